What follows belongs to an exercise in optimizing a design on an open flow for small area, a short achievable clock period and few clock cycles; a production flow would make more cautious choices. RTL that was checked went through simulation tests only; none was proved equivalent to the original. Order is by start time. A run may have started before the one above it ended, and the first run may already hold edits. The series may have gaps, and a smaller design here may also do less where the tests do not look. The RTL of runs 8, 10 and 11 was laid out without a check of its function. Power figures rest on the tool's default switching activity, not on a simulated workload.

--- flow/design.v ---
`timescale 1ns/1ns
`default_nettype none
module board_store #(
    parameter int board_cols = 10,
    parameter int board_rows = 20
) (
    input  logic                              sysclk,
    input  logic                              reset,
    input  logic                              wb_cyc,
    input  logic                              wb_stb,
    input  logic                              wb_we,
    input  logic [7:0]                        wb_adr,
    input  logic [7:0]                        wb_dat_w,
    input  logic [7:0]                        scan_index,
    output logic [7:0]                        wb_dat_r,
    output logic                              wb_ack,
    output logic [board_cols*board_rows-1:0]  occupied,
    output logic [2:0]                        scan_color
);
    localparam int board_cells = board_cols * board_rows;
    logic [2:0] cells [board_cells];
    logic       wb_req;
    logic       adr_ok;
    assign wb_req = wb_cyc && wb_stb && !wb_ack;
    assign adr_ok = (wb_adr < 8'(board_cells));
    always_ff @(posedge sysclk) begin
        if (reset) begin
            wb_ack <= 1'b0;
            for (int i = 0; i < board_cells; i++) begin
                cells[i] <= '0;
            end
        end else begin
            wb_ack <= wb_req;
            if (wb_req && wb_we && adr_ok) begin
                cells[wb_adr] <= wb_dat_w[2:0];
            end
        end
    end
    always_ff @(posedge sysclk) begin
        if (wb_req) begin
            wb_dat_r <= adr_ok ? {5'b0, cells[wb_adr]} : 8'h00;
        end
    end
    always_comb begin
        for (int i = 0; i < board_cells; i++) begin
            occupied[i] = |cells[i];
        end
    end
    assign scan_color = (scan_index < 8'(board_cells)) ? cells[scan_index] : '0;
endmodule
`default_nettype wire
`timescale 1ns/1ns
`default_nettype none
module face_scanner #(
    parameter int board_cols = 10,
    parameter int board_rows = 20,
    parameter int cell_pitch = 24,
    parameter int origin_x   = 200,
    parameter int origin_y   = 100
) (
    input  logic                              sysclk,
    input  logic                              reset,
    input  logic                              scan_start,
    input  logic [board_cols*board_rows-1:0]  occupied,
    input  logic [2:0]                        scan_color,
    input  logic                              in_ready,
    output logic [7:0]                        scan_index,
    output logic                              scan_busy,
    output logic                              scan_done,
    output logic                              entry_valid,
    output logic [28:0]                       entry
);
    localparam int board_cells = board_cols * board_rows;
    localparam int coord_w = 11;
    localparam int row_w = $clog2(board_rows);
    localparam int col_w = $clog2(board_cols);
    logic [row_w-1:0]      row;
    logic [col_w-1:0]      col;
    logic [coord_w-1:0]    pos_x;
    logic [coord_w-1:0]    pos_y;
    logic                  here;
    logic                  last_cell;
    logic                  step;
    logic                  at_top;
    logic                  at_bottom;
    logic                  at_left;
    logic                  at_right;
    logic [7:0]            up_idx;
    logic [7:0]            down_idx;
    logic [7:0]            left_idx;
    logic [7:0]            right_idx;
    logic                  face_up;
    logic                  face_down;
    logic                  face_left;
    logic                  face_right;
    assign here      = occupied[scan_index];
    assign last_cell = (scan_index == 8'(board_cells - 1));
    assign step = scan_busy && (!here || in_ready);
    assign at_top    = (row == '0);
    assign at_bottom = (row == row_w'(board_rows - 1));
    assign at_left   = (col == '0);
    assign at_right  = (col == col_w'(board_cols - 1));
    assign up_idx    = at_top    ? scan_index : scan_index - 8'(board_cols);
    assign down_idx  = at_bottom ? scan_index : scan_index + 8'(board_cols);
    assign left_idx  = at_left   ? scan_index : scan_index - 1'b1;
    assign right_idx = at_right  ? scan_index : scan_index + 1'b1;
    always_comb begin
        face_up    = at_top    || !occupied[up_idx];
        face_down  = at_bottom || !occupied[down_idx];
        face_left  = at_left   || !occupied[left_idx];
        face_right = at_right  || !occupied[right_idx];
    end
    assign entry_valid = scan_busy && here;
    assign entry       = {face_up, face_down, face_left, face_right, scan_color, pos_x, pos_y};
    always_ff @(posedge sysclk) begin
        if (reset) begin
            scan_busy  <= 1'b0;
            scan_done  <= 1'b0;
            scan_index <= '0;
            row        <= '0;
            col        <= '0;
        end else begin
            scan_done <= 1'b0;
            if (!scan_busy) begin
                if (scan_start) begin
                    scan_busy  <= 1'b1;
                    scan_index <= '0;
                    row        <= '0;
                    col        <= '0;
                end
            end else if (step) begin
                if (last_cell) begin
                    scan_busy <= 1'b0;
                    scan_done <= 1'b1;
                end else begin
                    scan_index <= scan_index + 1'b1;
                    if (at_right) begin
                        col <= '0;
                        row <= row + 1'b1;
                    end else begin
                        col <= col + 1'b1;
                    end
                end
            end
        end
    end
    always_ff @(posedge sysclk) begin
        if (!scan_busy) begin
            pos_x <= coord_w'(origin_x);
            pos_y <= coord_w'(origin_y);
        end else if (step && !last_cell) begin
            if (at_right) begin
                pos_x <= coord_w'(origin_x);
                pos_y <= pos_y + coord_w'(cell_pitch);
            end else begin
                pos_x <= pos_x + coord_w'(cell_pitch);
            end
        end
    end
endmodule
`default_nettype wire
`timescale 1ns/1ns
`default_nettype none
module entry_fifo #(
    parameter int width      = 8,
    parameter int fifo_depth = 4
) (
    input  logic             sysclk,
    input  logic             reset,
    input  logic             in_valid,
    input  logic [width-1:0] in_data,
    input  logic             out_ready,
    output logic             in_ready,
    output logic             out_valid,
    output logic [width-1:0] out_data
);
    localparam int ptr_w = (fifo_depth > 1) ? $clog2(fifo_depth) : 1;
    localparam int cnt_w = $clog2(fifo_depth + 1);
    logic [width-1:0] mem [fifo_depth];
    logic [ptr_w-1:0] wr_ptr;
    logic [ptr_w-1:0] rd_ptr;
    logic [cnt_w-1:0] count;
    logic             push;
    logic             pop;
    logic [ptr_w-1:0] wr_next;
    logic [ptr_w-1:0] rd_next;
    assign wr_next = (wr_ptr == ptr_w'(fifo_depth - 1)) ? '0 : wr_ptr + 1'b1;
    assign rd_next = (rd_ptr == ptr_w'(fifo_depth - 1)) ? '0 : rd_ptr + 1'b1;
    assign in_ready  = (count != cnt_w'(fifo_depth));
    assign out_valid = (count != '0);
    assign out_data  = mem[rd_ptr];
    assign push      = in_valid && in_ready;
    assign pop       = out_valid && out_ready;
    always_ff @(posedge sysclk) begin
        if (reset) begin
            wr_ptr <= '0;
            rd_ptr <= '0;
            count  <= '0;
        end else begin
            if (push) begin
                wr_ptr <= wr_next;
            end
            if (pop) begin
                rd_ptr <= rd_next;
            end
            case ({push, pop})
                2'b10:   count <= count + 1'b1;
                2'b01:   count <= count - 1'b1;
                default: count <= count;
            endcase
        end
    end
    always_ff @(posedge sysclk) begin
        if (push) begin
            mem[wr_ptr] <= in_data;
        end
    end
endmodule
`default_nettype wire
`timescale 1ns/1ns
`default_nettype none
module cube_corner_gen #(
    parameter int cell_pitch  = 24,
    parameter int block_depth = 24
) (
    input  logic        sysclk,
    input  logic        reset,
    input  logic        entry_valid,
    input  logic [28:0] entry,
    input  logic        vtx_out_ready,
    output logic        entry_ready,
    output logic        vtx_out_valid,
    output logic [35:0] vtx_out
);
    localparam int coord_w = 11;
    localparam int depth_w = 6;
    logic [28:0] held;
    logic        loaded;
    logic [2:0]  corner;
    logic        vtx_fire;
    logic        last_corner;
    logic [3:0]         held_faces;
    logic [2:0]         held_color;
    logic [coord_w-1:0] held_x;
    logic [coord_w-1:0] held_y;
    assign {held_faces, held_color, held_x, held_y} = held;
    assign last_corner   = (corner == 3'd7);
    assign vtx_fire      = loaded && vtx_out_ready;
    assign vtx_out_valid = loaded;
    assign entry_ready = !loaded || (vtx_fire && last_corner);
    always_ff @(posedge sysclk) begin
        if (reset) begin
            loaded <= 1'b0;
            corner <= '0;
        end else if (entry_valid && entry_ready) begin
            loaded <= 1'b1;
            corner <= '0;
        end else if (vtx_fire) begin
            corner <= corner + 1'b1;
            if (last_corner) begin
                loaded <= 1'b0;
            end
        end
    end
    always_ff @(posedge sysclk) begin
        if (entry_valid && entry_ready) begin
            held <= entry;
        end
    end
    always_comb begin
        vtx_out = {
            held_x + (corner[0] ? coord_w'(cell_pitch) : '0),
            held_y + (corner[1] ? coord_w'(cell_pitch) : '0),
            corner[2] ? depth_w'(block_depth) : depth_w'(0),
            held_color,
            held_faces,
            last_corner
        };
    end
endmodule
`default_nettype wire
`timescale 1ns/1ns
`default_nettype none
module block_render_top #(
    parameter int cell_pitch  = 24,
    parameter int origin_x    = 200,
    parameter int origin_y    = 100,
    parameter int block_depth = 24,
    parameter int fifo_depth  = 4
) (
    input  logic        sysclk,
    input  logic        reset,
    input  logic        wb_cyc,
    input  logic        wb_stb,
    input  logic        wb_we,
    input  logic [7:0]  wb_adr,
    input  logic [7:0]  wb_dat_w,
    input  logic        scan_start,
    input  logic        vtx_ready,
    output logic [7:0]  wb_dat_r,
    output logic        wb_ack,
    output logic        scan_busy,
    output logic        scan_done,
    output logic        vtx_valid,
    output logic [10:0] vtx_x,
    output logic [10:0] vtx_y,
    output logic [5:0]  vtx_z,
    output logic [2:0]  vtx_color,
    output logic [3:0]  vtx_faces,
    output logic        vtx_last
);
    localparam int board_cols  = 10;
    localparam int board_rows  = 20;
    localparam int board_cells = board_cols * board_rows;
    logic [board_cells-1:0] occupied;
    logic [7:0]             scan_index;
    logic [2:0]             scan_color;
    logic                   scan_valid;
    logic                   scan_ready;
    logic [28:0]            scan_entry;
    logic                   ent_valid;
    logic                   ent_ready;
    logic [28:0]            ent_data;
    logic                   gen_valid;
    logic                   gen_ready;
    logic [35:0]            gen_vtx;
    logic [35:0]            vtx_q;
    board_store #(
        .board_cols (board_cols),
        .board_rows (board_rows)
    ) u_board_store (
        .sysclk     (sysclk),
        .reset      (reset),
        .wb_cyc     (wb_cyc),
        .wb_stb     (wb_stb),
        .wb_we      (wb_we),
        .wb_adr     (wb_adr),
        .wb_dat_w   (wb_dat_w),
        .scan_index (scan_index),
        .wb_dat_r   (wb_dat_r),
        .wb_ack     (wb_ack),
        .occupied   (occupied),
        .scan_color (scan_color)
    );
    face_scanner #(
        .board_cols (board_cols),
        .board_rows (board_rows),
        .cell_pitch (cell_pitch),
        .origin_x   (origin_x),
        .origin_y   (origin_y)
    ) u_face_scanner (
        .sysclk      (sysclk),
        .reset       (reset),
        .scan_start  (scan_start),
        .occupied    (occupied),
        .scan_color  (scan_color),
        .in_ready    (scan_ready),
        .scan_index  (scan_index),
        .scan_busy   (scan_busy),
        .scan_done   (scan_done),
        .entry_valid (scan_valid),
        .entry       (scan_entry)
    );
    entry_fifo #(
        .width      (29),
        .fifo_depth (fifo_depth)
    ) u_entry_fifo (
        .sysclk    (sysclk),
        .reset     (reset),
        .in_valid  (scan_valid),
        .in_data   (scan_entry),
        .out_ready (ent_ready),
        .in_ready  (scan_ready),
        .out_valid (ent_valid),
        .out_data  (ent_data)
    );
    cube_corner_gen #(
        .cell_pitch  (cell_pitch),
        .block_depth (block_depth)
    ) u_cube_corner_gen (
        .sysclk        (sysclk),
        .reset         (reset),
        .entry_valid   (ent_valid),
        .entry         (ent_data),
        .vtx_out_ready (gen_ready),
        .entry_ready   (ent_ready),
        .vtx_out_valid (gen_valid),
        .vtx_out       (gen_vtx)
    );
    entry_fifo #(
        .width      (36),
        .fifo_depth (fifo_depth)
    ) u_vertex_fifo (
        .sysclk    (sysclk),
        .reset     (reset),
        .in_valid  (gen_valid),
        .in_data   (gen_vtx),
        .out_ready (vtx_ready),
        .in_ready  (gen_ready),
        .out_valid (vtx_valid),
        .out_data  (vtx_q)
    );
    assign {vtx_x, vtx_y, vtx_z, vtx_color, vtx_faces, vtx_last} = vtx_q;
endmodule
`default_nettype wire
--- flow/run.sh ---
#!/bin/bash
# synth_recipe.tcl (not shown) runs the flow's synth.tcl, then flattens the netlist and writes it again
# the make line also repeats each setting of config.mk as NAME=value (left out here)
make -C /OpenROAD-flow-scripts/flow DESIGN_CONFIG=/design/flow/config.mk WORK_HOME=/design/flow/orfs CLKGATE_MAP_FILE= SYNTH_SCRIPT=/design/flow/synth_recipe.tcl finish
--- flow/config.mk ---
export PLATFORM = sky130hd
export DESIGN_NAME = block_render_top
export DESIGN_NICKNAME = block_render_top
export VERILOG_FILES = /design/flow/design.v
export SDC_FILE = /design/flow/constraint.sdc
export NUM_CORES = 4
export LEC_CHECK = 0
export CAP_MARGIN = 20
export CORE_MARGIN = 2
export CORE_UTILIZATION = 40
export SLEW_MARGIN = 20
--- flow/constraint.sdc ---
create_clock -name core_clock -period 8.0 [get_ports {sysclk}]
set_input_delay 1.6000 -clock core_clock [delete_from_list [all_inputs] [get_ports {sysclk}]]
set_output_delay 1.6000 -clock core_clock [all_outputs]
set_load 0.01 [all_outputs]
==> summary.txt, run 1 <==
status=no timing/DRC/antenna violations; DRT iter0 DRCs=about 7.6k; RSZ-0062 raised after global routing=false; CTS Buf Count=~120; fmax=approximately 170 MHz; crit-path max FO=35; crit path capture type=flop; placed cell area=between 60000 and 70000 um2; crit path max-delay cell type=a311oi_1; # IOs=71; Worst Skew=around 0.11 ns; # setup viols final=0; Critical Path Max Stage Delay=roughly 0.84 ns; antenna-violating nets left=0; Hold Buf Count CTS=0; clk latency of the worst-skew pair=between 0.8 and 0.9 ns; Post CTS Setup Buffer Count=0; share of cells above drive strength 1=0.223; CP Cell Sequence=buf_4 -> inv_2 -> buf_4 -> ha_2 -> buf_4 -> a21o_2 -> a211oi_1 -> a311oi_1 -> a31oi_1 -> a2111oi_0 -> nor2_1 -> a31o_2 -> a31oi_1; worst hold path type=flop to flop; Die X=394 um; static leakage=21.9 nW; syn avg cell area=13.1 um2; Fin. Hold Viols=0; Core ar.=around 150000 um2; most used cell, CP=buf_4; YS warnings=5; Synth area leader=edfxtp_1; WP data arrival=roughly 6.4 ns; Post-synth EDFFs=slightly below 1k; GRT Resource Usage Total=0.302; Yosys reg bits=between 1k and 1.5k; Detail Placement HPWL=around 170000 um; pwr dens=about 230 nW/um2; clk root buf=clkbuf_16; Slew Viols, Final=0; row count=143; WL per Instance=between 30 and 40 um; Syn Inst Count=roughly 4.7k; max-cap check violation count=0; Starting Density=0.401; Port Buf Inserts=50; worst-margin pin slew=around 1.3 ns; Clock Path Buffers=3; period utilization=0.747; final setup TNS=0 ns; max_slew headroom=0.120; first-pass GRT wire length=roughly 330000 um; Clock transition at path regs=0.06 ns; grt ovf=0; Via Count=46.6k; Worst setup SP type=flop; CTS tree=built; Via density=6.75; VDD IR-drop max=0.174 mV; DRT Pass-1 Iters=12; top cells by area, synth=edfxtp_1 49%, mux4_2 23%, nor2_1 4.6%, nand2_1 2.8%, mux2i_1 2.7%; WS Path Type=flop to flop; Finished Cell Area=around 70000 um2; Gates resized, CTS repair=0; die footprint=155000 um2; number of remaining DRC errors=0; Cell Area, Synth=about 61000 um2; P&R area growth vs syn=12.2%; Die Y=roughly 400 um; final wirelength=between 200000 and 250000 um; synth unique cells=83; ys async rst share=0; CTS Sinks=between 1k and 1.5k; initial antenna violation count=20; H-tree levels=3; largest net degree at the start of global routing=approximately 100; sequential fraction of the synthesis area=0.508; area share of the largest cell type after synthesis=0.487; Final min period=between 5 and 6 ns; Post-synth top flop=edfxtp_1; vias in the first global route=around 44k; # fillers=13.8k; GPL Wtd Cong=1.08; WP data required=roughly 8.4 ns; Net count, final=4814
## worst max-delay path: cells and delay by family (launching register included)
| family | cells | cell delay (ns) |
|---|---|---|
| adders and majority gates | 1 | 0.42 |
| DFF | 1 | 0.31 |
| AOI/OAI and AO/OA | 7 | 3.19 |
| buffers and inverters | 4 | 1.60 |
| and+or+nand+nor | 1 | 0.08 |
## cell type report
class / instances / area [um2] / area share
Inverter: 46 / 180 / 0.00264
Tap cell: 2030 / 2540 / 0.0372
Clock inverter: 79 / 807 / 0.0118
Multi-Input combinational cell: 3331 / 28900 / 0.424
Clock buffer: 135 / 2970 / 0.0436
Sequential cell: 1050 / 30900 / 0.453
Timing Repair Buffer: 212 / 1870 / 0.0275
Antenna cell: 17 / 42.5 / 0.000623
## synth_stat cells, drive strengths merged (9+ instances only)
| master | instances |
|---|---|
| ha | 30 |
| inv | 46 |
| a221oi | 11 |
| nor4b | 17 |
| xor2 | 9 |
| o21ai | 197 |
| nand3 | 74 |
| edfxtp | 986 |
| a22oi | 12 |
| nor2 | 738 |
| dfxtp | 64 |
| nor4 | 45 |
| a31oi | 30 |
| a221o | 9 |
| o31ai | 9 |
| nor3 | 197 |
| a311oi | 20 |
| mux4 | 625 |
| xnor2 | 42 |
| nand4 | 20 |
| a211oi | 50 |
| mux2i | 165 |
| mux2 | 32 |
| nor2b | 17 |
| nand2b | 14 |
| or3 | 64 |
| buf | 162 |
| clkbuf | 251 |
| nand2 | 451 |
| o221ai | 9 |
| a21oi | 72 |
| and3 | 26 |
| o22ai | 17 |
| o32ai | 12 |
| o211ai | 30 |
## final timing paths
check	from	endpoint	slack, ns	depth (start not counted)
worst max-delay path	u_face_scanner.scan_index[1]	u_entry_fifo.mem[3][26]	2.02	13
worst min-delay path	u_vertex_fifo.rd_ptr[1]	flop	0.48	2
worst max register to register	u_face_scanner.scan_index[1]	u_entry_fifo.mem[3][26]	2.02	13
worst min register to register	u_vertex_fifo.rd_ptr[1]	flop	0.48	2
## logic make-up (layout without fill, tap and decap cells)
kind of cell	count (synthesis)	count (layout)	share of synthesized area
DFF	1050	1050	0.508
and+or+nand+nor	1702	1702	0.123
muxes	822	822	0.265
other	2	200	0.000123
adders and majority gates	34	34	0.00749
xor gates and xnor gates	51	51	0.00734
AOI/OAI and AO/OA	539	539	0.0574
buffers and inverters	459	472	0.0326
## cells in the final DEF, fill, tap and decap left out, drive strengths merged, types with 32 or more instances in the layout
master,Yosys,final
buf,162,171
nand2,451,451
inv,46,48
nor2,738,738
clkbuf,251,136
dfxtp,64,64
mux2,32,32
nand3,74,74
mux4,625,625
mux2i,165,165
a21oi,72,72
clkinv,0,58
or3,64,64
nor4,45,45
edfxtp,986,986
o21ai,197,197
clkdlybuf4s50,0,40
xnor2,42,42
conb,2,183
nor3,197,197
a211oi,50,50
## per-layer routing
metal | vias to the layer above | part of all wire | wire [um] | GRT usage
li1 | 18300 | - | - | -
met1 | 23300 | 0.34 | 81400 | 0.379
met2 | 3921 | 0.43 | 102000 | 0.438
met3 | 976 | 0.15 | 35600 | 0.113
met4 | 22 | 0.080 | 19200 | 0.195
met5 | - | 0.0016 | 376 | 0.00554
## state kept, by name, summed over array words and instances (netlist names), 3 cells and up, named ones only
signal and cells:
u_board_store.cells 768, u_board_store.wb_dat_r 3, u_cube_corner_gen.corner 3, u_cube_corner_gen.held 23
u_entry_fifo.count 3, u_entry_fifo.mem 92, u_face_scanner.col 4, u_face_scanner.pos_x 8
u_face_scanner.pos_y 8, u_face_scanner.row 5, u_face_scanner.scan_index 8, u_vertex_fifo.count 3
u_vertex_fifo.mem 100
## metrics by stage
stage | power (mW) | worst slack (ns) | hold slack, ns | utilization | std cells
CTS | 15.4 | 2.37 | 0.486 | 0.449 | 6881
finish | 15.5 | 2.02 | 0.484 | 0.450 | 6900
global route | 15.9 | 2.08 | 0.520 | 0.450 | 6884
global placement | 10.0 | 2.44 | 0.475 | 0.424 | 6663
floorplan | 8.89 | 3.38 | 0.454 | - | 4840
detailed placement | 10.1 | 2.40 | 0.477 | 0.424 | 6667
## report_power, final
group          switching (mW)  total [mW]  leakage (nW)  internal [mW]
registers               0.324        6.83          10.2           6.51
clock network            2.36        5.39          1.82           3.02
logic                    1.87        3.24          9.92           1.37
Testbench counts, summed over its fixed seeds: cycles 149,373.
==> run 2, diff against run 1 <==
==> flow/design.v (replaced) <==
`timescale 1ns/1ns
`default_nettype none
module board_store (
    input  logic        sysclk,
    input  logic        clear,       
    input  logic        wr_en,       
    input  logic [7:0]  wr_adr,
    input  logic [2:0]  wr_dat,      
    input  logic [4:0]  rd_row,      
    output logic [29:0] rd_data      
);
    localparam int board_cells = 200;
    logic [2:0]  cells [board_cells];
    logic [12:0] hsel;
    logic [15:0] lsel;
    logic [19:0] rsel;
    always_comb begin
        for (int g = 0; g < 13; g++) hsel[g] = clear || (wr_en && wr_adr[7:4] == 4'(g));
        for (int l = 0; l < 16; l++) lsel[l] = clear || (wr_adr[3:0] == 4'(l));
        for (int r = 0; r < 20; r++) rsel[r] = (rd_row == 5'(r));
    end
    always_ff @(posedge sysclk) begin
        for (int i = 0; i < board_cells; i++) begin
            if (hsel[i / 16] && lsel[i % 16]) cells[i] <= wr_dat;
        end
    end
    always_comb begin
        rd_data = '0;
        for (int r = 0; r < 20; r++) begin
            for (int c = 0; c < 10; c++) begin
                rd_data[c*3 +: 3] = rd_data[c*3 +: 3] | (cells[r*10 + c] & {3{rsel[r]}});
            end
        end
    end
endmodule
`default_nettype wire
`timescale 1ns/1ns
`default_nettype none
module block_render_top (
    input  logic        sysclk,
    input  logic        reset,
    input  logic        wb_cyc,
    input  logic        wb_stb,
    input  logic        wb_we,
    input  logic [7:0]  wb_adr,
    input  logic [7:0]  wb_dat_w,
    input  logic        scan_start,
    input  logic        vtx_ready,
    output logic [7:0]  wb_dat_r,
    output logic        wb_ack,
    output logic        scan_busy,
    output logic        scan_done,
    output logic        vtx_valid,
    output logic [10:0] vtx_x,
    output logic [10:0] vtx_y,
    output logic [5:0]  vtx_z,
    output logic [2:0]  vtx_color,
    output logic [3:0]  vtx_faces,
    output logic        vtx_last
);
    logic       rst_q;       
    logic [7:0] areg;        
    logic [2:0] dreg;        
    logic       wr_go;       
    logic       rd1, rd2, rd3;
    logic       new_req;
    logic [2:0] rd_dat;
    assign new_req = wb_cyc && wb_stb && !wb_ack && !rd1 && !rd2 && !rd3;
    always_ff @(posedge sysclk) begin
        rst_q <= reset;
        areg  <= wb_adr;
        dreg  <= reset ? 3'd0 : wb_dat_w[2:0];
        if (reset) begin
            wb_ack <= 1'b0;
            wr_go  <= 1'b0;
            rd1    <= 1'b0;
            rd2    <= 1'b0;
            rd3    <= 1'b0;
        end else begin
            wb_ack <= (new_req && wb_we) || rd3;
            wr_go  <= new_req && wb_we;
            rd1    <= new_req && !wb_we;
            rd2    <= rd1;
            rd3    <= rd2;
        end
    end
    logic [4:0] a_row;
    logic [9:0] a_col;
    always_comb begin
        a_row = 5'(areg / 8'd10);
        a_col = 10'b1 << (areg - 8'(a_row) * 8'd10);
    end
    logic [4:0]  mrow;       
    logic [29:0] mux;        
    logic [9:0]  mocc;       
    board_store u_board_store (
        .sysclk  (sysclk),
        .clear   (rst_q),
        .wr_en   (wr_go),
        .wr_adr  (areg),
        .wr_dat  (dreg),
        .rd_row  (mrow),
        .rd_data (mux)
    );
    always_comb begin
        for (int c = 0; c < 10; c++) mocc[c] = |mux[c*3 +: 3];
    end
    logic [29:0] cur;
    logic [9:0]  cocc;
    logic [9:0]  pocc;       
    logic [9:0]  rem;        
    logic [9:0]  pick;       
    logic        have;       
    logic        last_row;   
    logic        take;
    logic        emit_free;
    logic        do_pick;
    logic [2:0]  p_color;
    logic [3:0]  p_faces;
    logic [5:0]  p_x;
    logic [6:0]  p_y;
    always_comb begin
        for (int c = 0; c < 10; c++) cocc[c] = |cur[c*3 +: 3];
    end
    assign have     = |rem;
    assign last_row = (mrow == 5'd20);
    always_comb begin
        logic seen;
        seen = 1'b0;
        for (int c = 0; c < 10; c++) begin
            pick[c] = rem[c] && !seen;
            seen    = seen || rem[c];
        end
    end
    always_comb begin
        p_color = '0;
        p_faces = '0;
        p_x     = '0;
        for (int c = 0; c < 10; c++) begin
            logic [3:0] f;
            f[3] = !pocc[c];
            f[2] = !mocc[c];
            f[1] = (c == 0) ? 1'b1 : !cocc[(c == 0) ? 0 : c - 1];
            f[0] = (c == 9) ? 1'b1 : !cocc[(c == 9) ? 9 : c + 1];
            p_color = p_color | (cur[c*3 +: 3] & {3{pick[c]}});
            p_faces = p_faces | (f & {4{pick[c]}});
            p_x     = p_x | (6'(25 + 3 * c) & {6{pick[c]}});
        end
        p_y = 7'(3 * mrow + 9);
    end
    logic [5:0] ox;
    logic [6:0] oy;
    logic [2:0] ok;
    logic [2:0] ocolor;
    logic [3:0] ofaces;
    logic       olast;
    logic       ovalid;
    assign take      = ovalid && vtx_ready;
    assign emit_free = !ovalid || (olast && vtx_ready);
    assign do_pick   = scan_busy && have && emit_free;
    always_ff @(posedge sysclk) begin
        if (reset) begin
            ovalid <= 1'b0;
        end else if (do_pick) begin
            ovalid <= 1'b1;
        end else if (take && olast) begin
            ovalid <= 1'b0;
        end
    end
    always_ff @(posedge sysclk) begin
        if (do_pick) begin
            ox     <= p_x;
            oy     <= p_y;
            ok     <= 3'd0;
            olast  <= 1'b0;
            ocolor <= p_color;
            ofaces <= p_faces;
        end else if (take) begin
            ok    <= ok + 3'd1;
            olast <= (ok == 3'd6);
            ox    <= ok[0] ? ox - 6'd3 : ox + 6'd3;
            if (ok[0]) oy <= ok[1] ? oy - 7'd3 : oy + 7'd3;
        end
    end
    always_ff @(posedge sysclk) begin
        if (reset) begin
            scan_busy <= 1'b0;
            scan_done <= 1'b0;
            mrow      <= 5'd31;
        end else begin
            scan_done <= 1'b0;
            if (!scan_busy) begin
                if (scan_start) begin
                    scan_busy <= 1'b1;
                    mrow      <= 5'd1;
                end else if (rd1) begin
                    mrow      <= a_row;
                end else begin
                    mrow      <= 5'd0;
                end
            end else if (!have) begin
                if (last_row) begin
                    scan_busy <= 1'b0;
                    scan_done <= 1'b1;
                    mrow      <= 5'd0;
                end else begin
                    mrow      <= mrow + 5'd1;
                end
            end
        end
    end
    always_ff @(posedge sysclk) begin
        if (!scan_busy) begin
            if (scan_start || rd2) begin
                cur <= mux;
            end
            if (scan_start) begin
                rem  <= mocc;
                pocc <= '0;
            end else if (rd1) begin
                rem  <= a_col;
            end
        end else if (!have) begin
            if (!last_row) begin
                pocc <= cocc;
                cur  <= mux;
                rem  <= mocc;
            end
        end else if (do_pick) begin
            rem <= rem & ~pick;
        end
    end
    always_ff @(posedge sysclk) begin
        if (rd3) rd_dat <= p_color;
    end
    assign wb_dat_r  = {5'd0, rd_dat};
    assign vtx_valid = ovalid;
    assign vtx_x     = {2'b00, ox, 3'b000};
    assign vtx_y     = {1'b0, oy, 3'b100};
    assign vtx_z     = {1'b0, ok[2], ok[2], 3'b000};
    assign vtx_color = ocolor;
    assign vtx_faces = ofaces;
    assign vtx_last  = olast;
endmodule
`default_nettype wire
==> summary.txt, run 2 <==
Worst setup SP type=flop; # IOs=a little over 70; Most flops, register=u_board_store.cells; top cells by area, synth=edfxtp_1 69%, nor2_1 3.6%, a22oi_1 3.4%, dfxtp_1 2.0%, ha_1 1.7%; row count=99; grt ovf=0; CTS tree=built; status=no timing/DRC/antenna violations; pwr dens=between 200 and 300 nW/um2; Multi-input gate area=just under 8000 um2; Slew Viols, Final=0; Post-Place Cells=between 2k and 3k; crit path max-delay cell type=dfxtp_1; Fin. Hold Viols=0; DRT iter0 DRCs=~3.2k; Hold Buf Count CTS=0; # fillers=about 6.4k; Hold WS=just under 0.5 ns; initial antenna violation count=3; period utilization=0.703; area share of the largest cell type after synthesis=0.691; most common cell after layout, fill and taps aside=edfxtp_1; Via density=roughly 6.4; largest net degree at the start of global routing=about 100; CTS Buf Count=75; Post-synth EDFFs=around 670; static leakage=11.2 nW; max-cap check violation count=0; Clock Path Buffers=3; # setup viols final=0; H-tree levels=3; Worst Skew=about 0.024 ns; Port Buf Inserts=47; syn avg cell area=roughly 14 um2; GPL Wtd Cong=around 0.9; final setup TNS=0 ns; WL per Instance=just over 30 um; clk latency of the worst-skew pair=just over 0.6 ns; GRT Resource Usage Total=0.247; CTS Sinks=roughly 700; placed cell area=between 30000 and 40000 um2; crit path capture type=flop; Finished Cell Area=about 33000 um2; WP data arrival=a little over 6 ns; P&R area growth vs syn=13.1%; register area=20800 um2; most frequent cell after synthesis=edfxtp_1; WP data required=~8.5 ns; clk root buf=clkbuf_16; VDD IR-drop max=between 0.15 and 0.2 mV; Core ar.=72700 um2; ys async rst share=0; Clock transition at path regs=approximately 0.06 ns; Via Count=approximately 20k; Detail Placement HPWL=between 50000 and 60000 um; CP Cell Sequence=nor2b_1 -> o21ai_0 -> a21oi_1 -> o31ai_1 -> nand3_1 -> inv_1 -> ha_1 -> inv_1 -> o32ai_1 -> o2111ai_1 -> ha_1 -> ha_1 -> inv_1 -> fa_1 -> ha_1 -> nor3b_1 -> o211ai_1 -> nor4_1 -> a211oi_1 -> nor4_1 -> nand3b_1 -> o221ai_1; most used cell, CP=ha_1; Syn Inst Count=between 2k and 2.5k; Largest register FFs=600; # diodes=0; die footprint=between 70000 and 80000 um2; final wirelength=approximately 94000 um; Starting Density=0.402; DRT Pass-1 Iters=6; Synth area leader=edfxtp_1; Post-synth top flop=edfxtp_1; Finished Layout Cells=around 3.1k; worst hold path type=flop to flop; sequential fraction of the synthesis area=0.711; fmax=~180 MHz; Gates resized, CTS repair=0; first-pass GRT wire length=roughly 140000 um; Post CTS Setup Buffer Count=0; number of remaining DRC errors=0; Die Y=about 270 um; Final min period=~5.6 ns; Yosys reg bits=~700; worst-margin pin slew=roughly 1.2 ns; RSZ-0062 raised after global routing=false; commonest non-fill, non-tap cells in the layout=673 x edfxtp_1, 279 x nor2_1, 132 x a22oi_1; YS warnings=3; WS Path Type=flop to flop; synth unique cells=75; Critical Path Max Stage Delay=0.66 ns; vias in the first global route=19.5k; Net count, final=about 2.2k; share of cells above drive strength 1=0.0909; Regs by FF count=u_board_store.cells x600, cur x30; commonest cells in the netlist=673 x edfxtp_1, 279 x nor2_1, 132 x a22oi_1, 88 x clkbuf_1, 83 x a21oi_1; max_slew headroom=0.170; crit-path max FO=14; Cell Area, Synth=between 20000 and 30000 um2; antenna-violating nets left=0; Die X=~270 um
==> run 2: path summary, 6_finish.rpt <==
| path | start | end | slack (ns) | cells after the start |
|---|---|---|---|---|
| max | areg[3] | rem[2] | 2.38 | 22 |
| min | rd2 | rd3 | 0.49 | 1 |
| max reg2reg | areg[3] | rem[2] | 2.38 | 22 |
| min reg2reg | rd2 | rd3 | 0.49 | 1 |
==> run 2: cell families after synthesis <==
family | share of synthesized area
flops | 0.711
xor+xnor | 0.00659
mux | 0.00454
simple gates | 0.0878
other cells | 0.000257
fa+ha+maj | 0.0209
buf+inv | 0.0313
compound gates | 0.138
==> run 2: cell type report <==
| cell class | instances | area share |
|---|---|---|
| tap | 959 | 0.0363 |
| sequential | 702 | 0.629 |
| clock inverter | 41 | 0.0101 |
| timing repair buffer | 94 | 0.0255 |
| inverter | 36 | 0.00416 |
| clock buffer | 88 | 0.0588 |
| multi-input combinational | 1184 | 0.236 |
==> run 2: power breakdown <==
part	internal, mW	switching (mW)	leakage (nW)
Combinational	0.376	0.797	3.16
Sequential	4.28	0.137	6.95
Clock	1.87	1.43	1.11
==> run 2: worst max-delay path: cells and delay by family (launching register included) <==
kind                     cells  cell delay, ns
flip-flops                   1            0.66
buffers and inverters        3            0.23
AO/OA/AOI/OAI                8            1.29
AND/OR/NAND/NOR              6            1.67
adder cells (fa/ha/maj)      5            1.60
==> run 2: through the flow <==
stage          worst slack [ns]   util  power, mW
2_1_floorplan              3.45      -       5.16
3_3_place_gp               2.51  0.423       5.61
3_5_place_dp               2.45  0.424       5.64
4_1_cts                    2.45  0.455       8.89
5_1_grt                    1.76  0.455       9.14
6_report                   2.38  0.455       8.89
==> run 2: metal layers <==
metal / track usage / share of wire / vias up
met5: 0 / 0.00047 / -
met4: 0.104 / 0.047 / 6
met2: 0.389 / 0.46 / 1390
met1: 0.331 / 0.38 / 9985
met3: 0.0516 / 0.11 / 251
li1: - / - / 8219
Testbench counts for the RTL of run 2, summed over its fixed seeds: cycles 137,742.
==> run 3, diff against run 2 <==
--- a/flow/design.v
+++ b/flow/design.v
@@ -63,8 +63,8 @@
     logic [2:0] dreg;        
     logic       wr_go;       
-    logic       rd1, rd2, rd3;
+    logic       rd1, rd2;
     logic       new_req;
     logic [2:0] rd_dat;
-    assign new_req = wb_cyc && wb_stb && !wb_ack && !rd1 && !rd2 && !rd3;
+    assign new_req = wb_cyc && wb_stb && !wb_ack && !rd1 && !rd2;
     always_ff @(posedge sysclk) begin
         rst_q <= reset;
@@ -76,11 +76,9 @@
             rd1    <= 1'b0;
             rd2    <= 1'b0;
-            rd3    <= 1'b0;
         end else begin
-            wb_ack <= (new_req && wb_we) || rd3;
+            wb_ack <= (new_req && wb_we) || rd2;
             wr_go  <= new_req && wb_we;
             rd1    <= new_req && !wb_we;
             rd2    <= rd1;
-            rd3    <= rd2;
         end
     end
@@ -88,6 +86,30 @@
     logic [9:0] a_col;
     always_comb begin
-        a_row = 5'(areg / 8'd10);
-        a_col = 10'b1 << (areg - 8'(a_row) * 8'd10);
+        logic [4:0] rh;
+        logic [3:0] d;
+        logic [4:0] s;
+        case (areg[7:4])
+            4'd0:    begin rh = 5'd0;  d = 4'd0; end
+            4'd1:    begin rh = 5'd1;  d = 4'd6; end
+            4'd2:    begin rh = 5'd3;  d = 4'd2; end
+            4'd3:    begin rh = 5'd4;  d = 4'd8; end
+            4'd4:    begin rh = 5'd6;  d = 4'd4; end
+            4'd5:    begin rh = 5'd8;  d = 4'd0; end
+            4'd6:    begin rh = 5'd9;  d = 4'd6; end
+            4'd7:    begin rh = 5'd11; d = 4'd2; end
+            4'd8:    begin rh = 5'd12; d = 4'd8; end
+            4'd9:    begin rh = 5'd14; d = 4'd4; end
+            4'd10:   begin rh = 5'd16; d = 4'd0; end
+            4'd11:   begin rh = 5'd17; d = 4'd6; end
+            4'd12:   begin rh = 5'd19; d = 4'd2; end
+            default: begin rh = 5'd31; d = 4'd0; end
+        endcase
+        s     = 5'(areg[3:0]) + 5'(d);
+        a_row = rh + ((s >= 5'd20) ? 5'd2 : (s >= 5'd10) ? 5'd1 : 5'd0);
+        if (areg[7:4] > 4'd12) a_row = 5'd31;
+        a_col = '0;
+        for (int v = 0; v < 24; v++) begin
+            if (s == 5'(v)) a_col = 10'(1 << (v % 10));
+        end
     end
     logic [4:0]  mrow;       
@@ -106,11 +128,10 @@
         for (int c = 0; c < 10; c++) mocc[c] = |mux[c*3 +: 3];
     end
-    logic [29:0] cur;
-    logic [9:0]  cocc;
+    logic        ph_p;
     logic [9:0]  pocc;       
+    logic [9:0]  nocc;       
     logic [9:0]  rem;        
     logic [9:0]  pick;       
-    logic        have;       
-    logic        last_row;   
+    logic        have;
     logic        take;
     logic        emit_free;
@@ -120,9 +141,5 @@
     logic [5:0]  p_x;
     logic [6:0]  p_y;
-    always_comb begin
-        for (int c = 0; c < 10; c++) cocc[c] = |cur[c*3 +: 3];
-    end
-    assign have     = |rem;
-    assign last_row = (mrow == 5'd20);
+    assign have = |rem;
     always_comb begin
         logic seen;
@@ -140,12 +157,12 @@
             logic [3:0] f;
             f[3] = !pocc[c];
-            f[2] = !mocc[c];
-            f[1] = (c == 0) ? 1'b1 : !cocc[(c == 0) ? 0 : c - 1];
-            f[0] = (c == 9) ? 1'b1 : !cocc[(c == 9) ? 9 : c + 1];
-            p_color = p_color | (cur[c*3 +: 3] & {3{pick[c]}});
+            f[2] = !nocc[c];
+            f[1] = (c == 0) ? 1'b1 : !mocc[(c == 0) ? 0 : c - 1];
+            f[0] = (c == 9) ? 1'b1 : !mocc[(c == 9) ? 9 : c + 1];
+            p_color = p_color | (mux[c*3 +: 3] & {3{pick[c]}});
             p_faces = p_faces | (f & {4{pick[c]}});
             p_x     = p_x | (6'(25 + 3 * c) & {6{pick[c]}});
         end
-        p_y = 7'(3 * mrow + 9);
+        p_y = 7'(3 * mrow + 12);
     end
     logic [5:0] ox;
@@ -158,5 +175,5 @@
     assign take      = ovalid && vtx_ready;
     assign emit_free = !ovalid || (olast && vtx_ready);
-    assign do_pick   = scan_busy && have && emit_free;
+    assign do_pick   = scan_busy && ph_p && have && emit_free;
     always_ff @(posedge sysclk) begin
         if (reset) begin
@@ -188,7 +205,9 @@
             scan_done <= 1'b0;
             mrow      <= 5'd31;
+            ph_p      <= 1'b0;
         end else begin
             scan_done <= 1'b0;
             if (!scan_busy) begin
+                ph_p <= 1'b0;
                 if (scan_start) begin
                     scan_busy <= 1'b1;
@@ -199,12 +218,24 @@
                     mrow      <= 5'd0;
                 end
-            end else if (!have) begin
-                if (last_row) begin
+            end else if (!ph_p) begin
+                if (have) begin
+                    ph_p <= 1'b1;
+                    mrow <= mrow - 5'd1;
+                end else if (mrow == 5'd20) begin
                     scan_busy <= 1'b0;
                     scan_done <= 1'b1;
                     mrow      <= 5'd0;
                 end else begin
-                    mrow      <= mrow + 5'd1;
+                    mrow <= mrow + 5'd1;
                 end
+            end else if (!have) begin
+                ph_p <= 1'b0;
+                if (mrow == 5'd19) begin
+                    scan_busy <= 1'b0;
+                    scan_done <= 1'b1;
+                    mrow      <= 5'd0;
+                end else begin
+                    mrow <= mrow + 5'd2;
+                end
             end
         end
@@ -212,7 +243,4 @@
     always_ff @(posedge sysclk) begin
         if (!scan_busy) begin
-            if (scan_start || rd2) begin
-                cur <= mux;
-            end
             if (scan_start) begin
                 rem  <= mocc;
@@ -221,10 +249,14 @@
                 rem  <= a_col;
             end
+        end else if (!ph_p) begin
+            if (have) begin
+                nocc <= mocc;
+            end else begin
+                pocc <= '0;
+                rem  <= mocc;
+            end
         end else if (!have) begin
-            if (!last_row) begin
-                pocc <= cocc;
-                cur  <= mux;
-                rem  <= mocc;
-            end
+            pocc <= mocc;
+            rem  <= nocc;
         end else if (do_pick) begin
             rem <= rem & ~pick;
@@ -232,5 +264,5 @@
     end
     always_ff @(posedge sysclk) begin
-        if (rd3) rd_dat <= p_color;
+        if (rd2) rd_dat <= p_color;
     end
     assign wb_dat_r  = {5'd0, rd_dat};
==> summary.txt, run 3 <==
register area=between 20000 and 25000 um2; Finished Layout Cells=around 3k; Detail Placement HPWL=~55000 um; worst slack at placement=3.43 ns; # IOs=between 70 and 80; period utilization=0.610; max-cap check violation count=0; antenna-violating nets left=0; Final min period=~4.9 ns; crit path max-delay cell type=nor2_2; Hold Buf Count CTS=0; sequential fraction of the synthesis area=0.706; M1 GR Usage=0.335; clk root buf=clkbuf_16; status=no timing/DRC/antenna violations; Multi-input gate area=~7700 um2; Via density=roughly 6.4; Clock transition at path regs=about 0.060 ns; CP startpoint=mrow[3]; Clock Path Buffers=3; RSZ-0062 raised after global routing=false; reg2reg start=mrow[3]; Critical Path Max Stage Delay=roughly 0.82 ns; Starting Density=0.404; P&R area growth vs syn=12.8%; GRT busiest layer=met2; top cells by area, synth=edfxtp_1 68%, nor2_1 3.6%, a22oi_1 3.0%, dfxtp_1 2.6%, ha_1 1.7%; Fin. Hold Viols=0; GPL Wtd Cong=0.892; number of remaining DRC errors=0; CP bufs+invs=3; most frequent cell after synthesis=edfxtp_1; Comb power frac=0.139; fmax=a little over 200 MHz; placed cell area=around 30000 um2; Die X=between 200 and 300 um; Int Pwr=roughly 6.5 mW; CTS Sinks=690; share of cells above drive strength 1=0.0922; Finished Cell Area=32500 um2; WS Path Type=flop to flop; die footprint=between 70000 and 80000 um2; WL per Instance=30.4 um; WP data arrival=between 5 and 6 ns; row count=98; Yosys reg bits=690; YS warnings=3; pwr dens=~270 nW/um2; ys async rst share=0; Core ar.=71400 um2; Net count, final=between 2k and 2.5k; met2 Use GR=0.379; WP data required=around 8.3 ns; max_slew headroom=0.157; GRT Resource Usage Total=0.248; WP depth=10; static leakage=10.5 nW; worst hold path type=flop to flop; syn avg cell area=14.1 um2; commonest non-fill, non-tap cells in the layout=653 x edfxtp_1, 273 x nor2_1, 117 x a22oi_1; initial antenna violation count=2; CTS tree=built; sw power=2.42 mW; Most flops, register=u_board_store.cells; grt ovf=0; Worst R2R Setup Slack=3.12 ns; most used cell, CP=inv_1; Synth area leader=edfxtp_1; DRT Pass-1 Iters=6; worst setup margin=about 3.1 ns; clock network power share=0.362; # diodes=0; # setup viols final=0; family with the most delay on the worst path=simple AND/OR/NAND/NOR gates; Via Count=between 15k and 20k; clk latency of the worst-skew pair=0.65 ns; Die Y=272 um; R2R depth=10; Worst setup SP type=flop; # fillers=around 6.3k; Critical Path End=ofaces[1]; vias in the first global route=19.0k; largest net degree at the start of global routing=slightly below 100; area share of the largest cell type after synthesis=0.680; CP Cell Sequence=inv_1 -> ha_2 -> buf_4 -> inv_1 -> nor2_2 -> a221oi_1 -> nand3_1 -> nor3_1 -> a222oi_1 -> nand4_1; Slew Viols, Final=0; crit-path max FO=31; grt met3 use=0.0630; DRT iter0 DRCs=roughly 3.4k; final wirelength=approximately 93000 um; worst r2r dst=ofaces[1]; Gates resized, CTS repair=0; Post-synth top flop=edfxtp_1; crit path capture type=flop; Flop pwr share=0.499; Port Buf Inserts=47; worst-margin pin slew=1.26 ns; Cell Area, Synth=about 29000 um2; Syn Inst Count=between 2k and 2.5k; synth unique cells=~80; Post-Place Cells=2939; first-pass GRT wire length=roughly 130000 um; most common cell after layout, fill and taps aside=edfxtp_1; Largest register FFs=600; Net Sw Frac=0.272; Post-synth EDFFs=653; H-tree levels=3; CTS Buf Count=72; final setup TNS=0 ns; commonest cells in the netlist=653 x edfxtp_1, 273 x nor2_1, 117 x a22oi_1, 91 x a21oi_1, 83 x nand2_1; Worst Skew=approximately 0.055 ns; Post CTS Setup Buffer Count=0; VDD IR-drop max=0.149 mV
[run 3: changes by cell type in the layout (fill, tap and decap cells not counted), sizes merged, moves of 8 or more]
cell,before,now
nand2,60,84
inv,39,50
a22oi,132,117
a22o,25,53
a21oi,83,91
edfxtp,673,653
nand3,37,18
dfxtp,29,37
[run 3: power by group through the flow]
stage	clock [mW]	sequential, mW	combinational, mW
floorplan	0	4.48	0.742
global placement	0	4.50	1.18
detailed placement	0	4.51	1.20
CTS	3.25	4.43	1.21
global route	3.38	4.46	1.31
finish	3.22	4.44	1.24
[run 3: cells by family (layout without fill, tap and decap cells)]
family	after synthesis	after routing	share of synthesized area
compound gates	554	554	0.145
other cells	2	18	0.000261
buf+inv	212	260	0.0352
fa+ha+maj	44	44	0.0204
mux	13	13	0.00464
simple gates	513	513	0.0821
flops	690	690	0.706
xor+xnor	22	22	0.00669
[run 3: area by class of cell]
| class | instances | area share |
|---|---|---|
| sequential | 690 | 0.626 |
| clock inverter | 35 | 0.0105 |
| multi-input combinational | 1164 | 0.238 |
| tap | 950 | 0.0366 |
| inverter | 46 | 0.00531 |
| timing repair buffer | 89 | 0.0253 |
| clock buffer | 90 | 0.0575 |
[run 3: worst min-delay path by stage]
stage	start	to	slack [ns]	cells after the start
2_1_floorplan	rd1	rd2	0.48	1
3_3_place_gp	ok[2]	olast	0.52	2
3_5_place_dp	olast	olast	0.54	2
4_1_cts	olast	olast	0.54	2
5_1_grt	dreg[0]	u_board_store.cells[179][0]	0.58	0
6_report	olast	olast	0.54	2
[run 3: metal layers]
layer | up-vias | wire [um]
met3 | 240 | 11400
met1 | 9817 | 35900
met5 | - | 22
met4 | 4 | 4320
li1 | 8064 | -
met2 | 1469 | 41700
[run 3: tightest hold or removal path, cell delays in order (launching register included)]
cell	delay [ns]
dfxtp_1	0.34
inv_1	0.07
o22ai_1	0.08
[run 3: through the flow]
step | utilization | power (mW) | hold WS [ns]
floorplan | - | 5.22 | 0.479
global placement | 0.424 | 5.68 | 0.520
detailed placement | 0.424 | 5.71 | 0.539
CTS | 0.455 | 8.89 | 0.542
global route | 0.455 | 9.15 | 0.577
finish | 0.455 | 8.90 | 0.544
Testbench counts for the RTL of run 3, summed over its fixed seeds: cycles 137,758.
==> run 4, diff against run 3 <==
--- a/flow/config.mk
+++ b/flow/config.mk
@@ -8,4 +8,5 @@
 export CAP_MARGIN = 20
 export CORE_MARGIN = 2
-export CORE_UTILIZATION = 40
+export CORE_UTILIZATION = 65
+export SETUP_SLACK_MARGIN = 5
 export SLEW_MARGIN = 20
==> summary.txt, run 4 <==
status=no timing/DRC/antenna violations; Largest register FFs=600; WP data arrival=3.51 ns; worst-margin pin slew=around 1.3 ns; WS Path Type=flop to flop; Post-synth top flop=edfxtp_1; CP startpoint=mrow[3]; Detail Placement HPWL=53700 um; CTS tree=built; Worst setup SP type=flop; pwr dens=around 270 nW/um2; # setup viols final=0; antenna-violating nets left=0; vias in the first global route=about 20k; ys async rst share=0; WP data required=about 8.3 ns; worst hold path type=flop to flop; most common cell after layout, fill and taps aside=edfxtp_1; max-cap check violation count=0; largest net degree at the start of global routing=about 110; Die Y=around 210 um; grt ovf=0; HP Start=olast; number of remaining DRC errors=0; RSZ-0062 raised after global routing=true; P&R area growth vs syn=19.3%; WL per Instance=about 34 um; max_slew headroom=0.131; # IOs=slightly above 70; initial antenna violation count=4; share of cells above drive strength 1=0.198; GRT Resource Usage Total=0.418; Hold Buf Count CTS=0; final wirelength=97900 um; YS warnings=3; top cells by area, synth=edfxtp_1 68%, nor2_1 3.6%, a22oi_1 3.0%, dfxtp_1 2.6%, ha_1 1.7%; Clock transition at path regs=~0.060 ns; static leakage=approximately 12 nW; sequential fraction of the synthesis area=0.706; first-pass GRT wire length=137000 um; crit path capture type=flop; Core ar.=44000 um2; Fin. Hold Viols=0; syn avg cell area=~14 um2; Final min period=3.22 ns; GPL Wtd Cong=0.977; Port Buf Inserts=47; Via density=roughly 7.4; Die X=215 um; DRT Pass-1 Iters=8; CTS Sinks=690; Worst Skew=slightly below 0.03 ns; clk latency of the worst-skew pair=roughly 0.62 ns; H-tree levels=3; Post-synth EDFFs=between 600 and 700; Most flops, register=u_board_store.cells; total design power=between 9 and 10 mW; crit-path max FO=5; Starting Density=0.655; DRT iter0 DRCs=between 4k and 5k; fmax=slightly above 300 MHz; final setup TNS=0 ns; commonest non-fill, non-tap cells in the layout=653 x edfxtp_1, 270 x nor2_1, 117 x buf_4; VDD IR-drop max=roughly 0.21 mV; Yosys reg bits=690; row count=between 70 and 80; Via Count=between 20k and 25k; die footprint=between 40000 and 50000 um2; clk root buf=clkbuf_16; commonest cells in the netlist=653 x edfxtp_1, 273 x nor2_1, 117 x a22oi_1, 91 x a21oi_1, 83 x nand2_1; Clock Path Buffers=3; Synth area leader=edfxtp_1; CTS Buf Count=70; Net count, final=2267; Syn Inst Count=just over 2k; Slew Viols, Final=0; synth unique cells=approximately 80; reg2reg start=mrow[3]; area share of the largest cell type after synthesis=0.680; most frequent cell after synthesis=edfxtp_1; Cell Area, Synth=roughly 29000 um2; period utilization=0.402
==> run 4: cell types whose count changed in the layout (fill, tap and decap cells not counted), moves of 9 or more <==
| cell | delta |
|---|---|
| a221oi_1 | -12 |
| a221oi_2 | +12 |
| buf_12 | +21 |
| buf_4 | +78 |
| buf_6 | +22 |
| clkdlybuf4s50_1 | -30 |
| dfxtp_1 | -12 |
| dlygate4sd2_1 | +30 |
| inv_1 | -9 |
==> run 4: area by class of cell <==
class	count	area (um2)
fillers	2617	9640
well taps	592	741
multi-input cells	1165	8400
diodes	1	2.50
clock inverters	34	277
repair buffers	227	2490
inverters	46	194
flip-flops and latches	690	20400
clock buffers	86	1880
==> run 4: path summary, 6_finish.rpt <==
path,end,slack [ns],cells past startpoint
worst min register to register,olast,0.52,2
worst max-delay path,rd_dat[0],4.78,11
worst min-delay path,olast,0.52,2
worst max register to register,rd_dat[0],4.78,11
==> run 4: stage by stage <==
step	cell area (um2)	utilization	cells	hold WS, ns	worst slack [ns]
after global placement	29800	0.676	2580	0.522	3.79
after global routing	34400	0.781	2840	0.533	4.82
after CTS	33700	0.766	2796	0.521	4.91
after floorplan	28900	-	2066	0.479	5.04
final	34400	0.781	2841	0.519	4.78
after detailed placement	29800	0.677	2580	0.535	3.74
==> run 4: cell families (layout without fill, tap and decap cells) <==
kind of cell    Yosys count  count (layout)  synth area share
compound gates          554             554             0.145
xor+xnor                 22              22           0.00669
fa+ha+maj                44              44            0.0204
buf+inv                 212             393            0.0352
flops                   690             690             0.706
mux                      13              13           0.00464
other cells               2              19          0.000261
simple gates            513             514            0.0821
==> run 4: power breakdown <==
part | internal (mW) | switching [mW] | total, mW
clock network | 1.82 | 1.36 | 3.17
logic | 0.604 | 0.969 | 1.57
registers | 4.30 | 0.158 | 4.46
total | 6.72 | 2.48 | 9.20
==> run 4: layer usage <==
layer | global-route usage | vias to the layer above | part of all wire
met1 | 0.555 | 10300 | 0.33
met4 | 0.271 | 4 | 0.077
met3 | 0.125 | 500 | 0.16
met5 | 0 | - | 0.00029
li1 | - | 8356 | -
met2 | 0.607 | 2035 | 0.43
==> run 4: timing repair <==
action / CTS / global route
cloned: 11 / 2
setup buffers: 85 / 41
resized for setup: 232 / 54
pin swaps: 65 / 44
endpoints found under the setup margin: 132 / 72
==> run 4: worst max-delay path: stages (launching register included) <==
cell and delay [ns]:
dfxtp_4 0.38, clkinvlp_4 0.14, buf_6 0.14, ha_4 0.21, buf_6 0.16, buf_16 0.14, a222oi_1 0.40, o22ai_2 0.15
a211oi_2 0.22, nand3_2 0.23, a222oi_1 0.47, nand4_1 0.24
==> run 5, diff against run 4 <==
--- a/flow/design.v
+++ b/flow/design.v
@@ -7,5 +7,5 @@
     input  logic [7:0]  wr_adr,
     input  logic [2:0]  wr_dat,      
-    input  logic [4:0]  rd_row,      
+    input  logic [19:0] rd_sel,      
     output logic [29:0] rd_data      
 );
@@ -14,9 +14,7 @@
     logic [12:0] hsel;
     logic [15:0] lsel;
-    logic [19:0] rsel;
     always_comb begin
         for (int g = 0; g < 13; g++) hsel[g] = clear || (wr_en && wr_adr[7:4] == 4'(g));
         for (int l = 0; l < 16; l++) lsel[l] = clear || (wr_adr[3:0] == 4'(l));
-        for (int r = 0; r < 20; r++) rsel[r] = (rd_row == 5'(r));
     end
     always_ff @(posedge sysclk) begin
@@ -29,5 +27,5 @@
         for (int r = 0; r < 20; r++) begin
             for (int c = 0; c < 10; c++) begin
-                rd_data[c*3 +: 3] = rd_data[c*3 +: 3] | (cells[r*10 + c] & {3{rsel[r]}});
+                rd_data[c*3 +: 3] = rd_data[c*3 +: 3] | (cells[r*10 + c] & {3{rd_sel[r]}});
             end
         end
@@ -83,35 +81,26 @@
         end
     end
-    logic [4:0] a_row;
-    logic [9:0] a_col;
-    always_comb begin
-        logic [4:0] rh;
+    logic [20:0] a_rs;
+    logic [9:0]  a_col;
+    always_comb begin
         logic [3:0] d;
         logic [4:0] s;
         case (areg[7:4])
-            4'd0:    begin rh = 5'd0;  d = 4'd0; end
-            4'd1:    begin rh = 5'd1;  d = 4'd6; end
-            4'd2:    begin rh = 5'd3;  d = 4'd2; end
-            4'd3:    begin rh = 5'd4;  d = 4'd8; end
-            4'd4:    begin rh = 5'd6;  d = 4'd4; end
-            4'd5:    begin rh = 5'd8;  d = 4'd0; end
-            4'd6:    begin rh = 5'd9;  d = 4'd6; end
-            4'd7:    begin rh = 5'd11; d = 4'd2; end
-            4'd8:    begin rh = 5'd12; d = 4'd8; end
-            4'd9:    begin rh = 5'd14; d = 4'd4; end
-            4'd10:   begin rh = 5'd16; d = 4'd0; end
-            4'd11:   begin rh = 5'd17; d = 4'd6; end
-            4'd12:   begin rh = 5'd19; d = 4'd2; end
-            default: begin rh = 5'd31; d = 4'd0; end
+            4'd1, 4'd6, 4'd11: d = 4'd6;
+            4'd2, 4'd7, 4'd12: d = 4'd2;
+            4'd3, 4'd8:        d = 4'd8;
+            4'd4, 4'd9:        d = 4'd4;
+            default:           d = 4'd0;
         endcase
-        s     = 5'(areg[3:0]) + 5'(d);
-        a_row = rh + ((s >= 5'd20) ? 5'd2 : (s >= 5'd10) ? 5'd1 : 5'd0);
-        if (areg[7:4] > 4'd12) a_row = 5'd31;
+        s = 5'(areg[3:0]) + 5'(d);
         a_col = '0;
         for (int v = 0; v < 24; v++) begin
             if (s == 5'(v)) a_col = 10'(1 << (v % 10));
         end
-    end
-    logic [4:0]  mrow;       
+        for (int r = 0; r < 21; r++) begin
+            a_rs[r] = (r < 20) && (areg >= 8'(10 * r)) && (areg <= 8'(10 * r + 9));
+        end
+    end
+    logic [20:0] rs;         
     logic [29:0] mux;        
     logic [9:0]  mocc;       
@@ -122,5 +111,5 @@
         .wr_adr  (areg),
         .wr_dat  (dreg),
-        .rd_row  (mrow),
+        .rd_sel  (rs[19:0]),
         .rd_data (mux)
     );
@@ -154,4 +143,5 @@
         p_faces = '0;
         p_x     = '0;
+        p_y     = '0;
         for (int c = 0; c < 10; c++) begin
             logic [3:0] f;
@@ -164,5 +154,7 @@
             p_x     = p_x | (6'(25 + 3 * c) & {6{pick[c]}});
         end
-        p_y = 7'(3 * mrow + 12);
+        for (int r = 0; r < 20; r++) begin
+            p_y = p_y | (7'(12 + 3 * r) & {7{rs[r]}});
+        end
     end
     logic [5:0] ox;
@@ -204,5 +196,5 @@
             scan_busy <= 1'b0;
             scan_done <= 1'b0;
-            mrow      <= 5'd31;
+            rs        <= '0;
             ph_p      <= 1'b0;
         end else begin
@@ -212,29 +204,29 @@
                 if (scan_start) begin
                     scan_busy <= 1'b1;
-                    mrow      <= 5'd1;
+                    rs        <= 21'd2;
                 end else if (rd1) begin
-                    mrow      <= a_row;
+                    rs        <= a_rs;
                 end else begin
-                    mrow      <= 5'd0;
+                    rs        <= 21'd1;
                 end
             end else if (!ph_p) begin
                 if (have) begin
                     ph_p <= 1'b1;
-                    mrow <= mrow - 5'd1;
-                end else if (mrow == 5'd20) begin
+                    rs   <= rs >> 1;
+                end else if (rs[20]) begin
                     scan_busy <= 1'b0;
                     scan_done <= 1'b1;
-                    mrow      <= 5'd0;
+                    rs        <= 21'd1;
                 end else begin
-                    mrow <= mrow + 5'd1;
+                    rs <= rs << 1;
                 end
             end else if (!have) begin
                 ph_p <= 1'b0;
-                if (mrow == 5'd19) begin
+                if (rs[19]) begin
                     scan_busy <= 1'b0;
                     scan_done <= 1'b1;
-                    mrow      <= 5'd0;
+                    rs        <= 21'd1;
                 end else begin
-                    mrow <= mrow + 5'd2;
+                    rs <= rs << 2;
                 end
             end
==> summary.txt, run 5 <==
Regs by FF count=u_board_store.cells x600, rs x21; commonest cells in the netlist=653 x edfxtp_1, 291 x nor2_1, 114 x a221oi_1, 111 x clkbuf_1, 109 x a22o_1; Port Buf Inserts=47; top cells by area, synth=edfxtp_1 69%, nor2_1 3.8%, a221oi_1 3.5%, dfxtp_1 3.4%, a22o_1 3.4%; Via density=around 7.2; total design power=around 8.5 mW; Hold WS=about 0.52 ns; # setup viols final=0; row count=76; Post-Route Utilization=0.735; WP data required=8.31 ns; Worst Skew=0.0260 ns; # fillers=about 2.8k; initial antenna violation count=0; VDD IR-drop max=0.239 mV; clk root buf=clkbuf_16; Cell Area, Synth=roughly 28000 um2; area share of the largest cell type after synthesis=0.689; period utilization=0.376; final wirelength=83300 um; Slew Viols, Final=0; H-tree levels=3; static leakage=approximately 10 nW; status=no timing/DRC/antenna violations; DRT iter0 DRCs=~2.8k; worst slack at placement=between 4 and 5 ns; antenna-violating nets left=0; Synth area leader=edfxtp_1; pwr dens=between 200 and 300 nW/um2; die footprint=45400 um2; worst hold path type=flop to flop; max_slew headroom=0.184; first-pass GRT wire length=~120000 um; P&R area growth vs syn=11.6%; commonest non-fill, non-tap cells in the layout=653 x edfxtp_1, 286 x nor2_1, 114 x a221oi_1; Fin. Hold Viols=0; Hold Buf Count CTS=0; Clock transition at path regs=roughly 0.06 ns; Yosys reg bits=~700; Core ar.=between 40000 and 50000 um2; sequential fraction of the synthesis area=0.723; clk latency of the worst-skew pair=approximately 0.61 ns; # IOs=between 70 and 80; syn avg cell area=approximately 14 um2; Via Count=roughly 19k; Clock Path Buffers=3; grt ovf=0; crit path capture type=flop; final setup TNS=0 ns; worst setup margin=4.99 ns; most frequent cell after synthesis=edfxtp_1; max-cap check violation count=0; Die Y=roughly 210 um; Largest register FFs=600; Post-synth EDFFs=653; CTS tree=built; WS Path Type=flop to flop; WL per Instance=roughly 31 um; GRT Resource Usage Total=0.373; synth unique cells=68; ys async rst share=0; CTS Sinks=roughly 700; Worst setup SP type=flop; number of remaining DRC errors=0; most common cell after layout, fill and taps aside=edfxtp_1; DRT Pass-1 Iters=7; Detail Placement HPWL=48500 um; largest net degree at the start of global routing=about 110; Most flops, register=u_board_store.cells; Starting Density=0.659; RSZ-0062 raised after global routing=true; share of cells above drive strength 1=0.101; fmax=about 330 MHz; GPL Wtd Cong=between 0.9 and 1; Net count, final=about 2.1k; WP data arrival=roughly 3.3 ns; Final min period=approximately 3 ns; Syn Inst Count=2017; worst-margin pin slew=approximately 1.2 ns; vias in the first global route=about 18k; Post-synth top flop=edfxtp_1; Die X=213 um; CTS Buf Count=between 60 and 70; crit-path max FO=33; YS warnings=3
==> run 5: area by class of cell <==
cell class                      instances  area (um2)  area share
Inverter                               29         113     0.00355
Timing Repair Buffer                   85         753      0.0237
Tap cell                              585         732      0.0231
Antenna cell                            1        2.50   0.0000789
Sequential cell                       701       20600       0.650
Clock inverter                         33         288     0.00907
Clock buffer                           93        1900      0.0599
Multi-Input combinational cell       1132        7320       0.231
Timing Repair inverter                  1        7.51    0.000237
==> run 5: cells by family (layout without fill, tap and decap cells) <==
group | count (synthesis) | in the layout | share of synthesized area
buffers and inverters | 200 | 241 | 0.0315
and+or+nand+nor | 566 | 566 | 0.0932
adders and majority gates | 20 | 20 | 0.00959
muxes | 8 | 8 | 0.00330
other | 2 | 19 | 0.000264
AOI/OAI and AO/OA | 506 | 506 | 0.135
DFF | 701 | 701 | 0.723
xor gates and xnor gates | 14 | 14 | 0.00431
==> run 5: through the flow <==
stage / instance area, um2 / cells
global placement: 29400 / 2527
floorplan: 28500 / 2033
detailed placement: 29400 / 2527
finish: 31700 / 2660
CTS: 31700 / 2658
global route: 31700 / 2659
==> run 5: report_power, final <==
part,switching [mW],internal (mW),total (mW)
logic,0.555,0.255,0.809
registers,0.150,4.34,4.49
clock network,1.38,1.81,3.18
==> run 5: metal layers <==
layer,routed length [um],share of wire,GRT usage
met4,3370,0.040,0.155
met2,38200,0.46,0.569
met5,0,0,0
met1,30400,0.36,0.512
met3,11300,0.14,0.105
==> run 5: what timing repair did <==
action                                  CTS  global route
gates cloned                              1             0
resized for setup                        48            18
endpoints found under the setup margin   98            36
pin swaps                                 0             2
setup buffers                             4             1
==> run 5: worst paths after layout <==
kind	start	end	slack, ns	cells past startpoint
max reg2reg	rs[16]	ocolor[2]	4.99	8
max	rs[16]	ocolor[2]	4.99	8
min	olast	olast	0.52	2
min reg2reg	olast	olast	0.52	2
==> run 5: worst max-delay path, cell delays in order (launching register included) <==
cell and delay, ns:
dfxtp_2 0.34, buf_4 0.30, a22o_1 0.30, a221oi_1 0.27, and3_1 0.23, nand4_1 0.36, a22oi_1 0.38, nand4_1 0.14
a221o_1 0.36
Testbench counts for the RTL of run 5, summed over its fixed seeds: cycles 137,758.
==> run 6, diff against run 5 <==
--- a/flow/config.mk
+++ b/flow/config.mk
@@ -9,4 +9,6 @@
 export CORE_MARGIN = 2
 export CORE_UTILIZATION = 65
+export CTS_CLUSTER_DIAMETER = 100
+export CTS_CLUSTER_SIZE = 30
 export SETUP_SLACK_MARGIN = 5
 export SLEW_MARGIN = 20
==> summary.txt, run 6 <==
DRT Pass-1 Iters=6; most frequent cell after synthesis=edfxtp_1; clk root buf=clkbuf_16; Via density=between 7 and 8; post-synthesis adder-cell area fraction=0.00959; period utilization=0.378; Yosys reg bits=roughly 700; reg2reg start=rs[5]; most common cell after layout, fill and taps aside=edfxtp_1; Die X=~210 um; Fin. Hold Viols=0; total design power=approximately 7.0 mW; worst hold path type=flop to flop; final wirelength=81100 um; crit path capture type=flop; Regs by FF count=u_board_store.cells x600, rs x21; synth unique cells=68; Hold Buf Count CTS=0; Synth area leader=edfxtp_1; # IOs=71; pwr dens=231 nW/um2; clk latency of the worst-skew pair=between 0.6 and 0.7 ns; Via Count=18.6k; DRT iter0 DRCs=approximately 2.8k; number of remaining DRC errors=0; RSZ-0062 raised after global routing=true; commonest non-fill, non-tap cells in the layout=653 x edfxtp_1, 286 x nor2_1, 114 x a221oi_1; worst r2r dst=ofaces[1]; complex-gate fraction of the synthesized area=0.135; Critical Path End=ofaces[1]; static leakage=around 9.5 nW; Starting Density=0.659; GPL Wtd Cong=a little under 1; R2R depth=8; Finished Cell Area=a little over 30000 um2; max-cap check violation count=0; sequential fraction of the synthesis area=0.723; final setup TNS=0 ns; row count=76; placed cell area=29400 um2; CTS tree=built; Post-synth EDFFs=roughly 650; Post-synth top flop=edfxtp_1; Most flops, register=u_board_store.cells; Net count, final=2026; grt ovf=0; top cells by area, synth=edfxtp_1 69%, nor2_1 3.8%, a221oi_1 3.5%, dfxtp_1 3.4%, a22o_1 3.4%; Worst R2R Setup Slack=~5 ns; GRT Resource Usage Total=0.361; # fillers=2965; XOR/XNOR Fraction of Synth Area=0.00431; Post-Route Utilization=0.703; Simple-Gate Fraction of Synth Area=0.0932; Die Y=around 210 um; share of cells above drive strength 1=0.0758; worst-margin pin slew=1.25 ns; mux contribution to synthesized area=0.00330; main combinational cell family by area after synthesis=compound AO/OA/AOI/OAI gates; ys async rst share=0; fmax=between 300 and 400 MHz; Core ar.=roughly 43000 um2; Syn Inst Count=2017; CTS Buf Count=27; commonest cells in the netlist=653 x edfxtp_1, 291 x nor2_1, 114 x a221oi_1, 111 x clkbuf_1, 109 x a22o_1; vias in the first global route=about 18k; YS warnings=3; antenna-violating nets left=0; max_slew headroom=0.169; Slew Viols, Final=0; WP data required=8.32 ns; # setup viols final=0; WS Path Type=flop to flop; crit-path max FO=24; CTS Sinks=701; Cell Area, Synth=~28000 um2; Worst Skew=just under 0.03 ns; status=no timing/DRC/antenna violations; VDD IR-drop max=about 0.29 mV; Worst setup SP type=flop; die footprint=45400 um2; P&R area growth vs syn=6.74%; Detail Placement HPWL=between 40000 and 50000 um; CP startpoint=rs[5]; H-tree levels=1; WP data arrival=between 3 and 4 ns; initial antenna violation count=0; largest net degree at the start of global routing=113; syn avg cell area=14.1 um2; WL per Instance=~31 um; area share of the largest cell type after synthesis=0.689; first-pass GRT wire length=roughly 120000 um; Clock transition at path regs=about 0.12 ns; Largest register FFs=600; Port Buf Inserts=between 40 and 50; Clock Path Buffers=3; Final min period=just over 3 ns
## run 6: cell counts after synthesis
Identical to the previous run, type by type.
## run 6: per-layer routing
metal  GRT usage  part of all wire
met5           0                 0
met4       0.120             0.036
met3      0.0685              0.12
met2       0.559              0.46
met1       0.524              0.38
## run 6: power breakdown
| group | switching [mW] | total [mW] | internal [mW] |
|---|---|---|---|
| logic | 0.552 | 0.807 | 0.255 |
| clock network | 1.06 | 1.72 | 0.657 |
| registers | 0.148 | 4.48 | 4.33 |
| total | 1.76 | 7.01 | 5.24 |
## run 6: timing repair
item	CTS	global route
setup buffers	7	2
cloned	1	2
endpoints found under the setup margin	97	37
pin swaps	0	3
resized for setup	49	12
## run 6: how the worst min path moves through the flow
stage                       from      to  depth (start not counted)
after detailed placement  rs[16]  rs[16]                          2
after global routing       ok[2]   olast                          2
final                      olast   olast                          2
after global placement    rs[16]  rs[16]                          2
after floorplan            ok[2]   olast                          2
after CTS                  olast   olast                          2
## run 6: area by class of cell
type | count | area, um2 | area share
antenna | 2 | 5.00 | 0.000165
clock buffer | 47 | 751 | 0.0247
clock inverter | 3 | 32.5 | 0.00107
inverter | 29 | 113 | 0.00371
multi-input combinational | 1132 | 7330 | 0.241
sequential | 701 | 20600 | 0.679
tap | 585 | 732 | 0.0241
timing repair buffer | 90 | 772 | 0.0254
timing repair inverter | 2 | 12.5 | 0.000412
## run 6: logic make-up (layout without fill, tap and decap cells)
group,after synthesis,in the layout
simple gates,566,566
mux,8,8
compound gates,506,506
xor+xnor,14,14
other cells,2,20
flops,701,701
buf+inv,200,171
fa+ha+maj,20,20
## run 6: worst max-delay path, cell delays in order (launching register included)
cell and delay, ns:
dfxtp_2 0.61, buf_4 0.53, a22o_1 0.25, a221oi_1 0.05, and3_1 0.22, nand4_1 0.16, nor3_1 0.15, a2111oi_0 0.47
nand3_1 0.25
## run 6: metrics by stage
step                      setup slack [ns]  hold WS [ns]  instances
after floorplan                       5.14         0.492       2033
after global placement                4.27         0.513       2527
after detailed placement              4.14         0.530       2527
after CTS                             4.99         0.532       2585
after global routing                  4.88         0.582       2589
final                                 4.98         0.533       2591
==> run 7, diff against run 6 <==
--- a/flow/config.mk
+++ b/flow/config.mk
@@ -9,6 +9,6 @@
 export CORE_MARGIN = 2
 export CORE_UTILIZATION = 65
-export CTS_CLUSTER_DIAMETER = 100
-export CTS_CLUSTER_SIZE = 30
+export CTS_CLUSTER_DIAMETER = 120
+export CTS_CLUSTER_SIZE = 25
 export SETUP_SLACK_MARGIN = 5
 export SLEW_MARGIN = 20
==> summary.txt, run 7 <==
fmax=roughly 330 MHz; largest net degree at the start of global routing=around 110; pwr dens=approximately 240 nW/um2; H-tree levels=2; Worst setup SP type=flop; most frequent cell after synthesis=edfxtp_1; final setup TNS=0 ns; GPL Wtd Cong=approximately 1; Post-synth top flop=edfxtp_1; XOR/XNOR Fraction of Synth Area=0.00431; register area=roughly 21000 um2; Multi-input gate area=between 7000 and 8000 um2; status=no timing/DRC/antenna violations; # fillers=2948; DRT Pass-1 Iters=6; Post-Place Cells=between 2k and 3k; initial antenna violation count=1; commonest non-fill, non-tap cells in the layout=653 x edfxtp_1, 286 x nor2_1, 114 x a221oi_1; post-synthesis adder-cell area fraction=0.00959; row count=76; clk root buf=clkbuf_16; sequential fraction of the synthesis area=0.723; RSZ-0062 raised after global routing=true; ys async rst share=0; antenna-violating nets left=0; CTS Sinks=around 700; first-pass GRT wire length=roughly 120000 um; GRT Resource Usage Total=0.365; Fin. Hold Viols=0; CP startpoint=rs[8]; main combinational cell family by area after synthesis=compound AO/OA/AOI/OAI gates; Clock transition at path regs=0.10 ns; worst r2r dst=ofaces[1]; R2R depth=9; WP data arrival=3.43 ns; Starting Density=0.659; crit-path max FO=21; commonest cells in the netlist=653 x edfxtp_1, 291 x nor2_1, 114 x a221oi_1, 111 x clkbuf_1, 109 x a22o_1; worst setup margin=around 5 ns; YS warnings=3; vias in the first global route=around 18k; worst-margin pin slew=around 1.2 ns; Detail Placement HPWL=48500 um; Worst R2R Setup Slack=4.98 ns; Hold Buf Count CTS=0; Post-synth EDFFs=roughly 650; Die X=between 200 and 250 um; Regs by FF count=u_board_store.cells x600, rs x21; die footprint=45400 um2; placed cell area=29400 um2; syn avg cell area=~14 um2; Simple-Gate Fraction of Synth Area=0.0932; Net count, final=2029; Largest register FFs=600; Synth area leader=edfxtp_1; Final min period=about 3.0 ns; Most flops, register=u_board_store.cells; max-cap check violation count=0; most common cell after layout, fill and taps aside=edfxtp_1; Finished Cell Area=between 30000 and 40000 um2; WS Path Type=flop to flop; VDD IR-drop max=around 0.31 mV; Die Y=~210 um; Via density=around 7.2; Yosys reg bits=about 700; mux contribution to synthesized area=0.00330; share of cells above drive strength 1=0.0776; worst hold path type=flop to flop; worst slack at placement=4.14 ns; P&R area growth vs syn=7.27%; CTS Buf Count=34; number of remaining DRC errors=0; Slew Viols, Final=0; Cell Area, Synth=about 28000 um2; Core ar.=approximately 43000 um2; final wirelength=81700 um; static leakage=roughly 9.5 nW; Worst Skew=0.0326 ns; Clock Path Buffers=3; # diodes=0; clk latency of the worst-skew pair=approximately 0.6 ns; Critical Path End=ofaces[1]; reg2reg start=rs[8]; Finished Layout Cells=2583; max_slew headroom=0.177; Syn Inst Count=2017; synth unique cells=68; grt ovf=0; # IOs=a little over 70; complex-gate fraction of the synthesized area=0.135; DRT iter0 DRCs=around 2.9k; period utilization=0.377; Via Count=around 19k; area share of the largest cell type after synthesis=0.689; WP data required=~8.4 ns; WL per Instance=between 30 and 40 um; # setup viols final=0; top cells by area, synth=edfxtp_1 69%, nor2_1 3.8%, a221oi_1 3.5%, dfxtp_1 3.4%, a22o_1 3.4%; crit path capture type=flop; CTS tree=built; Port Buf Inserts=47
==> run 7: kinds of logic (layout without fill, tap and decap cells) <==
family | after synthesis | in the layout
flops | 701 | 701
simple gates | 566 | 566
compound gates | 506 | 506
buf+inv | 200 | 165
fa+ha+maj | 20 | 20
xor+xnor | 14 | 14
mux | 8 | 8
other cells | 2 | 18
==> run 7: how the worst min path moves through the flow <==
stage | depth (start not counted) | slack (ns) | to | from
global route | 2 | 0.58 | olast | ok[2]
finish | 2 | 0.53 | olast | olast
global placement | 2 | 0.51 | rs[16] | rs[16]
floorplan | 2 | 0.49 | olast | ok[2]
detailed placement | 2 | 0.53 | rs[16] | rs[16]
CTS | 2 | 0.53 | olast | olast
==> run 7: worst max-delay path, cell delays in order, from the launching register on <==
cell      delay (ns)
dfxtp_1         0.31
buf_4           0.25
buf_4           0.29
a22o_1          0.25
a221oi_1        0.30
and3_1          0.25
nand4_1         0.20
nor3_1          0.62
a21oi_1         0.15
nand3_1         0.22
==> run 7: power by group <==
part,leakage [nW],internal (mW),switching [mW],total [mW]
Combinational,2.92,0.253,0.552,0.805
Clock,0.460,0.819,1.11,1.93
Sequential,6.17,4.33,0.148,4.48
Total,9.55,5.40,1.81,7.21
==> run 7: metal layers <==
layer | wire length [um] | up-vias | GRT usage
met5 | 13 | - | 0
met4 | 3210 | 2 | 0.133
met3 | 10400 | 203 | 0.0815
met2 | 37500 | 1372 | 0.564
met1 | 30500 | 9193 | 0.519
li1 | - | 7802 | -
==> run 7: metrics by stage <==
stage | util | power, mW | hold slack (ns)
after floorplan | - | 5.00 | 0.492
after global placement | 0.681 | 5.31 | 0.513
after detailed placement | 0.681 | 5.33 | 0.530
after CTS | 0.705 | 7.19 | 0.530
after global routing | 0.707 | 7.40 | 0.580
final | 0.707 | 7.21 | 0.530
==> run 7: what timing repair did <==
action / 4_1_cts / 5_1_grt
cloned: 1 / 2
setup buffers: 5 / 0
resized for setup: 49 / 15
setup endpoints to repair: 96 / 35
pin swaps: 0 / 2
==> run 7: area by class of cell <==
cell class	instances	area share
inverter	29	0.00369
clock buffer	46	0.0301
timing repair buffer	86	0.0246
clock inverter	2	0.00127
sequential	701	0.676
multi-input combinational	1132	0.240
timing repair inverter	2	0.000410
tap	585	0.0240
==> run 8, diff against run 7 <==
--- a/flow/design.v
+++ b/flow/design.v
@@ -5,16 +5,24 @@
     input  logic        clear,       
     input  logic        wr_en,       
-    input  logic [7:0]  wr_adr,
+    input  logic [7:0]  adr,
     input  logic [2:0]  wr_dat,      
     input  logic [19:0] rd_sel,      
-    output logic [29:0] rd_data      
+    output logic [29:0] rd_data,     
+    output logic [19:0] adr_row,     
+    output logic [9:0]  adr_col      
 );
     localparam int board_cells = 200;
     logic [2:0]  cells [board_cells];
+    logic [15:0] hraw;
+    logic [15:0] lraw;
     logic [12:0] hsel;
     logic [15:0] lsel;
-    always_comb begin
-        for (int g = 0; g < 13; g++) hsel[g] = clear || (wr_en && wr_adr[7:4] == 4'(g));
-        for (int l = 0; l < 16; l++) lsel[l] = clear || (wr_adr[3:0] == 4'(l));
+    logic [4:0]  h5;
+    logic [9:0]  l10;
+    always_comb begin
+        for (int g = 0; g < 16; g++) hraw[g] = (adr[7:4] == 4'(g));
+        for (int l = 0; l < 16; l++) lraw[l] = (adr[3:0] == 4'(l));
+        for (int g = 0; g < 13; g++) hsel[g] = clear || (wr_en && hraw[g]);
+        for (int l = 0; l < 16; l++) lsel[l] = clear || lraw[l];
     end
     always_ff @(posedge sysclk) begin
@@ -28,4 +36,35 @@
             for (int c = 0; c < 10; c++) begin
                 rd_data[c*3 +: 3] = rd_data[c*3 +: 3] | (cells[r*10 + c] & {3{rd_sel[r]}});
+            end
+        end
+    end
+    logic [15:0] lge;    
+    logic [15:0] lle;    
+    always_comb begin
+        for (int x = 0; x < 16; x++) begin
+            lge[x] = (adr[3:0] >= 4'(x));
+            lle[x] = (adr[3:0] <= 4'(x));
+        end
+        for (int r = 0; r < 20; r++) begin
+            int g0, g1;
+            g0 = (10 * r) / 16;
+            g1 = (10 * r + 9) / 16;
+            if (g0 == g1) begin
+                adr_row[r] = hraw[g0] && lge[10 * r - 16 * g0] && lle[10 * r + 9 - 16 * g0];
+            end else begin
+                adr_row[r] = (hraw[g0] && lge[10 * r - 16 * g0]) ||
+                             (hraw[g1] && lle[10 * r + 9 - 16 * g1]);
+            end
+        end
+    end
+    always_comb begin
+        h5  = '0;
+        l10 = '0;
+        adr_col = '0;
+        for (int g = 0; g < 16; g++) h5[g % 5] = h5[g % 5] | hraw[g];
+        for (int l = 0; l < 16; l++) l10[l % 10] = l10[l % 10] | lraw[l];
+        for (int c = 0; c < 10; c++) begin
+            for (int j = 0; j < 5; j++) begin
+                adr_col[c] = adr_col[c] | (h5[j] && l10[(c + 40 - 6 * j) % 10]);
             end
         end
@@ -63,5 +102,4 @@
     logic       rd1, rd2;
     logic       new_req;
-    logic [2:0] rd_dat;
     assign new_req = wb_cyc && wb_stb && !wb_ack && !rd1 && !rd2;
     always_ff @(posedge sysclk) begin
@@ -81,25 +119,6 @@
         end
     end
-    logic [20:0] a_rs;
-    logic [9:0]  a_col;
-    always_comb begin
-        logic [3:0] d;
-        logic [4:0] s;
-        case (areg[7:4])
-            4'd1, 4'd6, 4'd11: d = 4'd6;
-            4'd2, 4'd7, 4'd12: d = 4'd2;
-            4'd3, 4'd8:        d = 4'd8;
-            4'd4, 4'd9:        d = 4'd4;
-            default:           d = 4'd0;
-        endcase
-        s = 5'(areg[3:0]) + 5'(d);
-        a_col = '0;
-        for (int v = 0; v < 24; v++) begin
-            if (s == 5'(v)) a_col = 10'(1 << (v % 10));
-        end
-        for (int r = 0; r < 21; r++) begin
-            a_rs[r] = (r < 20) && (areg >= 8'(10 * r)) && (areg <= 8'(10 * r + 9));
-        end
-    end
+    logic [19:0] a_rs;        
+    logic [9:0]  a_col;       
     logic [20:0] rs;         
     logic [29:0] mux;        
@@ -109,8 +128,10 @@
         .clear   (rst_q),
         .wr_en   (wr_go),
-        .wr_adr  (areg),
+        .adr     (areg),
         .wr_dat  (dreg),
         .rd_sel  (rs[19:0]),
-        .rd_data (mux)
+        .rd_data (mux),
+        .adr_row (a_rs),
+        .adr_col (a_col)
     );
     always_comb begin
@@ -185,4 +206,6 @@
             ocolor <= p_color;
             ofaces <= p_faces;
+        end else if (rd2) begin
+            ocolor <= p_color;
         end else if (take) begin
             ok    <= ok + 3'd1;
@@ -206,5 +229,5 @@
                     rs        <= 21'd2;
                 end else if (rd1) begin
-                    rs        <= a_rs;
+                    rs        <= {1'b0, a_rs};
                 end else begin
                     rs        <= 21'd1;
@@ -255,8 +278,5 @@
         end
     end
-    always_ff @(posedge sysclk) begin
-        if (rd2) rd_dat <= p_color;
-    end
-    assign wb_dat_r  = {5'd0, rd_dat};
+    assign wb_dat_r  = {5'd0, ocolor};
     assign vtx_valid = ovalid;
     assign vtx_x     = {2'b00, ox, 3'b000};
==> summary.txt, run 8 <==
status=no timing/DRC/antenna violations; YS warnings=3; die footprint=between 40000 and 50000 um2; worst slack at placement=between 4 and 5 ns; Via density=7.21; Syn Inst Count=2097; period utilization=0.375; placed cell area=roughly 30000 um2; # IOs=slightly above 70; # setup viols final=0; Most flops, register=u_board_store.cells; # fillers=roughly 3.0k; Regs by FF count=u_board_store.cells x600, rs x21; HP Start=olast; first-pass GRT wire length=between 100000 and 150000 um; largest net degree at the start of global routing=about 110; Detail Placement HPWL=approximately 50000 um; Cell Area, Synth=28600 um2; RSZ-0062 raised after global routing=true; Fin. Hold Viols=0; CTS tree=built; row count=76; grt ovf=0; DRT iter0 DRCs=around 2.9k; ys async rst share=0; DRT Pass-1 Iters=6; CTS Sinks=695; WS Path Type=flop to flop; WP data arrival=approximately 3.4 ns; area share of the largest cell type after synthesis=0.681; pwr dens=roughly 230 nW/um2; Port Buf Inserts=47; GRT Resource Usage Total=0.364; Worst setup SP type=flop; crit-path max FO=25; fmax=334 MHz; # diodes=0; clk latency of the worst-skew pair=0.64 ns; Slew Viols, Final=0; commonest cells in the netlist=650 x edfxtp_1, 286 x nor2_1, 133 x a22oi_1, 124 x nand2_1, 103 x clkbuf_1; most frequent cell after synthesis=edfxtp_1; top cells by area, synth=edfxtp_1 68%, nor2_1 3.7%, a22oi_1 3.5%, dfxtp_1 3.1%, a22o_1 2.7%; synth unique cells=78; max_slew headroom=0.229; worst-margin pin slew=roughly 1.2 ns; Net count, final=approximately 2.1k; reg2reg start=rs[19]; vias in the first global route=18.3k; worst hold path type=flop to flop; worst setup margin=between 5 and 6 ns; Die X=around 210 um; Post-synth top flop=edfxtp_1; initial antenna violation count=0; VDD IR-drop max=around 0.18 mV; WP data required=8.39 ns; register area=20500 um2; Finished Cell Area=just over 30000 um2; GPL Wtd Cong=0.949; Clock transition at path regs=between 0.1 and 0.15 ns; WL per Instance=approximately 31 um; Multi-input gate area=7630 um2; CTS Buf Count=31; sequential fraction of the synthesis area=0.713; max-cap check violation count=0; Hold WS=around 0.5 ns; Post-Place Cells=2598; Yosys reg bits=~700; Largest register FFs=600; antenna-violating nets left=0; commonest non-fill, non-tap cells in the layout=650 x edfxtp_1, 280 x nor2_1, 133 x a22oi_1; H-tree levels=1; Worst Skew=between 0.02 and 0.03 ns; crit path capture type=flop; Via Count=19.3k; number of remaining DRC errors=0; P&R area growth vs syn=7.05%; Final min period=approximately 3 ns; Synth area leader=edfxtp_1; final setup TNS=0 ns; final wirelength=approximately 84000 um; Die Y=214 um; Starting Density=0.662; share of cells above drive strength 1=0.0825; Clock Path Buffers=3; syn avg cell area=13.7 um2; most common cell after layout, fill and taps aside=edfxtp_1; static leakage=9.72 nW; clk root buf=clkbuf_16; Core ar.=between 40000 and 50000 um2; Post-synth EDFFs=650; CP startpoint=rs[19]; Finished Layout Cells=~2.7k
-- run 8: changes by cell type after synthesis, moves of 8 or more --
cell,before,now
a221oi_1,114,86
a22o_1,109,88
a22oi_1,96,133
buf_1,10,20
buf_2,22,33
clkbuf_1,111,103
nand2_1,70,124
nor3_1,37,46
o22ai_1,10,26
-- run 8: path summary, 6_finish.rpt --
| kind | slack [ns] | cells past startpoint | end |
|---|---|---|---|
| max | 5.00 | 8 | rem[6] |
| min | 0.49 | 2 | olast |
| max reg2reg | 5.00 | 8 | rem[6] |
| min reg2reg | 0.49 | 2 | olast |
-- run 8: layer usage --
metal  routed length (um)  up-vias  GRT usage
met3                 9940      211     0.0714
met2                38400     1337      0.558
met5                    0        -          0
met1                31700     9658      0.518
met4                 3860        0      0.150
li1                     -     8052          -
-- run 8: logic make-up after synthesis --
| kind of cell | Yosys count | synth area share |
|---|---|---|
| xor+xnor | 15 | 0.00459 |
| buf+inv | 212 | 0.0335 |
| simple gates | 615 | 0.0980 |
| compound gates | 535 | 0.141 |
| fa+ha+maj | 13 | 0.00620 |
| other cells | 2 | 0.000262 |
| flops | 695 | 0.713 |
| mux | 10 | 0.00402 |
-- run 8: area by class of cell --
type | count | share of cell area
inverters | 27 | 0.00330
well taps | 585 | 0.0239
clock inverters | 1 | 0.000163
repair buffers | 100 | 0.0278
multi-input cells | 1206 | 0.249
flip-flops and latches | 695 | 0.668
clock buffers | 56 | 0.0287
-- run 8: report_power, final --
group / internal [mW] / leakage (nW) / switching, mW
clock network: 0.748 / 0.421 / 1.08
logic: 0.266 / 3.18 / 0.566
registers: 4.30 / 6.12 / 0.148
-- run 8: metrics by stage --
step / util / total power [mW]
final: 0.709 / 7.10
after global routing: 0.709 / 7.30
after CTS: 0.707 / 7.07
after detailed placement: 0.683 / 5.31
after global placement: 0.683 / 5.29
after floorplan: - / 4.98
-- run 8: worst max-delay path: stages, from the launching register on --
cell	delay [ns]
dfxtp_2	0.47
buf_6	0.27
a22oi_1	0.27
nand2_1	0.13
nor3_2	0.45
nand4_1	0.27
nor2_1	0.47
o22ai_1	0.15
a21o_1	0.20
-- run 8: timing repair --
action / 4_1_cts / 5_1_grt
gates resized for setup: 53 / 22
cloned: 0 / 0
hold buffers: 0 / 0
setup buffers: 15 / 0
pin swaps: 1 / 0
endpoints found under the setup margin: 132 / 222
==> run 9, diff against run 8 <==
==> flow/design.v (replaced) <==
`timescale 1ns/1ns
`default_nettype none
module board_store (
    input  logic             sysclk,
    input  logic             clear,      
    input  logic             wr_go,      
    input  logic [4:0]       wr_row,     
    input  logic [3:0]       wr_col,
    input  logic [2:0]       wr_dat,
    output logic [3:0][29:0] tap,        
    output logic [3:0][29:0] nxt         
);
    logic [29:0] ring [4][5];
    always_comb begin
        for (int j = 0; j < 4; j++) begin
            for (int c = 0; c < 10; c++) begin
                if (clear) begin
                    tap[j][c*3 +: 3] = 3'd0;
                end else if (wr_go && wr_row[1:0] == 2'(j) && wr_col == 4'(c)) begin
                    tap[j][c*3 +: 3] = wr_dat;
                end else begin
                    tap[j][c*3 +: 3] = ring[j][4][c*3 +: 3];
                end
            end
        end
    end
    always_comb begin
        for (int j = 0; j < 4; j++) nxt[j] = ring[j][3];
    end
    always_ff @(posedge sysclk) begin
        for (int j = 0; j < 4; j++) begin
            ring[j][0] <= tap[j];
            for (int i = 1; i < 5; i++) ring[j][i] <= ring[j][i-1];
        end
    end
endmodule
`default_nettype wire
`timescale 1ns/1ns
`default_nettype none
module block_render_top (
    input  logic        sysclk,
    input  logic        reset,
    input  logic        wb_cyc,
    input  logic        wb_stb,
    input  logic        wb_we,
    input  logic [7:0]  wb_adr,
    input  logic [7:0]  wb_dat_w,
    input  logic        scan_start,
    input  logic        vtx_ready,
    output logic [7:0]  wb_dat_r,
    output logic        wb_ack,
    output logic        scan_busy,
    output logic        scan_done,
    output logic        vtx_valid,
    output logic [10:0] vtx_x,
    output logic [10:0] vtx_y,
    output logic [5:0]  vtx_z,
    output logic [2:0]  vtx_color,
    output logic [3:0]  vtx_faces,
    output logic        vtx_last
);
    logic [2:0]       ph;         
    logic [2:0]       phn;        
    logic [2:0]       clr_cnt;    
    logic             clearing;
    logic             clearing_d;
    logic             wr_go;      
    logic             wr_go_d;
    logic [4:0]       wrow;       
    logic [4:0]       wrow_d;
    logic [3:0]       wcol;
    logic [2:0]       wdat;
    logic             wpend;
    logic             wpend_d;
    logic             wload;      
    logic [3:0][29:0] tap;
    logic [4:0]       a_row;
    logic [3:0]       a_col;
    logic             a_ok;
    assign phn        = (ph == 3'd4) ? 3'd0 : ph + 3'd1;
    assign clearing_d = reset || (clr_cnt > 3'd1);
    assign wpend_d    = !reset && ((wload && a_ok) || (wpend && !wr_go));
    assign wrow_d     = wload ? a_row : wrow;
    assign wr_go_d    = wpend_d && !clearing_d && (phn == wrow_d[4:2]);
    always_ff @(posedge sysclk) begin
        if (reset) begin
            ph      <= 3'd0;
            clr_cnt <= 3'd5;
        end else begin
            ph      <= phn;
            clr_cnt <= (clr_cnt != 3'd0) ? clr_cnt - 3'd1 : 3'd0;
        end
        clearing <= clearing_d;
        wpend    <= wpend_d;
        wr_go    <= wr_go_d;
    end
    board_store u_board_store (
        .sysclk (sysclk),
        .clear  (clearing),
        .wr_go  (wr_go),
        .wr_row (wrow),
        .wr_col (wcol),
        .wr_dat (wdat),
        .tap    (tap),
        .nxt    (nxt)
    );
    logic [3:0][9:0]  tocc;       
    logic [3:0][29:0] nxt;        
    logic [3:0]       tany;       
    always_comb begin
        for (int j = 0; j < 4; j++) begin
            for (int c = 0; c < 10; c++) tocc[j][c] = |tap[j][c*3 +: 3];
        end
    end
    always_ff @(posedge sysclk) begin
        for (int j = 0; j < 4; j++) tany[j] <= (|nxt[j]) || wpend || wload;
    end
    logic [7:0] areg;        
    logic [2:0] dreg;        
    logic       rdp;         
    logic       rd2;         
    logic       rdv;         
    logic [4:0] q_row;       
    logic [3:0] q_col;
    logic       q_ok;
    logic       new_req;
    logic       wfree;
    logic       rd_go;
    assign wfree   = !wpend || wr_go || wr_go_d;
    assign new_req = wb_cyc && wb_stb && !wb_ack && !rdp && !rdv && !rd2 && !clearing;
    always_comb begin
        logic [4:0] rh;
        logic [3:0] d;
        logic [4:0] s;
        case (areg[7:4])
            4'd0:    begin rh = 5'd0;  d = 4'd0; end
            4'd1:    begin rh = 5'd1;  d = 4'd6; end
            4'd2:    begin rh = 5'd3;  d = 4'd2; end
            4'd3:    begin rh = 5'd4;  d = 4'd8; end
            4'd4:    begin rh = 5'd6;  d = 4'd4; end
            4'd5:    begin rh = 5'd8;  d = 4'd0; end
            4'd6:    begin rh = 5'd9;  d = 4'd6; end
            4'd7:    begin rh = 5'd11; d = 4'd2; end
            4'd8:    begin rh = 5'd12; d = 4'd8; end
            4'd9:    begin rh = 5'd14; d = 4'd4; end
            4'd10:   begin rh = 5'd16; d = 4'd0; end
            4'd11:   begin rh = 5'd17; d = 4'd6; end
            4'd12:   begin rh = 5'd19; d = 4'd2; end
            default: begin rh = 5'd19; d = 4'd0; end
        endcase
        s = 5'(areg[3:0]) + 5'(d);
        if (s >= 5'd20) begin
            a_row = rh + 5'd2;
            a_col = 4'(s - 5'd20);
        end else if (s >= 5'd10) begin
            a_row = rh + 5'd1;
            a_col = 4'(s - 5'd10);
        end else begin
            a_row = rh;
            a_col = 4'(s);
        end
        a_ok = (areg < 8'd200);
    end
    assign rd_go = rdv && (!q_ok || ph == q_row[4:2]);
    always_ff @(posedge sysclk) begin
        areg  <= wb_adr;
        dreg  <= wb_dat_w[2:0];
        q_row <= a_row;
        q_col <= a_col;
        q_ok  <= a_ok;
        if (reset) begin
            wb_ack <= 1'b0;
            wload  <= 1'b0;
            rdp    <= 1'b0;
            rdv    <= 1'b0;
            rd2    <= 1'b0;
        end else begin
            wb_ack <= (new_req && wb_we && wfree) || rd2;
            wload  <= new_req && wb_we && wfree;
            rdp    <= new_req && !wb_we;
            if (rdp)        rdv <= 1'b1;
            else if (rd_go) rdv <= 1'b0;
            rd2    <= rd_go;
        end
    end
    always_ff @(posedge sysclk) begin
        if (wload) begin
            wrow <= a_row;
            wcol <= a_col;
            wdat <= dreg;
        end
    end
    localparam logic [1:0] S_SEEK = 2'd0, S_NOCC = 2'd1, S_PICK = 2'd2;
    logic [1:0]  st;
    logic [4:0]  srow;       
    logic [29:0] cur;        
    logic [9:0]  cocc;
    logic [9:0]  pocc;       
    logic [9:0]  nocc;       
    logic [9:0]  rem;        
    logic [9:0]  pick;
    logic        have;
    logic        at_band;
    logic [3:0]  cand;
    logic [3:0]  jsel;       
    logic        found;
    logic        do_pick;
    logic        emit_free;
    logic        take;
    logic [29:0] tsel;
    logic [9:0]  tsel_occ;
    always_comb begin
        for (int c = 0; c < 10; c++) tsel_occ[c] = |tsel[c*3 +: 3];
    end
    logic [9:0]  tsel_below;
    always_comb begin
        for (int c = 0; c < 10; c++) cocc[c] = |cur[c*3 +: 3];
    end
    assign have    = |rem;
    assign at_band = (ph == srow[4:2]);
    always_comb begin
        logic seen;
        for (int j = 0; j < 4; j++) cand[j] = tany[j] && (2'(j) >= srow[1:0]);
        seen = 1'b0;
        for (int j = 0; j < 4; j++) begin
            jsel[j] = cand[j] && !seen;
            seen    = seen || cand[j];
        end
        found = seen;
        if (!scan_busy) begin
            for (int j = 0; j < 4; j++) jsel[j] = (q_row[1:0] == 2'(j));
        end
        tsel       = '0;
        tsel_below = '0;
        for (int j = 0; j < 4; j++) begin
            tsel     = tsel | (tap[j] & {30{jsel[j]}});
            if (j < 3) tsel_below = tsel_below | (tocc[(j < 3) ? j + 1 : 0] & {10{jsel[j]}});
        end
    end
    always_comb begin
        logic seen;
        seen = 1'b0;
        for (int c = 0; c < 10; c++) begin
            pick[c] = rem[c] && !seen;
            seen    = seen || rem[c];
        end
    end
    always_ff @(posedge sysclk) begin
        if (reset) begin
            scan_busy <= 1'b0;
            scan_done <= 1'b0;
            st        <= S_SEEK;
        end else begin
            scan_done <= 1'b0;
            if (!scan_busy) begin
                if (scan_start) begin
                    scan_busy <= 1'b1;
                    st        <= S_SEEK;
                end
            end else begin
                case (st)
                    S_SEEK: begin
                        if (at_band) begin
                            if (found) begin
                                st <= (jsel[3] && srow[4:2] != 3'd4) ? S_NOCC : S_PICK;
                            end else if (srow[4:2] == 3'd4) begin
                                scan_busy <= 1'b0;
                                scan_done <= 1'b1;
                            end
                        end
                    end
                    S_NOCC: st <= S_PICK;
                    default: begin
                        if (!have) begin
                            if (srow == 5'd19) begin
                                scan_busy <= 1'b0;
                                scan_done <= 1'b1;
                            end
                            st <= S_SEEK;
                        end
                    end
                endcase
            end
        end
    end
    always_ff @(posedge sysclk) begin
        if (!scan_busy) begin
            if (scan_start) begin
                srow <= 5'd0;
                pocc <= '0;
            end
            if (rd_go) begin
                cur <= tsel;
                rem <= q_ok ? 10'(1 << q_col) : 10'd0;
            end
        end else begin
            case (st)
                S_SEEK: begin
                    if (at_band) begin
                        if (found) begin
                            srow <= {srow[4:2], jsel[3] ? 2'd3 : jsel[2] ? 2'd2 : jsel[1] ? 2'd1 : 2'd0};
                            cur  <= tsel;
                            rem  <= tsel_occ;
                            nocc <= tsel_below;
                            if (!jsel[srow[1:0]]) pocc <= '0;
                        end else begin
                            srow <= {srow[4:2] + 3'd1, 2'd0};
                            pocc <= '0;
                        end
                    end
                end
                S_NOCC: nocc <= tocc[0];
                default: begin
                    if (!have) begin
                        srow <= srow + 5'd1;
                        pocc <= cocc;
                    end else if (do_pick) begin
                        rem <= rem & ~pick;
                    end
                end
            endcase
        end
    end
    logic [2:0] p_color;
    logic [3:0] p_faces;
    logic [5:0] p_x;
    logic [6:0] p_y;
    always_comb begin
        p_color = '0;
        p_faces = '0;
        p_x     = '0;
        for (int c = 0; c < 10; c++) begin
            logic [3:0] f;
            f[3] = !pocc[c];
            f[2] = !nocc[c];
            f[1] = (c == 0) ? 1'b1 : !cocc[(c == 0) ? 0 : c - 1];
            f[0] = (c == 9) ? 1'b1 : !cocc[(c == 9) ? 9 : c + 1];
            p_color = p_color | (cur[c*3 +: 3] & {3{pick[c]}});
            p_faces = p_faces | (f & {4{pick[c]}});
            p_x     = p_x | (6'(25 + 3 * c) & {6{pick[c]}});
        end
        p_y = 7'(12 + 3 * srow);
    end
    logic [5:0] ox;
    logic [6:0] oy;
    logic [2:0] ok;
    logic [2:0] ocolor;
    logic [3:0] ofaces;
    logic       olast;
    logic       ovalid;
    assign take      = ovalid && vtx_ready;
    assign emit_free = !ovalid || (olast && vtx_ready);
    assign do_pick   = scan_busy && (st == S_PICK) && have && emit_free;
    always_ff @(posedge sysclk) begin
        if (reset) begin
            ovalid <= 1'b0;
        end else if (do_pick) begin
            ovalid <= 1'b1;
        end else if (take && olast) begin
            ovalid <= 1'b0;
        end
    end
    always_ff @(posedge sysclk) begin
        if (do_pick) begin
            ox     <= p_x;
            oy     <= p_y;
            ok     <= 3'd0;
            olast  <= 1'b0;
            ocolor <= p_color;
            ofaces <= p_faces;
        end else if (rd2) begin
            ocolor <= p_color;
        end else if (take) begin
            ok    <= ok + 3'd1;
            olast <= (ok == 3'd6);
            ox    <= ok[0] ? ox - 6'd3 : ox + 6'd3;
            if (ok[0]) oy <= ok[1] ? oy - 7'd3 : oy + 7'd3;
        end
    end
    assign wb_dat_r  = {5'd0, ocolor};
    assign vtx_valid = ovalid;
    assign vtx_x     = {2'b00, ox, 3'b000};
    assign vtx_y     = {1'b0, oy, 3'b100};
    assign vtx_z     = {1'b0, ok[2], ok[2], 3'b000};
    assign vtx_color = ocolor;
    assign vtx_faces = ofaces;
    assign vtx_last  = olast;
endmodule
`default_nettype wire
==> summary.txt, run 9 <==
status=no timing/DRC/antenna violations; synth unique cells=a little under 80; crit-path max FO=11; clk root buf=clkbuf_16; Detail Placement HPWL=about 34000 um; most frequent cell after synthesis=dfxtp_1; top cells by area, synth=dfxtp_1 57%, edfxtp_1 12%, nand2_1 3.7%, a21oi_1 3.4%, nand3_1 2.8%; # diodes=0; CP Cell Sequence=clkdlybuf4s50_1 -> a21boi_1 -> or4_4 -> buf_12 -> nor4_1 -> a21oi_1; sequential fraction of the synthesis area=0.692; worst r2r dst=wr_go; WP data required=roughly 8.3 ns; Worst R2R Setup Slack=~5 ns; Clock transition at path regs=0.10 ns; RSZ-0062 raised after global routing=true; Worst Skew=about 0.022 ns; final wirelength=52900 um; pwr dens=245 nW/um2; commonest cells in the netlist=659 x dfxtp_1, 226 x nand2_1, 156 x a21oi_1, 131 x nand3_1, 94 x edfxtp_1; Post-synth EDFFs=94; HP Start=u_board_store.ring[5][4]; crit path max-delay cell type=or4_4; number of remaining DRC errors=0; Net count, final=2115; Fin. Hold Viols=0; Die Y=~190 um; met2 routed WL=approximately 24000 um; P&R area growth vs syn=11.5%; Regs by FF count=u_board_store.ring x600, cur x30; # IOs=71; WP data arrival=around 3.4 ns; Finished Cell Area=between 20000 and 30000 um2; die footprint=37100 um2; Hold Path Stages=0; syn avg cell area=about 12 um2; Largest register FFs=600; Slew Viols, Final=0; period utilization=0.382; R2R depth=15; max_slew headroom=0.338; first-pass GRT wire length=between 70000 and 80000 um; ys async rst share=0; worst-margin pin slew=roughly 0.99 ns; Hold Buf Count CTS=0; register area=about 16000 um2; Most flops, register=u_board_store.ring; VDD IR-drop max=about 0.23 mV; CTS Sinks=approximately 750; commonest non-fill, non-tap cells in the layout=655 x dfxtp_1, 224 x nand2_1, 150 x a21oi_1; total design power=6.33 mW; placed cell area=23800 um2; GPL Wtd Cong=roughly 0.85; CTS Buf Count=36; clk latency of the worst-skew pair=0.57 ns; # setup viols final=0; CTS tree=built; routed length on met3=roughly 3600 um; vias in the first global route=13.7k; worst hold endpoint=u_board_store.ring[6][4]; H-tree levels=2; most common cell after layout, fill and taps aside=dfxtp_1; Synth area leader=dfxtp_1; routed metal-1 wirelength=23500 um; WS Path Type=input port to flop; Via Count=between 10k and 15k; area share of the largest cell type after synthesis=0.570; Die X=193 um; worst slack at placement=roughly 3.5 ns; worst setup margin=between 4 and 5 ns; Post-synth top flop=dfxtp_1; share of cells above drive strength 1=0.102; DRT Pass-1 Iters=7; Final min period=approximately 3 ns; Multi-input gate area=about 6800 um2; fmax=between 300 and 400 MHz; Core ar.=between 30000 and 40000 um2; worst hold path type=flop to flop; Post-Route Utilization=0.731; highest metal used=met4; YS warnings=3; # fillers=2462; final setup TNS=0 ns; Port Buf Inserts=47; Syn Inst Count=slightly below 2k; Critical Path Max Stage Delay=about 0.59 ns; largest net degree at the start of global routing=77; static leakage=~9.6 nW; Clock Path Buffers=3; Worst setup SP type=input port; crit path capture type=flop; grt ovf=0; initial antenna violation count=0; antenna-violating nets left=0; WL per Instance=between 20 and 25 um; max-cap check violation count=0; Starting Density=0.656; DRT iter0 DRCs=1382; GRT Resource Usage Total=0.281; Yosys reg bits=between 700 and 800; Via density=just under 6; row count=roughly 70; Cell Area, Synth=23200 um2
## run 9: area by class of cell
type	instances	share of cell area
Tap cell	461	0.0223
Clock inverter	3	0.00184
Sequential cell	753	0.621
Timing Repair Buffer	140	0.0484
Clock buffer	48	0.0375
Timing Repair inverter	2	0.000485
Multi-Input combinational cell	1075	0.263
Inverter	38	0.00577
## run 9: worst max path at each step
| stage | startpoint | to | slack [ns] | cells after the start |
|---|---|---|---|---|
| 6_report | vtx_ready | ox[0] | 4.95 | 6 |
| 3_5_place_dp | vtx_ready | rem[8] | 3.49 | 6 |
| 2_1_floorplan | vtx_ready | oy[0] | 5.00 | 5 |
| 4_1_cts | areg[1] | wload | 5.00 | 13 |
| 3_3_place_gp | vtx_ready | rem[6] | 3.59 | 6 |
| 5_1_grt | areg[1] | wload | 4.86 | 14 |
## run 9: logic make-up (layout without fill, tap and decap cells)
group,after synthesis,count (layout),synth area share
muxes,18,18,0.00838
DFF,753,753,0.692
xor gates and xnor gates,29,29,0.0110
and+or+nand+nor,612,612,0.130
AOI/OAI and AO/OA,351,352,0.0992
buffers and inverters,164,231,0.0334
other,2,18,0.000324
adders and majority gates,46,46,0.0262
## run 9: per-layer routing
| layer | vias up | global-route usage |
|---|---|---|
| li1 | 7008 | - |
| met1 | 7161 | 0.400 |
| met2 | 628 | 0.444 |
| met3 | 111 | 0.0369 |
| met4 | 0 | 0.0989 |
| met5 | - | 0 |
## run 9: critical path: cells and delay by family
family / cells / cell delay, ns
simple gates: 2 / 0.90
buf+inv: 2 / 0.65
compound gates: 2 / 0.19
## run 9: per-stage QoR
stage / hold slack, ns / std cells
after floorplan: 0.310 / 1991
after global placement: 0.309 / 2393
after detailed placement: 0.312 / 2393
after CTS: 0.328 / 2492
after global routing: 0.331 / 2520
final: 0.323 / 2520
## run 9: repair_timing
| action | in CTS | in global routing |
|---|---|---|
| resized for setup | 68 | 44 |
| endpoints found under the setup margin | 113 | 37 |
| hold endpoints to repair | 0 | 0 |
| cloned | 2 | 4 |
| setup buffers | 46 | 23 |
| pin swaps | 8 | 24 |
## run 9: where the power goes
group / total, mW / internal [mW] / switching (mW)
sequential: 3.91 / 3.86 / 0.0425
combinational: 0.440 / 0.164 / 0.275
clock: 1.98 / 0.865 / 1.12
Testbench counts for the RTL of run 9, summed over its fixed seeds: cycles 141,944.
==> run 10, diff against run 9 <==
--- a/flow/design.v
+++ b/flow/design.v
@@ -62,6 +62,5 @@
     logic [2:0]       ph;         
     logic [2:0]       phn;        
-    logic [2:0]       clr_cnt;    
-    logic             clearing;
+    logic             clearing;   
     logic             clearing_d;
     logic             wr_go;      
@@ -79,16 +78,10 @@
     logic             a_ok;
     assign phn        = (ph == 3'd4) ? 3'd0 : ph + 3'd1;
-    assign clearing_d = reset || (clr_cnt > 3'd1);
+    assign clearing_d = reset || (clearing && ph != 3'd4);
     assign wpend_d    = !reset && ((wload && a_ok) || (wpend && !wr_go));
     assign wrow_d     = wload ? a_row : wrow;
     assign wr_go_d    = wpend_d && !clearing_d && (phn == wrow_d[4:2]);
     always_ff @(posedge sysclk) begin
-        if (reset) begin
-            ph      <= 3'd0;
-            clr_cnt <= 3'd5;
-        end else begin
-            ph      <= phn;
-            clr_cnt <= (clr_cnt != 3'd0) ? clr_cnt - 3'd1 : 3'd0;
-        end
+        ph       <= reset ? 3'd0 : phn;
         clearing <= clearing_d;
         wpend    <= wpend_d;
@@ -117,11 +110,7 @@
     end
     logic [7:0] areg;        
-    logic [2:0] dreg;        
     logic       rdp;         
     logic       rd2;         
     logic       rdv;         
-    logic [4:0] q_row;       
-    logic [3:0] q_col;
-    logic       q_ok;
     logic       new_req;
     logic       wfree;
@@ -162,11 +151,7 @@
         a_ok = (areg < 8'd200);
     end
-    assign rd_go = rdv && (!q_ok || ph == q_row[4:2]);
+    assign rd_go = (rdp && !a_ok) || (rdv && ph == wrow[4:2]);
     always_ff @(posedge sysclk) begin
         areg  <= wb_adr;
-        dreg  <= wb_dat_w[2:0];
-        q_row <= a_row;
-        q_col <= a_col;
-        q_ok  <= a_ok;
         if (reset) begin
             wb_ack <= 1'b0;
@@ -178,16 +163,16 @@
             wb_ack <= (new_req && wb_we && wfree) || rd2;
             wload  <= new_req && wb_we && wfree;
-            rdp    <= new_req && !wb_we;
-            if (rdp)        rdv <= 1'b1;
-            else if (rd_go) rdv <= 1'b0;
+            rdp    <= new_req && !wb_we && wfree;
+            if (rdp && a_ok) rdv <= 1'b1;
+            else if (rd_go)  rdv <= 1'b0;
             rd2    <= rd_go;
         end
     end
     always_ff @(posedge sysclk) begin
-        if (wload) begin
+        if (wload || rdp) begin
             wrow <= a_row;
             wcol <= a_col;
-            wdat <= dreg;
         end
+        if (wload) wdat <= wb_dat_w[2:0];
     end
     localparam logic [1:0] S_SEEK = 2'd0, S_NOCC = 2'd1, S_PICK = 2'd2;
@@ -229,5 +214,5 @@
         found = seen;
         if (!scan_busy) begin
-            for (int j = 0; j < 4; j++) jsel[j] = (q_row[1:0] == 2'(j));
+            for (int j = 0; j < 4; j++) jsel[j] = (wrow[1:0] == 2'(j));
         end
         tsel       = '0;
@@ -292,5 +277,5 @@
             if (rd_go) begin
                 cur <= tsel;
-                rem <= q_ok ? 10'(1 << q_col) : 10'd0;
+                rem <= rdv ? 10'(1 << wcol) : 10'd0;
             end
         end else begin
==> summary.txt, run 10 <==
WS Path Type=flop to flop; clk root buf=clkbuf_16; GRT Resource Usage Total=0.289; status=no timing/DRC/antenna violations; R2R depth=9; vias in the first global route=around 15k; Post-Place Cells=between 2k and 2.5k; area share of the largest cell type after synthesis=0.563; commonest cells in the netlist=640 x dfxtp_1, 271 x nand2_1, 149 x a21oi_1, 123 x nand3_1, 97 x edfxtp_1; WP data required=~8.3 ns; Port Buf Inserts=between 40 and 50; Syn Inst Count=roughly 2k; placed cell area=roughly 23000 um2; fmax=311 MHz; most frequent cell after synthesis=dfxtp_1; YS warnings=3; worst-margin pin slew=1.03 ns; CTS tree=built; Finished Cell Area=between 20000 and 30000 um2; period utilization=0.402; Slew Viols, Final=0; worst slack at placement=approximately 3.8 ns; worst hold endpoint=u_board_store.ring[3][10]; Yosys reg bits=around 740; CTS Sinks=737; max_slew headroom=0.310; final setup TNS=0 ns; first-pass GRT wire length=about 80000 um; worst r2r dst=rem[4]; die footprint=around 37000 um2; crit-path max FO=7; clk latency of the worst-skew pair=roughly 0.57 ns; # setup viols final=0; Detail Placement HPWL=~33000 um; VDD IR-drop max=between 0.2 and 0.25 mV; # fillers=about 2.3k; DRT Pass-1 Iters=9; P&R area growth vs syn=14.0%; Via Count=between 15k and 20k; Core ar.=about 35000 um2; Worst R2R Setup Slack=around 4.8 ns; Hold Path Stages=0; initial antenna violation count=0; number of remaining DRC errors=0; Post-synth top flop=dfxtp_1; Worst Skew=approximately 0.027 ns; Finished Layout Cells=~2.5k; Die X=approximately 190 um; largest net degree at the start of global routing=64; Post-synth EDFFs=97; worst hold path type=flop to flop; Clock transition at path regs=approximately 0.1 ns; Net count, final=about 2.1k; reg2reg start=wcol[3]; met2 Use GR=0.472; CTS Buf Count=35; Largest register FFs=600; crit path capture type=flop; HP Start=u_board_store.ring[2][10]; top cells by area, synth=dfxtp_1 56%, edfxtp_1 13%, nand2_1 4.5%, a21oi_1 3.3%, nand3_1 2.7%; commonest non-fill, non-tap cells in the layout=632 x dfxtp_1, 263 x nand2_1, 131 x a21oi_1; final wirelength=between 50000 and 60000 um; GPL Wtd Cong=around 0.9; Via density=approximately 6.0; grt met3 use=0.0477; max-cap check violation count=0; Clock Path Buffers=3; worst setup margin=4.79 ns; M1 GR Usage=0.384; Most flops, register=u_board_store.ring; H-tree levels=2; static leakage=between 9 and 10 nW; Die Y=~190 um; # diodes=0; Cell Area, Synth=approximately 23000 um2; row count=between 60 and 70; pwr dens=240 nW/um2; Starting Density=0.659; Final min period=~3.2 ns; antenna-violating nets left=0; total design power=6.23 mW; synth unique cells=75; share of cells above drive strength 1=0.134; GRT busiest layer=met2; ys async rst share=0; # IOs=71; syn avg cell area=about 12 um2; WP data arrival=approximately 3.6 ns; grt ovf=0; most common cell after layout, fill and taps aside=dfxtp_1; sequential fraction of the synthesis area=0.691; Hold Buf Count CTS=0; Synth area leader=dfxtp_1; Fin. Hold Viols=0; WL per Instance=approximately 21 um; RSZ-0062 raised after global routing=true; DRT iter0 DRCs=roughly 2k; Worst setup SP type=flop; Regs by FF count=u_board_store.ring x600, cur x30
==> run 10: cell count changes in the layout (fill, tap and decap cells not counted), sizes merged, moves of 16 or more <==
cell,previous run,this run
buf,90,141
a222oi,10,31
dfxtp,659,640
o31ai,11,27
a22o,17,1
nand2,227,273
==> run 10: kinds of logic after synthesis <==
| group | share of synthesized area |
|---|---|
| adder cells (fa/ha/maj) | 0.0250 |
| XOR/XNOR | 0.0108 |
| other | 0.000330 |
| multiplexers | 0.00808 |
| buffers and inverters | 0.0340 |
| AO/OA/AOI/OAI | 0.0956 |
| AND/OR/NAND/NOR | 0.135 |
| flip-flops | 0.691 |
==> run 10: critical path: stages (launching register included) <==
cell and delay, ns:
edfxtp_1 0.52, nor4b_4 0.59, buf_4 0.23, nand2_4 0.07, nand2_4 0.08, a21oi_4 0.07
a222oi_1 0.47, nand2_1 0.17, or4_4 0.55, a32o_1 0.23
==> run 10: layout make-up <==
| class | instances | area (um2) | area share |
|---|---|---|---|
| clock buffers | 46 | 938 | 0.0362 |
| repair buffers | 191 | 1740 | 0.0670 |
| flip-flops and latches | 737 | 15700 | 0.607 |
| inverters | 39 | 150 | 0.00579 |
| repair inverters | 1 | 7.51 | 0.000289 |
| well taps | 455 | 569 | 0.0219 |
| clock inverters | 3 | 41.3 | 0.00159 |
| multi-input cells | 1077 | 6770 | 0.261 |
==> run 10: timing repair <==
item                       CTS  global route
gates resized for setup    103            55
pin swaps                   45            56
setup buffers               67            51
setup endpoints to repair  108            40
gates cloned                 4             2
==> run 10: worst max-delay path by stage <==
stage | cells after the start | to | start
6_report | 9 | rem[4] | wcol[3]
5_1_grt | 9 | rem[4] | wcol[3]
4_1_cts | 9 | rem[7] | wrow[0]
3_5_place_dp | 5 | ox[1] | vtx_ready
3_3_place_gp | 5 | ox[1] | vtx_ready
2_1_floorplan | 6 | oy[3] | vtx_ready
==> run 10: routing by layer <==
layer  routed length [um]  vias to the layer above
met2                25300                      743
met1                22700                     7252
met3                 4050                      178
li1                     -                     7077
met4                 2160                        0
met5                    0                        -
==> run 10: power breakdown <==
group | switching (mW) | leakage, nW | internal [mW]
clock network | 1.09 | 0.474 | 0.838
logic | 0.256 | 3.29 | 0.205
registers | 0.0431 | 6.10 | 3.80
==> run 10: through the flow <==
| step | util | hold WS (ns) |
|---|---|---|
| finish | 0.751 | 0.320 |
| CTS | 0.732 | 0.321 |
| detailed placement | 0.680 | 0.312 |
| floorplan | - | 0.310 |
| global route | 0.751 | 0.328 |
| global placement | 0.680 | 0.310 |
==> run 11, diff against run 10 <==
--- a/flow/design.v
+++ b/flow/design.v
@@ -12,23 +12,25 @@
 );
     logic [29:0] ring [4][5];
+    logic [3:0][29:0] ins;
+    logic [3:0][9:0] wsel;
+    logic [2:0]      wd;
     always_comb begin
+        wd = clear ? 3'd0 : wr_dat;
         for (int j = 0; j < 4; j++) begin
             for (int c = 0; c < 10; c++) begin
-                if (clear) begin
-                    tap[j][c*3 +: 3] = 3'd0;
-                end else if (wr_go && wr_row[1:0] == 2'(j) && wr_col == 4'(c)) begin
-                    tap[j][c*3 +: 3] = wr_dat;
-                end else begin
-                    tap[j][c*3 +: 3] = ring[j][4][c*3 +: 3];
-                end
+                wsel[j][c] = clear || (wr_go && wr_row[1:0] == 2'(j) && wr_col == 4'(c));
+                ins[j][c*3 +: 3] = wsel[j][c] ? wd : ring[j][4][c*3 +: 3];
             end
         end
     end
     always_comb begin
-        for (int j = 0; j < 4; j++) nxt[j] = ring[j][3];
+        for (int j = 0; j < 4; j++) begin
+            tap[j] = ring[j][4];
+            nxt[j] = ring[j][3];
+        end
     end
     always_ff @(posedge sysclk) begin
         for (int j = 0; j < 4; j++) begin
-            ring[j][0] <= tap[j];
+            ring[j][0] <= ins[j];
             for (int i = 1; i < 5; i++) ring[j][i] <= ring[j][i-1];
         end
@@ -107,5 +109,5 @@
     end
     always_ff @(posedge sysclk) begin
-        for (int j = 0; j < 4; j++) tany[j] <= (|nxt[j]) || wpend || wload;
+        for (int j = 0; j < 4; j++) tany[j] <= |nxt[j];
     end
     logic [7:0] areg;        
@@ -203,5 +205,5 @@
     end
     assign have    = |rem;
-    assign at_band = (ph == srow[4:2]);
+    assign at_band = (ph == srow[4:2]) && !wpend && !clearing;
     always_comb begin
         logic seen;
==> summary.txt, run 11 <==
Detail Placement HPWL=33300 um; Flop pwr share=0.620; Post-synth top flop=dfxtp_1; clock network power share=0.310; family with the most delay on the worst path=compound AO/OA/AOI/OAI gates; H-tree levels=2; Critical Path Max Stage Delay=0.54 ns; # diodes=0; Worst Skew=about 0.035 ns; WP data arrival=roughly 3.3 ns; Die X=between 150 and 200 um; CP Cell Sequence=ha_1 -> o21a_1 -> nand3_2 -> o21ai_4 -> buf_12 -> a22o_1 -> a221o_1 -> or4_4 -> a32o_1; commonest cells in the netlist=640 x dfxtp_1, 212 x nand2_1, 161 x a21oi_1, 127 x nand3_1, 97 x edfxtp_1; # IOs=between 70 and 80; max-cap check violation count=0; GRT Resource Usage Total=0.273; P&R area growth vs syn=9.55%; worst-margin pin slew=~1.0 ns; Syn Inst Count=approximately 1.9k; commonest non-fill, non-tap cells in the layout=635 x dfxtp_1, 211 x nand2_1, 157 x a21oi_1; Comb power frac=0.069; CTS Sinks=around 740; Die Y=191 um; row count=~70; Post-synth EDFFs=between 90 and 100; Net Sw Frac=0.217; most common cell after layout, fill and taps aside=dfxtp_1; Starting Density=0.657; Synth area leader=dfxtp_1; crit-path max FO=40; Finished Cell Area=about 25000 um2; top cells by area, synth=dfxtp_1 57%, edfxtp_1 13%, a21oi_1 3.6%, nand2_1 3.5%, nand3_1 2.8%; placed cell area=between 20000 and 25000 um2; CTS Buf Count=35; Int Pwr=4.84 mW; Via Count=approximately 14k; max_slew headroom=0.302; fmax=between 300 and 400 MHz; Core ar.=roughly 34000 um2; Most flops, register=u_board_store.ring; crit path max-delay cell type=or4_4; Net count, final=a little over 2k; CP bufs+invs=1; DRT Pass-1 Iters=5; syn avg cell area=11.8 um2; VDD IR-drop max=approximately 0.27 mV; Post-Place Cells=approximately 2.3k; most frequent cell after synthesis=dfxtp_1; first-pass GRT wire length=~76000 um; largest net degree at the start of global routing=76; Yosys reg bits=about 740; die footprint=36300 um2; initial antenna violation count=0; Final min period=2.97 ns; Port Buf Inserts=47; crit path capture type=flop; sw power=approximately 1.3 mW; number of remaining DRC errors=0; Post-Route Utilization=0.720; final setup TNS=0 ns; WS Path Type=flop to flop; Slew Viols, Final=0; DRT iter0 DRCs=1154; Regs by FF count=u_board_store.ring x600, cur x30; WL per Instance=20.7 um; area share of the largest cell type after synthesis=0.566; pwr dens=between 200 and 250 nW/um2; CTS tree=built; grt ovf=0; Finished Layout Cells=about 2.4k; WP data required=8.33 ns; sequential fraction of the synthesis area=0.694; Cell Area, Synth=between 20000 and 25000 um2; antenna-violating nets left=0; ys async rst share=0; RSZ-0062 raised after global routing=true; worst hold path type=flop to flop; Via density=a little under 6; synth unique cells=65; Clock transition at path regs=0.11 ns; Fin. Hold Viols=0; Hold Buf Count CTS=0; # setup viols final=0; Worst setup SP type=flop; clk latency of the worst-skew pair=0.56 ns; YS warnings=3; clk root buf=clkbuf_16; final wirelength=around 50000 um; period utilization=0.371; worst setup margin=just over 5 ns; worst slack at placement=slightly above 4 ns; status=no timing/DRC/antenna violations; Clock Path Buffers=3; Largest register FFs=600; vias in the first global route=13.7k; static leakage=just over 9 nW; GPL Wtd Cong=around 0.86; share of cells above drive strength 1=0.0732
## run 11: changes by cell type after synthesis, sizes merged, moves of 7 or more
cell	change
nor2	+7
nand2	-61
a21oi	+9
buf	-16
a221o	+28
a222oi	-31
a22o	+30
## run 11: cell type report
class,instances,area (um2)
flip-flops and latches,737,15700
fillers,2479,9650
multi-input cells,1048,6470
clock buffers,46,960
repair buffers,99,925
well taps,455,569
inverters,36,140
clock inverters,1,16.3
## run 11: through the flow
stage                     hold slack [ns]  total power [mW]
final                               0.307              6.18
after global routing                0.319              6.40
after CTS                           0.306              6.20
after detailed placement            0.312              4.31
after global placement              0.310              4.29
after floorplan                     0.310              4.22
## run 11: cells by family (layout without fill, tap and decap cells)
group	Yosys count	after routing	share of synthesized area
AO/OA/AOI/OAI	371	371	0.109
XOR/XNOR	30	30	0.0119
adder cells (fa/ha/maj)	43	43	0.0251
buffers and inverters	157	182	0.0313
flip-flops	737	737	0.694
multiplexers	18	18	0.00912
other	2	18	0.000332
AND/OR/NAND/NOR	568	568	0.119
## run 11: power groups by stage
stage | Clock [mW] | Combinational [mW] | Sequential, mW
finish | 1.92 | 0.427 | 3.83
global route | 2.08 | 0.476 | 3.84
CTS | 1.95 | 0.412 | 3.83
detailed placement | 0 | 0.387 | 3.92
global placement | 0 | 0.372 | 3.92
floorplan | 0 | 0.307 | 3.91
## run 11: layer usage
metal / part of all wire / up-vias / wire (um) / GRT usage
li1: - / 6771 / - / -
met1: 0.45 / 7039 / 22300 / 0.385
met2: 0.47 / 496 / 23800 / 0.452
met3: 0.056 / 75 / 2790 / 0.0304
met4: 0.024 / 0 / 1220 / 0.0769
met5: 0 / - / 0 / 0
## run 11: repair_timing
action                                  in CTS  in global routing
pin swaps                                    8                 12
endpoints found under the hold margin        0                  0
endpoints found under the setup margin      95                 26
gates resized for setup                     55                 20
cloned                                       1                  1
setup buffers                               19                  6
## run 11: worst register-to-register path: cells and delay by family (launching register included)
kind | cells | cell delay [ns]
simple gates | 2 | 0.64
compound gates | 5 | 1.23
buf+inv | 1 | 0.17
fa+ha+maj | 1 | 0.22
flops | 1 | 0.47
## run 11: final timing paths
path	startpoint	end	slack [ns]	depth (start not counted)
worst min register to register	u_board_store.ring[16][4]	u_board_store.ring[17][4]	0.31	0
worst max register to register	srow[0]	rem[4]	5.03	9
worst max-delay path	srow[0]	rem[4]	5.03	9
worst min-delay path	u_board_store.ring[16][4]	u_board_store.ring[17][4]	0.31	0
==> run 12, diff against run 11 <==
--- a/flow/design.v
+++ b/flow/design.v
@@ -118,5 +118,5 @@
     logic       wfree;
     logic       rd_go;
-    assign wfree   = !wpend || wr_go || wr_go_d;
+    assign wfree   = !wpend || wr_go || (phn == wrow[4:2]);
     assign new_req = wb_cyc && wb_stb && !wb_ack && !rdp && !rdv && !rd2 && !clearing;
     always_comb begin
==> summary.txt, run 12 <==
status=no timing/DRC/antenna violations; die footprint=around 36000 um2; Simple-Gate Fraction of Synth Area=0.125; Hold Buf Count CTS=0; # setup viols final=0; worst hold path type=flop to flop; Starting Density=0.657; Yosys reg bits=737; vias in the first global route=~14k; most frequent cell after synthesis=dfxtp_1; RSZ-0062 raised after global routing=true; Finished Layout Cells=roughly 2.5k; area share of the largest cell type after synthesis=0.566; CTS tree=built; YS warnings=3; commonest cells in the netlist=640 x dfxtp_1, 263 x nand2_1, 147 x a21oi_1, 122 x nand3_1, 97 x edfxtp_1; Port Buf Inserts=between 40 and 50; Clock transition at path regs=about 0.11 ns; Worst Skew=0.0339 ns; fmax=330 MHz; initial antenna violation count=0; WP data arrival=about 3.4 ns; Regs by FF count=u_board_store.ring x600, cur x30; first-pass GRT wire length=79200 um; WP data required=approximately 8.3 ns; Via Count=14.6k; Largest register FFs=600; WL per Instance=21.0 um; Die X=roughly 190 um; crit path capture type=flop; Core ar.=between 30000 and 40000 um2; max-cap check violation count=0; clk root buf=clkbuf_16; Slew Viols, Final=0; CTS Buf Count=35; Net count, final=2055; syn avg cell area=roughly 12 um2; sequential fraction of the synthesis area=0.695; main combinational cell family by area after synthesis=simple AND/OR/NAND/NOR gates; XOR/XNOR Fraction of Synth Area=0.0124; top cells by area, synth=dfxtp_1 57%, edfxtp_1 13%, nand2_1 4.4%, a21oi_1 3.2%, nand3_1 2.7%; number of remaining DRC errors=0; max_slew headroom=0.296; largest net degree at the start of global routing=between 80 and 90; antenna-violating nets left=0; period utilization=0.379; Fin. Hold Viols=0; ys async rst share=0; Hold WS=around 0.32 ns; static leakage=approximately 9.3 nW; GPL Wtd Cong=~0.87; Syn Inst Count=just under 2k; crit-path max FO=11; Cell Area, Synth=approximately 23000 um2; Final min period=between 3 and 4 ns; worst-margin pin slew=1.05 ns; CTS Sinks=around 740; DRT iter0 DRCs=about 1.3k; Synth area leader=dfxtp_1; mux contribution to synthesized area=0.00763; pwr dens=approximately 250 nW/um2; clk latency of the worst-skew pair=0.57 ns; DRT Pass-1 Iters=5; synth unique cells=66; share of cells above drive strength 1=0.0745; final setup TNS=0 ns; grt ovf=0; Detail Placement HPWL=roughly 34000 um; row count=68; VDD IR-drop max=between 0.2 and 0.25 mV; complex-gate fraction of the synthesized area=0.104; final wirelength=51600 um; Post-Place Cells=2373; WS Path Type=flop to flop; Post-synth top flop=dfxtp_1; commonest non-fill, non-tap cells in the layout=638 x dfxtp_1, 258 x nand2_1, 144 x a21oi_1; H-tree levels=2; Die Y=191 um; # diodes=0; post-synthesis adder-cell area fraction=0.0251; P&R area growth vs syn=9.94%; Via density=5.94; # IOs=71; Worst setup SP type=flop; Most flops, register=u_board_store.ring; Clock Path Buffers=3; Post-synth EDFFs=97; most common cell after layout, fill and taps aside=dfxtp_1; GRT Resource Usage Total=0.286
## run 12: critical path, stage by stage (launching register included)
cell,delay [ns]
edfxtp_1,0.44
inv_2,0.14
ha_4,0.15
nor2b_4,0.05
o21a_1,0.19
a32o_2,0.33
buf_12,0.16
a222oi_1,0.37
nand2_1,0.17
or4_4,0.54
a32o_1,0.25
## run 12: report_power, final
part           total [mW]  leakage, nW  switching (mW)  internal, mW
Sequential           3.82         6.09          0.0325          3.79
Clock                1.94        0.474            1.08         0.852
Combinational       0.424         2.74           0.234         0.190
## run 12: cell families (layout without fill, tap and decap cells)
logic type	Yosys count	after routing
muxes	16	16
buffers and inverters	158	190
other	2	18
AOI/OAI and AO/OA	355	355
xor gates and xnor gates	32	32
and+or+nand+nor	608	608
adders and majority gates	43	43
DFF	737	737
## run 12: routing by layer
| metal | share of wire | wire length [um] | vias to the layer above | GRT usage |
|---|---|---|---|---|
| met5 | 0 | 0 | - | 0 |
| met4 | 0.024 | 1230 | 0 | 0.0790 |
| met3 | 0.054 | 2760 | 86 | 0.0340 |
| met2 | 0.48 | 24600 | 516 | 0.470 |
| met1 | 0.45 | 23000 | 7135 | 0.404 |
| li1 | - | - | 6845 | - |
## run 12: metrics by stage
| stage | total power [mW] | util | area [um2] | setup slack (ns) |
|---|---|---|---|---|
| global placement | 4.28 | 0.681 | 23500 | 3.49 |
| floorplan | 4.20 | - | 22700 | 5.03 |
| finish | 6.18 | 0.722 | 24900 | 4.97 |
| detailed placement | 4.30 | 0.681 | 23500 | 3.35 |
| CTS | 6.19 | 0.718 | 24700 | 4.90 |
| global route | 6.40 | 0.722 | 24900 | 4.90 |
## run 12: area by class of cell
type / instances / area [um2]
clock buffer: 46 / 960
clock inverter: 1 / 16.3
fill: 2461 / 9570
inverter: 40 / 154
multi-input combinational: 1072 / 6550
sequential: 737 / 15700
tap: 455 / 569
timing repair buffer: 102 / 907
timing repair inverter: 1 / 7.51
## run 12: repair_timing
action / CTS / global route
gates resized for setup: 62 / 17
setup buffers: 22 / 10
cloned: 2 / 0
pin swaps: 13 / 14
setup endpoints to repair: 91 / 29
## run 12: worst paths after layout
check / startpoint / to / slack [ns] / cells past startpoint
worst max register to register: srow[1] / rem[4] / 4.97 / 10
worst min register to register: u_board_store.ring[10][23] / u_board_store.ring[11][23] / 0.32 / 0
worst min-delay path: u_board_store.ring[10][23] / u_board_store.ring[11][23] / 0.32 / 0
worst max-delay path: srow[1] / rem[4] / 4.97 / 10
Testbench counts for the RTL of run 12, summed over its fixed seeds: cycles 142,189.
==> run 13, diff against run 12 <==
--- a/flow/config.mk
+++ b/flow/config.mk
@@ -8,5 +8,5 @@
 export CAP_MARGIN = 20
 export CORE_MARGIN = 2
-export CORE_UTILIZATION = 65
+export CORE_UTILIZATION = 55
 export CTS_CLUSTER_DIAMETER = 120
 export CTS_CLUSTER_SIZE = 25
==> summary.txt, run 13 <==
commonest non-fill, non-tap cells in the layout=635 x dfxtp_1, 261 x nand2_1, 145 x a21oi_1; mux contribution to synthesized area=0.00763; CTS Buf Count=35; max-cap check violation count=0; Worst setup SP type=flop; Hold Path Stages=0; Syn Inst Count=1951; Most flops, register=u_board_store.ring; most common cell after layout, fill and taps aside=dfxtp_1; syn avg cell area=around 12 um2; die footprint=42800 um2; Net count, final=approximately 2.1k; # diodes=0; WP data arrival=about 3.4 ns; static leakage=9.39 nW; CTS Sinks=~740; fmax=330 MHz; CP Cell Sequence=buf_4 -> ha_4 -> nor2b_4 -> o32ai_4 -> buf_12 -> a222oi_1 -> nand2_1 -> or4_4 -> a32o_1; VDD IR-drop max=0.185 mV; ys async rst share=0; Die X=approximately 210 um; RSZ-0062 raised after global routing=true; Post-synth top flop=dfxtp_1; Yosys reg bits=roughly 740; complex-gate fraction of the synthesized area=0.104; Via Count=approximately 14k; status=no timing/DRC/antenna violations; largest net degree at the start of global routing=74; Cell Area, Synth=between 20000 and 25000 um2; sequential fraction of the synthesis area=0.695; WP data required=about 8.4 ns; clk root buf=clkbuf_16; share of cells above drive strength 1=0.0786; WL per Instance=20.7 um; first-pass GRT wire length=80300 um; family with the most delay on the worst path=compound AO/OA/AOI/OAI gates; WP depth=9; total design power=6.21 mW; worst hold path type=flop to flop; synth unique cells=66; number of remaining DRC errors=0; DRT Pass-1 Iters=6; XOR/XNOR Fraction of Synth Area=0.0124; final wirelength=around 53000 um; DRT iter0 DRCs=about 1.2k; crit path capture type=flop; # setup viols final=0; YS warnings=3; period utilization=0.379; Starting Density=0.556; commonest cells in the netlist=640 x dfxtp_1, 263 x nand2_1, 147 x a21oi_1, 122 x nand3_1, 97 x edfxtp_1; Clock Path Buffers=3; worst slack at placement=~3.5 ns; R2R depth=9; Post-synth EDFFs=97; crit path max-delay cell type=or4_4; crit-path max FO=40; vias in the first global route=around 14k; area share of the largest cell type after synthesis=0.566; clk latency of the worst-skew pair=a little under 0.6 ns; placed cell area=around 24000 um2; Simple-Gate Fraction of Synth Area=0.125; Final min period=approximately 3.0 ns; worst-margin pin slew=approximately 1.1 ns; final setup TNS=0 ns; antenna-violating nets left=0; most frequent cell after synthesis=dfxtp_1; Detail Placement HPWL=34300 um; Core ar.=a little over 40000 um2; CP bufs+invs=2; grt ovf=0; Hold WS=roughly 0.32 ns; WS Path Type=flop to flop; top cells by area, synth=dfxtp_1 57%, edfxtp_1 13%, nand2_1 4.4%, a21oi_1 3.2%, nand3_1 2.7%; worst setup margin=a little under 5 ns; # IOs=between 70 and 80; Regs by FF count=u_board_store.ring x600, cur x30; Clock transition at path regs=about 0.11 ns; # fillers=3352; main combinational cell family by area after synthesis=simple AND/OR/NAND/NOR gates; Slew Viols, Final=0; P&R area growth vs syn=10.9%; GRT Resource Usage Total=0.248; row count=74; Via density=5.62; Largest register FFs=600; Port Buf Inserts=47; Finished Cell Area=roughly 25000 um2; max_slew headroom=0.260; Hold Buf Count CTS=0; Die Y=approximately 210 um; GPL Wtd Cong=about 0.9; Worst Skew=~0.045 ns; Critical Path Max Stage Delay=0.55 ns; Synth area leader=dfxtp_1; CTS tree=built; post-synthesis adder-cell area fraction=0.0251; initial antenna violation count=0; Fin. Hold Viols=0; H-tree levels=2; pwr dens=between 200 and 250 nW/um2
[run 13: cell counts after synthesis]
No cell type changed its count.
[run 13: area by class of cell]
type / count / area (um2) / area share
Sequential cell: 737 / 15700 / 0.626
Multi-Input combinational cell: 1072 / 6530 / 0.260
Timing Repair Buffer: 112 / 1040 / 0.0414
Clock buffer: 48 / 967 / 0.0385
Tap cell: 532 / 666 / 0.0265
Inverter: 40 / 154 / 0.00613
Clock inverter: 1 / 16.3 / 0.000648
Timing Repair inverter: 1 / 7.51 / 0.000299
[run 13: worst paths after layout]
path / from / end / slack, ns
setup / recovery: srow[0] / rem[8] / 4.97
hold / removal: u_board_store.ring[11][23] / u_board_store.ring[12][23] / 0.32
setup reg to reg: srow[0] / rem[8] / 4.97
hold reg to reg: u_board_store.ring[11][23] / u_board_store.ring[12][23] / 0.32
[run 13: layer usage]
metal,vias to the layer above,track usage,share of wire
met3,72,0.0327,0.050
met5,-,0,0
met4,0,0.0707,0.023
li1,6874,-,-
met2,395,0.400,0.46
met1,6941,0.353,0.47
[run 13: metrics by stage]
stage          instances   util
3_5_place_dp        2452  0.579
6_report            2543  0.617
2_1_floorplan       1967      -
4_1_cts             2524  0.610
3_3_place_gp        2452  0.579
5_1_grt             2543  0.617
[run 13: repair_timing]
action	CTS	global route
gates cloned	3	1
setup endpoints to repair	94	32
setup buffers	20	18
resized for setup	64	21
pin swaps	8	17
[run 13: kinds of logic (layout without fill, tap and decap cells)]
group                    Yosys count  count (layout)
AND/OR/NAND/NOR                  608             608
multiplexers                      16              16
other                              2              18
AO/OA/AOI/OAI                    355             355
XOR/XNOR                          32              32
flip-flops                       737             737
buffers and inverters            158             202
adder cells (fa/ha/maj)           43              43
[run 13: report_power, final]
group | switching, mW | internal [mW]
sequential | 0.0353 | 3.79
clock | 1.10 | 0.855
combinational | 0.232 | 0.200
[run 13: worst reg2reg max path: cells and delay by family, from the launching register on]
| kind | cells | cell delay [ns] |
|---|---|---|
| AO/OA/AOI/OAI | 3 | 0.98 |
| adder cells (fa/ha/maj) | 1 | 0.16 |
| buffers and inverters | 2 | 0.36 |
| flip-flops | 1 | 0.46 |
| AND/OR/NAND/NOR | 3 | 0.84 |
==> run 14, diff against run 13 <==
--- a/flow/config.mk
+++ b/flow/config.mk
@@ -8,5 +8,5 @@
 export CAP_MARGIN = 20
 export CORE_MARGIN = 2
-export CORE_UTILIZATION = 55
+export CORE_UTILIZATION = 75
 export CTS_CLUSTER_DIAMETER = 120
 export CTS_CLUSTER_SIZE = 25
==> summary.txt, run 14 <==
GRT Resource Usage Total=0.348; worst hold path type=flop to flop; CP Cell Sequence=inv_2 -> ha_4 -> nor2b_4 -> o21a_4 -> a32o_4 -> buf_12 -> a222oi_1 -> nand2_1 -> or4_4 -> a32o_1; DRT iter0 DRCs=between 1.5k and 2k; clk latency of the worst-skew pair=roughly 0.55 ns; # diodes=0; vias in the first global route=approximately 15k; Core ar.=~30000 um2; WL per Instance=around 23 um; YS warnings=3; Via Count=around 15k; Syn Inst Count=1951; WS Path Type=flop to flop; worst setup margin=approximately 5 ns; most frequent cell after synthesis=dfxtp_1; R2R depth=10; WP data arrival=about 3.4 ns; CTS Sinks=between 700 and 800; P&R area growth vs syn=10.0%; Worst R2R Setup Slack=just under 5 ns; Regs by FF count=u_board_store.ring x600, cur x30; worst hold endpoint=u_board_store.ring[12][8]; pwr dens=roughly 250 nW/um2; Die Y=178 um; DRT Pass-1 Iters=6; Fin. Hold Viols=0; most common cell after layout, fill and taps aside=dfxtp_1; clk root buf=clkbuf_16; commonest non-fill, non-tap cells in the layout=637 x dfxtp_1, 260 x nand2_1, 145 x a21oi_1; Die X=between 150 and 200 um; area share of the largest cell type after synthesis=0.566; die footprint=31600 um2; worst-margin pin slew=about 1.0 ns; synth unique cells=66; status=no timing/DRC/antenna violations; max_slew headroom=0.323; row count=63; CP bufs+invs=2; syn avg cell area=11.6 um2; # IOs=just over 70; # setup viols final=0; Post-Place Cells=between 2k and 2.5k; commonest cells in the netlist=640 x dfxtp_1, 263 x nand2_1, 147 x a21oi_1, 122 x nand3_1, 97 x edfxtp_1; crit-path max FO=8; family with the most delay on the worst path=compound AO/OA/AOI/OAI gates; Worst setup SP type=flop; H-tree levels=2; static leakage=9.36 nW; antenna-violating nets left=0; VDD IR-drop max=0.229 mV; Clock Path Buffers=3; RSZ-0062 raised after global routing=true; final wirelength=54700 um; Largest register FFs=600; worst r2r dst=rem[8]; Critical Path Max Stage Delay=0.55 ns; Port Buf Inserts=47; number of remaining DRC errors=0; reg2reg start=srow[1]; WP depth=10; GPL Wtd Cong=a little under 0.9; Cell Area, Synth=around 23000 um2; worst slack at placement=between 3 and 4 ns; WP data required=around 8.3 ns; share of cells above drive strength 1=0.0753; max-cap check violation count=0; Synth area leader=dfxtp_1; ys async rst share=0; Hold Path Stages=0; Net count, final=between 2k and 2.5k; top cells by area, synth=dfxtp_1 57%, edfxtp_1 13%, nand2_1 4.4%, a21oi_1 3.2%, nand3_1 2.7%; # fillers=~1.5k; fmax=324 MHz; CTS Buf Count=35; Yosys reg bits=roughly 740; Post-synth EDFFs=97; Hold WS=roughly 0.32 ns; Final min period=between 3 and 4 ns; period utilization=0.385; HP Start=u_board_store.ring[11][8]; CTS tree=built; first-pass GRT wire length=approximately 83000 um; Finished Cell Area=roughly 25000 um2; crit path capture type=flop; largest net degree at the start of global routing=82; Via density=about 6.3; Most flops, register=u_board_store.ring; Finished Layout Cells=~2.4k; Worst Skew=0.0248 ns; Clock transition at path regs=around 0.10 ns; Detail Placement HPWL=~34000 um; placed cell area=23400 um2; final setup TNS=0 ns; sequential fraction of the synthesis area=0.695; grt ovf=0; crit path max-delay cell type=or4_4; Slew Viols, Final=0; Starting Density=0.762; Post-synth top flop=dfxtp_1; initial antenna violation count=1
## run 14: worst max-delay path by stage
stage,start,to,slack (ns)
final,srow[1],rem[8],4.92
after global routing,flop,wr_go,4.84
after CTS,srow[1],rem[6],4.99
after detailed placement,vtx_ready,rem[1],3.50
after global placement,vtx_ready,rem[0],3.61
after floorplan,areg[1],wr_go,5.03
## run 14: layout make-up
cell class	count	area [um2]	share of cell area
Clock buffer	46	938	0.0377
Multi-Input combinational cell	1073	6560	0.263
Timing Repair Buffer	104	986	0.0396
Tap cell	390	488	0.0196
Sequential cell	737	15700	0.632
Timing Repair inverter	1	7.51	0.000301
Inverter	40	154	0.00618
Clock inverter	3	41.3	0.00166
## run 14: what timing repair did
action | in CTS | in global routing
pin swaps | 12 | 13
hold buffers | 0 | 0
setup buffers | 22 | 10
gates cloned | 5 | 0
setup endpoints to repair | 93 | 38
hold endpoints to repair | 0 | 0
resized for setup | 71 | 14
## run 14: kinds of logic after synthesis
logic type,count (synthesis),synth area share
AO/OA/AOI/OAI,355,0.104
multiplexers,16,0.00763
adder cells (fa/ha/maj),43,0.0251
XOR/XNOR,32,0.0124
buffers and inverters,158,0.0311
flip-flops,737,0.695
other,2,0.000332
AND/OR/NAND/NOR,608,0.125
## run 14: power breakdown
group	internal, mW	switching, mW	leakage (nW)	total (mW)
sequential	3.79	0.0330	6.09	3.82
clock	0.838	1.08	0.474	1.92
combinational	0.194	0.238	2.79	0.432
## run 14: per-stage QoR
step	power (mW)	util
after CTS	6.16	0.833
after detailed placement	4.29	0.787
after global routing	6.37	0.838
final	6.17	0.838
after floorplan	4.20	-
after global placement	4.27	0.787
## run 14: per-layer routing
| layer | vias up | share of wire | wire length, um | global-route usage |
|---|---|---|---|---|
| li1 | 6869 | - | - | - |
| met1 | 7272 | 0.40 | 21800 | 0.465 |
| met2 | 846 | 0.47 | 25800 | 0.570 |
| met3 | 156 | 0.085 | 4660 | 0.0514 |
| met4 | 2 | 0.044 | 2430 | 0.151 |
| met5 | - | 0.00024 | 13 | 0 |
## run 14: worst reg2reg max path: stages (launching register included)
cell,delay [ns]
edfxtp_1,0.44
inv_2,0.14
ha_4,0.15
nor2b_4,0.05
o21a_4,0.20
a32o_4,0.37
buf_12,0.16
a222oi_1,0.38
nand2_1,0.17
or4_4,0.55
a32o_1,0.22
==> run 15, diff against run 14 <==
--- a/flow/config.mk
+++ b/flow/config.mk
@@ -8,7 +8,7 @@
 export CAP_MARGIN = 20
 export CORE_MARGIN = 2
-export CORE_UTILIZATION = 75
-export CTS_CLUSTER_DIAMETER = 120
-export CTS_CLUSTER_SIZE = 25
+export CORE_UTILIZATION = 65
+export CTS_CLUSTER_DIAMETER = 100
+export CTS_CLUSTER_SIZE = 28
 export SETUP_SLACK_MARGIN = 5
 export SLEW_MARGIN = 20
==> summary.txt, run 15 <==
first-pass GRT wire length=roughly 80000 um; Regs by FF count=u_board_store.ring x600, cur x30; # diodes=0; worst-margin pin slew=1.03 ns; area share of the largest cell type after synthesis=0.566; Via density=5.89; top cells by area, synth=dfxtp_1 57%, edfxtp_1 13%, nand2_1 4.4%, a21oi_1 3.2%, nand3_1 2.7%; Multi-input gate area=about 6500 um2; clk root buf=clkbuf_16; P&R area growth vs syn=9.26%; ys async rst share=0; Net Sw Frac=0.221; Detail Placement HPWL=~34000 um; Comb power frac=0.070; final wirelength=51400 um; RSZ-0062 raised after global routing=true; WS Path Type=flop to flop; Flop pwr share=0.634; CTS tree=built; clock network power share=0.296; Post-Route Utilization=0.718; WL per Instance=~21 um; Post-Place Cells=roughly 2.4k; commonest cells in the netlist=640 x dfxtp_1, 263 x nand2_1, 147 x a21oi_1, 122 x nand3_1, 97 x edfxtp_1; most frequent cell after synthesis=dfxtp_1; register area=15700 um2; Final min period=around 3.1 ns; Clock Path Buffers=3; number of remaining DRC errors=0; H-tree levels=1; Largest register FFs=600; pwr dens=243 nW/um2; placed cell area=between 20000 and 25000 um2; crit path max-delay cell type=or4_4; # IOs=71; YS warnings=3; Worst Skew=between 0.02 and 0.03 ns; GRT Resource Usage Total=0.285; CP Cell Sequence=buf_6 -> ha_2 -> nor2b_4 -> o21a_1 -> a32o_2 -> buf_12 -> a222oi_1 -> nand2_1 -> or4_4 -> a32o_1; grt ovf=0; Clock transition at path regs=0.11 ns; vias in the first global route=14.0k; initial antenna violation count=0; Core ar.=34500 um2; HP Start=u_board_store.ring[15][16]; worst r2r dst=rem[4]; antenna-violating nets left=0; DRT Pass-1 Iters=7; reg2reg start=srow[0]; Hold Path Stages=0; total design power=between 6 and 7 mW; status=no timing/DRC/antenna violations; Synth area leader=dfxtp_1; largest net degree at the start of global routing=86; worst slack at placement=between 3 and 4 ns; sequential fraction of the synthesis area=0.695; share of cells above drive strength 1=0.0726; row count=just under 70; DRT iter0 DRCs=~1.4k; Die Y=approximately 190 um; WP data required=roughly 8.4 ns; commonest non-fill, non-tap cells in the layout=638 x dfxtp_1, 261 x nand2_1, 145 x a21oi_1; CTS Buf Count=30; die footprint=about 36000 um2; Finished Layout Cells=2453; max_slew headroom=0.310; Cell Area, Synth=about 23000 um2; Net count, final=~2.1k; clk latency of the worst-skew pair=~0.62 ns; R2R depth=10; Port Buf Inserts=47; # setup viols final=0; Yosys reg bits=~740; Slew Viols, Final=0; sw power=between 1 and 1.5 mW; Worst setup SP type=flop; family with the most delay on the worst path=compound AO/OA/AOI/OAI gates; Fin. Hold Viols=0; period utilization=0.383; syn avg cell area=11.6 um2; Syn Inst Count=approximately 2.0k; crit-path max FO=11; VDD IR-drop max=~0.22 mV; Post-synth EDFFs=slightly below 100; # fillers=roughly 2.5k; worst hold path type=flop to flop; Int Pwr=4.69 mW; most common cell after layout, fill and taps aside=dfxtp_1; Worst R2R Setup Slack=between 4 and 5 ns; worst hold endpoint=u_board_store.ring[16][16]; CTS Sinks=between 700 and 800; max-cap check violation count=0; Starting Density=0.657; Via Count=14.5k; Most flops, register=u_board_store.ring; Hold Buf Count CTS=0; worst setup margin=4.93 ns; CP bufs+invs=2; final setup TNS=0 ns; crit path capture type=flop; Post-synth top flop=dfxtp_1; synth unique cells=between 60 and 70; fmax=between 300 and 400 MHz; GPL Wtd Cong=~0.87; Die X=about 190 um; static leakage=approximately 9.3 nW; Hold WS=about 0.32 ns; Finished Cell Area=approximately 25000 um2; WP data arrival=around 3.5 ns; Critical Path Max Stage Delay=roughly 0.54 ns
-- run 15: cell counts after synthesis --
No cell type changed its count.
-- run 15: timing repair --
item                       4_1_cts  5_1_grt
setup endpoints to repair       93       41
resized for setup               61       12
gates cloned                     2        0
pin swaps                        9       19
setup buffers                   19       18
-- run 15: metal layers --
layer  routed length [um]  global-route usage
met5                    0                   0
met1                22700               0.401
met2                24100               0.469
met4                 1660              0.0799
met3                 2940              0.0329
-- run 15: worst reg2reg max path: cells and delay by family, from the launching register on --
family,cells,cell delay (ns)
compound gates,4,1.15
simple gates,3,0.76
flops,1,0.44
buf+inv,2,0.29
fa+ha+maj,1,0.18
-- run 15: area by class of cell --
type	count	share of cell area
Clock inverter	2	0.000910
Multi-Input combinational cell	1072	0.263
Clock buffer	39	0.0326
Tap cell	455	0.0230
Inverter	40	0.00622
Timing Repair inverter	1	0.000303
Sequential cell	737	0.636
Timing Repair Buffer	107	0.0377
-- run 15: power groups by stage --
stage / sequential (mW) / clock (mW) / combinational (mW)
6_report: 3.82 / 1.78 / 0.421
5_1_grt: 3.83 / 1.93 / 0.472
4_1_cts: 3.82 / 1.80 / 0.407
3_5_place_dp: 3.91 / 0 / 0.387
3_3_place_gp: 3.91 / 0 / 0.372
2_1_floorplan: 3.90 / 0 / 0.297
-- run 15: cells by family after synthesis --
| family | share of synthesized area |
|---|---|
| AND/OR/NAND/NOR | 0.125 |
| XOR/XNOR | 0.0124 |
| flip-flops | 0.695 |
| buffers and inverters | 0.0311 |
| multiplexers | 0.00763 |
| AO/OA/AOI/OAI | 0.104 |
| other | 0.000332 |
| adder cells (fa/ha/maj) | 0.0251 |
-- run 15: worst max-delay path by stage --
stage                     startpoint  endpoint  slack [ns]  cells past startpoint
after floorplan              areg[1]     wr_go        5.03                     14
after global placement     vtx_ready    rem[1]        3.49                      7
after detailed placement   vtx_ready    rem[0]        3.35                      7
after CTS                    srow[0]    rem[4]        4.90                     10
after global routing         srow[0]    rem[4]        4.87                     10
final                        srow[0]    rem[4]        4.93                     10
==> run 16, diff against run 15 <==
--- a/flow/config.mk
+++ b/flow/config.mk
@@ -9,6 +9,7 @@
 export CORE_MARGIN = 2
 export CORE_UTILIZATION = 65
-export CTS_CLUSTER_DIAMETER = 100
-export CTS_CLUSTER_SIZE = 28
+export CTS_BUF_LIST = sky130_fd_sc_hd__clkbuf_8
+export CTS_CLUSTER_DIAMETER = 80
+export CTS_CLUSTER_SIZE = 15
 export SETUP_SLACK_MARGIN = 5
 export SLEW_MARGIN = 20
==> summary.txt, run 16 <==
die footprint=between 30000 and 40000 um2; top cells by area, synth=dfxtp_1 57%, edfxtp_1 13%, nand2_1 4.4%, a21oi_1 3.2%, nand3_1 2.7%; Clock transition at path regs=~0.11 ns; DRT Pass-1 Iters=8; Via Count=14.6k; VDD IR-drop max=~0.21 mV; Via density=a little under 6; clock network power share=0.291; Worst Skew=approximately 0.032 ns; Clock Path Buffers=3; Finished Cell Area=about 25000 um2; YS warnings=3; max_slew headroom=0.276; placed cell area=~23000 um2; DRT iter0 DRCs=approximately 1.4k; Yosys reg bits=between 700 and 800; Fin. Hold Viols=0; Comb power frac=0.072; Port Buf Inserts=47; WP data arrival=between 3 and 4 ns; Int Pwr=between 4 and 5 mW; reg2reg start=srow[1]; WP data required=about 8.4 ns; Post-Route Utilization=0.721; GRT Resource Usage Total=0.286; first-pass GRT wire length=a little under 80000 um; worst-margin pin slew=around 1.1 ns; R2R depth=10; RSZ-0062 raised after global routing=true; Synth area leader=dfxtp_1; share of cells above drive strength 1=0.0856; Die Y=about 190 um; WL per Instance=roughly 21 um; Detail Placement HPWL=between 30000 and 40000 um; commonest non-fill, non-tap cells in the layout=638 x dfxtp_1, 261 x nand2_1, 145 x a21oi_1; grt ovf=0; final setup TNS=0 ns; Final min period=between 3 and 4 ns; Net Sw Frac=0.228; row count=68; GPL Wtd Cong=0.868; Hold Path Stages=0; pwr dens=~240 nW/um2; largest net degree at the start of global routing=86; Post-synth EDFFs=97; Cell Area, Synth=~23000 um2; static leakage=9.36 nW; status=no timing/DRC/antenna violations; Largest register FFs=600; Flop pwr share=0.637; # diodes=0; worst r2r dst=rem[4]; HP Start=u_board_store.ring[16][22]; Starting Density=0.657; final wirelength=51600 um; Die X=191 um; commonest cells in the netlist=640 x dfxtp_1, 263 x nand2_1, 147 x a21oi_1, 122 x nand3_1, 97 x edfxtp_1; syn avg cell area=11.6 um2; most common cell after layout, fill and taps aside=dfxtp_1; CTS Buf Count=55; Syn Inst Count=~2.0k; antenna-violating nets left=0; Net count, final=2082; Post-Place Cells=2373; # setup viols final=0; Worst setup SP type=flop; CTS tree=built; Core ar.=about 34000 um2; P&R area growth vs syn=9.66%; clk root buf=clkbuf_8; period utilization=0.384; Finished Layout Cells=around 2.5k; area share of the largest cell type after synthesis=0.566; synth unique cells=66; worst slack at placement=3.35 ns; vias in the first global route=between 10k and 15k; crit-path max FO=11; H-tree levels=2; worst setup margin=4.92 ns; worst hold path type=flop to flop; Post-synth top flop=dfxtp_1; WS Path Type=flop to flop; Worst R2R Setup Slack=4.92 ns; CP startpoint=srow[1]; # fillers=~2.5k; max-cap check violation count=0; initial antenna violation count=0; Regs by FF count=u_board_store.ring x600, cur x30; Hold WS=between 0.3 and 0.4 ns; Slew Viols, Final=0; sequential fraction of the synthesis area=0.695; crit path capture type=flop; CTS Sinks=737; most frequent cell after synthesis=dfxtp_1; ys async rst share=0; number of remaining DRC errors=0; fmax=between 300 and 400 MHz; # IOs=71; total design power=6.00 mW; clk latency of the worst-skew pair=0.65 ns; sw power=about 1.4 mW; worst hold endpoint=u_board_store.ring[17][22]; Most flops, register=u_board_store.ring
==> run 16: logic make-up (layout without fill, tap and decap cells) <==
| group | Yosys count | count (layout) | synth area share |
|---|---|---|---|
| flops | 737 | 737 | 0.695 |
| xor+xnor | 32 | 32 | 0.0124 |
| compound gates | 355 | 355 | 0.104 |
| fa+ha+maj | 43 | 43 | 0.0251 |
| other cells | 2 | 18 | 0.000332 |
| simple gates | 608 | 608 | 0.125 |
| buf+inv | 158 | 223 | 0.0311 |
| mux | 16 | 16 | 0.00763 |
==> run 16: critical path: stages, from the launching register on <==
cell and delay [ns]:
edfxtp_1 0.44, inv_2 0.14, ha_4 0.15, nor2b_4 0.05, o21a_1 0.19, a32o_2 0.33
buf_12 0.17, a222oi_1 0.38, nand2_1 0.18, or4_4 0.55, a32o_1 0.25
==> run 16: cell type report <==
class | count | area [um2] | share of cell area
sequential | 737 | 15700 | 0.634
timing repair inverter | 1 | 7.51 | 0.000302
multi-input combinational | 1072 | 6530 | 0.263
inverter | 40 | 154 | 0.00620
clock buffer | 57 | 785 | 0.0316
tap | 455 | 569 | 0.0229
clock inverter | 16 | 80.1 | 0.00323
timing repair buffer | 109 | 973 | 0.0392
==> run 16: per-layer routing <==
| layer | vias to the layer above | share of wire | routed length [um] | global-route usage |
|---|---|---|---|---|
| met5 | - | 0 | 0 | 0 |
| met4 | 0 | 0.027 | 1400 | 0.0951 |
| met3 | 96 | 0.056 | 2910 | 0.0388 |
| met2 | 510 | 0.47 | 24100 | 0.460 |
| met1 | 7096 | 0.45 | 23100 | 0.402 |
| li1 | 6915 | - | - | - |
==> run 16: what timing repair did <==
item | CTS | global route
hold buffers | 0 | 0
setup endpoints to repair | 91 | 47
setup buffers | 23 | 16
gates resized for setup | 67 | 18
hold endpoints to repair | 0 | 0
pin swaps | 11 | 11
gates cloned | 2 | 0
==> run 16: power by group through the flow <==
stage                     Combinational, mW  Sequential [mW]  Clock (mW)
after floorplan                       0.297             3.90           0
after global placement                0.372             3.91           0
after detailed placement              0.387             3.91           0
after CTS                             0.413             3.82        1.78
after global routing                  0.480             3.82        1.92
final                                 0.432             3.82        1.75
==> run 16: how the worst max path moves through the flow <==
stage / endpoint / slack (ns) / depth (start not counted)
6_report: rem[4] / 4.92 / 10
5_1_grt: rem[6] / 4.87 / 10
4_1_cts: rem[4] / 4.90 / 10
3_5_place_dp: rem[0] / 3.35 / 7
3_3_place_gp: rem[1] / 3.49 / 7
2_1_floorplan: wr_go / 5.03 / 14
==> run 17, diff against run 16 <==
--- a/flow/design.v
+++ b/flow/design.v
@@ -16,5 +16,5 @@
     logic [2:0]      wd;
     always_comb begin
-        wd = clear ? 3'd0 : wr_dat;
+        wd = clear ? 3'd7 : ~wr_dat;
         for (int j = 0; j < 4; j++) begin
             for (int c = 0; c < 10; c++) begin
@@ -26,6 +26,6 @@
     always_comb begin
         for (int j = 0; j < 4; j++) begin
-            tap[j] = ring[j][4];
-            nxt[j] = ring[j][3];
+            tap[j] = ~ring[j][4];
+            nxt[j] = ~ring[j][3];
         end
     end
--- a/flow/config.mk
+++ b/flow/config.mk
@@ -9,7 +9,6 @@
 export CORE_MARGIN = 2
 export CORE_UTILIZATION = 65
-export CTS_BUF_LIST = sky130_fd_sc_hd__clkbuf_8
-export CTS_CLUSTER_DIAMETER = 80
-export CTS_CLUSTER_SIZE = 15
+export CTS_CLUSTER_DIAMETER = 120
+export CTS_CLUSTER_SIZE = 25
 export SETUP_SLACK_MARGIN = 5
 export SLEW_MARGIN = 20
==> summary.txt, run 17 <==
status=no timing/DRC/antenna violations; Slew Viols, Final=0; Worst setup SP type=flop; CTS Sinks=between 700 and 800; total design power=5.94 mW; Hold Buf Count CTS=0; reg2reg start=rem[1]; pwr dens=approximately 240 nW/um2; # IOs=slightly above 70; final setup TNS=0 ns; Post-synth EDFFs=just under 100; commonest non-fill, non-tap cells in the layout=637 x dfxtp_1, 184 x nor2_1, 120 x a211o_1; commonest cells in the netlist=640 x dfxtp_1, 186 x nor2_1, 120 x a211o_1, 99 x nand2_1, 97 x edfxtp_1; Largest register FFs=600; Detail Placement HPWL=~33000 um; Worst Skew=~0.021 ns; crit path capture type=flop; DRT iter0 DRCs=around 1.3k; clk root buf=clkbuf_16; Simple-Gate Fraction of Synth Area=0.0949; CP Cell Sequence=or4_4 -> or3_4 -> or3_4 -> nor3_4 -> buf_4 -> a211oi_2 -> or2_4 -> nor2_4 -> clkbuf_16; family with the most delay on the worst path=simple AND/OR/NAND/NOR gates; Die X=between 150 and 200 um; Multi-input gate area=about 6300 um2; max_slew headroom=0.258; synth unique cells=between 60 and 70; most common cell after layout, fill and taps aside=dfxtp_1; number of remaining DRC errors=0; Clock Path Buffers=3; H-tree levels=2; antenna-violating nets left=0; complex-gate fraction of the synthesized area=0.132; first-pass GRT wire length=about 75000 um; RSZ-0062 raised after global routing=true; ys async rst share=0; final wirelength=just under 50000 um; VDD IR-drop max=0.213 mV; GPL Wtd Cong=between 0.9 and 1; Critical Path Max Stage Delay=between 0.5 and 0.6 ns; Core ar.=approximately 34000 um2; Fin. Hold Viols=0; Via density=~6; # diodes=0; syn avg cell area=between 10 and 15 um2; post-synthesis adder-cell area fraction=0.0254; HP Start=u_board_store.ring[2][10]; Via Count=13.9k; WL per Instance=around 21 um; crit-path max FO=5; worst setup margin=5.03 ns; Net count, final=~1.9k; Yosys reg bits=737; most used cell, CP=or3_4; share of cells above drive strength 1=0.0819; vias in the first global route=about 13k; fmax=between 300 and 400 MHz; Clock transition at path regs=roughly 0.10 ns; CTS Buf Count=35; area share of the largest cell type after synthesis=0.573; Hold WS=between 0.3 and 0.4 ns; Syn Inst Count=1792; grt ovf=0; CTS tree=built; # setup viols final=0; Starting Density=0.663; die footprint=~36000 um2; worst slack at placement=a little under 4 ns; worst hold path type=flop to flop; Post-synth top flop=dfxtp_1; WP data required=slightly above 8 ns; crit path max-delay cell type=or4_4; main combinational cell family by area after synthesis=compound AO/OA/AOI/OAI gates; WS Path Type=flop to flop; row count=67; Most flops, register=u_board_store.ring; GRT Resource Usage Total=0.276; largest net degree at the start of global routing=just under 100; period utilization=0.371; Port Buf Inserts=47; Final min period=just under 3 ns; CP startpoint=rem[1]; Die Y=189 um; # fillers=between 2k and 2.5k; DRT Pass-1 Iters=14; worst-margin pin slew=around 1.1 ns; clk latency of the worst-skew pair=around 0.55 ns; static leakage=~9.4 nW; mux contribution to synthesized area=0.00235; WP data arrival=3.25 ns; YS warnings=3; most frequent cell after synthesis=dfxtp_1; Cell Area, Synth=~22000 um2; sequential fraction of the synthesis area=0.704; max-cap check violation count=0; XOR/XNOR Fraction of Synth Area=0.0129; top cells by area, synth=dfxtp_1 57%, edfxtp_1 13%, a211o_1 4.7%, nor2_1 3.1%, ha_1 2.2%; initial antenna violation count=1; Synth area leader=dfxtp_1; CP bufs+invs=2; register area=15700 um2; Regs by FF count=u_board_store.ring x600, cur x30; P&R area growth vs syn=10.7%
run 17: report_power, final:
part	total, mW	switching (mW)	leakage [nW]	internal [mW]
clock	1.91	1.07	0.475	0.841
sequential	3.78	0.0190	6.09	3.76
combinational	0.249	0.138	2.81	0.111
total	5.94	1.23	9.38	4.71
run 17: worst paths after layout:
kind	end	slack [ns]	depth (start not counted)
setup / recovery	pocc[3]	5.03	9
hold / removal	u_board_store.ring[3][10]	0.32	0
setup reg to reg	pocc[3]	5.03	9
hold reg to reg	u_board_store.ring[3][10]	0.32	0
run 17: cells by family (layout without fill, tap and decap cells):
| kind of cell | after synthesis | in the layout |
|---|---|---|
| buffers and inverters | 136 | 197 |
| other | 2 | 18 |
| multiplexers | 4 | 4 |
| AND/OR/NAND/NOR | 455 | 455 |
| flip-flops | 737 | 737 |
| XOR/XNOR | 33 | 33 |
| AO/OA/AOI/OAI | 382 | 382 |
| adder cells (fa/ha/maj) | 43 | 43 |
run 17: timing repair:
action	CTS	global route
pin swaps	5	7
setup buffers	25	10
resized for setup	67	17
gates cloned	3	1
setup endpoints to repair	78	41
run 17: area by class of cell:
type / count / area share
clock buffer: 47 / 0.0381
clock inverter: 3 / 0.00167
inverter: 44 / 0.00718
multi-input combinational: 935 / 0.254
sequential: 737 / 0.636
tap: 448 / 0.0227
timing repair buffer: 102 / 0.0404
timing repair inverter: 1 / 0.000354
run 17: stage by stage:
stage / cell area [um2] / instances / utilization
after global placement: 23200 / 2228 / 0.688
final: 24700 / 2317 / 0.734
after detailed placement: 23200 / 2228 / 0.688
after global routing: 24700 / 2317 / 0.734
after floorplan: 22400 / 1808 / -
after CTS: 24600 / 2306 / 0.729
run 17: routing by layer:
metal / up-vias / track usage / wire, um
met5: - / 0 / 13
met4: 2 / 0.0933 / 1530
met3: 118 / 0.0560 / 3930
met2: 595 / 0.412 / 21300
met1: 6644 / 0.404 / 22500
li1: 6491 / - / -
Testbench counts for the RTL of run 17, summed over its fixed seeds: cycles 142,189.

[port drivers added, routing unchanged]
The flow's constraints put no driver on any port. The routed layouts listed below were extracted and timed again, unchanged, in two steps.
Step 1 (the two cells are an assumption about what drives the block):
set clk [get_ports {sysclk}]
set_driving_cell -lib_cell sky130_fd_sc_hd__clkbuf_16 $clk
set_driving_cell -lib_cell sky130_fd_sc_hd__buf_2 [delete_from_list [all_inputs] $clk]
Step 2 times the ports against the registers' clock, not the clock port: input delays grow and output delays shrink by t, the midpoint of the rising clock arrivals with the driver on.
Slacks: no drivers / after step 1 / after step 2; pairs: no drivers / after step 1.
run | t, ns | setup slack, ns | slew at the worst register clock pin (ns)
run 1 | 0.849 | 2.023 / 2.023 / 2.023 | 0.08 / 0.08
run 2 | 0.684 | 2.378 / 2.378 / 2.378 | 0.07 / 0.07
run 3 | 0.685 | 3.124 / 3.124 / 3.124 | 0.07 / 0.07
run 4 | 0.671 | 4.781 / 4.781 / 4.538 | 0.07 / 0.07
run 5 | 0.657 | 4.989 / 4.978 / 4.436 | 0.07 / 0.07
run 6 | 0.677 | 4.980 / 4.955 / 4.459 | 0.12 / 0.12
run 7 | 0.635 | 4.982 / 4.968 / 4.399 | 0.11 / 0.11
run 8 | 0.691 | 5.004 / 4.967 / 4.342 | 0.12 / 0.12
run 9 | 0.611 | 4.948 / 4.960 / 4.363 | 0.10 / 0.10
run 10 | 0.617 | 4.786 / 4.786 / 4.459 | 0.11 / 0.11
run 11 | 0.597 | 5.028 / 4.994 / 4.480 | 0.11 / 0.11
run 12 | 0.607 | 4.971 / 4.971 / 4.558 | 0.11 / 0.11
run 13 | 0.620 | 4.971 / 4.971 / 4.504 | 0.11 / 0.11
run 14 | 0.593 | 4.916 / 4.916 / 4.542 | 0.10 / 0.10
run 15 | 0.661 | 4.934 / 4.934 / 4.507 | 0.11 / 0.11
run 16 | 0.685 | 4.924 / 4.924 / 4.513 | 0.11 / 0.11
run 17 | 0.592 | 5.032 / 4.992 / 4.540 | 0.10 / 0.10
After both steps every run listed still meets setup and hold. For run 8, which loses most, drivers alone change the setup slack by -0.037 ns; drivers and shift together by -0.662 ns.
